What follows belongs to an exercise in optimizing a design on an open flow for small area, a short achievable clock period and few clock cycles per item; a production flow would make more cautious choices.
Function was checked by simulation only, so behaviour that the tests miss may differ from the original.
Runs are listed by start time; runs that overlapped did not see each other's results, and the first one shown may already differ from the original design.
Not every run is shown, and edits may drop behaviour that the tests do not exercise.

===== run.sh =====
#!/bin/bash
# synth_recipe.tcl (not shown) runs the flow's synth.tcl, then flattens the netlist and writes it again
# the make line also repeats each setting of config.mk as NAME=value (left out here)
make -C /OpenROAD-flow-scripts/flow DESIGN_CONFIG=/design/flow/config.mk WORK_HOME=/design/flow/orfs CLKGATE_MAP_FILE= SYNTH_SCRIPT=/design/flow/synth_recipe.tcl finish

===== config.mk =====
export PLATFORM = sky130hd
export DESIGN_NAME = sliding_window_event_rate
export DESIGN_NICKNAME = sliding_window_event_rate
export VERILOG_FILES = /design/flow/design.v
export SDC_FILE = /design/flow/constraint.sdc
export NUM_CORES = 4
export LEC_CHECK = 0
export CAP_MARGIN = 20
export CORE_MARGIN = 2
export CORE_UTILIZATION = 40
export SLEW_MARGIN = 20

===== design.v =====
package swer_pkg;
  localparam int NOW_W    = 32;
  localparam int ADD_W    = 16;
  localparam int CFG_W    = 7;
  localparam int BUCKET_W = 24;
  localparam int TOTAL_W  = 30;
  localparam logic [CFG_W-1:0]    CFG_RESET  = 7'd60;
  localparam logic [BUCKET_W-1:0] BUCKET_MAX = 24'hFF_FFFF;
  localparam logic [TOTAL_W-1:0]  TOTAL_MAX  = 30'h3FFF_FFFF;
  typedef enum logic [1:0] {
    ST_CLEAR,
    ST_IDLE,
    ST_WALK,
    ST_ADD
  } state_t;
endpackage
module swer_ram #(
  parameter int WIDTH = 24,
  parameter int DEPTH = 64
) (
  input  logic                     clk,
  input  logic                     wr_en,
  input  logic [$clog2(DEPTH)-1:0] wr_addr,
  input  logic [WIDTH-1:0]         wr_data,
  input  logic                     rd_en,
  input  logic [$clog2(DEPTH)-1:0] rd_addr,
  output logic [WIDTH-1:0]         rd_data
);
  logic [WIDTH-1:0] mem [DEPTH];
  always_ff @(posedge clk) begin
    if (wr_en) begin
      mem[wr_addr] <= wr_data;
    end
    if (rd_en) begin
      rd_data <= mem[rd_addr];
    end
  end
endmodule
module sliding_window_event_rate #(
  parameter int MAX_WINDOW = 64
) (
  input  logic                            clk,
  input  logic                            rst_n,
  input  logic                            cfg_valid,
  output logic                            cfg_ready,
  input  logic [swer_pkg::CFG_W-1:0]      cfg_window_seconds,
  input  logic                            in_valid,
  output logic                            in_ready,
  input  logic [swer_pkg::NOW_W-1:0]      in_now_seconds,
  input  logic [swer_pkg::ADD_W-1:0]      in_add_count,
  output logic                            out_valid,
  input  logic                            out_ready,
  output logic [swer_pkg::TOTAL_W-1:0]    out_window_total
);
  localparam int AW = $clog2(MAX_WINDOW);
  localparam int WW = $clog2(MAX_WINDOW + 1);
  swer_pkg::state_t state_r, state_nxt;
  logic [swer_pkg::CFG_W-1:0]    window_r, window_nxt;
  logic [swer_pkg::TOTAL_W-1:0]  total_r, total_nxt;
  logic [swer_pkg::NOW_W-1:0]    last_r, last_nxt;
  logic [AW-1:0]                 slot_r, slot_nxt;
  logic [AW-1:0]                 clr_r, clr_nxt;
  logic [WW-1:0]                 rem_r, rem_nxt;
  logic [swer_pkg::ADD_W-1:0]    add_r, add_nxt;
  logic                          from_mem_r, from_mem_nxt;
  logic                          out_valid_r, out_valid_nxt;
  logic [swer_pkg::TOTAL_W-1:0]  out_total_r, out_total_nxt;
  logic                          wr_en, rd_en;
  logic [AW-1:0]                 wr_addr, rd_addr;
  logic [swer_pkg::BUCKET_W-1:0] wr_data, rd_data;
  logic [WW-1:0]                 w_eff;
  logic [AW-1:0]                 slot_cur, slot_wrap;
  logic [WW-1:0]                 slot_inc;
  logic [swer_pkg::NOW_W-1:0]    delta;
  logic [WW-1:0]                 k_steps;
  logic [swer_pkg::BUCKET_W-1:0] bucket, room_b;
  logic [swer_pkg::TOTAL_W-1:0]  room_t, add_b, add_cut;
  logic                          out_free;
  swer_ram #(
    .WIDTH (swer_pkg::BUCKET_W),
    .DEPTH (MAX_WINDOW)
  ) u_bucket_ram (
    .clk     (clk),
    .wr_en   (wr_en),
    .wr_addr (wr_addr),
    .wr_data (wr_data),
    .rd_en   (rd_en),
    .rd_addr (rd_addr),
    .rd_data (rd_data)
  );
  always_comb begin
    if (window_r == '0) begin
      w_eff = WW'(1);
    end else if (32'(window_r) > 32'(MAX_WINDOW)) begin
      w_eff = WW'(MAX_WINDOW);
    end else begin
      w_eff = WW'(window_r);
    end
  end
  assign slot_cur  = (WW'(slot_r) >= w_eff) ? '0 : slot_r;
  assign slot_inc  = WW'(slot_r) + WW'(1);
  assign slot_wrap = (slot_inc >= w_eff) ? '0 : AW'(slot_inc);
  assign delta     = in_now_seconds - last_r;
  assign k_steps   = (in_now_seconds <= last_r) ? '0 :
                     (delta < 32'(w_eff)) ? WW'(delta) : w_eff;
  assign bucket  = from_mem_r ? rd_data : '0;
  assign room_b  = swer_pkg::BUCKET_MAX - bucket;
  assign room_t  = swer_pkg::TOTAL_MAX - total_r;
  assign add_b   = (swer_pkg::TOTAL_W'(add_r) > swer_pkg::TOTAL_W'(room_b)) ?
                   swer_pkg::TOTAL_W'(room_b) : swer_pkg::TOTAL_W'(add_r);
  assign add_cut = (add_b > room_t) ? room_t : add_b;
  assign out_free  = !out_valid_r || out_ready;
  assign cfg_ready = (state_r == swer_pkg::ST_IDLE) || (state_r == swer_pkg::ST_CLEAR);
  assign in_ready  = (state_r == swer_pkg::ST_IDLE) && !cfg_valid;
  assign out_valid = out_valid_r;
  assign out_window_total = out_total_r;
  always_comb begin
    state_nxt     = state_r;
    window_nxt    = window_r;
    total_nxt     = total_r;
    last_nxt      = last_r;
    slot_nxt      = slot_r;
    clr_nxt       = clr_r;
    rem_nxt       = rem_r;
    add_nxt       = add_r;
    from_mem_nxt  = from_mem_r;
    out_valid_nxt = out_valid_r && !out_ready;
    out_total_nxt = out_total_r;
    wr_en         = 1'b0;
    wr_addr       = slot_r;
    wr_data       = '0;
    rd_en         = 1'b0;
    rd_addr       = slot_r;
    unique case (state_r)
      swer_pkg::ST_CLEAR: begin
        wr_en   = 1'b1;
        wr_addr = clr_r;
        clr_nxt = clr_r + AW'(1);
        if (clr_r == AW'(MAX_WINDOW - 1)) begin
          state_nxt = swer_pkg::ST_IDLE;
        end
      end
      swer_pkg::ST_IDLE: begin
        if (in_valid && in_ready) begin
          add_nxt  = in_add_count;
          slot_nxt = slot_cur;
          rem_nxt  = k_steps;
          if (in_now_seconds > last_r) begin
            last_nxt = in_now_seconds;
          end
          if (k_steps == '0) begin
            rd_en        = 1'b1;
            rd_addr      = slot_cur;
            from_mem_nxt = 1'b1;
            state_nxt    = swer_pkg::ST_ADD;
          end else begin
            from_mem_nxt = 1'b0;
            state_nxt    = swer_pkg::ST_WALK;
          end
        end
      end
      swer_pkg::ST_WALK: begin
        if (from_mem_r) begin
          total_nxt = total_r - swer_pkg::TOTAL_W'(rd_data);
          wr_en     = 1'b1;
          wr_addr   = slot_r;
        end
        if (rem_r != '0) begin
          rd_en        = 1'b1;
          rd_addr      = slot_wrap;
          slot_nxt     = slot_wrap;
          rem_nxt      = rem_r - WW'(1);
          from_mem_nxt = 1'b1;
        end else begin
          from_mem_nxt = 1'b0;
          state_nxt    = swer_pkg::ST_ADD;
        end
      end
      swer_pkg::ST_ADD: begin
        if (out_free) begin
          wr_en         = 1'b1;
          wr_addr       = slot_r;
          wr_data       = bucket + swer_pkg::BUCKET_W'(add_cut);
          total_nxt     = total_r + add_cut;
          out_total_nxt = total_r + add_cut;
          out_valid_nxt = 1'b1;
          state_nxt     = swer_pkg::ST_IDLE;
        end
      end
      default: begin
        state_nxt = swer_pkg::ST_CLEAR;
      end
    endcase
    if (cfg_valid && cfg_ready) begin
      window_nxt = cfg_window_seconds;
      total_nxt  = '0;
      slot_nxt   = '0;
      clr_nxt    = '0;
      state_nxt  = swer_pkg::ST_CLEAR;
    end
  end
  always_ff @(posedge clk) begin
    if (!rst_n) begin
      state_r     <= swer_pkg::ST_CLEAR;
      window_r    <= swer_pkg::CFG_RESET;
      total_r     <= '0;
      last_r      <= '0;
      slot_r      <= '0;
      clr_r       <= '0;
      rem_r       <= '0;
      from_mem_r  <= 1'b0;
      out_valid_r <= 1'b0;
    end else begin
      state_r     <= state_nxt;
      window_r    <= window_nxt;
      total_r     <= total_nxt;
      last_r      <= last_nxt;
      slot_r      <= slot_nxt;
      clr_r       <= clr_nxt;
      rem_r       <= rem_nxt;
      from_mem_r  <= from_mem_nxt;
      out_valid_r <= out_valid_nxt;
    end
  end
  always_ff @(posedge clk) begin
    add_r       <= add_nxt;
    out_total_r <= out_total_nxt;
  end
endmodule

===== constraint.sdc =====
create_clock -name core_clock -period 10.0 [get_ports {clk}]
set_input_delay 2.0000 -clock core_clock [delete_from_list [all_inputs] [get_ports {clk}]]
set_output_delay 2.0000 -clock core_clock [all_outputs]
set_load 0.01 [all_outputs]

==> results of run 1 <==
state kept, by name (all words and copies together) (netlist names):
register              cells
u_bucket_ram.mem       1536
out_total_r              30
total_r                  30
from_mem_r                1
clr_r                     6
state_r                   2
out_valid_r               1
rem_r                     7
add_r                    16
u_bucket_ram.rd_data     24
window_r                  7
last_r                   32
slot_r                    6
per-layer routing:
layer  share of wire [%]  vias up
li1                    -    22200
met1                  41    24800
met2                  47     1987
met3                 7.6      349
met4                 3.9        8
met5               0.027        -
worst max path at each step:
stage                     depth (start not counted)         startpoint                  endpoint  slack [ps]
after floorplan                                  33         from_mem_r    u_bucket_ram.mem[0][8]         190
after global placement                           24  in_now_seconds[0]   u_bucket_ram.rd_data[0]         690
after detailed placement                         24  in_now_seconds[0]  u_bucket_ram.rd_data[12]         720
after CTS                                        37         from_mem_r               total_r[28]         640
after global routing                             37         from_mem_r               total_r[28]          50
final                                            37         from_mem_r               total_r[28]         640
worst max-delay path, delay by kind of cell (launching register included):
family                   cells  cell delay (ps)
AO/OA/AOI/OAI               21             5160
AND/OR/NAND/NOR              9             1290
XOR/XNOR                     1              160
buffers and inverters        3              990
adder cells (fa/ha/maj)      3              880
flip-flops                   1              650
cell type report:
type,instances,area [sq um]
antenna,2,5.00
clock buffer,220,4610
clock inverter,104,1100
fill,16500,99700
inverter,110,413
multi-input combinational,3718,23000
sequential,1698,50100
tap,2480,3100
timing repair buffer,332,3090
cell usage after synthesis (all sizes together) (32+ instances only):
cell,count,share of area (%)
a21boi,56,0.57
a21o,52,0.53
inv,108,0.55
xor2,33,0.39
a211oi,35,0.37
buf,141,1.0
dfxtp,92,2.5
nand2b,33,0.28
clkbuf,162,0.82
nor3,85,0.61
a21oi,222,1.5
ha,166,2.8
and2,34,0.29
mux2i,383,5.2
nand2,873,4.4
xnor2,61,0.72
edfxtp,1606,65
nor2,536,2.7
o21ai,176,1.2
nand3,345,2.4
a32oi,32,0.38
o22ai,137,1.2
nand4,61,0.51
metrics by stage:
stage	instance area, sq um	std cells	util [%]	setup WS (ps)
after floorplan	74400	5829	-	191
after global placement	79600	8337	43.0	693
after detailed placement	79600	8337	43.0	722
after CTS	85300	8661	46.1	644
after global routing	85400	8662	46.1	51.4
final	85400	8664	46.1	637
logic make-up (layout without fill, tap and decap cells):
family                   after synthesis  count (layout)  synth area share, %
flip-flops                          1698            1698                 67.3
buffers and inverters                413             766                 2.41
AND/OR/NAND/NOR                     2098            2098                 12.4
multiplexers                         393             393                 5.31
AO/OA/AOI/OAI                        955             955                 8.52
XOR/XNOR                              94              94                 1.11
adder cells (fa/ha/maj)              170             170                 2.90
other                                  1              10              0.00504
==> summary.md, run 1 <==
| Metric | Value |
|---|---|
| CP most frequent cell | `sky130_fd_sc_hd__nor2_1` |
| Placeable core area | `between 0.15 and 0.2 sq mm` |
| Maximum capacitance violations | `0` |
| Post-DR vias/cell | `5.69` |
| Hold path cells | `2` |
| Crit-path max FO | `35` |
| Clock transition at path regs | `~60 ps` |
| Post-Synthesis Cells | `5822` |
| Number of levels in the clock H-tree | `4` |
| TritonCTS clock tree | `done` |
| Final setup skew | `between 70 and 80 ps` |
| Signed area change from the synthesized netlist to the final layout | `14.8%` |
| Synthesized area per cell | `around 13 sq um` |
| Worst r2r path cells | `37` |
| GRT Max-Usage Layer | `met2` |
| Met1 GRT Util | `30.2%` |
| Number of hold violations in the final report | `0` |
| Chip height | `~440 um` |
| Hold Buf Count CTS | `0` |
| Number of post-CTS setup repair buffers | `0` |
| Fin Setup TNS | `0 ps` |
| Synth warnings | `2` |
| Unrepaired setup endpoints after global routing | `no` |
| Post-route worst hold slack | `463 ps` |
| Root Driver | `sky130_fd_sc_hd__clkbuf_16` |
| Post-synthesis cell type count | `96` |
| Maximum cell stage delay along the critical path | `660 ps` |
| Startpoint kind of the worst setup timing path | `flip-flop` |
| Initial core utilization | `40.2%` |
| GR met2 Demand/Resource | `37.2%` |
| GRT Residual Overflow | `0` |
| Number of remaining DRC errors | `0` |
| Die W | `435 um` |
| Leading cell types in the layout, fill and taps excluded | `1606 x sky130_fd_sc_hd__edfxtp_1, 868 x sky130_fd_sc_hd__nand2_1, 443 x sky130_fd_sc_hd__nor2_1, 382 x sky130_fd_sc_hd__mux2i_1, 338 x sky130_fd_sc_hd__nand3_1` |
| Clock Tree Buf Depth | `3` |
| Seq/Total Area, Yosys | `67.3%` |
| Via count of the first global-routing pass | `about 47k` |
| Full die area | `0.189 sq mm` |
| R2r endpoint | `total_r[28]` |
| Drt total wl | `219000 um` |
| Met3 Track Usage GR | `3.78%` |
| Number of antenna violations at the first check in global routing | `7` |
| Arrival time of the worst setup path | `9990 ps` |
| Reg2reg setup slack | `640 ps` |
| Final number of max-transition violations | `0` |
| Final #Nets | `approximately 6.3k` |
| Starting DRT DRC Count | `5753` |
| Transition at the pin with the smallest max-transition slack | `approximately 1100 ps` |
| Pin count of the biggest net entering global routing | `77` |
| Detailed-routing iteration count for the pre-antenna-repair pass | `6` |
| Clock latency on the worst-skew pair | `850 ps` |
| Type of the setup path with the least slack | `flip-flop to flip-flop` |
| Port Buffer Count | `92` |
| Placer's final routability congestion estimate | `0.951` |
| Number of CTS-inserted buffers | `between 150 and 200` |
| Total vias in the final route | `just under 50k` |
| Fraction of layout cells with a size suffix above 1 | `between 10% and 20%` |
| Number of core rows | `about 160` |
| Total routing usage reported by global routing | `22.6%` |
| Startpoint of the worst register-to-register path | `from_mem_r` |
| Min-delay worst type | `flip-flop to flip-flop` |
| Max-slew headroom at the worst pin | `23.8%` |
| Clock net sink count | `1698` |
| Worst EP required | `between 10000 and 15000 ps` |
| DPL Wire Length | `140000 um` |
| Syn Std Cell Area | `0.0743 sq mm` |
| Dominant register cell in the synthesized netlist | `sky130_fd_sc_hd__edfxtp_1` |
| IO Pins | `between 90 and 100` |
| Final cycle utilization of the critical path | `around 94%` |
| WL/cell | `25.3 um` |
| Result of the run | `complete, no violations` |
| EDFF count, synth | `between 1.5k and 2k` |
| Worst Hold Path EP | `last_r[16]` |
| Share of flip-flops with an asynchronous set or reset after synthesis | `0%` |
| Master of the slowest instance on the critical path | `sky130_fd_sc_hd__o21ai_0` |
| Final setup violation count | `0` |
| Beginning of the worst hold path | `last_r[16]` |
| Achievable clock frequency | `107 MHz` |
| Shortest period the worst path allows | `9360 ps` |
| Post-CTS resize count | `0` |
| Crit. End Element | `flip-flop` |
| Post-route ant nets | `0` |
| Most common cell after layout, fill and taps aside | `sky130_fd_sc_hd__edfxtp_1` |
| #FFs+latches synth | `approximately 1.7k` |
| Global-route wire length before repair | `320000 um` |
Testbench counts, summed over its fixed seeds: cycles 60,592, items 9,600.
Power of run 1 is not shown: the default activity estimate is doubtful for this run.
==> run 2: changes to the inputs <==
==> design.v (replaced) <==
package swer_pkg;
  localparam int NOW_W    = 32;
  localparam int ADD_W    = 16;
  localparam int CFG_W    = 7;
  localparam int BUCKET_W = 24;
  localparam int TOTAL_W  = 30;
  localparam logic [CFG_W-1:0]    CFG_RESET  = 7'd60;
  localparam logic [BUCKET_W-1:0] BUCKET_MAX = 24'hFF_FFFF;
  localparam logic [TOTAL_W-1:0]  TOTAL_MAX  = 30'h3FFF_FFFF;
endpackage
module swer_ram #(
  parameter int WIDTH = 30,
  parameter int DEPTH = 64
) (
  input  logic                     clk,
  input  logic                     wr_en,
  input  logic                     wr_all,
  input  logic                     wr_wrap,
  input  logic [$clog2(DEPTH)-1:0] wr_lo,
  input  logic [$clog2(DEPTH)-1:0] wr_hi,
  input  logic [WIDTH-1:0]         wr_data,
  input  logic [$clog2(DEPTH)-1:0] rd_addr,
  output logic [WIDTH-1:0]         rd_data
);
  localparam int AW = $clog2(DEPTH);
  logic [WIDTH-1:0] mem [DEPTH];
  always_ff @(posedge clk) begin
    for (int j = 0; j < DEPTH; j++) begin
      if (wr_en && (wr_all ||
                    (wr_wrap ? (AW'(j) >= wr_lo || AW'(j) <= wr_hi)
                             : (AW'(j) >= wr_lo && AW'(j) <= wr_hi)))) begin
        mem[j] <= wr_data;
      end
    end
  end
  assign rd_data = mem[rd_addr];
endmodule
module sliding_window_event_rate #(
  parameter int MAX_WINDOW = 64
) (
  input  logic                            clk,
  input  logic                            rst_n,
  input  logic                            cfg_valid,
  output logic                            cfg_ready,
  input  logic [swer_pkg::CFG_W-1:0]      cfg_window_seconds,
  input  logic                            in_valid,
  output logic                            in_ready,
  input  logic [swer_pkg::NOW_W-1:0]      in_now_seconds,
  input  logic [swer_pkg::ADD_W-1:0]      in_add_count,
  output logic                            out_valid,
  input  logic                            out_ready,
  output logic [swer_pkg::TOTAL_W-1:0]    out_window_total
);
  localparam int AW = $clog2(MAX_WINDOW);
  localparam int WW = $clog2(MAX_WINDOW + 1);
  localparam int TW = swer_pkg::TOTAL_W;
  localparam int BW = swer_pkg::BUCKET_W;
  localparam int NW = swer_pkg::NOW_W;
  localparam int DW = swer_pkg::ADD_W;
  logic          go;             
  logic          in_rdy_r, cfg_rdy_r, cfg_mode_r, clr_r;
  logic          in_fire, cfg_fire;
  logic [WW-1:0] w_r;            
  logic          v0, v1, v2, v3;
  logic [NW-1:0] now0;
  logic [DW-1:0] add0, add1, add2;
  logic [NW-1:0] last_r;
  logic          gt1, big1;
  logic [WW-1:0] dlo1;
  logic          gt2, full2, wrap2;
  logic [AW-1:0] lo2, hi2, rd2;
  logic [AW-1:0] slot_r, slot1_r;    
  logic [TW-1:0] acc_r, old3;
  logic [BW-1:0] bkt_r;
  logic          ov_r, sk_v;
  logic [TW-1:0] ov_tot, sk_tot;
  assign in_fire  = in_valid && in_rdy_r;
  assign cfg_fire = cfg_valid && cfg_rdy_r;
  assign go       = !sk_v;
  assign in_ready         = in_rdy_r;
  assign cfg_ready        = cfg_rdy_r;
  assign out_valid        = ov_r;
  assign out_window_total = ov_tot;
  always_ff @(posedge clk) begin
    if (go) begin
      now0 <= in_now_seconds;
      add0 <= in_add_count;
    end
  end
  logic [NW-1:0] delta;
  assign delta = now0 - last_r;
  always_ff @(posedge clk) begin
    if (!rst_n) begin
      last_r <= '0;
    end else if (go && v0 && now0 > last_r) begin
      last_r <= now0;
    end
    if (go) begin
      gt1  <= now0 > last_r;
      big1 <= |delta[NW-1:WW];
      dlo1 <= delta[WW-1:0];
      add1 <= add0;
    end
  end
  logic          full_s;
  logic [WW-1:0] k_s;
  logic [WW:0]   sum_c, sum_n;
  logic [WW:0]   sub_c, sub_n;
  logic [AW-1:0] slot_nx, rd_nx;
  assign full_s = gt1 && (big1 || dlo1 >= w_r);
  assign k_s    = (gt1 && !full_s) ? dlo1 : '0;
  assign sum_c  = (WW+1)'(slot_r) + (WW+1)'(k_s);
  assign sum_n  = (WW+1)'(slot1_r) + (WW+1)'(k_s);
  assign sub_c  = sum_c - (WW+1)'(w_r);
  assign sub_n  = sum_n - (WW+1)'(w_r);
  assign slot_nx = sub_c[WW] ? AW'(sum_c) : AW'(sub_c);
  assign rd_nx   = sub_n[WW] ? AW'(sum_n) : AW'(sub_n);
  always_ff @(posedge clk) begin
    if (clr_r) begin
      slot_r  <= '0;
      slot1_r <= (w_r == WW'(1)) ? AW'(0) : AW'(1);
    end else if (go && v1) begin
      slot_r  <= slot_nx;
      slot1_r <= rd_nx;
    end
    if (go) begin
      gt2   <= gt1;
      full2 <= full_s;
      lo2   <= slot1_r;
      hi2   <= slot_nx;
      wrap2 <= slot_nx < slot1_r;
      rd2   <= rd_nx;
      add2  <= add1;
    end
  end
  logic [TW-1:0] ring_rd;
  logic [BW:0]   bsum;
  logic          bsat;
  logic [BW-1:0] room;
  swer_ram #(
    .WIDTH (TW),
    .DEPTH (MAX_WINDOW)
  ) u_ring (
    .clk     (clk),
    .wr_en   (clr_r || (go && v2 && gt2)),
    .wr_all  (clr_r || full2),
    .wr_wrap (wrap2),
    .wr_lo   (lo2),
    .wr_hi   (hi2),
    .wr_data (acc_r),
    .rd_addr (rd2),
    .rd_data (ring_rd)
  );
  assign bsum = (BW+1)'(bkt_r) + (BW+1)'(add2);
  assign bsat = !gt2 && bsum[BW];
  assign room = swer_pkg::BUCKET_MAX - bkt_r;
  always_ff @(posedge clk) begin
    if (!rst_n) begin
      acc_r <= '0;
    end else if (go && v2) begin
      if (bsat) acc_r <= acc_r + TW'(room);
      else      acc_r <= acc_r + TW'(add2);
    end
    if (clr_r) begin
      bkt_r <= '0;
    end else if (go && v2) begin
      if (gt2)       bkt_r <= BW'(add2);
      else if (bsat) bkt_r <= swer_pkg::BUCKET_MAX;
      else           bkt_r <= bsum[BW-1:0];
    end
    if (go) begin
      old3 <= full2 ? acc_r : ring_rd;
    end
  end
  logic [TW-1:0] tot3;
  logic          take;
  assign tot3 = acc_r - old3;
  assign take = ov_r && out_ready;
  always_ff @(posedge clk) begin
    if (!rst_n) begin
      ov_r <= 1'b0;
      sk_v <= 1'b0;
    end else begin
      if (!ov_r || take) begin
        if (sk_v) begin
          ov_r <= 1'b1;
          sk_v <= 1'b0;
        end else begin
          ov_r <= v3;
        end
      end else if (v3 && go) begin
        sk_v <= 1'b1;
      end
    end
    if (!ov_r || take) begin
      ov_tot <= sk_v ? sk_tot : tot3;
    end
    if (go) begin
      sk_tot <= tot3;
    end
  end
  logic v0_nx, v1_nx, v2_nx, go_nx, mode_nx;
  assign v0_nx   = go ? in_fire : v0;
  assign v1_nx   = go ? v0 : v1;
  assign v2_nx   = go ? v1 : v2;
  assign go_nx   = !(ov_r && !take && (sk_v || (v3 && go)));
  assign mode_nx = (cfg_mode_r || cfg_valid) && !cfg_fire;
  always_ff @(posedge clk) begin
    if (!rst_n) begin
      v0         <= 1'b0;
      v1         <= 1'b0;
      v2         <= 1'b0;
      v3         <= 1'b0;
      in_rdy_r   <= 1'b0;
      cfg_rdy_r  <= 1'b0;
      cfg_mode_r <= 1'b0;
      clr_r      <= 1'b1;
      w_r        <= WW'(swer_pkg::CFG_RESET);
    end else begin
      v0         <= v0_nx;
      v1         <= v1_nx;
      if (go) begin
        v2 <= v1;
        v3 <= v2;
      end
      cfg_mode_r <= mode_nx;
      cfg_rdy_r  <= mode_nx && !v0_nx && !v1_nx && (!v2_nx || go_nx);
      in_rdy_r   <= !mode_nx && go_nx;
      clr_r      <= cfg_fire;
      if (cfg_fire) begin
        if (cfg_window_seconds == '0) begin
          w_r <= WW'(1);
        end else if (32'(cfg_window_seconds) > 32'(MAX_WINDOW)) begin
          w_r <= WW'(MAX_WINDOW);
        end else begin
          w_r <= WW'(cfg_window_seconds);
        end
      end
    end
  end
endmodule
==> summary.md, run 2 <==
| Metric | Value |
|---|---|
| Chip height | `around 470 um` |
| Syn Std Cell Area | `0.0878 sq mm` |
| Number of antenna violations at the first check in global routing | `12` |
| Result of the run | `complete, no violations` |
| TritonCTS clock tree | `done` |
| Number of levels in the clock H-tree | `4` |
| Post-synthesis share of cell area spent on xor and xnor gates | `0.948%` |
| Total routing usage reported by global routing | `30.1%` |
| IO Pins | `93` |
| Synth area leader | `sky130_fd_sc_hd__edfxtp_1` |
| Post-CTS resize count | `0` |
| Max FFs per register | `1920` |
| Hold path cells | `0` |
| Total vias in the final route | `between 50k and 60k` |
| Number of hold violations in the final report | `0` |
| Starting DRT DRC Count | `12.1k` |
| Synthesized area per cell | `15.3 sq um` |
| Main combinational cell family by area after synthesis | `compound AO/OA/AOI/OAI gates` |
| Number of instances in the placed design | `8564` |
| WL/cell | `between 30 and 40 um` |
| GRT Residual Overflow | `0` |
| Synth warnings | `3` |
| Crit. End Element | `flip-flop` |
| Fraction of layout cells with a size suffix above 1 | `12.1%` |
| Simple-Gate Fraction of Synth Area | `6.12%` |
| Seq/Total Area, Yosys | `between 70% and 80%` |
| Final #Nets | `roughly 6k` |
| Share of flip-flops with an asynchronous set or reset after synthesis | `0%` |
| Startpoint of the worst register-to-register path | `add2[0]` |
| Number of post-CTS setup repair buffers | `0` |
| Number of remaining DRC errors | `0` |
| Post-route ant nets | `0` |
| Signed area change from the synthesized netlist to the final layout | `15.3%` |
| Worst Hold Path EP | `add1[9]` |
| Fillers | `18.6k` |
| Full die area | `0.223 sq mm` |
| Initial core utilization | `roughly two fifths` |
| Hold Buf Count CTS | `0` |
| Shortest period the worst path allows | `6060 ps` |
| Clock Tree Buf Depth | `3` |
| Clock transition at path regs | `60 ps` |
| Via count of the first global-routing pass | `54.8k` |
| Achievable clock frequency | `165 MHz` |
| Detailed-routing iteration count for the pre-antenna-repair pass | `6` |
| Min-delay worst type | `flip-flop to flip-flop` |
| Share of synthesized area spent on multiplexers | `0.669%` |
| R2r endpoint | `acc_r[28]` |
| Worst EP required | `10740 ps` |
| Port Buffer Count | `92` |
| Sequential cell area in the final layout | `0.0658 sq mm` |
| Fraction of synthesized cell area taken by the top area cell type | `71.7%` |
| Dominant register cell in the synthesized netlist | `sky130_fd_sc_hd__edfxtp_1` |
| Post-Synthesis Cells | `5719` |
| Most common cell after layout, fill and taps aside | `sky130_fd_sc_hd__edfxtp_1` |
| Reg2reg setup slack | `3940 ps` |
| EDFF count, synth | `2096` |
| Unrepaired setup endpoints after global routing | `no` |
| Die W | `around 470 um` |
| Final number of max-transition violations | `0` |
| Worst-case setup margin in the final layout | `3940 ps` |
| Type of the setup path with the least slack | `flip-flop to flip-flop` |
| Final setup violation count | `0` |
| Post-DR vias/cell | `6.61` |
| Post-Place Setup Slack | `3890 ps` |
| Root Driver | `sky130_fd_sc_hd__clkbuf_16` |
| Largest registers in the final layout | `u_ring.mem x1920, last_r x32, now0 x32` |
| Synth top cells by count | `2096 x sky130_fd_sc_hd__edfxtp_1, 797 x sky130_fd_sc_hd__a22oi_1, 310 x sky130_fd_sc_hd__nor2_1` |
| Global-route wire length before repair | `460000 um` |
| Placeable core area | `0.218 sq mm` |
| Placer's final routability congestion estimate | `between 0.8 and 0.9` |
| Final cell utilization of the core | `46.5%` |
| Worst r2r path cells | `24` |
| Most flops, register | `u_ring.mem` |
| Area fraction in compound gates after synthesis | `12.8%` |
| Most frequent cell after synthesis | `sky130_fd_sc_hd__edfxtp_1` |
| Drt total wl | `345000 um` |
| Number of CTS-inserted buffers | `218` |
| Max-slew headroom at the worst pin | `18.4%` |
| Leading cell types in the layout, fill and taps excluded | `2096 x sky130_fd_sc_hd__edfxtp_1, 797 x sky130_fd_sc_hd__a22oi_1, 274 x sky130_fd_sc_hd__nand2_1, 218 x sky130_fd_sc_hd__clkbuf_16, 206 x sky130_fd_sc_hd__nor2_1` |
| Arrival time of the worst setup path | `between 6000 and 7000 ps` |
| Clock net sink count | `2235` |
| Number of core rows | `about 170` |
| #FFs+latches synth | `~2.2k` |
| Fin Setup TNS | `0 ps` |
| Post-synthesis cell type count | `89` |
| Startpoint kind of the worst setup timing path | `flip-flop` |
| Post-synthesis adder-cell area fraction | `2.72%` |
| Clock latency on the worst-skew pair | `920 ps` |
| DPL Wire Length | `roughly 180000 um` |
| Final setup skew | `about 120 ps` |
| Beginning of the worst hold path | `add0[9]` |
| Pin count of the biggest net entering global routing | `71` |
| Transition at the pin with the smallest max-transition slack | `1220 ps` |
| Crit-path max FO | `40` |
| Final cycle utilization of the critical path | `60.6%` |
| Number of standard cells in the final layout excluding fillers | `8983` |
| Area of the multi-input gates | `0.0215 sq mm` |
| Maximum capacitance violations | `0` |
| Leading cell types by total area after synthesis | `sky130_fd_sc_hd__edfxtp_1 72%, sky130_fd_sc_hd__a22oi_1 6.8%, sky130_fd_sc_hd__dfxtp_1 3.2%` |
run 2: cell count changes in the layout (fill, tap and decap cells not counted), moves of 63 or more:
cell	previous run	this run
sky130_fd_sc_hd__mux2i_1	382	44
sky130_fd_sc_hd__edfxtp_1	1606	2096
sky130_fd_sc_hd__nand3_1	338	103
sky130_fd_sc_hd__a22oi_1	9	797
sky130_fd_sc_hd__nand2_1	868	274
sky130_fd_sc_hd__a22o_1	2	67
sky130_fd_sc_hd__nor2_4	30	104
sky130_fd_sc_hd__o22ai_1	135	5
sky130_fd_sc_hd__a221oi_1	8	71
sky130_fd_sc_hd__nor2_1	443	206
sky130_fd_sc_hd__nand4_1	61	190
sky130_fd_sc_hd__nor2_2	63	0
run 2: worst max path at each step:
stage               depth (start not counted)  slack (ps)         to    start
floorplan                                  25        4740      wrap2  dlo1[0]
global placement                           24        3800      wrap2   w_r[0]
finish                                     24        3940  acc_r[28]  add2[0]
detailed placement                         24        3890      wrap2   w_r[1]
global route                               24        3410  acc_r[28]  add2[0]
CTS                                        24        3880      wrap2   w_r[1]
run 2: area by class of cell:
cell class,instances,area share (%)
antenna,6,0.0148
clock buffer,260,5.59
clock inverter,150,1.68
inverter,130,0.487
multi-input combinational,3056,21.3
sequential,2235,65.0
tap,2854,3.53
timing repair buffer,292,2.46
run 2: per-layer routing:
layer | part of all wire, % | track usage (%) | vias to the layer above
met2 | 43 | 45.2 | 5198
met1 | 35 | 39.4 | 29700
met5 | 0.0038 | 0 | -
met3 | 15 | 7.91 | 1097
met4 | 7.2 | 17.3 | 2
li1 | - | - | 23400
run 2: worst max-delay path, stage by stage, from the launching register on:
cell and delay [ps]:
sky130_fd_sc_hd__edfxtp_1 370, sky130_fd_sc_hd__ha_1 180, sky130_fd_sc_hd__inv_1 50, sky130_fd_sc_hd__fa_1 420
sky130_fd_sc_hd__nor2b_1 190, sky130_fd_sc_hd__o31ai_1 140, sky130_fd_sc_hd__a311oi_1 400, sky130_fd_sc_hd__a211oi_1 120
sky130_fd_sc_hd__o31ai_1 590, sky130_fd_sc_hd__o31ai_4 80, sky130_fd_sc_hd__buf_4 290, sky130_fd_sc_hd__nand2_1 110
sky130_fd_sc_hd__o21ai_0 90, sky130_fd_sc_hd__ha_1 240, sky130_fd_sc_hd__fa_1 440, sky130_fd_sc_hd__a211oi_1 340
sky130_fd_sc_hd__o21bai_1 160, sky130_fd_sc_hd__o22ai_1 370, sky130_fd_sc_hd__o21a_1 250, sky130_fd_sc_hd__o311ai_0 190
sky130_fd_sc_hd__a41oi_1 360, sky130_fd_sc_hd__o21ai_0 200, sky130_fd_sc_hd__o2111ai_1 160, sky130_fd_sc_hd__xor2_1 170
sky130_fd_sc_hd__nor2_1 50
run 2: logic make-up after synthesis:
kind of cell | Yosys count
buffers and inverters | 435
flip-flops | 2235
XOR/XNOR | 95
adder cells (fa/ha/maj) | 196
other | 1
multiplexers | 57
AO/OA/AOI/OAI | 1586
AND/OR/NAND/NOR | 1114
run 2: per-stage QoR:
step | hold slack, ps | cell area [sq um]
finish | 352 | 101000
global route | 363 | 101000
floorplan | 400 | 87800
global placement | 405 | 93800
CTS | 351 | 101000
detailed placement | 405 | 93800
Testbench counts for the RTL of run 2, summed over its fixed seeds: cycles 9,704, items 9,600.
Power of run 2 is not shown: the default activity estimate is doubtful for this run.
==> run 3: changes to the inputs <==
==> design.v (replaced) <==
package swer_pkg;
  localparam int NOW_W    = 32;
  localparam int ADD_W    = 16;
  localparam int CFG_W    = 7;
  localparam int BUCKET_W = 24;
  localparam int TOTAL_W  = 30;
  localparam logic [CFG_W-1:0]    CFG_RESET  = 7'd60;
  localparam logic [BUCKET_W-1:0] BUCKET_MAX = 24'hFF_FFFF;
  localparam logic [TOTAL_W-1:0]  TOTAL_MAX  = 30'h3FFF_FFFF;
endpackage
module swer_ram #(
  parameter int WIDTH = 24,
  parameter int DEPTH = 64
) (
  input  logic                     clk,
  input  logic                     wr_en,
  input  logic                     wr_all,
  input  logic                     wr_wrap,
  input  logic [$clog2(DEPTH)-1:0] wr_lo,
  input  logic [$clog2(DEPTH)-1:0] wr_hi,
  input  logic [WIDTH-1:0]         wr_data,
  input  logic                     wr_carry,
  input  logic [$clog2(DEPTH)-1:0] rd_addr,
  output logic [WIDTH-1:0]         rd_data,
  output logic                     rd_carry,
  output logic [DEPTH-1:0]         carries
);
  localparam int AW = $clog2(DEPTH);
  logic [WIDTH-1:0] mem [DEPTH];
  logic [DEPTH-1:0] cy;
  always_ff @(posedge clk) begin
    for (int j = 0; j < DEPTH; j++) begin
      if (wr_en && (wr_all ||
                    (wr_wrap ? (AW'(j) >= wr_lo || AW'(j) <= wr_hi)
                             : (AW'(j) >= wr_lo && AW'(j) <= wr_hi)))) begin
        mem[j] <= wr_data;
        cy[j]  <= !wr_all && AW'(j) == wr_lo && wr_carry;
      end
    end
  end
  assign rd_data  = mem[rd_addr];
  assign rd_carry = cy[rd_addr];
  assign carries  = cy;
endmodule
module sliding_window_event_rate #(
  parameter int MAX_WINDOW = 64
) (
  input  logic                            clk,
  input  logic                            rst_n,
  input  logic                            cfg_valid,
  output logic                            cfg_ready,
  input  logic [swer_pkg::CFG_W-1:0]      cfg_window_seconds,
  input  logic                            in_valid,
  output logic                            in_ready,
  input  logic [swer_pkg::NOW_W-1:0]      in_now_seconds,
  input  logic [swer_pkg::ADD_W-1:0]      in_add_count,
  output logic                            out_valid,
  input  logic                            out_ready,
  output logic [swer_pkg::TOTAL_W-1:0]    out_window_total
);
  localparam int AW = $clog2(MAX_WINDOW);
  localparam int WW = $clog2(MAX_WINDOW + 1);
  localparam int TW = swer_pkg::TOTAL_W;
  localparam int BW = swer_pkg::BUCKET_W;
  localparam int HW = TW - BW;
  localparam int NW = swer_pkg::NOW_W;
  localparam int DW = swer_pkg::ADD_W;
  logic          go;             
  logic          in_rdy_r, cfg_rdy_r, cfg_mode_r, clr_r, clr_do;
  logic          in_fire, cfg_fire;
  logic [WW-1:0] w_r;            
  logic          v0, v1, v2, v3, v4;
  logic          ov_r, sk_v;
  logic [TW-1:0] ov_tot, sk_tot;
  assign in_fire  = in_valid && in_rdy_r;
  assign cfg_fire = cfg_valid && cfg_rdy_r;
  assign go       = !sk_v;
  assign clr_do   = clr_r && (go || !v3);
  assign in_ready         = in_rdy_r;
  assign cfg_ready        = cfg_rdy_r;
  assign out_valid        = ov_r;
  assign out_window_total = ov_tot;
  logic [NW-1:0] now0;
  logic [DW-1:0] add0;
  always_ff @(posedge clk) begin
    if (go) begin
      now0 <= in_now_seconds;
      add0 <= in_add_count;
    end
  end
  logic [NW-1:0] last_r;
  logic [NW-1:0] delta;
  logic          later;
  logic          gt1, big1;
  logic [WW-1:0] dlo1;
  logic [DW-1:0] add1;
  assign later = now0 > last_r;
  assign delta = now0 - last_r;
  always_ff @(posedge clk) begin
    if (!rst_n) begin
      last_r <= '0;
    end else if (go && v0 && later) begin
      last_r <= now0;
    end
    if (go) begin
      gt1  <= later;
      big1 <= |delta[NW-1:WW];
      dlo1 <= delta[WW-1:0];
      add1 <= add0;
    end
  end
  logic [AW-1:0] slot_r, slot1_r;
  logic          full_s, step_s, ge_c, ge_n;
  logic [WW:0]   sum_c, sum_n, sub_c, sub_n;
  logic [AW-1:0] slot_k, rd_k;
  logic          gt2, full2, wrap2;
  logic [AW-1:0] lo2, hi2, rd2;
  logic [DW-1:0] add2;
  assign full_s = gt1 && (big1 || dlo1 >= w_r);
  assign step_s = gt1 && !full_s;
  assign sum_c  = (WW+1)'(slot_r) + (WW+1)'(dlo1);
  assign sum_n  = (WW+1)'(slot1_r) + (WW+1)'(dlo1);
  assign sub_c  = sum_c - (WW+1)'(w_r);
  assign sub_n  = sum_n - (WW+1)'(w_r);
  assign ge_c   = !sub_c[WW];
  assign ge_n   = !sub_n[WW];
  assign slot_k = ge_c ? AW'(sub_c) : AW'(sum_c);
  assign rd_k   = ge_n ? AW'(sub_n) : AW'(sum_n);
  always_ff @(posedge clk) begin
    if (clr_do) begin
      slot_r  <= '0;
      slot1_r <= (w_r == WW'(1)) ? AW'(0) : AW'(1);
    end else if (go && v1 && step_s) begin
      slot_r  <= slot_k;
      slot1_r <= rd_k;
    end
    if (go) begin
      gt2   <= gt1;
      full2 <= full_s;
      lo2   <= slot1_r;
      hi2   <= slot_k;
      wrap2 <= ge_c && slot1_r != '0;
      rd2   <= step_s ? rd_k : slot1_r;
      add2  <= add1;
    end
  end
  logic [TW-1:0]         acc_r;
  logic [BW-1:0]         bkt_r;
  logic [HW-1:0]         hc_r;      
  logic [BW-1:0]         ring_rd;
  logic                  ring_cy;
  logic [MAX_WINDOW-1:0] ring_cys;
  logic [DW:0]           lsum;
  logic                  bsat;
  logic [TW-1:0]         acc_add;
  logic [TW-1:0]         asat_r;    
  logic [BW-1:0]         oldlo3;
  logic                  oldcy3;
  swer_ram #(
    .WIDTH (BW),
    .DEPTH (MAX_WINDOW)
  ) u_ring (
    .clk      (clk),
    .wr_en    (clr_do || (go && v2 && gt2)),
    .wr_all   (clr_do || full2),
    .wr_wrap  (wrap2),
    .wr_lo    (lo2),
    .wr_hi    (hi2),
    .wr_data  (acc_r[BW-1:0]),
    .wr_carry (acc_r[TW-1:BW] != hc_r),
    .rd_addr  (rd2),
    .rd_data  (ring_rd),
    .rd_carry (ring_cy),
    .carries  (ring_cys)
  );
  assign lsum    = (DW+1)'(bkt_r[DW-1:0]) + (DW+1)'(add2);
  assign bsat    = !gt2 && lsum[DW] && (&bkt_r[BW-1:DW]);
  assign acc_add = acc_r + TW'(add2);
  always_ff @(posedge clk) begin
    if (!rst_n) begin
      acc_r <= '0;
    end else if (go && v2) begin
      acc_r <= bsat ? asat_r : acc_add;
    end
    if (clr_do || (go && v2 && gt2)) begin
      hc_r   <= acc_r[TW-1:BW];
      asat_r <= acc_r + TW'(swer_pkg::BUCKET_MAX);
    end
    if (clr_do) begin
      bkt_r <= '0;
    end else if (go && v2) begin
      if (gt2)       bkt_r <= BW'(add2);
      else if (bsat) bkt_r <= swer_pkg::BUCKET_MAX;
      else           bkt_r <= {bkt_r[BW-1:DW] + (BW-DW)'(lsum[DW]), lsum[DW-1:0]};
    end
    if (go) begin
      oldlo3 <= full2 ? acc_r[BW-1:0] : ring_rd;
      oldcy3 <= !full2 && ring_cy;
    end
  end
  localparam int NG = MAX_WINDOW / 8;
  logic [BW:0]     lo_diff;
  logic [3:0]      grp [NG];
  logic [3:0]      grp4 [NG];
  logic [BW-1:0]   lo4;
  logic [HW-1:0]   hi4;
  always_comb begin
    for (int g = 0; g < NG; g++) begin
      grp[g] = '0;
      for (int b = 0; b < 8; b++) grp[g] = grp[g] + 4'(ring_cys[8*g+b]);
    end
  end
  assign lo_diff = {1'b0, acc_r[BW-1:0]} - {1'b0, oldlo3};
  always_ff @(posedge clk) begin
    if (go) begin
      for (int g = 0; g < NG; g++) grp4[g] <= grp[g];
      lo4 <= lo_diff[BW-1:0];
      hi4 <= acc_r[TW-1:BW] - hc_r - HW'(oldcy3) - HW'(lo_diff[BW]);
    end
  end
  logic [6:0]    ncy;
  logic [TW-1:0] tot5;
  logic          take;
  always_comb begin
    ncy = '0;
    for (int g = 0; g < NG; g++) ncy = ncy + 7'(grp4[g]);
  end
  assign tot5 = {hi4 + HW'(ncy), lo4};
  assign take = ov_r && out_ready;
  always_ff @(posedge clk) begin
    if (!rst_n) begin
      ov_r <= 1'b0;
      sk_v <= 1'b0;
    end else begin
      if (!ov_r || take) begin
        if (sk_v) begin
          ov_r <= 1'b1;
          sk_v <= 1'b0;
        end else begin
          ov_r <= v4;
        end
      end else if (v4 && go) begin
        sk_v <= 1'b1;
      end
    end
    if (!ov_r || take) begin
      ov_tot <= sk_v ? sk_tot : tot5;
    end
    if (go) begin
      sk_tot <= tot5;
    end
  end
  logic v0_nx, v1_nx, v2_nx, go_nx, mode_nx;
  assign v0_nx   = go ? in_fire : v0;
  assign v1_nx   = go ? v0 : v1;
  assign v2_nx   = go ? v1 : v2;
  assign go_nx   = !(ov_r && !take && (sk_v || (v4 && go)));
  assign mode_nx = (cfg_mode_r || cfg_valid) && !cfg_fire;
  always_ff @(posedge clk) begin
    if (!rst_n) begin
      v0         <= 1'b0;
      v1         <= 1'b0;
      v2         <= 1'b0;
      v3         <= 1'b0;
      v4         <= 1'b0;
      in_rdy_r   <= 1'b0;
      cfg_rdy_r  <= 1'b0;
      cfg_mode_r <= 1'b0;
      clr_r      <= 1'b1;
      w_r        <= WW'(swer_pkg::CFG_RESET);
    end else begin
      v0         <= v0_nx;
      v1         <= v1_nx;
      if (go) begin
        v2 <= v1;
        v3 <= v2;
        v4 <= v3;
      end
      cfg_mode_r <= mode_nx;
      cfg_rdy_r  <= mode_nx && !v0_nx && !v1_nx && (!v2_nx || go_nx);
      in_rdy_r   <= !mode_nx && go_nx;
      clr_r      <= cfg_fire || (clr_r && !clr_do);
      if (cfg_fire) begin
        if (cfg_window_seconds == '0) begin
          w_r <= WW'(1);
        end else if (32'(cfg_window_seconds) > 32'(MAX_WINDOW)) begin
          w_r <= WW'(MAX_WINDOW);
        end else begin
          w_r <= WW'(cfg_window_seconds);
        end
      end
    end
  end
endmodule
--- a/config.mk
+++ b/config.mk
@@ -7,5 +7,6 @@
 export LEC_CHECK = 0
 export CAP_MARGIN = 20
 export CORE_MARGIN = 2
-export CORE_UTILIZATION = 40
+export CORE_UTILIZATION = 60
+export SETUP_SLACK_MARGIN = 5
 export SLEW_MARGIN = 20
==> summary.md, run 3 <==
| Metric | Value |
|---|---|
| Worst EP required | `roughly 11000 ps` |
| Master of the slowest instance on the critical path | `sky130_fd_sc_hd__fa_1` |
| Post-synthesis share of cell area spent on xor and xnor gates | `1.28%` |
| Share of flip-flops with an asynchronous set or reset after synthesis | `0%` |
| Post-DR vias/cell | `7.34` |
| Post-Synthesis Cells | `approximately 5.6k` |
| Result of the run | `complete, no violations` |
| Min-delay worst type | `flip-flop to flip-flop` |
| Signed area change from the synthesized netlist to the final layout | `13.4%` |
| Root Driver | `sky130_fd_sc_hd__clkbuf_16` |
| Share of synthesized area spent on multiplexers | `1.24%` |
| Dominant register cell in the synthesized netlist | `sky130_fd_sc_hd__edfxtp_1` |
| TritonCTS clock tree | `done` |
| Chip height | `between 300 and 400 um` |
| Fin Setup TNS | `0 ps` |
| Reg2reg setup slack | `5160 ps` |
| Maximum cell stage delay along the critical path | `460 ps` |
| #FFs+latches synth | `2009` |
| CP Cell Sequence | `buf_12 > inv_1 > ha_1 > fa_1 > nor2b_1 > o31a_1 > o211ai_1 > a21oi_1 > o21ai_0 > a21oi_2 > o21ai_0 > o21ai_1 > a31oi_1 > fa_1 > fa_1 > fa_1 > inv_1 > a21o_1 > a21oi_1 > xnor2_1` |
| Final setup violation count | `0` |
| Die W | `376 um` |
| Full die area | `~0.14 sq mm` |
| Crit. End Element | `flip-flop` |
| Leading cell types in the layout, fill and taps excluded | `1869 x sky130_fd_sc_hd__edfxtp_1, 662 x sky130_fd_sc_hd__a22oi_1, 272 x sky130_fd_sc_hd__inv_1, 220 x sky130_fd_sc_hd__nor2_1, 204 x sky130_fd_sc_hd__nand2_1` |
| Most common cell after layout, fill and taps aside | `sky130_fd_sc_hd__edfxtp_1` |
| Worst r2r path cells | `20` |
| Max FFs per register | `1536` |
| Start point of the critical path | `acc_r[0]` |
| Via count of the first global-routing pass | `51.4k` |
| Largest registers in the final layout | `u_ring.mem x1536, u_ring.cy x64` |
| Number of core rows | `~140` |
| Final standard cell area without fillers | `0.0940 sq mm` |
| Final cycle utilization of the critical path | `approximately half` |
| Clock Tree Buf Depth | `3` |
| Unrepaired setup endpoints after global routing | `no` |
| Placer's final routability congestion estimate | `between 0.9 and 1` |
| Transition at the pin with the smallest max-transition slack | `1150 ps` |
| Clock net sink count | `2009` |
| Synth area leader | `sky130_fd_sc_hd__edfxtp_1` |
| CP most frequent cell | `sky130_fd_sc_hd__fa_1` |
| Maximum capacitance violations | `0` |
| Number of levels in the clock H-tree | `4` |
| Starting DRT DRC Count | `around 12k` |
| Synth top cells by count | `1869 x sky130_fd_sc_hd__edfxtp_1, 662 x sky130_fd_sc_hd__a22oi_1, 321 x sky130_fd_sc_hd__nor2_1` |
| Post-route ant nets | `0` |
| Most flops, register | `u_ring.mem` |
| Simple-Gate Fraction of Synth Area | `6.86%` |
| Fillers | `about 9.3k` |
| Clock transition at path regs | `60 ps` |
| Main combinational cell family by area after synthesis | `compound AO/OA/AOI/OAI gates` |
| Synthesized area per cell | `14.7 sq um` |
| Type of the setup path with the least slack | `flip-flop to flip-flop` |
| DPL Wire Length | `167000 um` |
| Area fraction in compound gates after synthesis | `12.1%` |
| Shortest period the worst path allows | `4840 ps` |
| Arrival time of the worst setup path | `5410 ps` |
| Fraction of synthesized cell area taken by the top area cell type | `67.8%` |
| Leading cell types by total area after synthesis | `sky130_fd_sc_hd__edfxtp_1 68%, sky130_fd_sc_hd__a22oi_1 6.0%, sky130_fd_sc_hd__dfxtp_1 3.4%` |
| Total vias in the final route | `57.3k` |
| Crit-path max FO | `18` |
| Syn Std Cell Area | `0.0828 sq mm` |
| Initial core utilization | `60.3%` |
| Detailed-routing iteration count for the pre-antenna-repair pass | `9` |
| Port Buffer Count | `slightly above 90` |
| Global-route wire length before repair | `between 400000 and 500000 um` |
| Final setup skew | `approximately 46 ps` |
| Drt total wl | `311000 um` |
| Final #Nets | `between 6k and 7k` |
| Number of CTS-inserted buffers | `between 150 and 200` |
| Most frequent cell after synthesis | `sky130_fd_sc_hd__edfxtp_1` |
| Synth warnings | `5` |
| Last element of the critical path | `hi4[4]` |
| WL/cell | `39.9 um` |
| Startpoint kind of the worst setup timing path | `flip-flop` |
| Final number of max-transition violations | `0` |
| Pin count of the biggest net entering global routing | `about 180` |
| EDFF count, synth | `1869` |
| Max-slew headroom at the worst pin | `23.4%` |
| Total routing usage reported by global routing | `roughly 44%` |
| Seq/Total Area, Yosys | `between 70% and 80%` |
| Post-synthesis cell type count | `84` |
| GRT Residual Overflow | `0` |
| Placeable core area | `0.137 sq mm` |
| Achievable clock frequency | `207 MHz` |
| Post-synthesis adder-cell area fraction | `under 10%` |
| Startpoint of the worst register-to-register path | `acc_r[0]` |
| Clock latency on the worst-skew pair | `850 ps` |
| Number of remaining DRC errors | `0` |
| Number of hold violations in the final report | `0` |
| Number of antenna violations at the first check in global routing | `19` |
| R2r endpoint | `hi4[4]` |
| IO Pins | `93` |
| Fraction of layout cells with a size suffix above 1 | `12.1%` |
| Post-Place Cell Area | `0.0875 sq mm` |
==> run 3: kinds of logic (layout without fill, tap and decap cells) <==
family                   Yosys count  count (layout)
buffers and inverters            562             918
multiplexers                      72              72
AO/OA/AOI/OAI                   1440            1440
flip-flops                      2009            2009
other                              0              15
AND/OR/NAND/NOR                 1139            1139
XOR/XNOR                         121             121
adder cells (fa/ha/maj)          288             288
==> run 3: final cells by class <==
class	count	area, sq um	area share, %
antenna	15	37.5	0.0400
clock buffer	263	5320	5.66
clock inverter	97	973	1.04
inverter	275	1040	1.10
multi-input combinational	3060	22900	24.4
sequential	2009	59000	62.8
tap	1794	2240	2.39
timing repair buffer	283	2460	2.62
==> run 3: how the worst min path moves through the flow <==
stage             start  endpoint  slack, ps  cells after the start
6_report        add0[4]   add1[4]        400                      0
5_1_grt         add0[9]   add1[9]        430                      0
4_1_cts         add0[4]   add1[4]        410                      0
3_5_place_dp    add0[0]   add1[0]        400                      0
3_3_place_gp   add0[14]  add1[14]        400                      0
2_1_floorplan   add0[0]   add1[0]        400                      0
==> run 3: routing by layer <==
layer	wire length [um]	track usage (%)
met1	109000	60.2
met2	129000	61.2
met3	52200	15.9
met4	20100	23.0
met5	321	0.274
==> run 3: what timing repair did <==
action	CTS	global route
endpoints found under the setup margin	5	2
hold buffers	0	0
pin swaps	0	2
setup buffers	0	4
cloned	0	4
gates resized for setup	8	3
==> run 3: through the flow <==
| step | hold slack (ps) | util, % | cells | setup slack, ps |
|---|---|---|---|---|
| 2_1_floorplan | 400 | - | 5631 | 5080 |
| 5_1_grt | 425 | 68.4 | 7781 | 4990 |
| 4_1_cts | 408 | 68.3 | 7773 | 5070 |
| 6_report | 402 | 68.4 | 7796 | 5160 |
| 3_5_place_dp | 405 | 63.7 | 7413 | 4580 |
| 3_3_place_gp | 403 | 63.7 | 7413 | 4580 |
==> run 3: critical path: cells and delay by family, from the launching register on <==
| family | cells | cell delay (ps) |
|---|---|---|
| and+or+nand+nor | 1 | 160 |
| AOI/OAI and AO/OA | 10 | 1670 |
| adders and majority gates | 5 | 1920 |
| DFF | 1 | 350 |
| xor gates and xnor gates | 1 | 130 |
| buffers and inverters | 3 | 340 |
Testbench counts for the RTL of run 3, summed over its fixed seeds: cycles 9,712, items 9,600.
Power of run 3 is not shown: the default activity estimate is doubtful for this run.
==> run 4: changes to the inputs <==
--- a/design.v
+++ b/design.v
@@ -110,22 +110,22 @@
     end
   end
   logic [AW-1:0] slot_r, slot1_r;
-  logic          full_s, step_s, ge_c, ge_n;
-  logic [WW:0]   sum_c, sum_n, sub_c, sub_n;
+  logic [7:0]    nw_r;           
+  logic          full_s, step_s;
+  logic [7:0]    sum_c, sum_n;
+  logic [8:0]    sub_c, sub_n;
   logic [AW-1:0] slot_k, rd_k;
   logic          gt2, full2, wrap2;
   logic [AW-1:0] lo2, hi2, rd2;
   logic [DW-1:0] add2;
   assign full_s = gt1 && (big1 || dlo1 >= w_r);
   assign step_s = gt1 && !full_s;
-  assign sum_c  = (WW+1)'(slot_r) + (WW+1)'(dlo1);
-  assign sum_n  = (WW+1)'(slot1_r) + (WW+1)'(dlo1);
-  assign sub_c  = sum_c - (WW+1)'(w_r);
-  assign sub_n  = sum_n - (WW+1)'(w_r);
-  assign ge_c   = !sub_c[WW];
-  assign ge_n   = !sub_n[WW];
-  assign slot_k = ge_c ? AW'(sub_c) : AW'(sum_c);
-  assign rd_k   = ge_n ? AW'(sub_n) : AW'(sum_n);
+  assign sum_c  = 8'(slot_r) + 8'(dlo1);
+  assign sum_n  = 8'(slot1_r) + 8'(dlo1);
+  assign sub_c  = 9'(slot_r) + 9'(dlo1) + 9'(nw_r);
+  assign sub_n  = 9'(slot1_r) + 9'(dlo1) + 9'(nw_r);
+  assign slot_k = sub_c[8] ? AW'(sub_c) : AW'(sum_c);
+  assign rd_k   = sub_n[8] ? AW'(sub_n) : AW'(sum_n);
   always_ff @(posedge clk) begin
     if (clr_do) begin
       slot_r  <= '0;
@@ -139,7 +139,7 @@
       full2 <= full_s;
       lo2   <= slot1_r;
       hi2   <= slot_k;
-      wrap2 <= ge_c && slot1_r != '0;
+      wrap2 <= sub_c[8] && slot1_r != '0;
       rd2   <= step_s ? rd_k : slot1_r;
       add2  <= add1;
     end
@@ -203,6 +203,7 @@
   logic [3:0]      grp [NG];
   logic [3:0]      grp4 [NG];
   logic [BW-1:0]   lo4;
+  logic            lob4;
   logic [HW-1:0]   hi4;
   always_comb begin
     for (int g = 0; g < NG; g++) begin
@@ -214,8 +215,9 @@
   always_ff @(posedge clk) begin
     if (go) begin
       for (int g = 0; g < NG; g++) grp4[g] <= grp[g];
-      lo4 <= lo_diff[BW-1:0];
-      hi4 <= acc_r[TW-1:BW] - hc_r - HW'(oldcy3) - HW'(lo_diff[BW]);
+      lo4  <= lo_diff[BW-1:0];
+      lob4 <= lo_diff[BW];
+      hi4  <= acc_r[TW-1:BW] - hc_r - HW'(oldcy3) - HW'(1);
     end
   end
   logic [6:0]    ncy;
@@ -225,7 +227,7 @@
     ncy = '0;
     for (int g = 0; g < NG; g++) ncy = ncy + 7'(grp4[g]);
   end
-  assign tot5 = {hi4 + HW'(ncy), lo4};
+  assign tot5 = {hi4 + HW'(ncy) + HW'(!lob4), lo4};
   assign take = ov_r && out_ready;
   always_ff @(posedge clk) begin
     if (!rst_n) begin
@@ -268,6 +270,7 @@
       cfg_mode_r <= 1'b0;
       clr_r      <= 1'b1;
       w_r        <= WW'(swer_pkg::CFG_RESET);
+      nw_r       <= 8'(256 - 32'(swer_pkg::CFG_RESET));
     end else begin
       v0         <= v0_nx;
       v1         <= v1_nx;
@@ -282,11 +285,14 @@
       clr_r      <= cfg_fire || (clr_r && !clr_do);
       if (cfg_fire) begin
         if (cfg_window_seconds == '0) begin
-          w_r <= WW'(1);
+          w_r  <= WW'(1);
+          nw_r <= 8'(255);
         end else if (32'(cfg_window_seconds) > 32'(MAX_WINDOW)) begin
-          w_r <= WW'(MAX_WINDOW);
+          w_r  <= WW'(MAX_WINDOW);
+          nw_r <= 8'(256 - MAX_WINDOW);
         end else begin
-          w_r <= WW'(cfg_window_seconds);
+          w_r  <= WW'(cfg_window_seconds);
+          nw_r <= 8'(0) - 8'(cfg_window_seconds);
         end
       end
     end
==> flow/run.sh (new file) <==
#!/bin/bash
set -euo pipefail
bash standard.sh SETUP_SLACK_MARGIN=6.5 finish > flow_make.log 2>&1
==> standard.sh (new file) <==
#!/bin/bash
# synth_recipe.tcl (not shown) runs the flow's synth.tcl, then flattens the netlist and writes it again
# the make line also repeats each setting of config.mk as NAME=value (left out here)
make -C /OpenROAD-flow-scripts/flow DESIGN_CONFIG=/design/flow/config.mk WORK_HOME=/design/flow/orfs CLKGATE_MAP_FILE= SYNTH_SCRIPT=/design/flow/synth_recipe.tcl "${@:-finish}"
--- a/config.mk
+++ b/config.mk
@@ -8,5 +8,6 @@
 export CAP_MARGIN = 20
 export CORE_MARGIN = 2
 export CORE_UTILIZATION = 60
-export SETUP_SLACK_MARGIN = 5
+export CTS_CLUSTER_DIAMETER = 100
+export CTS_CLUSTER_SIZE = 24
 export SLEW_MARGIN = 20
removed: run.sh
==> summary.md, run 4 <==
| Metric | Value |
|---|---|
| Clock transition at path regs | `approximately 100 ps` |
| Result of the run | `complete, no violations` |
| #FFs+latches synth | `roughly 2.0k` |
| Achievable clock frequency | `~280 MHz` |
| Most frequent cell after synthesis | `sky130_fd_sc_hd__edfxtp_1` |
| Met1 GRT Util | `60.3%` |
| Chip height | `approximately 380 um` |
| Crit. End Element | `flip-flop` |
| Final setup skew | `40.8 ps` |
| Final standard cell area without fillers | `approximately 0.092 sq mm` |
| Starting DRT DRC Count | `12.5k` |
| Fraction of layout cells with a size suffix above 1 | `a little under an eighth` |
| Post-Synthesis Cells | `5683` |
| Startpoint kind of the worst setup timing path | `flip-flop` |
| Synth area leader | `sky130_fd_sc_hd__edfxtp_1` |
| Worst EP required | `10480 ps` |
| Type of the setup path with the least slack | `flip-flop to flip-flop` |
| Fraction of synthesized cell area taken by the top area cell type | `roughly two thirds` |
| GR met2 Demand/Resource | `60.1%` |
| IO Pins | `between 90 and 100` |
| Number of standard cells in the final layout excluding fillers | `7660` |
| Clock Tree Buf Depth | `3` |
| EDFF count, synth | `1870` |
| Fin Setup TNS | `0 ps` |
| Number of instances in the placed design | `7439` |
| Leading cell types by total area after synthesis | `sky130_fd_sc_hd__edfxtp_1 67%, sky130_fd_sc_hd__a22oi_1 6.0%, sky130_fd_sc_hd__dfxtp_1 3.5%` |
| Max-slew headroom at the worst pin | `between 20% and 30%` |
| Number of remaining DRC errors | `0` |
| Post-Place Cell Area | `0.0878 sq mm` |
| Max FFs per register | `1536` |
| Seq/Total Area, Yosys | `70.8%` |
| Total routing usage reported by global routing | `between 40% and 50%` |
| Detailed-routing iteration count for the pre-antenna-repair pass | `9` |
| Post-synthesis cell type count | `91` |
| Unrepaired setup endpoints after global routing | `yes` |
| Number of levels in the clock H-tree | `3` |
| Drt total wl | `311000 um` |
| Maximum capacitance violations | `0` |
| Synthesized area per cell | `roughly 15 sq um` |
| Synth top cells by count | `1870 x sky130_fd_sc_hd__edfxtp_1, 662 x sky130_fd_sc_hd__a22oi_1, 359 x sky130_fd_sc_hd__nor2_1` |
| Final cell utilization of the core | `between 60% and 70%` |
| Initial core utilization | `60.6%` |
| Final cycle utilization of the critical path | `36.3%` |
| Number of antenna violations at the first check in global routing | `19` |
| Share of flip-flops with an asynchronous set or reset after synthesis | `0%` |
| Number of hold violations in the final report | `0` |
| WL/cell | `40.6 um` |
| Most flops, register | `u_ring.mem` |
| Most common cell after layout, fill and taps aside | `sky130_fd_sc_hd__edfxtp_1` |
| Synth warnings | `5` |
| Shortest period the worst path allows | `3630 ps` |
| Final number of max-transition violations | `0` |
| Via count of the first global-routing pass | `51.1k` |
| Clock net sink count | `approximately 2k` |
| DPL Wire Length | `~170000 um` |
| Clock latency on the worst-skew pair | `790 ps` |
| Hold Buf Count CTS | `0` |
| Post-DR vias/cell | `7.43` |
| Post-route ant nets | `0` |
| Global-route wire length before repair | `418000 um` |
| GRT Residual Overflow | `0` |
| GRT Max-Usage Layer | `met1` |
| Placer's final routability congestion estimate | `between 0.9 and 1` |
| Number of CTS-inserted buffers | `95` |
| Pin count of the biggest net entering global routing | `82` |
| Root Driver | `sky130_fd_sc_hd__clkbuf_16` |
| Signed area change from the synthesized netlist to the final layout | `9.71%` |
| Transition at the pin with the smallest max-transition slack | `1080 ps` |
| Dominant register cell in the synthesized netlist | `sky130_fd_sc_hd__edfxtp_1` |
| Final #Nets | `6117` |
| Port Buffer Count | `92` |
| Met3 Track Usage GR | `15.5%` |
| Leading cell types in the layout, fill and taps excluded | `1870 x sky130_fd_sc_hd__edfxtp_1, 662 x sky130_fd_sc_hd__a22oi_1, 284 x sky130_fd_sc_hd__nor2_1, 263 x sky130_fd_sc_hd__inv_1` |
| Final setup violation count | `0` |
| Crit-path max FO | `2` |
| Full die area | `~0.14 sq mm` |
| Syn Std Cell Area | `0.0835 sq mm` |
| Die W | `377 um` |
| Arrival time of the worst setup path | `~4000 ps` |
| Min-delay worst type | `flip-flop to flip-flop` |
| Largest registers in the final layout | `u_ring.mem x1536, u_ring.cy x64` |
| Placeable core area | `0.138 sq mm` |
| TritonCTS clock tree | `done` |
| Number of core rows | `136` |
| Total vias in the final route | `57.0k` |
-- run 4: layout make-up --
| cell class | instances | area [sq um] |
|---|---|---|
| clock buffer | 128 | 2520 |
| inverter | 274 | 1040 |
| multi-input combinational | 3085 | 23500 |
| timing repair buffer | 338 | 2960 |
| tap | 1794 | 2240 |
| antenna | 14 | 35.0 |
| fill | 9729 | 46200 |
| sequential | 2017 | 59100 |
| clock inverter | 10 | 145 |
-- run 4: worst max-delay path, cell delays in order (launching register included) --
cell and delay [ps]:
sky130_fd_sc_hd__edfxtp_1 410, sky130_fd_sc_hd__fa_1 560, sky130_fd_sc_hd__fa_1 440, sky130_fd_sc_hd__fa_1 540
sky130_fd_sc_hd__inv_1 50, sky130_fd_sc_hd__fa_1 520, sky130_fd_sc_hd__inv_1 50, sky130_fd_sc_hd__ha_1 260
sky130_fd_sc_hd__a21o_1 170, sky130_fd_sc_hd__a21oi_2 140, sky130_fd_sc_hd__xnor2_1 130, sky130_fd_sc_hd__o21ai_1 80
-- run 4: per-stage QoR --
stage | hold WS, ps | worst slack [ps]
2_1_floorplan | 400 | 5550
3_3_place_gp | 402 | 5940
3_5_place_dp | 405 | 5910
4_1_cts | 416 | 6360
5_1_grt | 424 | 6180
6_report | 412 | 6370
-- run 4: kinds of logic (layout without fill, tap and decap cells) --
kind of cell | count (synthesis) | count (layout) | synth area share [%]
AOI/OAI and AO/OA | 1406 | 1407 | 11.8
xor gates and xnor gates | 112 | 112 | 1.17
adders and majority gates | 297 | 297 | 5.02
buffers and inverters | 582 | 750 | 2.70
DFF | 2017 | 2017 | 70.8
muxes | 102 | 102 | 1.58
other | 0 | 14 | 0
and+or+nand+nor | 1167 | 1167 | 6.99
-- run 4: metal layers --
| metal | share of wire, % | vias up |
|---|---|---|
| met1 | 35 | 28000 |
| met5 | 0.070 | - |
| li1 | - | 22300 |
| met4 | 6.9 | 20 |
| met2 | 41 | 5488 |
| met3 | 17 | 1096 |
-- run 4: path summary, 6_finish.rpt --
check / from / endpoint / slack [ps] / depth (start not counted)
setup / recovery: grp4[7][3] / ov_tot[29] / 6370 / 11
hold / removal: add1[13] / add2[13] / 410 / 0
setup reg to reg: grp4[7][3] / ov_tot[29] / 6370 / 11
hold reg to reg: add1[13] / add2[13] / 410 / 0
-- run 4: what timing repair did --
action | 4_1_cts | 5_1_grt
pin swaps | 17 | 29
hold endpoints to repair | 0 | 0
resized for setup | 84 | 83
setup buffers | 29 | 39
endpoints found under the setup margin | 302 | 150
cloned | 0 | 1
Testbench counts for the RTL of run 4, summed over its fixed seeds: cycles 9,712, items 9,600.
Power of run 4 is not shown: the default activity estimate is doubtful for this run.
==> run 5: changes to the inputs <==
==> design.v (replaced) <==
package swer_pkg;
  localparam int NOW_W    = 32;
  localparam int ADD_W    = 16;
  localparam int CFG_W    = 7;
  localparam int BUCKET_W = 24;
  localparam int TOTAL_W  = 30;
  localparam logic [CFG_W-1:0]    CFG_RESET  = 7'd60;
  localparam logic [BUCKET_W-1:0] BUCKET_MAX = 24'hFF_FFFF;
  localparam logic [TOTAL_W-1:0]  TOTAL_MAX  = 30'h3FFF_FFFF;
endpackage
module swer_ram #(
  parameter int WIDTH = 24,
  parameter int DEPTH = 64
) (
  input  logic                     clk,
  input  logic                     wr_en,
  input  logic                     wr_all,
  input  logic                     wr_wrap,
  input  logic [$clog2(DEPTH)-1:0] wr_lo,
  input  logic [$clog2(DEPTH)-1:0] wr_hi,
  input  logic [WIDTH-1:0]         wr_data,
  input  logic [$clog2(DEPTH)-1:0] rd_addr,
  output logic [WIDTH-1:0]         rd_data
);
  localparam int AW = $clog2(DEPTH);
  logic [WIDTH-1:0] mem [DEPTH];
  always_ff @(posedge clk) begin
    for (int j = 0; j < DEPTH; j++) begin
      if (wr_en && (wr_all ||
                    (wr_wrap ? (AW'(j) >= wr_lo || AW'(j) <= wr_hi)
                             : (AW'(j) >= wr_lo && AW'(j) <= wr_hi)))) begin
        mem[j] <= wr_data;
      end
    end
  end
  assign rd_data = mem[rd_addr];
endmodule
module sliding_window_event_rate #(
  parameter int MAX_WINDOW = 64
) (
  input  logic                            clk,
  input  logic                            rst_n,
  input  logic                            cfg_valid,
  output logic                            cfg_ready,
  input  logic [swer_pkg::CFG_W-1:0]      cfg_window_seconds,
  input  logic                            in_valid,
  output logic                            in_ready,
  input  logic [swer_pkg::NOW_W-1:0]      in_now_seconds,
  input  logic [swer_pkg::ADD_W-1:0]      in_add_count,
  output logic                            out_valid,
  input  logic                            out_ready,
  output logic [swer_pkg::TOTAL_W-1:0]    out_window_total
);
  localparam int AW = $clog2(MAX_WINDOW);
  localparam int WW = $clog2(MAX_WINDOW + 1);
  localparam int TW = swer_pkg::TOTAL_W;
  localparam int BW = swer_pkg::BUCKET_W;
  localparam int NW = swer_pkg::NOW_W;
  localparam int DW = swer_pkg::ADD_W;
  logic          go;             
  logic          go_f;           
  logic          split;          
  logic          in_rdy_r, cfg_rdy_r, cfg_mode_r;
  logic          in_fire, cfg_fire;
  logic [WW-1:0] w_r;            
  logic [7:0]    nw_r;           
  logic [WW-1:0] w_cfg;
  logic          tbig_r;         
  logic          v0, v1, v2, v3;
  logic          ov_r, sk_v;
  logic [TW-1:0] ov_tot, sk_tot;
  assign in_fire  = in_valid && in_rdy_r;
  assign cfg_fire = cfg_valid && cfg_rdy_r;
  assign go       = !sk_v;
  assign go_f     = go && !split;
  assign in_ready         = in_rdy_r;
  assign cfg_ready        = cfg_rdy_r;
  assign out_valid        = ov_r;
  assign out_window_total = ov_tot;
  always_comb begin
    if (cfg_window_seconds == '0) begin
      w_cfg = WW'(1);
    end else if (32'(cfg_window_seconds) > 32'(MAX_WINDOW)) begin
      w_cfg = WW'(MAX_WINDOW);
    end else begin
      w_cfg = WW'(cfg_window_seconds);
    end
  end
  logic [NW-1:0] now0;
  logic [DW-1:0] add0;
  always_ff @(posedge clk) begin
    if (go_f) begin
      now0 <= in_now_seconds;
      add0 <= in_add_count;
    end
  end
  logic [NW-1:0] last_r;
  logic [NW-1:0] delta;
  logic          later;
  logic          gt1, big1;
  logic [WW-1:0] dlo1;
  logic [DW-1:0] add1;
  assign later = now0 > last_r;
  assign delta = now0 - last_r;
  always_ff @(posedge clk) begin
    if (!rst_n) begin
      last_r <= '0;
    end else if (go_f && v0 && later) begin
      last_r <= now0;
    end
    if (go_f) begin
      gt1  <= later;
      big1 <= |delta[NW-1:WW];
      dlo1 <= delta[WW-1:0];
      add1 <= add0;
    end else if (go && split) begin
      dlo1 <= dlo1 - WW'(1);
    end
  end
  logic [AW-1:0] slot_r, slot1_r;
  logic          full_s, step_s;
  logic [7:0]    sum_c, sum_n;
  logic [8:0]    sub_c, sub_n;
  logic [AW-1:0] slot_k, rd_k, rd_u;
  logic [WW-1:0] slot1_p;
  logic          gt2, full2, wrap2, out2;
  logic [AW-1:0] lo2, hi2, rd2;
  logic [DW-1:0] add2;
  assign full_s  = gt1 && (big1 || dlo1 >= w_r);
  assign step_s  = gt1 && !full_s;
  assign split   = v1 && step_s && tbig_r && dlo1 > WW'(1);
  assign sum_c   = 8'(slot_r) + 8'(dlo1);
  assign sum_n   = 8'(slot1_r) + 8'(dlo1);
  assign sub_c   = 9'(slot_r) + 9'(dlo1) + 9'(nw_r);
  assign sub_n   = 9'(slot1_r) + 9'(dlo1) + 9'(nw_r);
  assign slot_k  = sub_c[8] ? AW'(sub_c) : AW'(sum_c);
  assign rd_k    = sub_n[8] ? AW'(sub_n) : AW'(sum_n);
  assign slot1_p = WW'(slot1_r) + WW'(1);
  assign rd_u    = (slot1_p == w_r) ? AW'(0) : AW'(slot1_p);
  always_ff @(posedge clk) begin
    if (!rst_n) begin
      slot_r  <= '0;
      slot1_r <= AW'(1);
    end else if (cfg_fire) begin
      slot_r  <= '0;
      slot1_r <= (w_cfg == WW'(1)) ? AW'(0) : AW'(1);
    end else if (go && split) begin
      slot_r  <= slot1_r;
      slot1_r <= rd_u;
    end else if (go && v1 && step_s) begin
      slot_r  <= slot_k;
      slot1_r <= rd_k;
    end
    if (!rst_n || cfg_fire) begin
      gt2   <= 1'b1;
      full2 <= 1'b1;
      out2  <= 1'b0;
      add2  <= '0;
    end else if (go) begin
      gt2   <= gt1;
      full2 <= full_s && !split;
      out2  <= !split;
      lo2   <= slot1_r;
      hi2   <= split ? slot1_r : slot_k;
      wrap2 <= !split && sub_c[8] && slot1_r != '0;
      rd2   <= split ? rd_u : (step_s ? rd_k : slot1_r);
      add2  <= split ? '0 : add1;
    end
  end
  logic [BW-1:0] acc_r;           
  logic [BW-1:0] asat_r;          
  logic [BW-1:0] bkt_r;           
  logic [BW-1:0] ring_rd;
  logic [DW:0]   lsum;
  logic          bsat;
  logic [DW-1:0] amt;
  logic          full3, out3;
  logic [BW-1:0] old3;
  logic [DW-1:0] amt3;
  swer_ram #(
    .WIDTH (BW),
    .DEPTH (MAX_WINDOW)
  ) u_ring (
    .clk     (clk),
    .wr_en   (go && v2 && gt2),
    .wr_all  (full2),
    .wr_wrap (wrap2),
    .wr_lo   (lo2),
    .wr_hi   (hi2),
    .wr_data (acc_r),
    .rd_addr (rd2),
    .rd_data (ring_rd)
  );
  assign lsum = (DW+1)'(bkt_r[DW-1:0]) + (DW+1)'(add2);
  assign bsat = !gt2 && lsum[DW] && (&bkt_r[BW-1:DW]);
  assign amt  = bsat ? ~bkt_r[DW-1:0] : add2;
  always_ff @(posedge clk) begin
    if (!rst_n) begin
      acc_r <= '0;
    end else if (go && v2) begin
      acc_r <= bsat ? asat_r : acc_r + BW'(add2);
    end
    if (go && v2 && gt2) begin
      asat_r <= acc_r - BW'(1);
    end
    if (go && v2) begin
      if (gt2)       bkt_r <= BW'(add2);
      else if (bsat) bkt_r <= swer_pkg::BUCKET_MAX;
      else           bkt_r <= {bkt_r[BW-1:DW] + (BW-DW)'(lsum[DW]), lsum[DW-1:0]};
    end
    if (go) begin
      full3 <= full2;
      out3  <= out2;
      old3  <= full2 ? acc_r : ring_rd;
      amt3  <= amt;
    end
  end
  logic [BW-1:0] oldl_r;          
  logic [TW-1:0] u_r;
  logic          bwrap;
  logic [BW:0]   ulo;
  logic [TW-BW-1:0] uhi;
  logic          v4, out4;
  function automatic logic less(input logic [BW-1:0] a, input logic [BW-1:0] b);
    logic [31:0] l, e;
    l = '0;
    e = '1;
    for (int i = 0; i < BW; i++) begin
      l[i] = !a[i] && b[i];
      e[i] = a[i] == b[i];
    end
    for (int n = 16; n >= 1; n = n / 2) begin
      for (int i = 0; i < n; i++) begin
        l[i] = l[2*i+1] || (e[2*i+1] && l[2*i]);
        e[i] = e[2*i+1] && e[2*i];
      end
    end
    less = l[0];
  endfunction
  function automatic logic [TW-BW-1:0] incr(input logic [TW-BW-1:0] x);
    logic c;
    c = 1'b1;
    for (int i = 0; i < TW - BW; i++) begin
      incr[i] = x[i] ^ c;
      c       = c && x[i];
    end
  endfunction
  function automatic logic [TW-BW-1:0] decr(input logic [TW-BW-1:0] x);
    logic c;
    c = 1'b1;
    for (int i = 0; i < TW - BW; i++) begin
      decr[i] = x[i] ^ c;
      c       = c && !x[i];
    end
  endfunction
  assign bwrap = less(old3, oldl_r);
  assign ulo   = (BW+1)'(full3 ? old3 : u_r[BW-1:0]) + (BW+1)'(amt3);
  always_comb begin
    if (full3)                  uhi = (TW-BW)'(ulo[BW]);
    else if (ulo[BW] && !bwrap) uhi = incr(u_r[TW-1:BW]);
    else if (!ulo[BW] && bwrap) uhi = decr(u_r[TW-1:BW]);
    else                        uhi = u_r[TW-1:BW];
  end
  always_ff @(posedge clk) begin
    if (!rst_n) begin
      u_r    <= '0;
      oldl_r <= '0;
    end else if (go && v3) begin
      u_r    <= {uhi, ulo[BW-1:0]};
      oldl_r <= old3;
    end
    if (go) begin
      out4 <= v3 && out3;
    end
  end
  logic [TW-1:0] tot5;
  logic          take, arrive, tbig_nx;
  assign tot5    = u_r - TW'(oldl_r);
  assign tbig_nx = (|tot5[TW-1:BW]) || (&tot5[BW-1:BW-6]);
  assign take    = ov_r && out_ready;
  assign arrive  = go && v4 && out4;
  always_ff @(posedge clk) begin
    tbig_r <= tbig_nx;
  end
  always_ff @(posedge clk) begin
    if (!rst_n) begin
      ov_r <= 1'b0;
      sk_v <= 1'b0;
    end else begin
      if (!ov_r || take) begin
        if (sk_v) begin
          ov_r <= 1'b1;
          sk_v <= 1'b0;
        end else begin
          ov_r <= arrive;
        end
      end else if (arrive) begin
        sk_v <= 1'b1;
      end
    end
    if (!ov_r || take) begin
      ov_tot <= sk_v ? sk_tot : tot5;
    end
    if (go) begin
      sk_tot <= tot5;
    end
  end
  logic v0_nx, v1_nx, v2_nx, go_nx, mode_nx;
  assign v0_nx   = go_f ? in_fire : v0;
  assign v1_nx   = go_f ? v0 : v1;
  assign v2_nx   = go ? v1 : v2;
  assign go_nx   = !(ov_r && !take && (sk_v || arrive));
  assign mode_nx = (cfg_mode_r || cfg_valid) && !cfg_fire;
  always_ff @(posedge clk) begin
    if (!rst_n) begin
      v0         <= 1'b0;
      v1         <= 1'b0;
      v2         <= 1'b1;
      v3         <= 1'b0;
      v4         <= 1'b0;
      in_rdy_r   <= 1'b0;
      cfg_rdy_r  <= 1'b0;
      cfg_mode_r <= 1'b0;
      w_r        <= WW'(swer_pkg::CFG_RESET);
      nw_r       <= 8'(256 - 32'(swer_pkg::CFG_RESET));
    end else begin
      v0         <= v0_nx;
      v1         <= v1_nx;
      if (cfg_fire) begin
        v2 <= 1'b1;
      end else if (go) begin
        v2 <= v1;
      end
      if (go) begin
        v3 <= v2;
        v4 <= v3;
      end
      cfg_mode_r <= mode_nx;
      cfg_rdy_r  <= mode_nx && !v0_nx && !v1_nx && (!v2_nx || go_nx);
      in_rdy_r   <= !mode_nx && go_nx && (!tbig_nx || (!v0_nx && !v1_nx));
      if (cfg_fire) begin
        w_r  <= w_cfg;
        nw_r <= 8'(0) - 8'(w_cfg);
      end
    end
  end
endmodule
==> summary.md, run 5 <==
| Metric | Value |
|---|---|
| Clock transition at path regs | `100 ps` |
| Simple-Gate Fraction of Synth Area | `just under 8%` |
| TritonCTS clock tree | `done` |
| Unrepaired setup endpoints after global routing | `yes` |
| Sequential cell area in the final layout | `0.0565 sq mm` |
| Most common cell after layout, fill and taps aside | `sky130_fd_sc_hd__edfxtp_1` |
| Starting DRT DRC Count | `11.2k` |
| Crit path buffers/inverters | `1` |
| Synth area leader | `sky130_fd_sc_hd__edfxtp_1` |
| Type of the setup path with the least slack | `flip-flop to flip-flop` |
| Area fraction in compound gates after synthesis | `14.0%` |
| Transition at the pin with the smallest max-transition slack | `between 900 and 1000 ps` |
| Post-synthesis share of cell area spent on xor and xnor gates | `1.39%` |
| Arrival time of the worst setup path | `4190 ps` |
| Crit. End Element | `flip-flop` |
| Achievable clock frequency | `271 MHz` |
| Placer's final routability congestion estimate | `~0.94` |
| Min-delay worst type | `flip-flop to flip-flop` |
| Clock net sink count | `1945` |
| Final number of max-transition violations | `0` |
| Dominant register cell in the synthesized netlist | `sky130_fd_sc_hd__edfxtp_1` |
| Max FFs per register | `about 1.5k` |
| Number of standard cells in the final layout excluding fillers | `7778` |
| Final cycle utilization of the critical path | `36.8%` |
| Clock Tree Buf Depth | `3` |
| Via count of the first global-routing pass | `51.5k` |
| Signed area change from the synthesized netlist to the final layout | `11.7%` |
| Final setup violation count | `0` |
| Post-synthesis adder-cell area fraction | `~3.4%` |
| Master of the slowest instance on the critical path | `sky130_fd_sc_hd__edfxtp_1` |
| Global-route wire length before repair | `399000 um` |
| Result of the run | `complete, no violations` |
| Startpoint kind of the worst setup timing path | `flip-flop` |
| #FFs+latches synth | `1945` |
| Final setup skew | `62.8 ps` |
| WL/cell | `37.6 um` |
| Pin count of the biggest net entering global routing | `78` |
| Full die area | `0.137 sq mm` |
| Most frequent cell after synthesis | `sky130_fd_sc_hd__edfxtp_1` |
| Number of instances in the placed design | `7507` |
| CP Cell Sequence | `nor2b_1 > nand2_2 > nor2_4 > buf_4 > a22oi_1 > nand4_1 > or4_1 > o22ai_1 > o21ai_1` |
| Synthesized area per cell | `13.9 sq um` |
| Initial core utilization | `60.4%` |
| Number of core rows | `134` |
| Leading cell types by total area after synthesis | `sky130_fd_sc_hd__edfxtp_1 65%, sky130_fd_sc_hd__a22oi_1 6.1%, sky130_fd_sc_hd__dfxtp_1 4.9%` |
| Number of CTS-inserted buffers | `91` |
| DPL Wire Length | `between 150000 and 200000 um` |
| Detailed-routing iteration count for the pre-antenna-repair pass | `6` |
| Post-synthesis cell type count | `93` |
| Placeable core area | `between 0.1 and 0.15 sq mm` |
| Fillers | `about 9.5k` |
| Fraction of synthesized cell area taken by the top area cell type | `65.2%` |
| Post-route ant nets | `0` |
| IO Pins | `93` |
| Maximum capacitance violations | `0` |
| Shortest period the worst path allows | `3680 ps` |
| Syn Std Cell Area | `slightly above 0.08 sq mm` |
| Max-slew headroom at the worst pin | `33.7%` |
| Fraction of layout cells with a size suffix above 1 | `12.4%` |
| Synth top cells by count | `1749 x sky130_fd_sc_hd__edfxtp_1, 652 x sky130_fd_sc_hd__a22oi_1, 354 x sky130_fd_sc_hd__nor2_1` |
| Number of antenna violations at the first check in global routing | `10` |
| Number of hold violations in the final report | `0` |
| Leading cell types in the layout, fill and taps excluded | `1749 x sky130_fd_sc_hd__edfxtp_1, 651 x sky130_fd_sc_hd__a22oi_1, 322 x sky130_fd_sc_hd__nand2_1, 299 x sky130_fd_sc_hd__a21oi_1, 255 x sky130_fd_sc_hd__nor2_1` |
| Worst EP required | `roughly 11000 ps` |
| Chip height | `370 um` |
| Largest registers in the final layout | `u_ring.mem x1536, last_r x32, now0 x32` |
| Synth warnings | `3` |
| Drt total wl | `a little under 300000 um` |
| Crit-path max FO | `15` |
| Post-DR vias/cell | `7.31` |
| Area of the multi-input gates | `0.0242 sq mm` |
| Most flops, register | `u_ring.mem` |
| GRT Residual Overflow | `0` |
| Clock latency on the worst-skew pair | `770 ps` |
| Main combinational cell family by area after synthesis | `compound AO/OA/AOI/OAI gates` |
| Number of remaining DRC errors | `0` |
| Post-Synthesis Cells | `slightly below 6k` |
| Die W | `370 um` |
| EDFF count, synth | `1749` |
| Seq/Total Area, Yosys | `around 70%` |
| Port Buffer Count | `92` |
| Number of levels in the clock H-tree | `3` |
| Maximum cell stage delay along the critical path | `around 580 ps` |
| Root Driver | `sky130_fd_sc_hd__clkbuf_16` |
| Family with the most delay on the worst path | `simple AND/OR/NAND/NOR gates` |
| Fin Setup TNS | `0 ps` |
| Share of flip-flops with an asynchronous set or reset after synthesis | `0%` |
| Total routing usage reported by global routing | `42.2%` |
| Total vias in the final route | `56.9k` |
| Share of synthesized area spent on multiplexers | `around 1.0%` |
| Final #Nets | `6218` |
==> run 5: cell families (layout without fill, tap and decap cells) <==
| kind of cell | after synthesis | in the layout |
|---|---|---|
| flip-flops | 1945 | 1945 |
| AO/OA/AOI/OAI | 1660 | 1661 |
| AND/OR/NAND/NOR | 1290 | 1291 |
| buffers and inverters | 460 | 687 |
| other | 0 | 5 |
| XOR/XNOR | 127 | 128 |
| multiplexers | 80 | 80 |
| adder cells (fa/ha/maj) | 213 | 213 |
==> run 5: area by class of cell <==
| class | instances | share of cell area, % |
|---|---|---|
| Inverter | 159 | 0.672 |
| Timing Repair Buffer | 399 | 4.31 |
| Sequential cell | 1945 | 62.8 |
| Clock buffer | 118 | 2.65 |
| Timing Repair inverter | 1 | 0.00557 |
| Clock inverter | 10 | 0.196 |
| Multi-Input combinational cell | 3373 | 26.9 |
| Antenna cell | 5 | 0.0139 |
| Tap cell | 1768 | 2.46 |
==> run 5: layer usage <==
layer | routed length [um] | GRT usage (%)
met5 | 105 | 0
met1 | 103000 | 59.1
met3 | 50100 | 14.5
met2 | 123000 | 59.6
met4 | 16900 | 19.3
==> run 5: path summary, 6_finish.rpt <==
check | start | endpoint | slack, ps | cells past startpoint
worst min-delay path | add0[11] | add1[11] | 420 | 0
worst min register to register | add0[11] | add1[11] | 420 | 0
worst max register to register | rd2[2] | old3[16] | 6320 | 9
worst max-delay path | rd2[2] | old3[16] | 6320 | 9
==> run 5: repair_timing <==
action,4_1_cts,5_1_grt
pin swaps,24,37
endpoints found under the hold margin,0,0
setup endpoints to repair,1750,1073
resized for setup,165,114
gates cloned,6,0
setup buffers,75,56
hold buffers,0,0
==> run 5: worst register-to-register path, delay by kind of cell, from the launching register on <==
kind | cells | cell delay, ps
AO/OA/AOI/OAI | 3 | 740
flip-flops | 1 | 580
AND/OR/NAND/NOR | 5 | 1680
buffers and inverters | 1 | 470
==> run 5: metrics by stage <==
step           worst slack (ps)  utilization (%)  hold WS [ps]  cell area [sq um]
6_report                   6320             67.5           420              89900
5_1_grt                    6360             67.5           417              89900
4_1_cts                    6460             66.8           415              89000
2_1_floorplan              6460                -           400              80700
3_5_place_dp               5300             63.8           405              85000
3_3_place_gp               5360             63.8           404              85000
Testbench counts for the RTL of run 5, summed over its fixed seeds: cycles 9,712, items 9,600.
Power of run 5 is not shown: the default activity estimate is doubtful for this run.
==> run 6: changes to the inputs <==
--- a/design.v
+++ b/design.v
@@ -19,7 +19,8 @@
   input  logic [$clog2(DEPTH)-1:0] wr_lo,
   input  logic [$clog2(DEPTH)-1:0] wr_hi,
   input  logic [WIDTH-1:0]         wr_data,
-  input  logic [$clog2(DEPTH)-1:0] rd_addr,
+  input  logic [(1<<($clog2(DEPTH)/2))-1:0] rd_lo_oh,
+  input  logic [(1<<($clog2(DEPTH)-$clog2(DEPTH)/2))-1:0] rd_hi_oh,
   output logic [WIDTH-1:0]         rd_data
 );
   localparam int AW = $clog2(DEPTH);
@@ -33,7 +34,13 @@
       end
     end
   end
-  assign rd_data = mem[rd_addr];
+  localparam int LB = AW / 2;
+  always_comb begin
+    rd_data = '0;
+    for (int j = 0; j < DEPTH; j++) begin
+      if (rd_hi_oh[j >> LB] && rd_lo_oh[j % (1 << LB)]) rd_data = rd_data | mem[j];
+    end
+  end
 endmodule
 module sliding_window_event_rate #(
   parameter int MAX_WINDOW = 64
@@ -65,6 +72,7 @@
   logic [WW-1:0] w_r;            
   logic [7:0]    nw_r;           
   logic [WW-1:0] w_cfg;
+  logic          tbig1_r;        
   logic          tbig_r;         
   logic          v0, v1, v2, v3;
   logic          ov_r, sk_v;
@@ -124,7 +132,10 @@
   logic [AW-1:0] slot_k, rd_k, rd_u;
   logic [WW-1:0] slot1_p;
   logic          gt2, full2, wrap2, out2;
-  logic [AW-1:0] lo2, hi2, rd2;
+  localparam int LB = AW / 2;
+  logic [AW-1:0] lo2, hi2, rd_s;
+  logic [(1<<LB)-1:0]      rdl2;    
+  logic [(1<<(AW-LB))-1:0] rdh2;
   logic [DW-1:0] add2;
   assign full_s  = gt1 && (big1 || dlo1 >= w_r);
   assign step_s  = gt1 && !full_s;
@@ -137,6 +148,7 @@
   assign rd_k    = sub_n[8] ? AW'(sub_n) : AW'(sum_n);
   assign slot1_p = WW'(slot1_r) + WW'(1);
   assign rd_u    = (slot1_p == w_r) ? AW'(0) : AW'(slot1_p);
+  assign rd_s = split ? rd_u : (step_s ? rd_k : slot1_r);
   always_ff @(posedge clk) begin
     if (!rst_n) begin
       slot_r  <= '0;
@@ -163,7 +175,8 @@
       lo2   <= slot1_r;
       hi2   <= split ? slot1_r : slot_k;
       wrap2 <= !split && sub_c[8] && slot1_r != '0;
-      rd2   <= split ? rd_u : (step_s ? rd_k : slot1_r);
+      rdl2  <= (1<<LB)'(1) << rd_s[LB-1:0];
+      rdh2  <= (1<<(AW-LB))'(1) << rd_s[AW-1:LB];
       add2  <= split ? '0 : add1;
     end
   end
@@ -188,7 +201,8 @@
     .wr_lo   (lo2),
     .wr_hi   (hi2),
     .wr_data (acc_r),
-    .rd_addr (rd2),
+    .rd_lo_oh (rdl2),
+    .rd_hi_oh (rdh2),
     .rd_data (ring_rd)
   );
   assign lsum = (DW+1)'(bkt_r[DW-1:0]) + (DW+1)'(add2);
@@ -218,7 +232,7 @@
   logic [BW-1:0] oldl_r;          
   logic [TW-1:0] u_r;
   logic          bwrap;
-  logic [BW:0]   ulo;
+  logic [BW:0]   ulo, ulo_u, ulo_f;
   logic [TW-BW-1:0] uhi;
   logic          v4, out4;
   function automatic logic less(input logic [BW-1:0] a, input logic [BW-1:0] b);
@@ -254,7 +268,9 @@
     end
   endfunction
   assign bwrap = less(old3, oldl_r);
-  assign ulo   = (BW+1)'(full3 ? old3 : u_r[BW-1:0]) + (BW+1)'(amt3);
+  assign ulo_u = (BW+1)'(u_r[BW-1:0]) + (BW+1)'(amt3);
+  assign ulo_f = (BW+1)'(old3) + (BW+1)'(amt3);
+  assign ulo   = full3 ? ulo_f : ulo_u;
   always_comb begin
     if (full3)                  uhi = (TW-BW)'(ulo[BW]);
     else if (ulo[BW] && !bwrap) uhi = incr(u_r[TW-1:BW]);
@@ -276,11 +292,12 @@
   logic [TW-1:0] tot5;
   logic          take, arrive, tbig_nx;
   assign tot5    = u_r - TW'(oldl_r);
-  assign tbig_nx = (|tot5[TW-1:BW]) || (&tot5[BW-1:BW-6]);
+  assign tbig_nx = (|tot5[TW-1:BW]) || (&tot5[BW-1:BW-5]);
   assign take    = ov_r && out_ready;
   assign arrive  = go && v4 && out4;
   always_ff @(posedge clk) begin
-    tbig_r <= tbig_nx;
+    tbig1_r <= tbig_nx;
+    tbig_r  <= tbig1_r;
   end
   always_ff @(posedge clk) begin
     if (!rst_n) begin
@@ -337,7 +354,7 @@
       end
       cfg_mode_r <= mode_nx;
       cfg_rdy_r  <= mode_nx && !v0_nx && !v1_nx && (!v2_nx || go_nx);
-      in_rdy_r   <= !mode_nx && go_nx && (!tbig_nx || (!v0_nx && !v1_nx));
+      in_rdy_r   <= !mode_nx && go_nx && (!tbig1_r || (!v0_nx && !v1_nx));
       if (cfg_fire) begin
         w_r  <= w_cfg;
         nw_r <= 8'(0) - 8'(w_cfg);
==> flow/run.sh (replaced) <==
#!/bin/bash
set -euo pipefail
bash standard.sh SETUP_SLACK_MARGIN=6.8 finish > flow_make.log 2>&1
--- a/config.mk
+++ b/config.mk
@@ -9,5 +9,5 @@
 export CORE_MARGIN = 2
 export CORE_UTILIZATION = 60
 export CTS_CLUSTER_DIAMETER = 100
-export CTS_CLUSTER_SIZE = 24
+export CTS_CLUSTER_SIZE = 20
 export SLEW_MARGIN = 20
==> summary.md, run 6 <==
| Metric | Value |
|---|---|
| Most common cell after layout, fill and taps aside | `sky130_fd_sc_hd__edfxtp_1` |
| Leading cell types in the layout, fill and taps excluded | `1759 x sky130_fd_sc_hd__edfxtp_1, 367 x sky130_fd_sc_hd__a22oi_1, 305 x sky130_fd_sc_hd__nand2_1, 284 x sky130_fd_sc_hd__a21oi_1, 238 x sky130_fd_sc_hd__buf_4` |
| Post-route ant nets | `0` |
| Final #Nets | `just over 6k` |
| Final cycle utilization of the critical path | `35.8%` |
| Area fraction in compound gates after synthesis | `14.2%` |
| Post-route worst hold slack | `418 ps` |
| Max-slew headroom at the worst pin | `about a quarter` |
| Placer's final routability congestion estimate | `0.936` |
| Initial core utilization | `60.5%` |
| Min-delay worst type | `flip-flop to flip-flop` |
| Number of CTS-inserted buffers | `between 100 and 150` |
| Post-synthesis share of cell area spent on xor and xnor gates | `1.47%` |
| Number of instances in the placed design | `7441` |
| Pin count of the biggest net entering global routing | `75` |
| Type of the setup path with the least slack | `flip-flop to flip-flop` |
| Largest registers in the final layout | `u_ring.mem x1536, last_r x32, now0 x32` |
| Leading cell types by total area after synthesis | `sky130_fd_sc_hd__edfxtp_1 65%, sky130_fd_sc_hd__dfxtp_1 4.9%, sky130_fd_sc_hd__a22oi_1 3.6%` |
| DPL Wire Length | `168000 um` |
| Reg2reg setup slack | `6420 ps` |
| Crit-path max FO | `4` |
| Post-synthesis cell type count | `91` |
| Main combinational cell family by area after synthesis | `compound AO/OA/AOI/OAI gates` |
| Drt total wl | `302000 um` |
| WL/cell | `38.8 um` |
| Shortest period the worst path allows | `roughly 3600 ps` |
| Synth top cells by count | `1759 x sky130_fd_sc_hd__edfxtp_1, 393 x sky130_fd_sc_hd__a22oi_1, 340 x sky130_fd_sc_hd__a21oi_1` |
| Number of hold violations in the final report | `0` |
| GRT Residual Overflow | `0` |
| TritonCTS clock tree | `done` |
| Number of standard cells in the final layout excluding fillers | `7780` |
| Port Buffer Count | `92` |
| Synth area leader | `sky130_fd_sc_hd__edfxtp_1` |
| Max FFs per register | `~1.5k` |
| Clock latency on the worst-skew pair | `a little over 800 ps` |
| Worst r2r path cells | `17` |
| Number of levels in the clock H-tree | `3` |
| Chip height | `371 um` |
| IO Pins | `93` |
| Full die area | `0.138 sq mm` |
| Clock net sink count | `1956` |
| Placeable core area | `0.134 sq mm` |
| Final number of max-transition violations | `0` |
| EDFF count, synth | `between 1.5k and 2k` |
| Most flops, register | `u_ring.mem` |
| Result of the run | `complete, no violations` |
| Number of antenna violations at the first check in global routing | `11` |
| Maximum capacitance violations | `0` |
| Total routing usage reported by global routing | `43.0%` |
| Clock Tree Buf Depth | `3` |
| Number of core rows | `134` |
| Arrival time of the worst setup path | `4270 ps` |
| Startpoint kind of the worst setup timing path | `flip-flop` |
| Hold path cells | `0` |
| Signed area change from the synthesized netlist to the final layout | `13.8%` |
| Hold Buf Count CTS | `0` |
| Detailed-routing iteration count for the pre-antenna-repair pass | `9` |
| Simple-Gate Fraction of Synth Area | `under 10%` |
| Post-synthesis adder-cell area fraction | `under 10%` |
| Met2 routed WL | `127000 um` |
| Syn Std Cell Area | `0.0810 sq mm` |
| Fraction of synthesized cell area taken by the top area cell type | `between 60% and 70%` |
| Via count of the first global-routing pass | `52.1k` |
| Final setup violation count | `0` |
| Amount of wire on met3 after detailed routing | `approximately 50000 um` |
| Fin Setup TNS | `0 ps` |
| Share of flip-flops with an asynchronous set or reset after synthesis | `0%` |
| Unrepaired setup endpoints after global routing | `yes` |
| Total vias in the final route | `between 50k and 60k` |
| Fraction of layout cells with a size suffix above 1 | `16.9%` |
| Fillers | `9141` |
| Post-Synthesis Cells | `5753` |
| Root Driver | `sky130_fd_sc_hd__clkbuf_16` |
| Share of synthesized area spent on multiplexers | `0.981%` |
| Achievable clock frequency | `279 MHz` |
| Starting DRT DRC Count | `11.2k` |
| Sequential cell area in the final layout | `0.0568 sq mm` |
| Transition at the pin with the smallest max-transition slack | `1110 ps` |
| Dominant register cell in the synthesized netlist | `sky130_fd_sc_hd__edfxtp_1` |
| Synthesized area per cell | `roughly 14 sq um` |
| #FFs+latches synth | `1956` |
| Die W | `between 300 and 400 um` |
| Seq/Total Area, Yosys | `70.1%` |
| Post-DR vias/cell | `7.40` |
| Global-route wire length before repair | `408000 um` |
| Synth warnings | `3` |
| Crit. End Element | `flip-flop` |
| Top layer reached by signal wires | `met5` |
| Area of the multi-input gates | `between 0.02 and 0.025 sq mm` |
| Detailed-route wire length on metal 1 | `between 100000 and 150000 um` |
| Clock transition at path regs | `90 ps` |
| Most frequent cell after synthesis | `sky130_fd_sc_hd__edfxtp_1` |
| Number of remaining DRC errors | `0` |
| Worst EP required | `10690 ps` |
| Final setup skew | `around 68 ps` |
==> run 6: cell count changes after synthesis, moves of 42 or more <==
cell | before | now
sky130_fd_sc_hd__nor2_1 | 354 | 252
sky130_fd_sc_hd__a22o_1 | 55 | 170
sky130_fd_sc_hd__a221oi_1 | 56 | 174
sky130_fd_sc_hd__o21ai_0 | 232 | 189
sky130_fd_sc_hd__and2_1 | 18 | 77
sky130_fd_sc_hd__or4_1 | 54 | 12
sky130_fd_sc_hd__a22oi_1 | 652 | 393
sky130_fd_sc_hd__clkbuf_1 | 259 | 324
==> run 6: worst paths after layout <==
kind / start / endpoint
max: full3 / u_r[29]
min: add0[6] / add1[6]
max reg2reg: full3 / u_r[29]
min reg2reg: add0[6] / add1[6]
==> run 6: cells by family after synthesis <==
kind of cell	Yosys count
flip-flops	1956
AO/OA/AOI/OAI	1626
AND/OR/NAND/NOR	1210
buffers and inverters	541
adder cells (fa/ha/maj)	210
XOR/XNOR	134
multiplexers	76
==> run 6: routing by layer <==
metal | GRT usage (%) | vias to the layer above
met5 | 0 | -
met4 | 19.6 | 16
met3 | 14.7 | 955
met2 | 61.5 | 5180
met1 | 59.8 | 28400
li1 | - | 23000
==> run 6: layout make-up <==
class	count	area share [%]
inverter	186	0.794
tap	1768	2.40
timing repair inverter	1	0.00543
timing repair buffer	457	4.87
multi-input combinational	3261	27.0
clock inverter	5	0.163
sequential	1956	61.7
clock buffer	136	3.08
antenna	10	0.0271
==> run 6: per-stage QoR <==
stage | setup WS [ps] | util [%] | instance area (sq um)
4_1_cts | 6480 | 67.5 | 90300
5_1_grt | 6300 | 68.9 | 92200
2_1_floorplan | 6310 | - | 81200
3_3_place_gp | 5430 | 63.6 | 85100
3_5_place_dp | 5380 | 63.6 | 85100
6_report | 6420 | 68.9 | 92200
==> run 6: what timing repair did <==
action | CTS | global route
resized for setup | 419 | 257
cloned | 7 | 4
pin swaps | 81 | 103
endpoints found under the setup margin | 1897 | 1037
setup buffers | 92 | 85
==> run 6: worst max-delay path: stages, from the launching register on <==
cell and delay [ps]:
sky130_fd_sc_hd__edfxtp_1 410, sky130_fd_sc_hd__buf_6 150, sky130_fd_sc_hd__buf_16 120, sky130_fd_sc_hd__nand2_4 40
sky130_fd_sc_hd__o21ai_2 60, sky130_fd_sc_hd__ha_2 200, sky130_fd_sc_hd__inv_2 40, sky130_fd_sc_hd__fa_2 340
sky130_fd_sc_hd__nand2b_4 160, sky130_fd_sc_hd__a21oi_4 140, sky130_fd_sc_hd__o211ai_1 110, sky130_fd_sc_hd__buf_4 160
sky130_fd_sc_hd__a2111o_1 430, sky130_fd_sc_hd__a21oi_2 200, sky130_fd_sc_hd__xnor2_2 80, sky130_fd_sc_hd__a21o_2 250
sky130_fd_sc_hd__or4_1 500, sky130_fd_sc_hd__a21oi_1 130
Testbench counts for the RTL of run 6, summed over its fixed seeds: cycles 9,712, items 9,600.
Power of run 6 is not shown: the default activity estimate is doubtful for this run.
==> run 7: changes to the inputs <==
--- a/design.v
+++ b/design.v
@@ -267,9 +267,26 @@
       c       = c && !x[i];
     end
   endfunction
+  function automatic logic [BW:0] kadd(input logic [BW-1:0] a, input logic [BW-1:0] b);
+    logic [BW-1:0] p, gg, pp, g2, p2;
+    p  = a ^ b;
+    gg = a & b;
+    pp = p;
+    for (int d = 1; d < BW; d = d * 2) begin
+      g2 = gg;
+      p2 = pp;
+      for (int i = d; i < BW; i++) begin
+        g2[i] = gg[i] | (pp[i] & gg[i-d]);
+        p2[i] = pp[i] & pp[i-d];
+      end
+      gg = g2;
+      pp = p2;
+    end
+    kadd = {gg[BW-1], p ^ {gg[BW-2:0], 1'b0}};
+  endfunction
   assign bwrap = less(old3, oldl_r);
-  assign ulo_u = (BW+1)'(u_r[BW-1:0]) + (BW+1)'(amt3);
-  assign ulo_f = (BW+1)'(old3) + (BW+1)'(amt3);
+  assign ulo_u = kadd(u_r[BW-1:0], BW'(amt3));
+  assign ulo_f = kadd(old3, BW'(amt3));
   assign ulo   = full3 ? ulo_f : ulo_u;
   always_comb begin
     if (full3)                  uhi = (TW-BW)'(ulo[BW]);
==> flow/run.sh (replaced) <==
#!/bin/bash
set -euo pipefail
bash standard.sh SETUP_SLACK_MARGIN=7.0 finish > flow_make.log 2>&1
==> summary.md, run 7 <==
| Metric | Value |
|---|---|
| Number of CTS-inserted buffers | `108` |
| Syn Std Cell Area | `0.0812 sq mm` |
| Startpoint kind of the worst setup timing path | `flip-flop` |
| Worst r2r path cells | `14` |
| Post-Place Setup Slack | `around 5600 ps` |
| Placer's final routability congestion estimate | `about 0.94` |
| Post-DR vias/cell | `7.42` |
| Most flops, register | `u_ring.mem` |
| Detailed-routing iteration count for the pre-antenna-repair pass | `7` |
| Global-route wire length before repair | `422000 um` |
| Type of the setup path with the least slack | `flip-flop to flip-flop` |
| WL/cell | `39.5 um` |
| Initial core utilization | `between 60% and 70%` |
| Post-Synthesis Cells | `between 5k and 6k` |
| Final #Nets | `around 6.4k` |
| Synth area leader | `sky130_fd_sc_hd__edfxtp_1` |
| Final setup skew | `77.6 ps` |
| EDFF count, synth | `1759` |
| Post-synthesis cell type count | `between 80 and 90` |
| Final cell utilization of the core | `a little under three quarters` |
| Drt total wl | `316000 um` |
| Synthesized area per cell | `approximately 14 sq um` |
| Dominant register cell in the synthesized netlist | `sky130_fd_sc_hd__edfxtp_1` |
| Number of antenna violations at the first check in global routing | `4` |
| Number of remaining DRC errors | `0` |
| Leading cell types by total area after synthesis | `sky130_fd_sc_hd__edfxtp_1 65%, sky130_fd_sc_hd__dfxtp_1 4.9%, sky130_fd_sc_hd__a22oi_1 3.4%` |
| Shortest period the worst path allows | `3440 ps` |
| Result of the run | `complete, no violations` |
| Synth warnings | `3` |
| Achievable clock frequency | `291 MHz` |
| Crit-path max FO | `5` |
| Synth top cells by count | `1759 x sky130_fd_sc_hd__edfxtp_1, 372 x sky130_fd_sc_hd__a22oi_1, 326 x sky130_fd_sc_hd__clkbuf_1` |
| Chip height | `372 um` |
| Port Buffer Count | `92` |
| Maximum capacitance violations | `0` |
| Number of core rows | `135` |
| Clock transition at path regs | `100 ps` |
| Clock latency on the worst-skew pair | `around 800 ps` |
| Full die area | `~0.14 sq mm` |
| IO Pins | `93` |
| Total routing usage reported by global routing | `44.5%` |
| Max FFs per register | `1536` |
| Most frequent cell after synthesis | `sky130_fd_sc_hd__edfxtp_1` |
| CP Cell Sequence | `buf_6 > fa_1 > ha_1 > a21o_1 > a21oi_2 > o21bai_1 > a21oi_2 > o21ai_4 > buf_6 > mux2i_4 > o211ai_1 > o21ai_2 > buf_4 > nor3_2` |
| Die W | `372 um` |
| Final number of max-transition violations | `0` |
| Maximum cell stage delay along the critical path | `460 ps` |
| Share of flip-flops with an asynchronous set or reset after synthesis | `0%` |
| Final setup violation count | `0` |
| Starting DRT DRC Count | `11.3k` |
| Via count of the first global-routing pass | `53.2k` |
| Clock Tree Buf Depth | `3` |
| DPL Wire Length | `168000 um` |
| #FFs+latches synth | `between 1.5k and 2k` |
| Total vias in the final route | `59.2k` |
| Seq/Total Area, Yosys | `69.9%` |
| Fraction of layout cells with a size suffix above 1 | `approximately 22%` |
| Placeable core area | `0.135 sq mm` |
| Arrival time of the worst setup path | `~4000 ps` |
| Root Driver | `sky130_fd_sc_hd__clkbuf_16` |
| Post-route ant nets | `0` |
| Worst-case setup margin in the final layout | `around 6600 ps` |
| Signed area change from the synthesized netlist to the final layout | `17.9%` |
| Leading cell types in the layout, fill and taps excluded | `1759 x sky130_fd_sc_hd__edfxtp_1, 341 x sky130_fd_sc_hd__a22oi_1, 286 x sky130_fd_sc_hd__buf_4, 261 x sky130_fd_sc_hd__a21oi_1, 253 x sky130_fd_sc_hd__nand2_1` |
| Unrepaired setup endpoints after global routing | `yes` |
| Max-slew headroom at the worst pin | `31.0%` |
| Master of the slowest instance on the critical path | `sky130_fd_sc_hd__fa_1` |
| Number of levels in the clock H-tree | `3` |
| Transition at the pin with the smallest max-transition slack | `1040 ps` |
| Final cycle utilization of the critical path | `34.4%` |
| Pin count of the biggest net entering global routing | `80` |
| Most common cell after layout, fill and taps aside | `sky130_fd_sc_hd__edfxtp_1` |
| Number of hold violations in the final report | `0` |
| Fin Setup TNS | `0 ps` |
| Crit. End Element | `flip-flop` |
| Worst EP required | `10590 ps` |
| GRT Residual Overflow | `0` |
| Hold path cells | `0` |
| Fraction of synthesized cell area taken by the top area cell type | `65.0%` |
| TritonCTS clock tree | `done` |
| Min-delay worst type | `flip-flop to flip-flop` |
| Clock net sink count | `1956` |
| Largest registers in the final layout | `u_ring.mem x1536, last_r x32, now0 x32` |
[run 7: critical path, delay by kind of cell, from the launching register on]
family / cells / cell delay (ps)
DFF: 1 / 430
buffers and inverters: 3 / 490
adders and majority gates: 2 / 760
and+or+nand+nor: 1 / 200
muxes: 1 / 180
AOI/OAI and AO/OA: 7 / 1200
[run 7: through the flow]
step           hold WS [ps]  instances  cell area (sq um)
3_5_place_dp            406       7500              85500
4_1_cts                 425       7828              92300
6_report                425       7981              95800
2_1_floorplan           331       5781              81600
3_3_place_gp            403       7500              85500
5_1_grt                 432       7978              95800
[run 7: cells by family (layout without fill, tap and decap cells)]
family	Yosys count	count (layout)	share of synthesized area, %
compound gates	1609	1611	14.1
flops	1956	1956	69.9
simple gates	1224	1226	7.32
other cells	0	3	0
fa+ha+maj	236	236	3.74
xor+xnor	147	147	1.58
mux	67	67	0.846
buf+inv	542	954	2.51
[run 7: cell type report]
cell class | instances | area (sq um)
Sequential cell | 1956 | 56900
Clock buffer | 140 | 2830
Multi-Input combinational cell | 3287 | 26300
Inverter | 193 | 743
Timing Repair inverter | 1 | 5.00
Tap cell | 1781 | 2230
Fill cell | 8956 | 39200
Antenna cell | 3 | 7.51
Clock inverter | 11 | 188
Timing Repair Buffer | 609 | 6640
[run 7: worst paths after layout]
check	startpoint	to	slack, ps
worst min register to register	add0[1]	add1[1]	420
worst min-delay path	add0[1]	add1[1]	420
worst max register to register	dlo1[2]	rdh2[3]	6560
worst max-delay path	dlo1[2]	rdh2[3]	6560
[run 7: routing by layer]
layer,wire length (um),GRT usage [%],part of all wire [%]
met2,132000,63.3,42
met1,108000,60.7,34
met5,13,0,0.0041
met4,22500,24.2,7.1
met3,53700,15.0,17
[run 7: repair_timing]
action,4_1_cts,5_1_grt
hold buffers,0,0
pin swaps,162,239
cloned,15,9
setup buffers,162,141
gates resized for setup,667,486
setup endpoints to repair,1937,793
Testbench counts for the RTL of run 7, summed over its fixed seeds: cycles 9,712, items 9,600.
Power of run 7 is not shown: the default activity estimate is doubtful for this run.
==> run 8: changes to the inputs <==
==> flow/run.sh (replaced) <==
#!/bin/bash
set -euo pipefail
bash standard.sh SETUP_SLACK_MARGIN=7.5 finish > flow_make.log 2>&1
==> summary.md, run 8 <==
| Metric | Value |
|---|---|
| Type of the setup path with the least slack | `flip-flop to flip-flop` |
| Dominant register cell in the synthesized netlist | `sky130_fd_sc_hd__edfxtp_1` |
| Clock net sink count | `1956` |
| Most flops, register | `u_ring.mem` |
| Fraction of synthesized cell area taken by the top area cell type | `65.0%` |
| Achievable clock frequency | `302 MHz` |
| Result of the run | `complete, no violations` |
| Number of hold violations in the final report | `0` |
| Post-DR vias/cell | `7.62` |
| IO Pins | `93` |
| Clock Tree Buf Depth | `3` |
| Signed area change from the synthesized netlist to the final layout | `26.5%` |
| Number of antenna violations at the first check in global routing | `26` |
| R2r endpoint | `ov_tot[29]` |
| Chip height | `372 um` |
| Via count of the first global-routing pass | `~56k` |
| Fraction of layout cells with a size suffix above 1 | `29.2%` |
| CP Cell Sequence | `ha_4 > nor2b_4 > o31a_1 > o311a_1 > o311a_4 > a311oi_4 > buf_6 > o31ai_4 > a21oi_2 > nand4_1 > xnor2_2 > mux2_4` |
| Final setup violation count | `0` |
| Beginning of the worst hold path | `add0[2]` |
| Crit path buffers/inverters | `1` |
| TritonCTS clock tree | `done` |
| Hold path cells | `0` |
| Placer's final routability congestion estimate | `0.908` |
| Startpoint kind of the worst setup timing path | `flip-flop` |
| Leading cell types in the layout, fill and taps excluded | `1759 x sky130_fd_sc_hd__edfxtp_1, 419 x sky130_fd_sc_hd__buf_4, 303 x sky130_fd_sc_hd__a22oi_1, 255 x sky130_fd_sc_hd__nand2_1, 231 x sky130_fd_sc_hd__nor2_1` |
| Share of flip-flops with an asynchronous set or reset after synthesis | `0%` |
| Number of remaining DRC errors | `0` |
| Hold Buf Count CTS | `0` |
| Final number of max-transition violations | `0` |
| Die W | `372 um` |
| Clock transition at path regs | `about 100 ps` |
| Initial core utilization | `60.2%` |
| Worst EP required | `10520 ps` |
| Pin count of the biggest net entering global routing | `103` |
| Main combinational cell family by area after synthesis | `compound AO/OA/AOI/OAI gates` |
| Cell depth of the worst setup path | `12` |
| Startpoint of the worst register-to-register path | `u_r[1]` |
| Final #Nets | `6786` |
| Detailed-routing iteration count for the pre-antenna-repair pass | `13` |
| Full die area | `0.138 sq mm` |
| Synth warnings | `3` |
| Number of levels in the clock H-tree | `3` |
| Root Driver | `sky130_fd_sc_hd__clkbuf_16` |
| Placeable core area | `0.135 sq mm` |
| Clock latency on the worst-skew pair | `820 ps` |
| Most common cell after layout, fill and taps aside | `sky130_fd_sc_hd__edfxtp_1` |
| Post-Synthesis Cells | `5781` |
| Final setup skew | `62.5 ps` |
| Seq/Total Area, Yosys | `between 60% and 70%` |
| Max FFs per register | `1536` |
| Post-route worst hold slack | `410 ps` |
| Family with the most delay on the worst path | `compound AO/OA/AOI/OAI gates` |
| Fin Setup TNS | `0 ps` |
| Global-route wire length before repair | `roughly 450000 um` |
| Number of CTS-inserted buffers | `about 110` |
| Reg2reg setup slack | `6690 ps` |
| Unrepaired setup endpoints after global routing | `yes` |
| Post-route ant nets | `0` |
| Most frequent cell after synthesis | `sky130_fd_sc_hd__edfxtp_1` |
| Post-Place Setup Slack | `4590 ps` |
| Simple-Gate Fraction of Synth Area | `7.32%` |
| Master of the slowest instance on the critical path | `sky130_fd_sc_hd__dfxtp_2` |
| Leading cell types by total area after synthesis | `sky130_fd_sc_hd__edfxtp_1 65%, sky130_fd_sc_hd__dfxtp_1 4.9%, sky130_fd_sc_hd__a22oi_1 3.4%` |
| Shortest period the worst path allows | `3310 ps` |
| Crit. End Element | `flip-flop` |
| Crit-path max FO | `3` |
| Area fraction in compound gates after synthesis | `14.1%` |
| Maximum capacitance violations | `0` |
| EDFF count, synth | `1759` |
| WL/cell | `41.5 um` |
| Post-synthesis adder-cell area fraction | `3.74%` |
| Final cell utilization of the core | `76.2%` |
| Synth area leader | `sky130_fd_sc_hd__edfxtp_1` |
| DPL Wire Length | `163000 um` |
| #FFs+latches synth | `1956` |
| GRT Residual Overflow | `0` |
| Total vias in the final route | `63.8k` |
| Maximum cell stage delay along the critical path | `380 ps` |
| Min-delay worst type | `flip-flop to flip-flop` |
| Worst-case setup margin in the final layout | `about 6700 ps` |
| Post-synthesis cell type count | `84` |
| Post-synthesis share of cell area spent on xor and xnor gates | `1.58%` |
| Number of core rows | `about 140` |
| Transition at the pin with the smallest max-transition slack | `826 ps` |
| Share of synthesized area spent on multiplexers | `0.846%` |
| Final cycle utilization of the critical path | `33.1%` |
| Max-slew headroom at the worst pin | `44.9%` |
| Arrival time of the worst setup path | `around 3800 ps` |
| Synth top cells by count | `1759 x sky130_fd_sc_hd__edfxtp_1, 372 x sky130_fd_sc_hd__a22oi_1, 326 x sky130_fd_sc_hd__clkbuf_1` |
| Worst Hold Path EP | `add1[2]` |
| Drt total wl | `348000 um` |
| Worst r2r path cells | `12` |
| Largest registers in the final layout | `u_ring.mem x1536, last_r x32, now0 x32` |
| Syn Std Cell Area | `between 0.08 and 0.09 sq mm` |
| Port Buffer Count | `just over 90` |
| Total routing usage reported by global routing | `48.2%` |
| Synthesized area per cell | `~14 sq um` |
| Starting DRT DRC Count | `approximately 13k` |
run 8: metrics by stage:
| step | area, sq um | std cells |
|---|---|---|
| CTS | 98700 | 8127 |
| global route | 103000 | 8346 |
| finish | 103000 | 8370 |
| global placement | 86100 | 7483 |
| detailed placement | 86100 | 7483 |
| floorplan | 83300 | 5781 |
run 8: kinds of logic (layout without fill, tap and decap cells):
group / count (synthesis) / count (layout)
AO/OA/AOI/OAI: 1609 / 1609
XOR/XNOR: 147 / 147
adder cells (fa/ha/maj): 236 / 236
buffers and inverters: 542 / 1318
flip-flops: 1956 / 1956
multiplexers: 67 / 67
other: 0 / 27
AND/OR/NAND/NOR: 1224 / 1229
run 8: worst max path at each step:
stage / start / endpoint / slack, ps
floorplan: cfg_window_seconds[2] / nw_r[4] / 6750
global placement: sk_v / u_ring.mem[12][3] / 4690
detailed placement: sk_v / u_ring.mem[12][3] / 4590
CTS: u_r[1] / ov_tot[29] / 6640
global route: now0[11] / big1 / 6560
finish: u_r[1] / ov_tot[29] / 6690
run 8: layout make-up:
cell class	instances	area (sq um)
clock buffers	144	2840
inverters	193	757
repair buffers	974	12300
multi-input cells	3288	27600
repair inverters	1	5.00
fillers	8046	32200
flip-flops and latches	1956	56900
clock inverters	6	144
well taps	1781	2230
diodes	27	67.6
run 8: what timing repair did:
item	in CTS	in global routing
cloned	56	19
gates resized for setup	1147	429
setup buffers	438	197
pin swaps	288	221
setup endpoints to repair	2031	1444
endpoints found under the hold margin	0	0
run 8: worst reg2reg max path: stages (launching register included):
cell and delay, ps:
sky130_fd_sc_hd__dfxtp_2 380, sky130_fd_sc_hd__ha_4 210, sky130_fd_sc_hd__nor2b_4 120, sky130_fd_sc_hd__o31a_1 300
sky130_fd_sc_hd__o311a_1 330, sky130_fd_sc_hd__o311a_4 340, sky130_fd_sc_hd__a311oi_4 270, sky130_fd_sc_hd__buf_6 170
sky130_fd_sc_hd__o31ai_4 70, sky130_fd_sc_hd__a21oi_2 210, sky130_fd_sc_hd__nand4_1 170, sky130_fd_sc_hd__xnor2_2 220
sky130_fd_sc_hd__mux2_4 290
run 8: per-layer routing:
layer / up-vias / share of wire (%) / global-route usage, %
met4: 25 / 8.3 / 28.7
met5: - / 0.15 / 1.19
met1: 31000 / 33 / 62.1
li1: 24200 / - / -
met3: 1759 / 19 / 22.8
met2: 6791 / 40 / 66.0
Power of run 8 is not shown: the default activity estimate is doubtful for this run.
==> run 9: changes to the inputs <==
==> flow/run.sh (replaced) <==
#!/bin/bash
set -euo pipefail
bash standard.sh SETUP_SLACK_MARGIN=6.3 finish > flow_make.log 2>&1
==> summary.md, run 9 <==
| Metric | Value |
|---|---|
| Transition at the pin with the smallest max-transition slack | `1170 ps` |
| WL/cell | `between 30 and 40 um` |
| Signed area change from the synthesized netlist to the final layout | `9.36%` |
| Clock transition at path regs | `~90 ps` |
| Port Buffer Count | `92` |
| Via count of the first global-routing pass | `51.4k` |
| Post-DR vias/cell | `7.39` |
| Type of the setup path with the least slack | `flip-flop to flip-flop` |
| Synth warnings | `3` |
| Fraction of synthesized cell area taken by the top area cell type | `65.0%` |
| Final cycle utilization of the critical path | `around two fifths` |
| R2r endpoint | `old3[5]` |
| Dominant register cell in the synthesized netlist | `sky130_fd_sc_hd__edfxtp_1` |
| Die W | `372 um` |
| Starting DRT DRC Count | `around 12k` |
| Clock net sink count | `1956` |
| Drt total wl | `297000 um` |
| Global-route wire length before repair | `402000 um` |
| Unrepaired setup endpoints after global routing | `yes` |
| Number of levels in the clock H-tree | `3` |
| Sequential cell area in the final layout | `0.0568 sq mm` |
| Post-Place Setup Slack | `approximately 5000 ps` |
| Final standard cell area without fillers | `0.0888 sq mm` |
| Fraction of layout cells with a size suffix above 1 | `9.79%` |
| Arrival time of the worst setup path | `between 4000 and 5000 ps` |
| Beginning of the worst hold path | `add0[0]` |
| Fillers | `9770` |
| Synthesized area per cell | `about 14 sq um` |
| Worst EP required | `10440 ps` |
| Crit. End Element | `flip-flop` |
| Final setup skew | `36.1 ps` |
| Final number of max-transition violations | `0` |
| Max-slew headroom at the worst pin | `21.6%` |
| Startpoint of the worst register-to-register path | `rdh2[6]` |
| Post-Synthesis Cells | `5781` |
| Crit-path max FO | `18` |
| Synth top cells by count | `1759 x sky130_fd_sc_hd__edfxtp_1, 372 x sky130_fd_sc_hd__a22oi_1, 326 x sky130_fd_sc_hd__clkbuf_1` |
| Post-Place Cell Area | `approximately 0.085 sq mm` |
| Startpoint kind of the worst setup timing path | `flip-flop` |
| Initial core utilization | `60.2%` |
| Most frequent cell after synthesis | `sky130_fd_sc_hd__edfxtp_1` |
| Root Driver | `sky130_fd_sc_hd__clkbuf_16` |
| Most common cell after layout, fill and taps aside | `sky130_fd_sc_hd__edfxtp_1` |
| Max FFs per register | `1536` |
| Shortest period the worst path allows | `3820 ps` |
| Hold path cells | `0` |
| Hold Buf Count CTS | `0` |
| Worst r2r path cells | `8` |
| Detailed-routing iteration count for the pre-antenna-repair pass | `7` |
| Post-synthesis cell type count | `84` |
| Final setup violation count | `0` |
| Post-route ant nets | `0` |
| Final #Nets | `about 6.1k` |
| Syn Std Cell Area | `0.0812 sq mm` |
| Leading cell types in the layout, fill and taps excluded | `1759 x sky130_fd_sc_hd__edfxtp_1, 371 x sky130_fd_sc_hd__a22oi_1, 295 x sky130_fd_sc_hd__nand2_1, 292 x sky130_fd_sc_hd__a21oi_1, 258 x sky130_fd_sc_hd__nor2_1` |
| Seq/Total Area, Yosys | `69.9%` |
| Reg2reg setup slack | `6180 ps` |
| Full die area | `0.138 sq mm` |
| Number of antenna violations at the first check in global routing | `5` |
| IO Pins | `93` |
| Pin count of the biggest net entering global routing | `72` |
| Fin Setup TNS | `0 ps` |
| #FFs+latches synth | `1956` |
| Achievable clock frequency | `between 200 and 300 MHz` |
| Clock latency on the worst-skew pair | `780 ps` |
| DPL Wire Length | `165000 um` |
| Number of remaining DRC errors | `0` |
| Largest registers in the final layout | `u_ring.mem x1536, last_r x32, now0 x32` |
| Share of flip-flops with an asynchronous set or reset after synthesis | `0%` |
| Chip height | `372 um` |
| Total routing usage reported by global routing | `42.4%` |
| EDFF count, synth | `1759` |
| Synth area leader | `sky130_fd_sc_hd__edfxtp_1` |
| Total vias in the final route | `around 57k` |
| Number of CTS-inserted buffers | `108` |
| Area of the multi-input gates | `0.0234 sq mm` |
| Worst Hold Path EP | `add1[0]` |
| Most flops, register | `u_ring.mem` |
| Min-delay worst type | `flip-flop to flip-flop` |
| Maximum capacitance violations | `0` |
| GRT Residual Overflow | `0` |
| Number of hold violations in the final report | `0` |
| Clock Tree Buf Depth | `3` |
| TritonCTS clock tree | `done` |
| Number of core rows | `135` |
| Placer's final routability congestion estimate | `a little over 0.9` |
| Leading cell types by total area after synthesis | `sky130_fd_sc_hd__edfxtp_1 65%, sky130_fd_sc_hd__dfxtp_1 4.9%, sky130_fd_sc_hd__a22oi_1 3.4%` |
| Result of the run | `complete, no violations` |
| Placeable core area | `0.135 sq mm` |
| Worst-case setup margin in the final layout | `6180 ps` |
[run 9: cell types whose count changed in the layout (fill, tap and decap cells not counted), sizes merged, moves of 5 or more]
cell | before | now
buf | 877 | 213
clkdlybuf4s50 | 49 | 84
bufbuf | 23 | 0
diode | 27 | 5
clkbuf | 166 | 145
inv | 190 | 195
[run 9: worst max-delay path by stage]
stage | startpoint | end | slack, ps | cells after the start
after floorplan | acc_r[0] | acc_r[22] | 6310 | 12
after global routing | now0[10] | big1 | 6160 | 11
final | rdh2[6] | old3[5] | 6180 | 8
after detailed placement | sk_v | u_ring.mem[44][21] | 4980 | 9
after global placement | sk_v | u_ring.mem[44][21] | 5040 | 9
after CTS | u_r[0] | tbig1_r | 6300 | 13
[run 9: logic make-up after synthesis]
| logic type | share of synthesized area [%] |
|---|---|
| compound gates | 14.1 |
| xor+xnor | 1.58 |
| fa+ha+maj | 3.74 |
| buf+inv | 2.51 |
| flops | 69.9 |
| mux | 0.846 |
| simple gates | 7.32 |
[run 9: repair_timing]
action | in CTS | in global routing
pin swaps | 2 | 8
cloned | 1 | 0
endpoints found under the setup margin | 1738 | 695
resized for setup | 41 | 44
setup buffers | 4 | 18
[run 9: metrics by stage]
stage	instances	util [%]	hold slack [ps]
3_5_place_dp	7496	63.2	406
3_3_place_gp	7496	63.2	402
4_1_cts	7654	65.6	403
5_1_grt	7672	65.8	435
2_1_floorplan	5781	-	331
6_report	7677	65.8	416
[run 9: layer usage]
metal  share of wire [%]  track usage (%)  vias to the layer above  wire [um]
li1                    -                -                    22800          -
met1                  36             58.9                    28000     106000
met2                  42             60.5                     4941     125000
met3                  16             13.3                     1017      47400
met4                 6.5             21.1                        8      19300
met5               0.018                0                        -         54
[run 9: layout make-up]
cell class	instances	area share, %
antenna	5	0.0141
clock buffer	144	3.22
clock inverter	9	0.189
inverter	193	0.822
multi-input combinational	3284	26.3
sequential	1956	64.0
tap	1781	2.51
timing repair buffer	305	2.95
[run 9: worst max-delay path: stages (launching register included)]
cell and delay [ps]:
sky130_fd_sc_hd__edfxtp_1 550, sky130_fd_sc_hd__and2_2 420, sky130_fd_sc_hd__buf_4 410, sky130_fd_sc_hd__a221oi_1 330, sky130_fd_sc_hd__nand3_1 130, sky130_fd_sc_hd__nor4_1 340
sky130_fd_sc_hd__nand4_1 160, sky130_fd_sc_hd__nor3_1 960, sky130_fd_sc_hd__a21oi_1 170
Power of run 9 is not shown: the default activity estimate is doubtful for this run.
==> run 10: changes to the inputs <==
--- a/design.v
+++ b/design.v
@@ -74,7 +74,7 @@
   logic [WW-1:0] w_cfg;
   logic          tbig1_r;        
   logic          tbig_r;         
-  logic          v0, v1, v2, v3;
+  logic          v1, v2, v3;
   logic          ov_r, sk_v;
   logic [TW-1:0] ov_tot, sk_tot;
   assign in_fire  = in_valid && in_rdy_r;
@@ -94,33 +94,50 @@
       w_cfg = WW'(cfg_window_seconds);
     end
   end
-  logic [NW-1:0] now0;
-  logic [DW-1:0] add0;
-  always_ff @(posedge clk) begin
-    if (go_f) begin
-      now0 <= in_now_seconds;
-      add0 <= in_add_count;
-    end
-  end
+  localparam int HB = NW - WW;
   logic [NW-1:0] last_r;
-  logic [NW-1:0] delta;
-  logic          later;
+  logic [HB-1:0] lasthi_p1;
+  logic [WW-1:0] dlo;
+  logic          later, near;
   logic          gt1, big1;
   logic [WW-1:0] dlo1;
   logic [DW-1:0] add1;
-  assign later = now0 > last_r;
-  assign delta = now0 - last_r;
+  function automatic logic [HB-1:0] inch(input logic [HB-1:0] x);
+    for (int i = 0; i < HB; i++) begin
+      inch[i] = x[i] ^ (&(x | ~((HB)'((64'(1) << i) - 64'(1)))));
+    end
+  endfunction
+  function automatic logic less_now(input logic [NW-1:0] a, input logic [NW-1:0] b);
+    logic [NW-1:0] l, e;
+    for (int i = 0; i < NW; i++) begin
+      l[i] = !a[i] && b[i];
+      e[i] = a[i] == b[i];
+    end
+    for (int n = NW / 2; n >= 1; n = n / 2) begin
+      for (int i = 0; i < n; i++) begin
+        l[i] = l[2*i+1] || (e[2*i+1] && l[2*i]);
+        e[i] = e[2*i+1] && e[2*i];
+      end
+    end
+    less_now = l[0];
+  endfunction
+  assign lasthi_p1 = inch(last_r[NW-1:WW]);
+  assign later     = less_now(last_r, in_now_seconds);
+  assign dlo       = in_now_seconds[WW-1:0] - last_r[WW-1:0];
+  assign near     = in_now_seconds[NW-1:WW] == last_r[NW-1:WW] ||
+                     (in_now_seconds[NW-1:WW] == lasthi_p1 &&
+                      in_now_seconds[WW-1:0] < last_r[WW-1:0]);
   always_ff @(posedge clk) begin
     if (!rst_n) begin
       last_r <= '0;
-    end else if (go_f && v0 && later) begin
-      last_r <= now0;
+    end else if (go_f && in_fire && later) begin
+      last_r <= in_now_seconds;
     end
     if (go_f) begin
       gt1  <= later;
-      big1 <= |delta[NW-1:WW];
-      dlo1 <= delta[WW-1:0];
-      add1 <= add0;
+      big1 <= !near;
+      dlo1 <= dlo;
+      add1 <= in_add_count;
     end else if (go && split) begin
       dlo1 <= dlo1 - WW'(1);
     end
@@ -339,15 +356,13 @@
       sk_tot <= tot5;
     end
   end
-  logic v0_nx, v1_nx, v2_nx, go_nx, mode_nx;
-  assign v0_nx   = go_f ? in_fire : v0;
-  assign v1_nx   = go_f ? v0 : v1;
+  logic v1_nx, v2_nx, go_nx, mode_nx;
+  assign v1_nx   = go_f ? in_fire : v1;
   assign v2_nx   = go ? v1 : v2;
   assign go_nx   = !(ov_r && !take && (sk_v || arrive));
   assign mode_nx = (cfg_mode_r || cfg_valid) && !cfg_fire;
   always_ff @(posedge clk) begin
     if (!rst_n) begin
-      v0         <= 1'b0;
       v1         <= 1'b0;
       v2         <= 1'b1;
       v3         <= 1'b0;
@@ -358,7 +373,6 @@
       w_r        <= WW'(swer_pkg::CFG_RESET);
       nw_r       <= 8'(256 - 32'(swer_pkg::CFG_RESET));
     end else begin
-      v0         <= v0_nx;
       v1         <= v1_nx;
       if (cfg_fire) begin
         v2 <= 1'b1;
@@ -370,8 +384,8 @@
         v4 <= v3;
       end
       cfg_mode_r <= mode_nx;
-      cfg_rdy_r  <= mode_nx && !v0_nx && !v1_nx && (!v2_nx || go_nx);
-      in_rdy_r   <= !mode_nx && go_nx && (!tbig1_r || (!v0_nx && !v1_nx));
+      cfg_rdy_r  <= mode_nx && !v1_nx && (!v2_nx || go_nx);
+      in_rdy_r   <= !mode_nx && go_nx && (!tbig1_r || !v1_nx);
       if (cfg_fire) begin
         w_r  <= w_cfg;
         nw_r <= 8'(0) - 8'(w_cfg);
==> summary.md, run 10 <==
| Metric | Value |
|---|---|
| Fraction of layout cells with a size suffix above 1 | `a little over a tenth` |
| Number of hold violations in the final report | `0` |
| Final #Nets | `between 6k and 7k` |
| Number of antenna violations at the first check in global routing | `11` |
| Global-route wire length before repair | `401000 um` |
| Clock net sink count | `1907` |
| Crit-path max FO | `14` |
| GRT Residual Overflow | `0` |
| Placeable core area | `0.132 sq mm` |
| Number of levels in the clock H-tree | `3` |
| Die W | `369 um` |
| Full die area | `0.136 sq mm` |
| Achievable clock frequency | `about 260 MHz` |
| Synth area leader | `sky130_fd_sc_hd__edfxtp_1` |
| Most flops, register | `u_ring.mem` |
| Transition at the pin with the smallest max-transition slack | `1120 ps` |
| Placer's final routability congestion estimate | `0.960` |
| Starting DRT DRC Count | `10.8k` |
| Clock transition at path regs | `about 90 ps` |
| Total vias in the final route | `roughly 56k` |
| Top layer reached by signal wires | `met5` |
| Final cell utilization of the core | `66.5%` |
| DPL Wire Length | `171000 um` |
| Final setup violation count | `0` |
| Share of flip-flops with an asynchronous set or reset after synthesis | `0%` |
| Shortest period the worst path allows | `3790 ps` |
| Fin Setup TNS | `0 ps` |
| Largest registers in the final layout | `u_ring.mem x1536, last_r x32` |
| #FFs+latches synth | `1907` |
| Min-delay worst type | `flip-flop to flip-flop` |
| EDFF count, synth | `1711` |
| Synthesized area per cell | `13.9 sq um` |
| Result of the run | `complete, no violations` |
| Amount of wire on met3 after detailed routing | `approximately 41000 um` |
| Number of remaining DRC errors | `0` |
| Signed area change from the synthesized netlist to the final layout | `9.86%` |
| Syn Std Cell Area | `0.0798 sq mm` |
| Fraction of synthesized cell area taken by the top area cell type | `between 60 and 70%` |
| Most common cell after layout, fill and taps aside | `sky130_fd_sc_hd__edfxtp_1` |
| Number of core rows | `133` |
| WL/cell | `38.6 um` |
| Initial core utilization | `60.5%` |
| Hold Buf Count CTS | `0` |
| Final cycle utilization of the critical path | `37.9%` |
| Post-route worst hold slack | `459 ps` |
| Post-synthesis cell type count | `83` |
| Max FFs per register | `1536` |
| Root Driver | `sky130_fd_sc_hd__clkbuf_16` |
| Final number of max-transition violations | `0` |
| Port Buffer Count | `slightly above 90` |
| Total routing usage reported by global routing | `a little over two fifths` |
| Via count of the first global-routing pass | `51.1k` |
| Final setup skew | `48.4 ps` |
| Most frequent cell after synthesis | `sky130_fd_sc_hd__edfxtp_1` |
| Max-slew headroom at the worst pin | `24.5%` |
| Seq/Total Area, Yosys | `69.3%` |
| Clock latency on the worst-skew pair | `between 700 and 800 ps` |
| Clock Tree Buf Depth | `3` |
| Post-route ant nets | `0` |
| Startpoint kind of the worst setup timing path | `flip-flop` |
| Met2 routed WL | `approximately 130000 um` |
| Leading cell types in the layout, fill and taps excluded | `1711 x sky130_fd_sc_hd__edfxtp_1, 395 x sky130_fd_sc_hd__a22oi_1, 365 x sky130_fd_sc_hd__nand2_1, 270 x sky130_fd_sc_hd__a21oi_1, 212 x sky130_fd_sc_hd__buf_4` |
| Detailed-routing iteration count for the pre-antenna-repair pass | `7` |
| Arrival time of the worst setup path | `4280 ps` |
| Detailed-route wire length on metal 1 | `between 100000 and 150000 um` |
| Fillers | `9444` |
| Leading cell types by total area after synthesis | `sky130_fd_sc_hd__edfxtp_1 64%, sky130_fd_sc_hd__dfxtp_1 4.9%, sky130_fd_sc_hd__a22oi_1 3.7%` |
| Synth top cells by count | `1711 x sky130_fd_sc_hd__edfxtp_1, 396 x sky130_fd_sc_hd__a22oi_1, 368 x sky130_fd_sc_hd__nand2_1` |
| Dominant register cell in the synthesized netlist | `sky130_fd_sc_hd__edfxtp_1` |
| Chip height | `369 um` |
| Drt total wl | `294000 um` |
| Worst EP required | `10490 ps` |
| Synth warnings | `3` |
| Type of the setup path with the least slack | `flip-flop to flip-flop` |
| Pin count of the biggest net entering global routing | `80` |
| Maximum capacitance violations | `0` |
| Post-Synthesis Cells | `approximately 5.7k` |
| TritonCTS clock tree | `done` |
| Number of CTS-inserted buffers | `106` |
| Unrepaired setup endpoints after global routing | `yes` |
| Crit. End Element | `flip-flop` |
| IO Pins | `93` |
| Post-DR vias/cell | `7.37` |
[run 10: cell count changes after synthesis, sizes merged, moves of 8 or more]
cell	change
a22oi	+24
o211ai	+14
a21oi	-8
xnor2	+13
or3	-11
edfxtp	-48
nand4	+9
nand2	+70
nand3	-9
nor2	-59
and2	-11
maj3	-10
nor4	+11
o21bai	-8
[run 10: per-stage QoR]
| stage | cells | setup WS (ps) | cell area, sq um |
|---|---|---|---|
| 2_1_floorplan | 5737 | 6260 | 79900 |
| 3_3_place_gp | 7425 | 5160 | 83900 |
| 3_5_place_dp | 7426 | 5210 | 83900 |
| 4_1_cts | 7574 | 6260 | 87100 |
| 5_1_grt | 7596 | 6250 | 87600 |
| 6_report | 7604 | 6210 | 87700 |
[run 10: final timing paths]
| check | startpoint | to | slack (ps) | depth (start not counted) |
|---|---|---|---|---|
| min | sk_tot[4] | sk_tot[4] | 460 | 1 |
| max | rdh2[7] | old3[4] | 6210 | 9 |
| max reg2reg | rdh2[7] | old3[4] | 6210 | 9 |
| min reg2reg | sk_tot[4] | sk_tot[4] | 460 | 1 |
[run 10: kinds of logic after synthesis]
kind of cell | count (synthesis) | synth area share, %
AOI/OAI and AO/OA | 1608 | 14.3
xor gates and xnor gates | 161 | 1.78
adders and majority gates | 232 | 3.78
buffers and inverters | 539 | 2.54
DFF | 1907 | 69.3
muxes | 55 | 0.701
and+or+nand+nor | 1235 | 7.58
[run 10: layer usage]
metal,global-route usage [%],vias up
met2,64.4,4758
met3,11.6,1086
met5,0,-
met1,55.8,27600
met4,25.2,8
li1,-,22600
[run 10: timing repair]
item,in CTS,in global routing
setup buffers,9,21
setup endpoints to repair,1631,242
endpoints found under the hold margin,0,0
gates cloned,1,0
resized for setup,51,74
pin swaps,5,19
[run 10: area by class of cell]
type                    count  area [sq um]  share of cell area, %
repair buffers            311          2680                   3.06
diodes                      8          20.0                 0.0228
multi-input cells        3291         23700                   27.1
flip-flops and latches   1907         55400                   63.1
inverters                 194           752                  0.858
well taps                1755          2200                   2.50
clock buffers             129          2740                   3.12
clock inverters             9           190                  0.217
[run 10: critical path, stage by stage, from the launching register on]
cell and delay [ps]:
sky130_fd_sc_hd__edfxtp_1 500, sky130_fd_sc_hd__and2_2 450, sky130_fd_sc_hd__buf_4 370, sky130_fd_sc_hd__a22o_1 230, sky130_fd_sc_hd__a221oi_1 300, sky130_fd_sc_hd__nand3_1 200, sky130_fd_sc_hd__nor4_2 370, sky130_fd_sc_hd__nand4_1 250
sky130_fd_sc_hd__nor3_2 710, sky130_fd_sc_hd__a21oi_1 70
Testbench counts for the RTL of run 10, summed over its fixed seeds: cycles 9,688, items 9,600.
Power of run 10 is not shown: the default activity estimate is doubtful for this run.
==> run 11: changes to the inputs <==
==> flow/run.sh (replaced) <==
#!/bin/bash
set -euo pipefail
bash standard.sh SETUP_SLACK_MARGIN=6.8 finish > flow_make.log 2>&1
==> summary.md, run 11 <==
| Metric | Value |
|---|---|
| Fin Setup TNS | `0 ps` |
| Family with the most delay on the worst path | `compound AO/OA/AOI/OAI gates` |
| Type of the setup path with the least slack | `flip-flop to flip-flop` |
| Drt total wl | `303000 um` |
| Initial core utilization | `approximately 61%` |
| Achievable clock frequency | `286 MHz` |
| Number of hold violations in the final report | `0` |
| Transition at the pin with the smallest max-transition slack | `1010 ps` |
| Chip height | `between 300 and 400 um` |
| Area of the multi-input gates | `between 0.02 and 0.03 sq mm` |
| Post-route ant nets | `0` |
| Max FFs per register | `1536` |
| Shortest period the worst path allows | `3500 ps` |
| Final #Nets | `6222` |
| Final setup violation count | `0` |
| Final number of max-transition violations | `0` |
| Signed area change from the synthesized netlist to the final layout | `13.8%` |
| Leading cell types by total area after synthesis | `sky130_fd_sc_hd__edfxtp_1 64%, sky130_fd_sc_hd__dfxtp_1 4.9%, sky130_fd_sc_hd__a22oi_1 3.7%` |
| Clock transition at path regs | `90 ps` |
| Full die area | `0.136 sq mm` |
| Fraction of synthesized cell area taken by the top area cell type | `64.4%` |
| Via count of the first global-routing pass | `52.5k` |
| Number of levels in the clock H-tree | `3` |
| Largest registers in the final layout | `u_ring.mem x1536, last_r x32` |
| Maximum cell stage delay along the critical path | `540 ps` |
| Crit path buffers/inverters | `1` |
| Fraction of layout cells with a size suffix above 1 | `17.0%` |
| Sequential cell area in the final layout | `0.0554 sq mm` |
| Final standard cell area without fillers | `0.0908 sq mm` |
| Root Driver | `sky130_fd_sc_hd__clkbuf_16` |
| Clock latency on the worst-skew pair | `780 ps` |
| Most flops, register | `u_ring.mem` |
| Total vias in the final route | `between 50k and 60k` |
| Synth area leader | `sky130_fd_sc_hd__edfxtp_1` |
| TritonCTS clock tree | `done` |
| Min-delay worst type | `flip-flop to flip-flop` |
| Most common cell after layout, fill and taps aside | `sky130_fd_sc_hd__edfxtp_1` |
| Maximum capacitance violations | `0` |
| Total routing usage reported by global routing | `a little over two fifths` |
| Arrival time of the worst setup path | `4120 ps` |
| Max-slew headroom at the worst pin | `between 30% and 40%` |
| DPL Wire Length | `168000 um` |
| Master of the slowest instance on the critical path | `sky130_fd_sc_hd__fa_1` |
| Share of flip-flops with an asynchronous set or reset after synthesis | `0%` |
| Startpoint kind of the worst setup timing path | `flip-flop` |
| Placeable core area | `0.132 sq mm` |
| Crit-path max FO | `4` |
| GRT Residual Overflow | `0` |
| Result of the run | `complete, no violations` |
| Final setup skew | `50.2 ps` |
| Post-Place Cell Area | `0.0840 sq mm` |
| Synth warnings | `3` |
| Pin count of the biggest net entering global routing | `76` |
| Number of antenna violations at the first check in global routing | `14` |
| Syn Std Cell Area | `0.0798 sq mm` |
| #FFs+latches synth | `1907` |
| Placer's final routability congestion estimate | `0.899` |
| Leading cell types in the layout, fill and taps excluded | `1711 x sky130_fd_sc_hd__edfxtp_1, 382 x sky130_fd_sc_hd__a22oi_1, 356 x sky130_fd_sc_hd__nand2_1, 268 x sky130_fd_sc_hd__buf_4, 255 x sky130_fd_sc_hd__a21oi_1` |
| Post-Synthesis Cells | `5737` |
| Fillers | `9178` |
| Crit. End Element | `flip-flop` |
| Clock Tree Buf Depth | `3` |
| Global-route wire length before repair | `412000 um` |
| Synth top cells by count | `1711 x sky130_fd_sc_hd__edfxtp_1, 396 x sky130_fd_sc_hd__a22oi_1, 368 x sky130_fd_sc_hd__nand2_1` |
| EDFF count, synth | `1711` |
| Die W | `369 um` |
| Number of remaining DRC errors | `0` |
| Clock net sink count | `~1.9k` |
| IO Pins | `93` |
| Number of core rows | `about 130` |
| CP Cell Sequence | `fa_1 > ha_1 > a21o_1 > a21oi_2 > o21bai_2 > a2111o_1 > buf_6 > a21oi_4 > o32ai_4 > mux2_4 > or2_4 > nor2_2` |
| Final cycle utilization of the critical path | `35.0%` |
| Number of CTS-inserted buffers | `106` |
| Worst EP required | `10620 ps` |
| WL/cell | `39.0 um` |
| Port Buffer Count | `92` |
| Unrepaired setup endpoints after global routing | `yes` |
| Hold Buf Count CTS | `0` |
| Seq/Total Area, Yosys | `about 69%` |
| Dominant register cell in the synthesized netlist | `sky130_fd_sc_hd__edfxtp_1` |
| Post-DR vias/cell | `~7.4` |
| Post-synthesis cell type count | `83` |
| Starting DRT DRC Count | `10.5k` |
| Most frequent cell after synthesis | `sky130_fd_sc_hd__edfxtp_1` |
| Detailed-routing iteration count for the pre-antenna-repair pass | `7` |
| Synthesized area per cell | `13.9 sq um` |
## run 11: path summary, 6_finish.rpt
path	startpoint	end	slack, ps	depth (start not counted)
worst max register to register	dlo1[2]	rdh2[0]	6500	12
worst min-delay path	out2	out3	450	0
worst min register to register	out2	out3	450	0
worst max-delay path	dlo1[2]	rdh2[0]	6500	12
## run 11: kinds of logic after synthesis
kind of cell	after synthesis	share of synthesized area, %
adders and majority gates	232	3.78
AOI/OAI and AO/OA	1608	14.3
and+or+nand+nor	1235	7.58
DFF	1907	69.3
muxes	55	0.701
xor gates and xnor gates	161	1.78
buffers and inverters	539	2.54
## run 11: layer usage
metal  global-route usage, %  part of all wire [%]  vias up
met5                   0.107                 0.046        -
met4                    27.3                   7.9       20
met3                    13.2                    15     1201
met2                    64.7                    43     5024
met1                    57.0                    34    28100
li1                        -                     -    22900
## run 11: layout make-up
class	instances	share of cell area, %
sequential	1907	61.0
multi-input combinational	3296	28.0
timing repair buffer	445	4.43
clock buffer	143	3.15
tap	1755	2.42
inverter	194	0.833
clock inverter	9	0.149
antenna	4	0.0110
timing repair inverter	1	0.00551
## run 11: repair_timing
item,4_1_cts,5_1_grt
pin swaps,106,143
setup buffers,95,71
gates resized for setup,521,242
endpoints found under the setup margin,1764,601
cloned,9,3
hold endpoints to repair,0,0
## run 11: stage by stage
stage | hold slack (ps) | worst slack (ps) | utilization, % | std cells
final | 452 | 6500 | 68.9 | 7754
after detailed placement | 428 | 5050 | 63.8 | 7420
after floorplan | 331 | 6260 | - | 5737
after CTS | 451 | 6550 | 67.7 | 7676
after global placement | 420 | 4790 | 63.7 | 7416
after global routing | 454 | 6410 | 68.9 | 7750
## run 11: worst register-to-register path, cell delays in order, from the launching register on
cell	delay, ps
sky130_fd_sc_hd__edfxtp_1	480
sky130_fd_sc_hd__fa_1	540
sky130_fd_sc_hd__ha_1	230
sky130_fd_sc_hd__a21o_1	170
sky130_fd_sc_hd__a21oi_2	200
sky130_fd_sc_hd__o21bai_2	100
sky130_fd_sc_hd__a2111o_1	510
sky130_fd_sc_hd__buf_6	170
sky130_fd_sc_hd__a21oi_4	160
sky130_fd_sc_hd__o32ai_4	110
sky130_fd_sc_hd__mux2_4	350
sky130_fd_sc_hd__or2_4	270
sky130_fd_sc_hd__nor2_2	80
Power of run 11 is not shown: the default activity estimate is doubtful for this run.
==> run 12: changes to the inputs <==
==> flow/run.sh (replaced) <==
#!/bin/bash
set -euo pipefail
bash standard.sh SETUP_SLACK_MARGIN=7.0 finish > flow_make.log 2>&1
==> summary.md, run 12 <==
| Metric | Value |
|---|---|
| Chip height | `369 um` |
| Number of core rows | `133` |
| Transition at the pin with the smallest max-transition slack | `1150 ps` |
| Final cycle utilization of the critical path | `34.3%` |
| Leading cell types in the layout, fill and taps excluded | `1711 x sky130_fd_sc_hd__edfxtp_1, 359 x sky130_fd_sc_hd__nand2_1, 353 x sky130_fd_sc_hd__a22oi_1, 301 x sky130_fd_sc_hd__buf_4, 239 x sky130_fd_sc_hd__a21oi_1` |
| Maximum capacitance violations | `0` |
| Family with the most delay on the worst path | `compound AO/OA/AOI/OAI gates` |
| Number of antenna violations at the first check in global routing | `10` |
| Reg2reg setup slack | `between 6000 and 7000 ps` |
| DPL Wire Length | `around 170000 um` |
| Cell depth of the worst setup path | `14` |
| Number of hold violations in the final report | `0` |
| Most flops, register | `u_ring.mem` |
| Crit. End Element | `flip-flop` |
| Total vias in the final route | `around 60k` |
| Type of the setup path with the least slack | `input pin to flip-flop` |
| Startpoint of the worst register-to-register path | `dlo1[2]` |
| Detailed-routing iteration count for the pre-antenna-repair pass | `9` |
| Clock latency on the worst-skew pair | `roughly 820 ps` |
| CP most frequent cell | `sky130_fd_sc_hd__a21o_1` |
| Maximum cell stage delay along the critical path | `about 300 ps` |
| IO Pins | `93` |
| Synthesized area per cell | `between 10 and 15 sq um` |
| Clock net sink count | `about 1.9k` |
| GRT Residual Overflow | `0` |
| Result of the run | `complete, no violations` |
| TritonCTS clock tree | `done` |
| EDFF count, synth | `1711` |
| Largest registers in the final layout | `u_ring.mem x1536, last_r x32` |
| Achievable clock frequency | `291 MHz` |
| Worst EP required | `~11000 ps` |
| Max FFs per register | `~1.5k` |
| Die W | `369 um` |
| Syn Std Cell Area | `0.0798 sq mm` |
| Final setup skew | `between 60 and 70 ps` |
| Post-Synthesis Cells | `around 5.7k` |
| Starting DRT DRC Count | `11.8k` |
| Placeable core area | `0.132 sq mm` |
| Crit path buffers/inverters | `4` |
| Number of remaining DRC errors | `0` |
| Worst Hold Path EP | `out3` |
| Via count of the first global-routing pass | `52.5k` |
| Unrepaired setup endpoints after global routing | `yes` |
| Shortest period the worst path allows | `3430 ps` |
| Final #Nets | `6352` |
| CP Cell Sequence | `buf_8 > ha_4 > a21o_1 > a21o_1 > a21o_1 > a21o_1 > a21oi_2 > o21ai_4 > a211oi_4 > nor2_4 > buf_6 > buf_6 > buf_16 > mux2i_1` |
| Post-synthesis cell type count | `83` |
| Post-DR vias/cell | `7.45` |
| Synth top cells by count | `1711 x sky130_fd_sc_hd__edfxtp_1, 396 x sky130_fd_sc_hd__a22oi_1, 368 x sky130_fd_sc_hd__nand2_1` |
| Dominant register cell in the synthesized netlist | `sky130_fd_sc_hd__edfxtp_1` |
| WL/cell | `39.4 um` |
| Most common cell after layout, fill and taps aside | `sky130_fd_sc_hd__edfxtp_1` |
| Synth warnings | `3` |
| Pin count of the biggest net entering global routing | `76` |
| Full die area | `0.136 sq mm` |
| Total routing usage reported by global routing | `43.8%` |
| Hold path cells | `0` |
| Synth area leader | `sky130_fd_sc_hd__edfxtp_1` |
| Placer's final routability congestion estimate | `0.904` |
| Clock transition at path regs | `roughly 80 ps` |
| Drt total wl | `311000 um` |
| Port Buffer Count | `92` |
| Seq/Total Area, Yosys | `between 60 and 70%` |
| Crit-path max FO | `8` |
| Final number of max-transition violations | `0` |
| Min-delay worst type | `flip-flop to flip-flop` |
| Initial core utilization | `60.5%` |
| Beginning of the worst hold path | `out2` |
| Clock Tree Buf Depth | `3` |
| Global-route wire length before repair | `411000 um` |
| Share of flip-flops with an asynchronous set or reset after synthesis | `0%` |
| R2r endpoint | `rdh2[6]` |
| Hold Buf Count CTS | `0` |
| Fraction of synthesized cell area taken by the top area cell type | `64.4%` |
| Number of levels in the clock H-tree | `3` |
| Final setup violation count | `0` |
| Leading cell types by total area after synthesis | `sky130_fd_sc_hd__edfxtp_1 64%, sky130_fd_sc_hd__dfxtp_1 4.9%, sky130_fd_sc_hd__a22oi_1 3.7%` |
| Fillers | `8862` |
| Startpoint kind of the worst setup timing path | `input pin` |
| Most frequent cell after synthesis | `sky130_fd_sc_hd__edfxtp_1` |
| Number of CTS-inserted buffers | `106` |
| Master of the slowest instance on the critical path | `sky130_fd_sc_hd__a211oi_4` |
| #FFs+latches synth | `roughly 1.9k` |
| Post-route ant nets | `0` |
| Fin Setup TNS | `0 ps` |
| Arrival time of the worst setup path | `4100 ps` |
| Worst r2r path cells | `11` |
| Root Driver | `sky130_fd_sc_hd__clkbuf_16` |
| Max-slew headroom at the worst pin | `23.6%` |
| Signed area change from the synthesized netlist to the final layout | `17.2%` |
| Fraction of layout cells with a size suffix above 1 | `between 20% and 30%` |
run 12: cell counts after synthesis:
No cell type changed its count.
run 12: layer usage:
layer / vias up / track usage, % / share of wire (%)
li1: 23200 / - / -
met1: 28800 / 60.9 / 35
met2: 5540 / 62.3 / 41
met3: 1159 / 14.4 / 17
met4: 20 / 21.5 / 6.6
met5: - / 0.677 / 0.12
run 12: worst register-to-register path: cells and delay by family (launching register included):
family	cells	cell delay [ps]
compound gates	5	1060
fa+ha+maj	2	780
mux	2	530
flops	1	490
simple gates	2	280
run 12: area by class of cell:
class / instances / area (sq um) / share of cell area (%)
Timing Repair Buffer: 575 / 5830 / 6.24
Clock inverter: 10 / 205 / 0.219
Multi-Input combinational cell: 3297 / 26300 / 28.2
Sequential cell: 1907 / 55400 / 59.2
Antenna cell: 17 / 42.5 / 0.0455
Inverter: 194 / 754 / 0.806
Clock buffer: 129 / 2780 / 2.97
Tap cell: 1755 / 2200 / 2.35
run 12: how the worst max path moves through the flow:
stage | end | start | slack (ps)
floorplan | last_r[10] | in_now_seconds[17] | 6260
global placement | last_r[31] | in_now_seconds[0] | 4750
detailed placement | last_r[10] | in_now_seconds[0] | 4960
CTS | rdh2[6] | dlo1[2] | 6510
global route | rdh2[0] | dlo1[2] | 6440
finish | last_r[3] | in_now_seconds[25] | 6570
run 12: stage by stage:
stage / std cells / hold WS (ps) / instance area, sq um / setup WS (ps) / utilization (%)
after floorplan: 5737 / 331 / 80300 / 6260 / -
after global placement: 7420 / 417 / 84000 / 4750 / 63.8
after detailed placement: 7423 / 416 / 84100 / 4960 / 63.8
after CTS: 7744 / 434 / 91000 / 6510 / 69.1
after global routing: 7872 / 467 / 93500 / 6440 / 71.0
final: 7884 / 437 / 93600 / 6570 / 71.0
run 12: cell families (layout without fill, tap and decap cells):
logic type               count (synthesis)  count (layout)  synth area share [%]
XOR/XNOR                               161             161                  1.78
multiplexers                            55              55                 0.701
AO/OA/AOI/OAI                         1608            1610                  14.3
adder cells (fa/ha/maj)                232             232                  3.78
buffers and inverters                  539             908                  2.54
flip-flops                            1907            1907                  69.3
AND/OR/NAND/NOR                       1235            1239                  7.58
other                                    0              17                     0
run 12: what timing repair did:
action                      CTS  global route
setup endpoints to repair  1654           703
gates cloned                  9            10
gates resized for setup     755           305
setup buffers               173           113
pin swaps                   211           191
Power of run 12 is not shown: the default activity estimate is doubtful for this run.

separate check: timing with driven ports:
No port has a modelled driver above. Below, the same layouts with a new extraction and two added sets of constraints. Step 1 assumes that a clkbuf_16 drives the clock port and a buf_2 every other input. Step 2 also shifts input and output timing later by t, the mid clock arrival at the registers, as if the neighbouring blocks saw the same clock. a / b / c = ideal / step 1 / step 2; a / b = the first two.
| run | t (ns) | setup WS [ns] | worst hold slack (ns) | clock arrival spread, ns | worst register clock-pin slew, ns |
|---|---|---|---|---|---|
| run 1 | 0.899 | 0.637 / 0.637 / 0.533 | 0.463 / 0.463 / 0.463 | 0.074 / 0.073 | 0.07 / 0.07 |
| run 2 | 0.944 | 3.936 / 3.936 / 3.936 | 0.352 / 0.352 / 0.352 | 0.125 / 0.125 | 0.07 / 0.07 |
| run 3 | 0.909 | 5.158 / 5.158 / 5.158 | 0.402 / 0.402 / 0.402 | 0.047 / 0.047 | 0.07 / 0.07 |
| run 4 | 0.846 | 6.367 / 6.367 / 6.030 | 0.412 / 0.412 / 0.412 | 0.043 / 0.044 | 0.11 / 0.11 |
| run 5 | 0.823 | 6.316 / 6.316 / 5.885 | 0.420 / 0.420 / 0.420 | 0.066 / 0.067 | 0.11 / 0.11 |
| run 6 | 0.865 | 6.420 / 6.420 / 6.026 | 0.418 / 0.418 / 0.418 | 0.076 / 0.077 | 0.10 / 0.10 |
| run 7 | 0.855 | 6.560 / 6.560 / 6.236 | 0.425 / 0.425 / 0.425 | 0.083 / 0.083 | 0.10 / 0.10 |
| run 8 | 0.867 | 6.690 / 6.637 / 6.573 | 0.410 / 0.410 / 0.410 | 0.067 / 0.067 | 0.10 / 0.10 |
| run 9 | 0.843 | 6.179 / 6.179 / 5.733 | 0.416 / 0.416 / 0.416 | 0.038 / 0.038 | 0.09 / 0.09 |
| run 10 | 0.843 | 6.214 / 6.214 / 5.591 | 0.459 / 0.459 / 0.459 | 0.056 / 0.055 | 0.10 / 0.10 |
| run 11 | 0.839 | 6.499 / 6.495 / 5.850 | 0.452 / 0.452 / 0.452 | 0.053 / 0.052 | 0.09 / 0.09 |
| run 12 | 0.855 | 6.568 / 6.516 / 5.753 | 0.437 / 0.437 / 0.437 | 0.087 / 0.088 | 0.09 / 0.09 |
After both steps setup and hold are still met in every run listed. For run 12, which loses most, drivers alone change the setup slack by -0.052 ns; drivers and shift together by -0.815 ns.
